Background: an optimization exercise with open tools, aiming at small area, a short achievable clock period and few clock cycles per item. Do not read the settings as production practice. Only simulation tests tie the RTL to the original design; equivalence was not proved. Order is by start time. A run may have started before the one above it ended, and the first run may already hold edits. Some runs may be left out. An edit can pass the tests and still lose a function that they never use.

==> flow/design.v <==
package lkvt_pkg;
  localparam int CAPACITY_DEF   = 32;
  localparam int KEY_BITS_DEF   = 16;
  localparam int VALUE_BITS_DEF = 32;
  localparam int KIND_W      = 2;
  localparam int STATUS_W    = 2;
  localparam int COUNT_OUT_W = 6;
  localparam logic [KIND_W-1:0] KIND_LOOKUP = 2'd0;
  localparam logic [KIND_W-1:0] KIND_INSERT = 2'd1;
  localparam logic [KIND_W-1:0] KIND_DELETE = 2'd2;
  localparam logic [STATUS_W-1:0] STAT_DONE      = 2'd0;
  localparam logic [STATUS_W-1:0] STAT_DUPLICATE = 2'd1;
  localparam logic [STATUS_W-1:0] STAT_FULL      = 2'd2;
  localparam logic [STATUS_W-1:0] STAT_ABSENT    = 2'd3;
  typedef struct packed {
    logic start;      
    logic scan_en;    
    logic rd_last;    
    logic wr_ins;     
    logic wr_del;     
    logic out_load;   
  } lkvt_cmd_t;
  typedef struct packed {
    logic scan_hit;    
    logic scan_miss;   
    logic is_insert;
    logic is_delete;
    logic tbl_full;
  } lkvt_sts_t;
endpackage
module lkvt_ram #(
  parameter int WIDTH = 32,
  parameter int DEPTH = 32,
  localparam int AW = (DEPTH > 1) ? $clog2(DEPTH) : 1
) (
  input  logic             clk_i,
  input  logic             we_i,
  input  logic [AW-1:0]    waddr_i,
  input  logic [WIDTH-1:0] wdata_i,
  input  logic             re_i,
  input  logic [AW-1:0]    raddr_i,
  output logic [WIDTH-1:0] rdata_o
);
  logic [WIDTH-1:0] mem_q [DEPTH];
  logic [WIDTH-1:0] rdata_q;
  always_ff @(posedge clk_i) begin
    if (we_i) begin
      mem_q[waddr_i] <= wdata_i;
    end
  end
  always_ff @(posedge clk_i) begin
    if (re_i) begin
      rdata_q <= mem_q[raddr_i];
    end
  end
  assign rdata_o = rdata_q;
endmodule
module lkvt_ctrl
(
  input  logic      clk_i,
  input  logic      rst_ni,
  input  logic      s_tvalid_i,
  output logic      s_tready_o,
  output logic      m_tvalid_o,
  input  logic      m_tready_i,
  output lkvt_pkg::lkvt_cmd_t cmd_o,
  input  lkvt_pkg::lkvt_sts_t sts_i
);
  localparam logic [2:0] S_IDLE = 3'd0;
  localparam logic [2:0] S_SCAN = 3'd1;
  localparam logic [2:0] S_INS  = 3'd2;
  localparam logic [2:0] S_DRD  = 3'd3;
  localparam logic [2:0] S_DWR  = 3'd4;
  localparam logic [2:0] S_RESP = 3'd5;
  logic [2:0] state_q, state_d;
  logic       mvalid_q, mvalid_d;
  logic       out_free;
  assign out_free = !mvalid_q || m_tready_i;
  always_comb begin
    state_d = state_q;
    cmd_o   = '0;
    unique case (state_q)
      S_IDLE: begin
        if (s_tvalid_i) begin
          cmd_o.start = 1'b1;
          state_d     = S_SCAN;
        end
      end
      S_SCAN: begin
        cmd_o.scan_en = 1'b1;
        if (sts_i.scan_hit) begin
          state_d = sts_i.is_delete ? S_DRD : S_RESP;
        end else if (sts_i.scan_miss) begin
          state_d = (sts_i.is_insert && !sts_i.tbl_full) ? S_INS : S_RESP;
        end
      end
      S_INS: begin
        cmd_o.wr_ins = 1'b1;
        state_d      = S_RESP;
      end
      S_DRD: begin
        cmd_o.rd_last = 1'b1;
        state_d       = S_DWR;
      end
      S_DWR: begin
        cmd_o.wr_del = 1'b1;
        state_d      = S_RESP;
      end
      S_RESP: begin
        if (out_free) begin
          cmd_o.out_load = 1'b1;
          state_d        = S_IDLE;
        end
      end
      default: state_d = S_IDLE;
    endcase
  end
  always_comb begin
    mvalid_d = mvalid_q;
    if (cmd_o.out_load) begin
      mvalid_d = 1'b1;
    end else if (m_tready_i) begin
      mvalid_d = 1'b0;
    end
  end
  always_ff @(posedge clk_i or negedge rst_ni) begin
    if (!rst_ni) begin
      state_q  <= S_IDLE;
      mvalid_q <= 1'b0;
    end else begin
      state_q  <= state_d;
      mvalid_q <= mvalid_d;
    end
  end
  assign s_tready_o = (state_q == S_IDLE);
  assign m_tvalid_o = mvalid_q;
endmodule
module lkvt_dp
#(
  parameter int CAPACITY   = lkvt_pkg::CAPACITY_DEF,
  parameter int KEY_BITS   = lkvt_pkg::KEY_BITS_DEF,
  parameter int VALUE_BITS = lkvt_pkg::VALUE_BITS_DEF,
  localparam int RES_W = 1 + VALUE_BITS + lkvt_pkg::STATUS_W + lkvt_pkg::COUNT_OUT_W + 2
) (
  input  logic                  clk_i,
  input  logic                  rst_ni,
  input  logic [lkvt_pkg::KIND_W-1:0]     kind_i,
  input  logic [KEY_BITS-1:0]   key_i,
  input  logic [VALUE_BITS-1:0] value_i,
  input  lkvt_pkg::lkvt_cmd_t             cmd_i,
  output lkvt_pkg::lkvt_sts_t             sts_o,
  output logic [RES_W-1:0]      res_o
);
  localparam int IDX_W = $clog2(CAPACITY);
  localparam int CNT_W = $clog2(CAPACITY + 1);
  localparam logic [CNT_W-1:0] CAP_CNT = CNT_W'(CAPACITY);
  localparam logic [CNT_W-1:0] CNT_ONE = CNT_W'(1);
  logic [lkvt_pkg::KIND_W-1:0]     kind_q;
  logic [KEY_BITS-1:0]   key_q;
  logic [VALUE_BITS-1:0] value_q;
  logic [CNT_W-1:0]      count_q, count_d;
  logic [CNT_W-1:0]      ptr_q, ptr_d;
  logic                  cmp_vld_q, cmp_vld_d;
  logic [IDX_W-1:0]      cmp_idx_q;
  logic                  hit_q, ins_ok_q;
  logic [IDX_W-1:0]      hit_idx_q;
  logic [VALUE_BITS-1:0] hit_val_q;
  logic [RES_W-1:0]      res_q;
  logic                  issue, match;
  logic                  is_ins, is_del;
  logic [IDX_W-1:0]      last_idx, rd_addr, wr_addr;
  logic                  rd_en, wr_en;
  logic [KEY_BITS-1:0]   key_rdata, key_wdata;
  logic [VALUE_BITS-1:0] val_rdata, val_wdata;
  assign is_ins = (kind_q == lkvt_pkg::KIND_INSERT);
  assign is_del = (kind_q == lkvt_pkg::KIND_DELETE);
  assign issue    = ptr_q < count_q;
  assign match    = cmp_vld_q && (key_rdata == key_q);
  assign last_idx = IDX_W'(count_q - CNT_ONE);
  assign rd_en   = cmd_i.scan_en || cmd_i.rd_last;
  assign rd_addr = cmd_i.rd_last ? last_idx : ptr_q[IDX_W-1:0];
  assign wr_en     = cmd_i.wr_ins || cmd_i.wr_del;
  assign wr_addr   = cmd_i.wr_ins ? count_q[IDX_W-1:0] : hit_idx_q;
  assign key_wdata = cmd_i.wr_ins ? key_q : key_rdata;
  assign val_wdata = cmd_i.wr_ins ? value_q : val_rdata;
  lkvt_ram #(.WIDTH(KEY_BITS), .DEPTH(CAPACITY)) u_key_ram (
    .clk_i   (clk_i),
    .we_i    (wr_en),
    .waddr_i (wr_addr),
    .wdata_i (key_wdata),
    .re_i    (rd_en),
    .raddr_i (rd_addr),
    .rdata_o (key_rdata)
  );
  lkvt_ram #(.WIDTH(VALUE_BITS), .DEPTH(CAPACITY)) u_val_ram (
    .clk_i   (clk_i),
    .we_i    (wr_en),
    .waddr_i (wr_addr),
    .wdata_i (val_wdata),
    .re_i    (rd_en),
    .raddr_i (rd_addr),
    .rdata_o (val_rdata)
  );
  always_comb begin
    ptr_d     = ptr_q;
    cmp_vld_d = cmp_vld_q;
    count_d   = count_q;
    if (cmd_i.start) begin
      ptr_d     = '0;
      cmp_vld_d = 1'b0;
    end else if (cmd_i.scan_en) begin
      ptr_d     = issue ? ptr_q + CNT_ONE : ptr_q;
      cmp_vld_d = issue;
    end
    if (cmd_i.wr_ins) begin
      count_d = count_q + CNT_ONE;
    end else if (cmd_i.wr_del) begin
      count_d = count_q - CNT_ONE;
    end
  end
  always_ff @(posedge clk_i or negedge rst_ni) begin
    if (!rst_ni) begin
      count_q   <= '0;
      ptr_q     <= '0;
      cmp_vld_q <= 1'b0;
      hit_q     <= 1'b0;
      ins_ok_q  <= 1'b0;
    end else begin
      count_q   <= count_d;
      ptr_q     <= ptr_d;
      cmp_vld_q <= cmp_vld_d;
      if (cmd_i.start) begin
        hit_q    <= 1'b0;
        ins_ok_q <= 1'b0;
      end else begin
        if (cmd_i.scan_en && match) hit_q <= 1'b1;
        if (cmd_i.wr_ins) ins_ok_q <= 1'b1;
      end
    end
  end
  always_ff @(posedge clk_i) begin
    if (cmd_i.start) begin
      kind_q  <= kind_i;
      key_q   <= key_i;
      value_q <= value_i;
    end
    if (cmd_i.scan_en) begin
      cmp_idx_q <= ptr_q[IDX_W-1:0];
    end
    if (cmd_i.scan_en && match) begin
      hit_idx_q <= cmp_idx_q;
      hit_val_q <= val_rdata;
    end
  end
  always_ff @(posedge clk_i) begin
    logic [lkvt_pkg::STATUS_W-1:0]   stat;
    logic [VALUE_BITS-1:0] rval;
    if (cmd_i.out_load) begin
      rval = '0;
      if (is_ins) begin
        stat = hit_q ? lkvt_pkg::STAT_DUPLICATE : (ins_ok_q ? lkvt_pkg::STAT_DONE : lkvt_pkg::STAT_FULL);
      end else begin
        stat = hit_q ? lkvt_pkg::STAT_DONE : lkvt_pkg::STAT_ABSENT;
        if (!is_del && hit_q) rval = hit_val_q;
      end
      res_q <= {(count_q == '0), (count_q == CAP_CNT), lkvt_pkg::COUNT_OUT_W'(count_q),
                stat, rval, hit_q};
    end
  end
  assign res_o = res_q;
  assign sts_o.scan_hit  = cmd_i.scan_en && match;
  assign sts_o.scan_miss = cmd_i.scan_en && !cmp_vld_q && !issue;
  assign sts_o.is_insert = is_ins;
  assign sts_o.is_delete = is_del;
  assign sts_o.tbl_full  = (count_q == CAP_CNT);
endmodule
module linear_key_value_table
#(
  parameter int CAPACITY   = lkvt_pkg::CAPACITY_DEF,
  parameter int KEY_BITS   = lkvt_pkg::KEY_BITS_DEF,
  parameter int VALUE_BITS = lkvt_pkg::VALUE_BITS_DEF,
  localparam int IN_W  = ((KEY_BITS + VALUE_BITS + 7) / 8) * 8,
  localparam int RES_W = 1 + VALUE_BITS + lkvt_pkg::STATUS_W + lkvt_pkg::COUNT_OUT_W + 2,
  localparam int OUT_W = ((RES_W + 7) / 8) * 8
) (
  input  logic              clk_i,
  input  logic              rst_ni,
  input  logic              s_axis_tvalid,
  output logic              s_axis_tready,
  input  logic [IN_W-1:0]   s_axis_tdata,   
  input  logic [lkvt_pkg::KIND_W-1:0] s_axis_tuser,   
  output logic              m_axis_tvalid,
  input  logic              m_axis_tready,
  output logic [OUT_W-1:0]  m_axis_tdata    
);
  lkvt_pkg::lkvt_cmd_t        cmd;
  lkvt_pkg::lkvt_sts_t        sts;
  logic [RES_W-1:0] res;
  lkvt_ctrl u_ctrl (
    .clk_i      (clk_i),
    .rst_ni     (rst_ni),
    .s_tvalid_i (s_axis_tvalid),
    .s_tready_o (s_axis_tready),
    .m_tvalid_o (m_axis_tvalid),
    .m_tready_i (m_axis_tready),
    .cmd_o      (cmd),
    .sts_i      (sts)
  );
  lkvt_dp #(
    .CAPACITY   (CAPACITY),
    .KEY_BITS   (KEY_BITS),
    .VALUE_BITS (VALUE_BITS)
  ) u_dp (
    .clk_i   (clk_i),
    .rst_ni  (rst_ni),
    .kind_i  (s_axis_tuser),
    .key_i   (s_axis_tdata[KEY_BITS-1:0]),
    .value_i (s_axis_tdata[KEY_BITS+VALUE_BITS-1:KEY_BITS]),
    .cmd_i   (cmd),
    .sts_o   (sts),
    .res_o   (res)
  );
  assign m_axis_tdata = OUT_W'(res);
endmodule
==> flow/run.sh <==
#!/bin/bash
# synth_recipe.tcl (not shown) runs the flow's synth.tcl, then flattens the netlist and writes it again
# the make line also repeats each setting of config.mk as NAME=value (left out here)
make -C /OpenROAD-flow-scripts/flow DESIGN_CONFIG=/design/flow/config.mk WORK_HOME=/design/flow/orfs CLKGATE_MAP_FILE= SYNTH_SCRIPT=/design/flow/synth_recipe.tcl finish
==> flow/config.mk <==
export PLATFORM = sky130hd
export DESIGN_NAME = linear_key_value_table
export DESIGN_NICKNAME = linear_key_value_table
export VERILOG_FILES = /design/flow/design.v
export SDC_FILE = /design/flow/constraint.sdc
export NUM_CORES = 4
export LEC_CHECK = 0
export CAP_MARGIN = 20
export CORE_MARGIN = 2
export CORE_UTILIZATION = 40
export PLACE_DENSITY = 0.6
export SLEW_MARGIN = 20
==> flow/constraint.sdc <==
create_clock -name core_clock -period 5.0 [get_ports {clk_i}]
set_input_delay 1.0000 -clock core_clock [delete_from_list [all_inputs] [get_ports {clk_i}]]
set_output_delay 1.0000 -clock core_clock [all_outputs]
set_load 0.01 [all_outputs]
==> results of run 1 <==
## registers in the layout (all words and copies together) (netlist names), 5 cells and up
| name | cells |
|---|---|
| u_dp.hit_idx_q | 5 |
| u_dp.ptr_q | 6 |
| u_dp.u_key_ram.rdata_q | 16 |
| u_dp.u_val_ram.mem_q | 1024 |
| u_dp.cmp_idx_q | 5 |
| u_dp.value_q | 32 |
| u_dp.hit_val_q | 32 |
| u_dp.key_q | 16 |
| u_dp.u_val_ram.rdata_q | 32 |
| u_dp.count_q | 6 |
| u_dp.res_q | 43 |
| u_dp.u_key_ram.mem_q | 512 |
## logic make-up after synthesis
| family | count (synthesis) | share of synthesized area, % |
|---|---|---|
| AO/OA/AOI/OAI | 575 | 5.21 |
| AND/OR/NAND/NOR | 1835 | 11.6 |
| multiplexers | 345 | 5.15 |
| XOR/XNOR | 27 | 0.342 |
| adder cells (fa/ha/maj) | 8 | 0.145 |
| buffers and inverters | 323 | 2.29 |
| other | 1 | 0.00542 |
| flip-flops | 1738 | 75.3 |
## metrics by stage
step                      utilization, %  worst slack, ps  instances
after floorplan                        -              878       4856
after global placement              42.8             1280       7085
after detailed placement            42.8             1100       7085
after CTS                           45.9             1070       7391
after global routing                45.9              811       7392
final                               45.9             1040       7392
## final cells by class
type                       count  area, um2  area share (%)
inverter                      11       42.5          0.0540
clock inverter                95        667           0.846
multi-input combinational   2795      16000            20.2
timing repair buffer         231       2580            3.27
antenna                        1       2.50         0.00317
tap                         2310       2890            3.67
sequential                  1738      52100            66.1
clock buffer                 211       4600            5.83
## cells in the mapped netlist (all sizes together), types with 38 or more instances
master	count	area, um2
clkbuf	113	425
and3	99	619
buf	199	1110
o221ai	47	412
a211oi	48	510
o22ai	48	300
mux2i	291	2910
o21ai	62	318
and2	38	238
or4	51	387
nand3	389	1950
nand2	1178	4430
mux2	50	563
edfxtp	1719	51600
nor2	52	195
a21oi	247	1240
a31oi	98	613
## worst max-delay path: cells and delay by family, from the launching register on
family          cells  cell delay [ps]
compound gates      3              450
simple gates        3             1160
flops               1              510
buf+inv             2             1140
fa+ha+maj           1              200
xor+xnor            1              270
## metal layers
| metal | track usage (%) | routed length (um) | vias to the layer above |
|---|---|---|---|
| met1 | 30.4 | 81700 | 21200 |
| met5 | 0 | 0 | - |
| met4 | 7.13 | 5580 | 0 |
| li1 | - | - | 18300 |
| met3 | 3.14 | 15100 | 296 |
| met2 | 35.6 | 93500 | 1821 |
## final timing paths
kind | start | endpoint | slack (ps)
max in group asynchronous | rst_ni | u_dp.ptr_q[1] | 3640
min in group asynchronous | rst_ni | u_dp.count_q[1] | 700
worst max register to register | u_dp.count_q[0] | u_dp.u_val_ram.rdata_q[5] | 1040
worst min-delay path | u_dp.cmp_idx_q[2] | u_dp.hit_idx_q[2] | 420
worst max-delay path | u_dp.count_q[0] | u_dp.u_val_ram.rdata_q[5] | 1040
worst min register to register | u_dp.cmp_idx_q[2] | u_dp.hit_idx_q[2] | 420
==> results.cfg, run 1 <==
[worst_setup_path]
endpoint_kind = register
worstPathMaxFanout = 47
worst_setup_path_start_kind = register
crit_path_top_delay_cell = buf_4
critPathMaxStageDelay_ps = 850
path_cells = inv_1 -> ha_4 -> nor3b_1 -> xnor2_1 -> o21ai_2 -> nand2_4 -> buf_4 -> a21oi_1 -> or4_1 -> a211oi_1
cp.required_ps = 5620
critPathArrivalTime_ps = 4580
r2r_cells = 10
critPathKind = reg2reg

[synth]
async_flop_share_pct = 1.09
synth_area_per_cell_um2 = 14.3
synth-edff-count = 1719
synth_warnings = 4
synth_seq_cells = 1738
synth_cells = 4852
synthFlopType = edfxtp_1
ys_seq_area_share_pct = 75.3
synthesis.area_um2 = 69200
synth.distinct_cells = 63

[clocking]
cts_setup_buffers = 0
ctsHoldBuffers = 0
cts_buffer_depth = 3
path_clk_slew_ps = 60
ctsResizeCount = 0
clock_latency_ps = 820
cts_tree = built
clock_sinks = 1738
htreeDepth = 4
cts_made_buffers = 172
clock_tree.root_cell = clkbuf_16

[detailed_routing]
drt-initial-drc-count = 5205
drc = 0
totalWireLength_mm = 196
drt_first_pass_iters = 6
routedWlPerCell_um = 26.5
dr_total_vias = 41600
vias_per_cell = 5.63
ant_nets = 0

[global_route]
grt_pass1_wl_mm = 279
grt.total_usage_pct = 21.9
grt_pass1_vias = 39300
gr-total-overflow = 0
antenna_found_initial = 3
grt_max_degree = 111

[floorplanning]
chipHeight_um = 420
top_level_ports = 104
initial_core_util_pct = 40.3
rows = 152
die_width_um = 420
dieArea_um2 = 176000
core_area_um2 = 172000

[timing]
drv_slew = 0
skew_ps = 21.8
fin_hold_ws_ps = 422
worst_pin_slew_ps = 1170
max_freq_ghz = 0.253
setup-tns-final_ps = 0
post-route-period-util_pct = 79.2
max-slew-margin-rel_pct = 22.0
rsz0062_at_grt = no
setup_viol = 0
post-route-min-period_ps = 3960
report.final.hold_viol_count = 0

[placement]
dpl.hpwl_mm = 99.9
placedInstanceArea_um2 = 73600
gp_congestion = 0.815
io_buffers = 98

[cells_and_area]
fillers = 14800
final_area_um2 = 78800
drive_above_1_share_pct = 9.98
fin_nets = 5011
areaGrowthSynthToFinish_pct = 13.9
mostFrequentLayoutCells = 1,719 x edfxtp_1, 1,171 x nand2_1, 388 x nand3_1, 291 x mux2i_1, 245 x a21oi_1
layout_commonest_cell = edfxtp_1

[min_path]
hold_class = reg2reg
whs_path_depth = 0

[outcome]
status = timing/DRC/antenna clean

[run]
cap_violations = 0
Testbench counts, summed over its fixed seeds: cycles 358,704, items 12,000.
Power of run 1 is not shown: the default activity estimate is doubtful for this run.
==> run 2, diff against run 1 <==
==> flow/design.v (replaced) <==
package lkvt_pkg;
  localparam int CAPACITY_DEF   = 32;
  localparam int KEY_BITS_DEF   = 16;
  localparam int VALUE_BITS_DEF = 32;
  localparam int KIND_W      = 2;
  localparam int STATUS_W    = 2;
  localparam int COUNT_OUT_W = 6;
  localparam logic [KIND_W-1:0] KIND_LOOKUP = 2'd0;
  localparam logic [KIND_W-1:0] KIND_INSERT = 2'd1;
  localparam logic [KIND_W-1:0] KIND_DELETE = 2'd2;
  localparam logic [STATUS_W-1:0] STAT_DONE      = 2'd0;
  localparam logic [STATUS_W-1:0] STAT_DUPLICATE = 2'd1;
  localparam logic [STATUS_W-1:0] STAT_FULL      = 2'd2;
  localparam logic [STATUS_W-1:0] STAT_ABSENT    = 2'd3;
  typedef struct packed {
    logic start;      
    logic scan_en;    
    logic rd_last;    
    logic wr_ins;     
    logic wr_del;     
    logic out_load;   
  } lkvt_cmd_t;
  typedef struct packed {
    logic scan_hit;    
    logic scan_miss;   
    logic is_insert;
    logic is_delete;
    logic tbl_full;
  } lkvt_sts_t;
endpackage
module linear_key_value_table
#(
  parameter int CAPACITY   = lkvt_pkg::CAPACITY_DEF,
  parameter int KEY_BITS   = lkvt_pkg::KEY_BITS_DEF,
  parameter int VALUE_BITS = lkvt_pkg::VALUE_BITS_DEF,
  localparam int IN_W  = ((KEY_BITS + VALUE_BITS + 7) / 8) * 8,
  localparam int RES_W = 1 + VALUE_BITS + lkvt_pkg::STATUS_W + lkvt_pkg::COUNT_OUT_W + 2,
  localparam int OUT_W = ((RES_W + 7) / 8) * 8
) (
  input  logic              clk_i,
  input  logic              rst_ni,
  input  logic              s_axis_tvalid,
  output logic              s_axis_tready,
  input  logic [IN_W-1:0]   s_axis_tdata,   
  input  logic [lkvt_pkg::KIND_W-1:0] s_axis_tuser,   
  output logic              m_axis_tvalid,
  input  logic              m_axis_tready,
  output logic [OUT_W-1:0]  m_axis_tdata    
);
  localparam int N     = CAPACITY;
  localparam int CNT_W = $clog2(CAPACITY + 1);
  localparam logic [CNT_W-1:0] CAP_CNT = CNT_W'(CAPACITY);
  logic                          a_v;
  logic [lkvt_pkg::KIND_W-1:0]   a_kind;
  logic [KEY_BITS-1:0]           a_key;
  logic [VALUE_BITS-1:0]         a_val;
  logic                          rdy_q;
  logic                          r_v, s_v;
  logic [RES_W-1:0]              r_q, s_q;
  logic                          exec, take, acc;
  logic                          a_v_d, r_v_d, s_v_d;
  assign exec = a_v && !(r_v && s_v);
  assign take = r_v && m_axis_tready;
  assign acc  = s_axis_tvalid && rdy_q;
  assign a_v_d = (a_v && !exec) || acc;
  assign r_v_d = (r_v && !take) || s_v || exec;
  assign s_v_d = s_v ? !take : (exec && r_v && !take);
  always_ff @(posedge clk_i or negedge rst_ni) begin
    if (!rst_ni) begin
      a_v   <= 1'b0;
      r_v   <= 1'b0;
      s_v   <= 1'b0;
      rdy_q <= 1'b1;
    end else begin
      a_v   <= a_v_d;
      r_v   <= r_v_d;
      s_v   <= s_v_d;
      rdy_q <= !(a_v_d && r_v_d && s_v_d);
    end
  end
  always_ff @(posedge clk_i) begin
    if (rdy_q) begin
      a_kind <= s_axis_tuser;
      a_key  <= s_axis_tdata[KEY_BITS-1:0];
      a_val  <= s_axis_tdata[KEY_BITS+VALUE_BITS-1:KEY_BITS];
    end
  end
  assign s_axis_tready = rdy_q;
  logic [N-1:0]          valid_q;
  logic [KEY_BITS-1:0]   keys_q [N];
  logic [VALUE_BITS-1:0] vals_q [N];
  logic [CNT_W-1:0]      count_q;
  logic [N-1:0]          eq, free_oh;
  logic                  hit, full, is_ins, is_del, is_lu, ins_ok, del_ok;
  logic [CNT_W-1:0]      count_n;
  logic [VALUE_BITS-1:0] rd_val;
  assign is_ins = (a_kind == lkvt_pkg::KIND_INSERT);
  assign is_del = (a_kind == lkvt_pkg::KIND_DELETE);
  assign is_lu  = !is_ins && !is_del;
  assign full   = (count_q == CAP_CNT);
  always_comb begin
    for (int j = 0; j < N; j++) begin
      eq[j] = valid_q[j] && (keys_q[j] == a_key);
    end
  end
  assign hit = |eq;
  always_comb begin
    logic seen;
    seen = 1'b0;
    for (int j = 0; j < N; j++) begin
      free_oh[j] = !valid_q[j] && !seen;
      seen       = seen || !valid_q[j];
    end
  end
  always_comb begin
    rd_val = '0;
    for (int j = 0; j < N; j++) begin
      rd_val = rd_val | (vals_q[j] & {VALUE_BITS{eq[j]}});
    end
  end
  assign ins_ok  = is_ins && !hit && !full;
  assign del_ok  = is_del && hit;
  assign count_n = count_q + CNT_W'(ins_ok) - CNT_W'(del_ok);
  always_ff @(posedge clk_i or negedge rst_ni) begin
    if (!rst_ni) begin
      valid_q <= '0;
      count_q <= '0;
    end else if (exec) begin
      for (int j = 0; j < N; j++) begin
        valid_q[j] <= (valid_q[j] && !(is_del && eq[j])) || (ins_ok && free_oh[j]);
      end
      count_q <= count_n;
    end
  end
  always_ff @(posedge clk_i) begin
    for (int j = 0; j < N; j++) begin
      if (exec && is_ins && free_oh[j]) begin
        keys_q[j] <= a_key;
        vals_q[j] <= a_val;
      end
    end
  end
  logic [lkvt_pkg::STATUS_W-1:0] stat;
  logic [RES_W-1:0]              res_n;
  always_comb begin
    if (is_ins) begin
      stat = hit ? lkvt_pkg::STAT_DUPLICATE : (full ? lkvt_pkg::STAT_FULL : lkvt_pkg::STAT_DONE);
    end else begin
      stat = hit ? lkvt_pkg::STAT_DONE : lkvt_pkg::STAT_ABSENT;
    end
  end
  assign res_n = {(count_n == '0), (count_n == CAP_CNT), lkvt_pkg::COUNT_OUT_W'(count_n),
                  stat, (is_lu ? rd_val : '0), hit};
  always_ff @(posedge clk_i) begin
    if (!r_v || take) begin
      r_q <= s_v ? s_q : res_n;
    end
    if (!s_v) begin
      s_q <= res_n;
    end
  end
  assign m_axis_tvalid = r_v;
  assign m_axis_tdata  = OUT_W'(r_q);
endmodule
==> run 2 against run 1 <==
Still clean. Die area is 3.3% lower. Setup slack worse by 690 ps. Wire length rose by 24%.
==> results.cfg, run 2 <==
[global_route]
grt_max_degree = 57
antenna_found_initial = 4
grt.total_usage_pct = 28.2
grt_pass1_wl_mm = 334
grt_pass1_vias = 41600
gr-total-overflow = 0

[timing]
report.final.hold_viol_count = 0
worst_pin_slew_ps = 1180
drv_slew = 0
setup_viol = 0
max-slew-margin-rel_pct = 21.2
max_freq_ghz = 0.215
post-route-period-util_pct = 93.0
post-route-min-period_ps = 4650
skew_ps = 38.9

[synth]
synth_cells = 4348
synthFlopType = edfxtp_1
ys_seq_area_share_pct = 76.0
ys_top_cells_by_count = 1,629 x edfxtp_1, 1,032 x nand3_1, 417 x xnor2_1
synth_largest_area_cell = edfxtp_1
synthesis.area_um2 = 66900
synth-edff-count = 1629
async_flop_share_pct = 2.45
synth_seq_cells = 1714
synth_warnings = 3
ys_top_cells_by_area = edfxtp_1 73%, nand3_1 7.7%, xnor2_1 5.5%, nand4_1 3.3%, dfrtp_1 1.5%
synth.distinct_cells = 53
synth_top_area_share_pct = 73.1
synth_most_common_cell = edfxtp_1
synth_area_per_cell_um2 = 15.4

[floorplanning]
top_level_ports = 104
die_width_um = 413
initial_core_util_pct = 40.2
core_area_um2 = 167000
dieArea_um2 = 171000
chipHeight_um = 413
rows = 150

[worst_setup_path]
critPathMaxStageDelay_ps = 620
rrSetupSlack_ps = 350
cp.required_ps = 5570
crit_path_top_delay_cell = nor4_4
path_cells = buf_4 -> buf_4 -> xnor2_1 -> nand4_1 -> nor4_4 -> a221oi_1 -> nand4_1 -> nor2_2 -> buf_4 -> ha_1 -> nand2_1 -> xor2_1 -> ha_1 -> inv_1 -> fa_1 -> inv_1 -> a21oi_1 -> nor2_1 -> nor2_1 -> xnor2_1 -> nor3_1 -> a22o_1
crit_end = r_q[42]
worstPathMaxFanout = 15
r2r-end = r_q[42]
endpoint_kind = register
worst_setup_path_start_kind = register
r2r_cells = 22
critPathArrivalTime_ps = 5220
crit_path_frequent_cell = buf_4
startpoint = a_key[1]
rr_startpoint = a_key[1]
critPathKind = reg2reg

[cells_and_area]
drive_above_1_share_pct = 12.3
post-route-util_pct = 46.8
largest_reg_flops = 1024
areaGrowthSynthToFinish_pct = 16.6
largest_register = vals_q
fin_nets = 4639
layout_commonest_cell = edfxtp_1
mostFrequentLayoutCells = 1,629 x edfxtp_1, 1,032 x nand3_1, 417 x xnor2_1, 354 x nand4_1, 186 x buf_4
reg_top3 = vals_q x1024, keys_q x512

[detailed_routing]
vias_per_cell = 6.38
ant_nets = 0
drt-initial-drc-count = 8030
drc = 0
routedWlPerCell_um = 35.2
totalWireLength_mm = 244
dr_total_vias = 44200
drt_first_pass_iters = 6

[clocking]
htreeDepth = 4
clock_tree.root_cell = clkbuf_16
cts_tree = built
clock_latency_ps = 850
cts_made_buffers = 175
path_clk_slew_ps = 60
clock_sinks = 1714
cts_buffer_depth = 3

[outcome]
status = timing/DRC/antenna clean

[placement]
io_buffers = 98
dpl.hpwl_mm = 122
gp_congestion = 0.840

[run]
cap_violations = 0

[min_path]
hold_class = in2async
-- run 2: layer usage --
metal,vias to the layer above,GRT usage [%],wire [um]
met3,847,9.50,36600
met4,4,12.3,12600
met2,3838,42.2,106000
met5,-,0,21
met1,22200,37.4,88300
li1,17300,-,-
-- run 2: repair_timing --
item	4_1_cts	5_1_grt
resized for setup	1	6
hold buffers	0	0
cloned	0	0
setup endpoints to repair	3	9
pin swaps	0	4
setup buffers	0	1
hold endpoints to repair	0	0
-- run 2: area by class of cell --
cell class / count / area (um2)
tap: 2204 / 2760
inverter: 13 / 48.8
sequential: 1714 / 50800
clock buffer: 233 / 4690
fill: 14400 / 88600
clock inverter: 88 / 985
multi-input combinational: 2344 / 15500
antenna: 2 / 5.00
timing repair buffer: 326 / 3200
-- run 2: worst min-delay path by stage --
stage	from	to	slack, ps	depth (start not counted)
global placement	s_q[18]	s_q[18]	430	1
detailed placement	s_q[30]	s_q[30]	440	1
global route	rst_ni	r_v	290	2
CTS	rst_ni	r_v	230	2
floorplan	s_q[41]	s_q[41]	410	2
finish	rst_ni	r_v	250	2
-- run 2: cells by family (layout without fill, tap and decap cells) --
family	after synthesis	after routing	synth area share [%]
DFF	1714	1714	76.0
and+or+nand+nor	1647	1647	13.5
xor gates and xnor gates	518	518	6.78
buffers and inverters	294	660	1.96
AOI/OAI and AO/OA	158	158	1.51
adders and majority gates	11	11	0.217
muxes	5	5	0.0823
other	1	7	0.00560
-- run 2: critical path, delay by kind of cell (launching register included) --
kind                       cells  cell delay, ps
and+or+nand+nor                8            1450
AOI/OAI and AO/OA              3             470
xor gates and xnor gates       3             530
DFF                            1             360
buffers and inverters          5             800
adders and majority gates      3             780
-- run 2: per-stage QoR --
step                      area, um2  hold slack (ps)  setup TNS, ps  setup slack, ps  cells
after global placement        72300              435          -85.4            -60.8   6601
after global routing          78000              289          -11.2            -11.2   6922
after CTS                     78000              235              0              105   6922
final                         78000              254              0              351   6924
after detailed placement      72300              440          -6.03            -5.42   6601
after floorplan               67000              413        -195470            -1440   4352
Testbench counts for the RTL of run 2, summed over its fixed seeds: cycles 12,016, items 12,000.
Power of run 2 is not shown: the default activity estimate is doubtful for this run.
==> run 3, diff against run 2 <==
==> flow/design.v (replaced) <==
package lkvt_pkg;
  localparam int CAPACITY_DEF   = 32;
  localparam int KEY_BITS_DEF   = 16;
  localparam int VALUE_BITS_DEF = 32;
  localparam int KIND_W      = 2;
  localparam int STATUS_W    = 2;
  localparam int COUNT_OUT_W = 6;
  localparam logic [KIND_W-1:0] KIND_LOOKUP = 2'd0;
  localparam logic [KIND_W-1:0] KIND_INSERT = 2'd1;
  localparam logic [KIND_W-1:0] KIND_DELETE = 2'd2;
  localparam logic [STATUS_W-1:0] STAT_DONE      = 2'd0;
  localparam logic [STATUS_W-1:0] STAT_DUPLICATE = 2'd1;
  localparam logic [STATUS_W-1:0] STAT_FULL      = 2'd2;
  localparam logic [STATUS_W-1:0] STAT_ABSENT    = 2'd3;
  typedef struct packed {
    logic start;      
    logic scan_en;    
    logic rd_last;    
    logic wr_ins;     
    logic wr_del;     
    logic out_load;   
  } lkvt_cmd_t;
  typedef struct packed {
    logic scan_hit;    
    logic scan_miss;   
    logic is_insert;
    logic is_delete;
    logic tbl_full;
  } lkvt_sts_t;
endpackage
module linear_key_value_table
#(
  parameter int CAPACITY   = lkvt_pkg::CAPACITY_DEF,
  parameter int KEY_BITS   = lkvt_pkg::KEY_BITS_DEF,
  parameter int VALUE_BITS = lkvt_pkg::VALUE_BITS_DEF,
  localparam int IN_W  = ((KEY_BITS + VALUE_BITS + 7) / 8) * 8,
  localparam int RES_W = 1 + VALUE_BITS + lkvt_pkg::STATUS_W + lkvt_pkg::COUNT_OUT_W + 2,
  localparam int OUT_W = ((RES_W + 7) / 8) * 8
) (
  input  logic              clk_i,
  input  logic              rst_ni,
  input  logic              s_axis_tvalid,
  output logic              s_axis_tready,
  input  logic [IN_W-1:0]   s_axis_tdata,   
  input  logic [lkvt_pkg::KIND_W-1:0] s_axis_tuser,   
  output logic              m_axis_tvalid,
  input  logic              m_axis_tready,
  output logic [OUT_W-1:0]  m_axis_tdata    
);
  localparam int NR    = 4;                   
  localparam int RL    = CAPACITY / NR;       
  localparam int NP    = 2;                   
  localparam int NS    = NR * RL + NP;        
  localparam int CNT_W = $clog2(CAPACITY + 1);
  localparam logic [CNT_W-1:0] CAP_CNT = CNT_W'(CAPACITY);
  localparam int W     = KEY_BITS + VALUE_BITS;
  logic                          rdy_q, exec;
  logic [KEY_BITS-1:0]           key;
  logic [VALUE_BITS-1:0]         val;
  logic                          is_ins, is_del, is_lu;
  assign exec   = s_axis_tvalid && rdy_q;
  assign key    = s_axis_tdata[KEY_BITS-1:0];
  assign val    = s_axis_tdata[KEY_BITS+VALUE_BITS-1:KEY_BITS];
  assign is_ins = (s_axis_tuser == lkvt_pkg::KIND_INSERT);
  assign is_del = (s_axis_tuser == lkvt_pkg::KIND_DELETE);
  assign is_lu  = !is_ins && !is_del;
  assign s_axis_tready = rdy_q;
  logic [NR*RL-1:0]      rvld_q;
  logic [W-1:0]          rdat_q [NR*RL];
  logic [NP-1:0]         pvld_q;
  logic [W-1:0]          pdat_q [NP];
  logic [CNT_W-1:0]      count_q;
  logic [NS-1:0]         svld;
  logic [W-1:0]          sdat [NS];
  always_comb begin
    for (int j = 0; j < NR*RL; j++) begin
      svld[j] = rvld_q[j];
      sdat[j] = rdat_q[j];
    end
    for (int d = 0; d < NP; d++) begin
      svld[NR*RL+d] = pvld_q[d];
      sdat[NR*RL+d] = pdat_q[d];
    end
  end
  logic [NS-1:0]         eq, clr;
  logic                  hit, full, ins_ok, del_ok;
  logic [VALUE_BITS-1:0] rd_val;
  logic [CNT_W-1:0]      count_n;
  always_comb begin
    for (int j = 0; j < NS; j++) begin
      eq[j] = svld[j] && (sdat[j][KEY_BITS-1:0] == key);
    end
  end
  assign hit = |eq;
  assign clr = (exec && is_del) ? eq : '0;
  always_comb begin
    rd_val = '0;
    for (int j = 0; j < NS; j++) begin
      rd_val = rd_val | (sdat[j][W-1:KEY_BITS] & {VALUE_BITS{eq[j]}});
    end
  end
  logic [CNT_W-1:0]      count_p1, count_m1;
  logic                  full_n, empty_n, c_31, c_1, empty;
  assign full     = (count_q == CAP_CNT);
  assign empty    = (count_q == '0);
  assign c_31     = (count_q == CAP_CNT - 1);
  assign c_1      = (count_q == CNT_W'(1));
  assign count_p1 = count_q + CNT_W'(1);
  assign count_m1 = count_q - CNT_W'(1);
  assign ins_ok   = exec && is_ins && !hit && !full;
  assign del_ok   = exec && is_del && hit;
  assign count_n  = ins_ok ? count_p1 : (del_ok ? count_m1 : count_q);
  assign full_n   = ins_ok ? c_31 : (full && !del_ok);
  assign empty_n  = del_ok ? c_1 : (empty && !ins_ok);
  logic [NR-1:0]         rfree, rtgt;
  logic [NP-1:0]         psrc, pgo, ptgt;
  logic                  drain;
  logic [W-1:0]          ddat;
  logic                  dvld;
  always_comb begin
    logic seen;
    seen = 1'b0;
    for (int r = 0; r < NR; r++) begin
      rfree[r] = !rvld_q[r*RL + RL-1];
      rtgt[r]  = rfree[r] && !seen;
      seen     = seen || rfree[r];
    end
    seen = 1'b0;
    for (int d = 0; d < NP; d++) begin
      psrc[d] = pvld_q[d] && !seen;
      seen    = seen || pvld_q[d];
    end
  end
  assign drain = (|pvld_q) && (|rfree);
  assign pgo   = drain ? psrc : '0;
  always_comb begin
    ddat = '0;
    dvld = 1'b0;
    for (int d = 0; d < NP; d++) begin
      ddat = ddat | (pdat_q[d] & {W{psrc[d]}});
      dvld = dvld | (psrc[d] && !clr[NR*RL+d]);
    end
  end
  always_comb begin
    logic seen;
    seen = 1'b0;
    for (int d = 0; d < NP; d++) begin
      ptgt[d] = (!pvld_q[d] || pgo[d]) && !seen;
      seen    = seen || !pvld_q[d] || pgo[d];
    end
  end
  logic [NR*RL-1:0]      rvld_n;
  logic [NP-1:0]         pvld_n;
  always_comb begin
    for (int r = 0; r < NR; r++) begin
      for (int i = 1; i < RL; i++) begin
        rvld_n[r*RL+i] = rvld_q[r*RL+i-1] && !clr[r*RL+i-1];
      end
      if (drain && rtgt[r]) begin
        rvld_n[r*RL] = dvld;
      end else begin
        rvld_n[r*RL] = rvld_q[r*RL+RL-1] && !clr[r*RL+RL-1];
      end
    end
    for (int d = 0; d < NP; d++) begin
      pvld_n[d] = (pvld_q[d] && !pgo[d] && !clr[NR*RL+d]) || (ins_ok && ptgt[d]);
    end
  end
  always_ff @(posedge clk_i or negedge rst_ni) begin
    if (!rst_ni) begin
      rvld_q  <= '0;
      pvld_q  <= '0;
      count_q <= '0;
    end else begin
      rvld_q  <= rvld_n;
      pvld_q  <= pvld_n;
      count_q <= count_n;
    end
  end
  always_ff @(posedge clk_i) begin
    for (int r = 0; r < NR; r++) begin
      for (int i = 1; i < RL; i++) begin
        rdat_q[r*RL+i] <= rdat_q[r*RL+i-1];
      end
      rdat_q[r*RL] <= (drain && rtgt[r]) ? ddat : rdat_q[r*RL+RL-1];
    end
    for (int d = 0; d < NP; d++) begin
      if (exec && is_ins && ptgt[d]) begin
        pdat_q[d] <= {val, key};
      end
    end
  end
  logic                          r_v, s_v, take;
  logic                          r_v_d, s_v_d;
  logic [RES_W-1:0]              r_q, s_q, res_n;
  logic [lkvt_pkg::STATUS_W-1:0] stat;
  logic                          room_n, pfree_n;
  always_comb begin
    if (is_ins) begin
      stat = hit ? lkvt_pkg::STAT_DUPLICATE : (full ? lkvt_pkg::STAT_FULL : lkvt_pkg::STAT_DONE);
    end else begin
      stat = hit ? lkvt_pkg::STAT_DONE : lkvt_pkg::STAT_ABSENT;
    end
  end
  assign res_n = {empty_n, full_n, lkvt_pkg::COUNT_OUT_W'(count_n),
                  stat, (is_lu ? rd_val : '0), hit};
  assign take  = r_v && m_axis_tready;
  assign r_v_d = (r_v && !take) || s_v || exec;
  assign s_v_d = s_v ? !take : (exec && r_v && !take);
  always_comb begin
    logic rf;
    rf = 1'b0;
    for (int r = 0; r < NR; r++) begin
      rf = rf || !rvld_n[r*RL + RL-1];
    end
    room_n  = !(r_v_d && s_v_d);
    pfree_n = !(&pvld_n) || rf || full_n;
  end
  always_ff @(posedge clk_i or negedge rst_ni) begin
    if (!rst_ni) begin
      r_v   <= 1'b0;
      s_v   <= 1'b0;
      rdy_q <= 1'b1;
    end else begin
      r_v   <= r_v_d;
      s_v   <= s_v_d;
      rdy_q <= room_n && pfree_n;
    end
  end
  always_ff @(posedge clk_i) begin
    if (!r_v || take) begin
      r_q <= s_v ? s_q : res_n;
    end
    if (!s_v) begin
      s_q <= res_n;
    end
  end
  assign m_axis_tvalid = r_v;
  assign m_axis_tdata  = OUT_W'(r_q);
endmodule
==> run 3 against run 2 <==
Still clean. Utilization grew 0.61 points. First-iteration DRC count shrank 44%. Clock skew shrank 13 ps. Via count shrank 15%. Synthesized cell count grew 2.1%. Critical path depth shrank 9. Sequential cell count grew 47. Maximum frequency grew 16%. Hold slack lost 160 ps. Sequential share of layout area shrank 8.5 points. Highest routed layer is now met4.
==> results.cfg, run 3 <==
[outcome]
status = timing/DRC/antenna clean

[worst_setup_path]
critPathArrivalTime_ps = 4610
crit_end = r_q[40]
crit_path_top_delay_cell = or4b_2
worstPathMaxFanout = 10
path_cells = buf_2 -> buf_4 -> xnor2_1 -> nand2_1 -> or4b_2 -> nor4_1 -> buf_4 -> or4_1 -> nor4b_2 -> and3_1 -> nor4b_1 -> nor3_1 -> o31ai_1
r2r-end = r_q[37]
rr_startpoint = rdat_q[27][2]
r2r_cells = 10
endpoint_kind = register
cp.required_ps = 5600
critPathMaxStageDelay_ps = 630
worst_setup_path_start_kind = input port
rrSetupSlack_ps = 1400
critPathKind = in2reg
crit_path_frequent_cell = buf_4
startpoint = s_axis_tdata[14]

[synth]
post_synth_fa_ha_maj_area_fraction_pct = 0.114
ys_top_cells_by_area = dfxtp_1 57%, edfxtp_1 7.6%, xnor2_1 6.2%, a22oi_1 4.4%, xor2_1 2.5%
synthesis.area_um2 = 55100
synthFlopType = dfxtp_1
synthMuxAreaShare_pct = 0.116
synth_area_per_cell_um2 = 12.4
synthXorXnorAreaFrac_pct = 8.76
ys_top_cells_by_count = 1,579 x dfxtp_1, 390 x xnor2_1, 320 x a22oi_1
ys_seq_area_share_pct = 66.9
synth-edff-count = 139
synth_top_area_share_pct = 57.4
synth_largest_area_cell = dfxtp_1
synth_most_common_cell = dfxtp_1
yosys.area_share.simple_pct = 9.83
synth_comb_area_leader = compound AO/OA/AOI/OAI gates
synth_seq_cells = 1761
async_flop_share_pct = 2.44
synth.distinct_cells = 73
synth_warnings = 4
synth_compound_area_share_pct = 12.1
synth_cells = 4440

[timing]
worst_pin_slew_ps = 1120
post-route-period-util_pct = 80.2
max_freq_ghz = 0.249
setup-tns-final_ps = 0
fin_hold_ws_ps = 94.7
max-slew-margin-rel_pct = 25.6
drv_slew = 0
rsz0062_at_grt = no
post-route-min-period_ps = 4010
setup_viol = 0
report.final.hold_viol_count = 0
skew_ps = 26.2

[detailed_routing]
ant_nets = 0
totalWireLength_mm = 185
vias_per_cell = 5.71
routedWlPerCell_um = 28.0
drt_first_pass_iters = 6
drt-initial-drc-count = 4480
drc = 0
dr_total_vias = 37700

[global_route]
grt_pass1_vias = 37900
grt.total_usage_pct = 25.7
antenna_found_initial = 3
grt_pass1_wl_mm = 262
gr-total-overflow = 0
grt_max_degree = 68

[cells_and_area]
largest_register = rdat_q
areaGrowthSynthToFinish_pct = 18.1
final_area_um2 = 65100
largest_reg_flops = 1536
fin_nets = 4717
layout_commonest_cell = dfxtp_1
fillers = 12100
n_antenna_cell = 0
reg_top3 = rdat_q x1536, pdat_q x96
mostFrequentLayoutCells = 1,579 x dfxtp_1, 390 x xnor2_1, 320 x a22oi_1, 193 x nand2_1, 189 x nor2_1
drive_above_1_share_pct = 11.1

[placement]
gp_congestion = 0.934
placedInstanceArea_um2 = 59300
dpl.hpwl_mm = 116
io_buffers = 98

[clocking]
path_clk_slew_ps = 60
clock_latency_ps = 800
cts_tree = built
cts_setup_buffers = 0
htreeDepth = 4
ctsResizeCount = 0
cts_made_buffers = 171
cts_buffer_depth = 3
ctsHoldBuffers = 0
clock_tree.root_cell = clkbuf_16
clock_sinks = 1761

[run]
cap_violations = 0

[floorplanning]
core_area_um2 = 137000
rows = 136
initial_core_util_pct = 40.2
chipHeight_um = 375
dieArea_um2 = 141000
top_level_ports = 104
die_width_um = 375

[min_path]
hold_class = in2async
-- run 3: cell count changes in the layout (fill, tap and decap cells not counted), moves of 177 or more --
cell and delta:
edfxtp_1 -1490, dfxtp_1 +1536, nor2_1 +177, nand4_1 -194, nand3_1 -875, a22oi_1 +320
-- run 3: how the worst min path moves through the flow --
stage | to | slack [ps] | depth (start not counted)
3_5_place_dp | rdat_q[23][45] | 340 | 0
3_3_place_gp | rdat_q[1][43] | 330 | 0
5_1_grt | s_v | 80 | 1
4_1_cts | s_v | 50 | 1
6_report | s_v | 90 | 1
2_1_floorplan | rdat_q[10][27] | 330 | 0
-- run 3: critical path: cells and delay by family --
family	cells	cell delay [ps]
AOI/OAI and AO/OA	1	250
xor gates and xnor gates	1	180
buffers and inverters	3	990
and+or+nand+nor	8	2160
-- run 3: metrics by stage --
step,setup slack [ps],utilization (%),std cells
after floorplan,803,-,4444
after global placement,407,43.3,6279
after detailed placement,281,43.3,6279
after CTS,1120,47.4,6596
after global routing,981,47.4,6596
final,991,47.4,6596
-- run 3: cell families after synthesis --
| family | Yosys count |
|---|---|
| fa+ha+maj | 5 |
| simple gates | 969 |
| buf+inv | 227 |
| mux | 6 |
| compound gates | 922 |
| xor+xnor | 549 |
| other cells | 1 |
| flops | 1761 |
-- run 3: per-layer routing --
layer  track usage, %  share of wire [%]  up-vias
met3             5.17                8.7      438
met4             10.2                4.0        0
li1                 -                  -    16600
met1             34.6                 42    18600
met2             40.5                 45     1957
met5                0                  0        -
-- run 3: layout make-up --
cell class | instances | area [um2] | share of cell area, %
multi-input cells | 2456 | 17400 | 26.8
inverters | 13 | 48.8 | 0.0750
flip-flops and latches | 1761 | 36900 | 56.7
repair buffers | 255 | 2750 | 4.23
clock inverters | 61 | 712 | 1.09
clock buffers | 256 | 5020 | 7.71
well taps | 1794 | 2240 | 3.45
Testbench counts for the RTL of run 3, summed over its fixed seeds: cycles 12,076, items 12,000.
Power of run 3 is not shown: the default activity estimate is doubtful for this run.
==> run 4, diff against run 3 <==
--- a/flow/config.mk
+++ b/flow/config.mk
@@ -7,6 +7,7 @@
 export LEC_CHECK = 0
 export CAP_MARGIN = 20
 export CORE_MARGIN = 2
-export CORE_UTILIZATION = 40
-export PLACE_DENSITY = 0.6
+export CORE_UTILIZATION = 60
+export PLACE_DENSITY = 0.75
+export SETUP_SLACK_MARGIN = 2.0
 export SLEW_MARGIN = 20
==> run 4 against run 3 <==
Clock-buffer cell count down 14. First-iteration DRC count up 53%. Utilization up 28 points. Setup slack gained 740 ps. Hold slack gained 200 ps.
==> results.cfg, run 4 <==
[synth]
async_flop_share_pct = 2.44
ys_seq_area_share_pct = 66.9
ys_top_cells_by_area = dfxtp_1 57%, edfxtp_1 7.6%, xnor2_1 6.2%, a22oi_1 4.4%, xor2_1 2.5%
synth_area_per_cell_um2 = 12.4
synth_largest_area_cell = dfxtp_1
synth_top_area_share_pct = 57.4
synth_seq_cells = 1761
synth-edff-count = 139
synth_warnings = 4
ys_top_cells_by_count = 1,579 x dfxtp_1, 390 x xnor2_1, 320 x a22oi_1
synth_cells = 4440
synth_most_common_cell = dfxtp_1
synthesis.area_um2 = 55100
synth.distinct_cells = 73
synthFlopType = dfxtp_1

[global_route]
grt_use_met3_pct = 10.9
grt_pass1_vias = 40200
grt.total_usage_pct = 39.1
grt_pass1_wl_mm = 268
gr-total-overflow = 0
gr-usage-met1_pct = 50.6
antenna_found_initial = 6
use_met2_pct = 58.5
busiest_layer = met2
grt_max_degree = 68

[clocking]
path_clk_slew_ps = 70
htreeDepth = 4
cts_made_buffers = 162
clock_sinks = 1761
cts_tree = built
clock_latency_ps = 800
clock_tree.root_cell = clkbuf_16
cts_buffer_depth = 3

[worst_setup_path]
crit_path_frequent_cell = nor4b_4
rr_startpoint = rdat_q[1][11]
endpoint_kind = register
cp.buffers_inverters = 2
worst_setup_path_start_kind = input port
crit_path_top_delay_cell = or4b_4
r2r_cells = 11
worstPathMaxFanout = 10
critPathArrivalTime_ps = 3770
critPathKind = in2reg
critPathMaxStageDelay_ps = 540
rrSetupSlack_ps = 1750
cp_top_family = simple AND/OR/NAND/NOR gates
cp.required_ps = 5500
path_cells = buf_8 -> xnor2_1 -> nand2_1 -> or4b_4 -> nor4_2 -> buf_4 -> or4_4 -> nor4b_4 -> and3_4 -> nor4b_4 -> o21a_1 -> o31ai_2
r2r-end = r_q[40]

[placement]
dpl.hpwl_mm = 111
io_buffers = 98
gp_congestion = 0.974
placedInstanceArea_um2 = 58800
place_inst = 5667

[timing]
max_freq_ghz = 0.306
drv_slew = 0
max-slew-margin-rel_pct = 17.5
report.final.hold_viol_count = 0
setup-tns-final_ps = 0
setup_viol = 0
post-route-period-util_pct = 65.4
rsz0062_at_grt = yes
skew_ps = 34.5
post-route-min-period_ps = 3270
worst_pin_slew_ps = 1240

[cells_and_area]
fin_nets = 4916
post-route-util_pct = 75.9
largest_reg_flops = 1536
drive_above_1_share_pct = 19.5
largest_register = rdat_q
stdcell_count = 6190
reg_top3 = rdat_q x1536, pdat_q x96
final_area_um2 = 69400
mostFrequentLayoutCells = 1,579 x dfxtp_1, 333 x xnor2_1, 312 x a22oi_1, 193 x buf_4, 190 x nand2_1
areaGrowthSynthToFinish_pct = 25.9
layout_commonest_cell = dfxtp_1

[floorplanning]
initial_core_util_pct = 60.3
dieArea_um2 = 94200
rows = 111
die_width_um = 307
chipHeight_um = 307
top_level_ports = 104
core_area_um2 = 91400

[detailed_routing]
totalWireLength_mm = 201
drt_first_pass_iters = 10
vias_per_cell = 6.79
routedWlPerCell_um = 32.5
ant_nets = 0
drt-initial-drc-count = 6862
drc = 0
dr_total_vias = 42100

[outcome]
status = timing/DRC/antenna clean

[run]
cap_violations = 0

[min_path]
hold_class = in2async
[run 4: layout make-up]
cell class	count	area [um2]
repair buffers	463	5560
multi-input cells	2456	19800
diodes	10	25.0
clock inverters	59	778
well taps	1186	1480
flip-flops and latches	1761	36900
fillers	5239	22000
clock buffers	242	4800
inverters	13	48.8
[run 4: worst max-delay path by stage]
| stage | start | end | slack (ps) | cells after the start |
|---|---|---|---|---|
| floorplan | s_axis_tdata[15] | r_q[35] | 1350 | 13 |
| global route | s_axis_tdata[0] | r_q[36] | 1670 | 13 |
| finish | s_axis_tdata[11] | r_q[40] | 1730 | 12 |
| global placement | s_axis_tdata[14] | r_q[37] | 490 | 11 |
| CTS | s_axis_tdata[0] | r_q[37] | 1890 | 13 |
| detailed placement | s_axis_tdata[14] | r_q[36] | 440 | 11 |
[run 4: kinds of logic after synthesis]
kind of cell | count (synthesis) | share of synthesized area [%]
compound gates | 922 | 12.1
simple gates | 969 | 9.83
fa+ha+maj | 5 | 0.114
xor+xnor | 549 | 8.76
other cells | 1 | 0.00681
flops | 1761 | 66.9
buf+inv | 227 | 2.20
mux | 6 | 0.116
[run 4: what timing repair did]
item	CTS	global route
gates resized for setup	245	247
setup endpoints to repair	101	124
cloned	12	14
pin swaps	62	103
hold buffers	0	0
setup buffers	102	84
[run 4: through the flow]
| step | hold slack, ps | worst slack [ps] |
|---|---|---|
| after floorplan | 331 | 1350 |
| after CTS | 298 | 1890 |
| after detailed placement | 336 | 436 |
| after global placement | 331 | 489 |
| after global routing | 305 | 1670 |
| final | 291 | 1730 |
[run 4: per-layer routing]
| metal | wire length (um) | vias to the layer above |
|---|---|---|
| li1 | - | 17000 |
| met3 | 28700 | 986 |
| met5 | 46 | - |
| met1 | 70600 | 20300 |
| met4 | 15700 | 6 |
| met2 | 86200 | 3736 |
Power of run 4 is not shown: the default activity estimate is doubtful for this run.
==> run 5, diff against run 4 <==
--- a/flow/config.mk
+++ b/flow/config.mk
@@ -7,7 +7,7 @@
 export LEC_CHECK = 0
 export CAP_MARGIN = 20
 export CORE_MARGIN = 2
-export CORE_UTILIZATION = 60
-export PLACE_DENSITY = 0.75
+export CORE_UTILIZATION = 40
+export PLACE_DENSITY = 0.6
 export SETUP_SLACK_MARGIN = 2.0
 export SLEW_MARGIN = 20
==> run 5 against run 4 <==
Clock-buffer cell count fell by 11. Clock skew up 1.2 ps. Non-clock buffer count rose by 16. Setup slack lost 8.2 ps. Via count fell by 4.6%. Still clean. First-iteration DRC count shrank 22%. Synthesized cell count stayed put. Highest routed layer unchanged. Cell area rose by 2.2%.
==> results.cfg, run 5 <==
[outcome]
status = timing/DRC/antenna clean

[worst_setup_path]
rrSetupSlack_ps = 1840
worst_setup_path_start_kind = input port
endpoint_kind = register
worstPathMaxFanout = 5
cp.required_ps = 5560
critPathArrivalTime_ps = 3840
critPathKind = in2reg

[placement]
dpl.hpwl_mm = 118
gp_congestion = 0.950
io_buffers = 98
pre_cts_ws_ps = 210
place_inst = 6280

[clocking]
clock_latency_ps = 820
path_clk_slew_ps = 70
cts_buffer_depth = 3
cts_made_buffers = 170
htreeDepth = 4
clock_tree.root_cell = clkbuf_16
clock_sinks = 1761
cts_tree = built

[synth]
synthesis.area_um2 = 55100
synth_top_area_share_pct = 57.4
synth_warnings = 4
async_flop_share_pct = 2.44
ys_top_cells_by_area = dfxtp_1 57%, edfxtp_1 7.6%, xnor2_1 6.2%, a22oi_1 4.4%, xor2_1 2.5%
synthXorXnorAreaFrac_pct = 8.76
synth_cells = 4440
ys_top_cells_by_count = 1,579 x dfxtp_1, 390 x xnor2_1, 320 x a22oi_1
ys_seq_area_share_pct = 66.9
synth-edff-count = 139
synth_seq_cells = 1761
synthFlopType = dfxtp_1
synth_most_common_cell = dfxtp_1
synthMuxAreaShare_pct = 0.116
yosys.area_share.simple_pct = 9.83
synth_compound_area_share_pct = 12.1
post_synth_fa_ha_maj_area_fraction_pct = 0.114
synth_comb_area_leader = compound AO/OA/AOI/OAI gates
synth_area_per_cell_um2 = 12.4
synth.distinct_cells = 73
synth_largest_area_cell = dfxtp_1

[detailed_routing]
drc = 0
ant_nets = 0
drt-initial-drc-count = 5354
routedWlPerCell_um = 30.5
dr_total_vias = 40100
drt_first_pass_iters = 6
totalWireLength_mm = 208
vias_per_cell = 5.89

[floorplanning]
die_width_um = 375
core_area_um2 = 137000
top_level_ports = 104
initial_core_util_pct = 40.2
chipHeight_um = 375
rows = 136
dieArea_um2 = 141000

[global_route]
grt.total_usage_pct = 28.0
antenna_found_initial = 9
grt_pass1_wl_mm = 284
gr-total-overflow = 0
grt_pass1_vias = 39600
grt_max_degree = 61

[timing]
report.final.hold_viol_count = 0
rsz0062_at_grt = yes
setup-tns-final_ps = 0
setup_viol = 0
drv_slew = 0
post-route-min-period_ps = 3280
max-slew-margin-rel_pct = 23.7
post-route-period-util_pct = 65.5
max_freq_ghz = 0.305
fin_hold_ws_ps = 201
skew_ps = 35.7
worst_pin_slew_ps = 1140
worst_slack_ps = 1720

[cells_and_area]
areaGrowthSynthToFinish_pct = 28.7
fillers = 11500
layout_commonest_cell = dfxtp_1
largest_register = rdat_q
multi_input_area_um2 = 19900
seq_area_um2 = 36900
reg_top3 = rdat_q x1536, pdat_q x96
stdcell_count = 6816
largest_reg_flops = 1536
drive_above_1_share_pct = 20.6
fin_nets = 4940
mostFrequentLayoutCells = 1,578 x dfxtp_1, 327 x xnor2_1, 312 x a22oi_1, 202 x buf_4, 189 x nand2_1

[run]
cap_violations = 0

[min_path]
hold_class = in2async
## run 5: logic make-up (layout without fill, tap and decap cells)
family,Yosys count,in the layout
mux,6,6
compound gates,922,922
xor+xnor,549,549
buf+inv,227,804
flops,1761,1761
simple gates,969,969
fa+ha+maj,5,5
other cells,1,6
## run 5: layer usage
metal	share of wire [%]	vias up	routed length (um)	GRT usage [%]
met1	40	19900	82800	37.2
met2	44	2582	91000	42.4
met4	5.2	6	10700	13.4
met5	0.016	-	34	0
li1	-	17100	-	-
met3	11	601	23400	7.47
## run 5: repair_timing
action / 4_1_cts / 5_1_grt
resized for setup: 281 / 243
pin swaps: 97 / 115
gates cloned: 25 / 11
setup endpoints to repair: 135 / 99
setup buffers: 116 / 71
hold buffers: 0 / 0
## run 5: per-stage QoR
| step | area (um2) | utilization (%) |
|---|---|---|
| detailed placement | 59700 | 43.5 |
| finish | 70900 | 51.7 |
| global route | 70900 | 51.7 |
| floorplan | 55800 | - |
| CTS | 68700 | 50.1 |
| global placement | 59700 | 43.5 |
## run 5: path summary, 6_finish.rpt
kind,from,endpoint,depth (start not counted)
min,rst_ni,rvld_q[24],1
min reg2reg,rdat_q[30][21],rdat_q[31][21],0
max,s_axis_tdata[5],r_q[38],14
max reg2reg,rdat_q[16][9],r_q[35],11
min in group core_clock,rdat_q[30][21],rdat_q[31][21],0
max in group asynchronous,rst_ni,pvld_q[0],2
## run 5: final cells by class
type                       instances  share of cell area (%)
sequential                      1761                    52.0
clock buffer                     231                    6.80
timing repair buffer             479                    8.61
tap                             1794                    3.17
antenna                            1                 0.00353
multi-input combinational       2456                    28.1
clock inverter                    81                    1.22
inverter                          13                  0.0688
## run 5: critical path, stage by stage
cell	delay, ps
buf_12	120
bufbuf_16	280
buf_6	130
xnor2_2	140
nand4_1	170
nor4_4	70
buf_6	150
nor4_4	350
nand3_2	170
nand4b_4	330
buf_6	220
o311ai_4	240
mux2i_1	150
a221o_1	290
Power of run 5 is not shown: the default activity estimate is doubtful for this run.
==> run 6, diff against run 5 <==
==> flow/design.v (replaced) <==
package lkvt_pkg;
  localparam int CAPACITY_DEF   = 32;
  localparam int KEY_BITS_DEF   = 16;
  localparam int VALUE_BITS_DEF = 32;
  localparam int KIND_W      = 2;
  localparam int STATUS_W    = 2;
  localparam int COUNT_OUT_W = 6;
  localparam logic [KIND_W-1:0] KIND_LOOKUP = 2'd0;
  localparam logic [KIND_W-1:0] KIND_INSERT = 2'd1;
  localparam logic [KIND_W-1:0] KIND_DELETE = 2'd2;
  localparam logic [STATUS_W-1:0] STAT_DONE      = 2'd0;
  localparam logic [STATUS_W-1:0] STAT_DUPLICATE = 2'd1;
  localparam logic [STATUS_W-1:0] STAT_FULL      = 2'd2;
  localparam logic [STATUS_W-1:0] STAT_ABSENT    = 2'd3;
  typedef struct packed {
    logic start;      
    logic scan_en;    
    logic rd_last;    
    logic wr_ins;     
    logic wr_del;     
    logic out_load;   
  } lkvt_cmd_t;
  typedef struct packed {
    logic scan_hit;    
    logic scan_miss;   
    logic is_insert;
    logic is_delete;
    logic tbl_full;
  } lkvt_sts_t;
endpackage
module linear_key_value_table
#(
  parameter int CAPACITY   = lkvt_pkg::CAPACITY_DEF,
  parameter int KEY_BITS   = lkvt_pkg::KEY_BITS_DEF,
  parameter int VALUE_BITS = lkvt_pkg::VALUE_BITS_DEF,
  localparam int IN_W  = ((KEY_BITS + VALUE_BITS + 7) / 8) * 8,
  localparam int RES_W = 1 + VALUE_BITS + lkvt_pkg::STATUS_W + lkvt_pkg::COUNT_OUT_W + 2,
  localparam int OUT_W = ((RES_W + 7) / 8) * 8
) (
  input  logic              clk_i,
  input  logic              rst_ni,
  input  logic              s_axis_tvalid,
  output logic              s_axis_tready,
  input  logic [IN_W-1:0]   s_axis_tdata,   
  input  logic [lkvt_pkg::KIND_W-1:0] s_axis_tuser,   
  output logic              m_axis_tvalid,
  input  logic              m_axis_tready,
  output logic [OUT_W-1:0]  m_axis_tdata    
);
  localparam int NR    = 4;                   
  localparam int RL    = CAPACITY / NR;       
  localparam int NP    = 2;                   
  localparam int NQ    = NR * RL;             
  localparam int NS    = NQ + NP;             
  localparam int CNT_W = $clog2(CAPACITY + 1);
  localparam logic [CNT_W-1:0] CAP_CNT = CNT_W'(CAPACITY);
  localparam int W     = KEY_BITS + VALUE_BITS;
  logic [NQ-1:0]         rvld_q;
  logic [W-1:0]          rdat_q [NQ];
  logic [NP-1:0]         pvld_q;
  logic [W-1:0]          pdat_q [NP];
  logic [CNT_W-1:0]      count_q;
  logic [NS-1:0]         svld;
  logic [W-1:0]          sdat [NS];
  always_comb begin
    for (int j = 0; j < NQ; j++) begin
      svld[j] = rvld_q[j];
      sdat[j] = rdat_q[j];
    end
    for (int d = 0; d < NP; d++) begin
      svld[NQ+d] = pvld_q[d];
      sdat[NQ+d] = pdat_q[d];
    end
  end
  logic [NR-1:0]         rfree, rtgt;
  logic [NP-1:0]         psrc, pgo, ptgt;
  logic                  drain;
  logic [W-1:0]          ddat;
  always_comb begin
    logic seen;
    seen = 1'b0;
    for (int r = 0; r < NR; r++) begin
      rfree[r] = !rvld_q[r*RL + RL-1];
      rtgt[r]  = rfree[r] && !seen;
      seen     = seen || rfree[r];
    end
    seen = 1'b0;
    for (int d = 0; d < NP; d++) begin
      psrc[d] = pvld_q[d] && !seen;
      seen    = seen || pvld_q[d];
    end
  end
  assign drain = (|pvld_q) && (|rfree);
  assign pgo   = drain ? psrc : '0;
  always_comb begin
    ddat = '0;
    for (int d = 0; d < NP; d++) begin
      ddat = ddat | (pdat_q[d] & {W{psrc[d]}});
    end
  end
  always_comb begin
    logic seen;
    seen = 1'b0;
    for (int d = 0; d < NP; d++) begin
      ptgt[d] = (!pvld_q[d] || pgo[d]) && !seen;
      seen    = seen || !pvld_q[d] || pgo[d];
    end
  end
  logic                          b_v, b_hit;
  logic [lkvt_pkg::KIND_W-1:0]   b_kind;
  logic [KEY_BITS-1:0]           b_key;
  logic [VALUE_BITS-1:0]         b_val;
  logic [NS-1:0]                 b_m;
  logic                          r_v, s_v, take, stall;
  logic [RES_W-1:0]              r_q, s_q;
  logic                          rdy_q;
  assign stall = r_v && s_v;
  logic                  ex, b_ins, b_del, b_lu;
  logic                  full, empty, c_31, c_1;
  logic                  ins_ok, del_ok, full_n, empty_n;
  logic [CNT_W-1:0]      count_p1, count_m1, count_n;
  logic [NS-1:0]         clr;
  logic [VALUE_BITS-1:0] rd_val;
  logic                  dvld;
  assign ex    = b_v && !stall;
  assign b_ins = (b_kind == lkvt_pkg::KIND_INSERT);
  assign b_del = (b_kind == lkvt_pkg::KIND_DELETE);
  assign b_lu  = !b_ins && !b_del;
  assign full     = (count_q == CAP_CNT);
  assign empty    = (count_q == '0);
  assign c_31     = (count_q == CAP_CNT - 1);
  assign c_1      = (count_q == CNT_W'(1));
  assign count_p1 = count_q + CNT_W'(1);
  assign count_m1 = count_q - CNT_W'(1);
  assign ins_ok   = ex && b_ins && !b_hit && !full;
  assign del_ok   = ex && b_del && b_hit;
  assign count_n  = ins_ok ? count_p1 : (del_ok ? count_m1 : count_q);
  assign full_n   = ins_ok ? c_31 : (full && !del_ok);
  assign empty_n  = del_ok ? c_1 : (empty && !ins_ok);
  assign clr = del_ok ? b_m : '0;
  always_comb begin
    rd_val = '0;
    for (int j = 0; j < NS; j++) begin
      rd_val = rd_val | (sdat[j][W-1:KEY_BITS] & {VALUE_BITS{b_m[j]}});
    end
  end
  always_comb begin
    dvld = 1'b0;
    for (int d = 0; d < NP; d++) begin
      dvld = dvld | (psrc[d] && !clr[NQ+d]);
    end
  end
  logic [NQ-1:0]         rvld_n;
  logic [NP-1:0]         pvld_n;
  always_comb begin
    for (int r = 0; r < NR; r++) begin
      for (int i = 1; i < RL; i++) begin
        rvld_n[r*RL+i] = rvld_q[r*RL+i-1] && !clr[r*RL+i-1];
      end
      if (drain && rtgt[r]) begin
        rvld_n[r*RL] = dvld;
      end else begin
        rvld_n[r*RL] = rvld_q[r*RL+RL-1] && !clr[r*RL+RL-1];
      end
    end
    for (int d = 0; d < NP; d++) begin
      pvld_n[d] = (pvld_q[d] && !pgo[d] && !clr[NQ+d]) || (ins_ok && ptgt[d]);
    end
  end
  always_ff @(posedge clk_i or negedge rst_ni) begin
    if (!rst_ni) begin
      rvld_q  <= '0;
      pvld_q  <= '0;
      count_q <= '0;
    end else begin
      rvld_q  <= rvld_n;
      pvld_q  <= pvld_n;
      count_q <= count_n;
    end
  end
  always_ff @(posedge clk_i) begin
    for (int r = 0; r < NR; r++) begin
      for (int i = 1; i < RL; i++) begin
        rdat_q[r*RL+i] <= rdat_q[r*RL+i-1];
      end
      rdat_q[r*RL] <= (drain && rtgt[r]) ? ddat : rdat_q[r*RL+RL-1];
    end
    for (int d = 0; d < NP; d++) begin
      if (ex && b_ins && ptgt[d]) begin
        pdat_q[d] <= {b_val, b_key};
      end
    end
  end
  logic                          acc, same, pres, hit1;
  logic [KEY_BITS-1:0]           key;
  logic [NS-1:0]                 m1, m_rot, b_m_n;
  assign acc = s_axis_tvalid && rdy_q;
  assign key = s_axis_tdata[KEY_BITS-1:0];
  always_comb begin
    for (int j = 0; j < NS; j++) begin
      m1[j] = svld[j] && (sdat[j][KEY_BITS-1:0] == key);
    end
  end
  assign same = b_v && (b_key == key);
  assign pres = b_ins ? (b_hit || !full) : (b_lu && b_hit);
  assign hit1 = same ? pres : |m1;
  always_comb begin
    logic [NS-1:0] m;
    m = stall ? b_m : m1;
    for (int r = 0; r < NR; r++) begin
      for (int i = 1; i < RL; i++) begin
        m_rot[r*RL+i] = m[r*RL+i-1];
      end
      m_rot[r*RL] = (drain && rtgt[r]) ? |(m[NS-1:NQ] & psrc) : m[r*RL+RL-1];
    end
    for (int d = 0; d < NP; d++) begin
      m_rot[NQ+d] = m[NQ+d] && !pgo[d];
    end
  end
  always_comb begin
    b_m_n = m_rot;
    if (!stall && same && ins_ok) begin
      b_m_n = {ptgt, {NQ{1'b0}}};
    end else if (!stall && same && del_ok) begin
      b_m_n = '0;
    end
  end
  always_ff @(posedge clk_i or negedge rst_ni) begin
    if (!rst_ni) begin
      b_v <= 1'b0;
    end else if (!stall) begin
      b_v <= acc;
    end
  end
  always_ff @(posedge clk_i) begin
    b_m <= b_m_n;
    if (!stall) begin
      b_kind <= s_axis_tuser;
      b_key  <= key;
      b_val  <= s_axis_tdata[KEY_BITS+VALUE_BITS-1:KEY_BITS];
      b_hit  <= hit1;
    end
  end
  logic [lkvt_pkg::STATUS_W-1:0] stat;
  logic [RES_W-1:0]              res_n;
  logic                          r_v_d, s_v_d;
  always_comb begin
    if (b_ins) begin
      stat = b_hit ? lkvt_pkg::STAT_DUPLICATE : (full ? lkvt_pkg::STAT_FULL : lkvt_pkg::STAT_DONE);
    end else begin
      stat = b_hit ? lkvt_pkg::STAT_DONE : lkvt_pkg::STAT_ABSENT;
    end
  end
  assign res_n = {empty_n, full_n, lkvt_pkg::COUNT_OUT_W'(count_n),
                  stat, (b_lu ? rd_val : '0), b_hit};
  assign take  = r_v && m_axis_tready;
  assign r_v_d = (r_v && !take) || s_v || ex;
  assign s_v_d = s_v ? !take : (ex && r_v && !take);
  logic                  stall_n, bv_n, bins_n, bdel_n, bhit_n, insq, drn_n, drn_nn;
  logic [1:0]            pcnt_n;
  assign bv_n   = stall ? b_v : acc;
  assign bins_n = stall ? b_ins : (s_axis_tuser == lkvt_pkg::KIND_INSERT);
  assign bdel_n = stall ? b_del : (s_axis_tuser == lkvt_pkg::KIND_DELETE);
  assign bhit_n = stall ? b_hit : hit1;
  assign insq   = bv_n && bins_n && !bhit_n && !full_n;
  always_comb begin
    logic rf, rf2;
    rf  = 1'b0;
    rf2 = 1'b0;
    for (int r = 0; r < NR; r++) begin
      rf  = rf  || !rvld_n[r*RL + RL-1];
      rf2 = rf2 || !rvld_n[r*RL + RL-2];
    end
    drn_n  = (|pvld_n) && rf;
    drn_nn = rf2;
    pcnt_n = 2'(pvld_n[0]) + 2'(pvld_n[1]) - 2'(drn_n) + 2'(insq);
  end
  assign stall_n = r_v_d && s_v_d;
  always_ff @(posedge clk_i or negedge rst_ni) begin
    if (!rst_ni) begin
      r_v   <= 1'b0;
      s_v   <= 1'b0;
      rdy_q <= 1'b1;
    end else begin
      r_v   <= r_v_d;
      s_v   <= s_v_d;
      rdy_q <= !stall_n && ((pcnt_n < 2'(NP)) || drn_nn ||
                            (full_n && !(bv_n && bdel_n && bhit_n)));
    end
  end
  always_ff @(posedge clk_i) begin
    if (!r_v || take) begin
      r_q <= s_v ? s_q : res_n;
    end
    if (!s_v) begin
      s_q <= res_n;
    end
  end
  assign s_axis_tready = rdy_q;
  assign m_axis_tvalid = r_v;
  assign m_axis_tdata  = OUT_W'(r_q);
endmodule
--- a/flow/config.mk
+++ b/flow/config.mk
@@ -7,7 +7,7 @@
 export LEC_CHECK = 0
 export CAP_MARGIN = 20
 export CORE_MARGIN = 2
-export CORE_UTILIZATION = 40
-export PLACE_DENSITY = 0.6
-export SETUP_SLACK_MARGIN = 2.0
+export CORE_UTILIZATION = 55
+export PLACE_DENSITY = 0.7
+export SETUP_SLACK_MARGIN = 2.5
 export SLEW_MARGIN = 20
==> run 6 against run 5 <==
Still clean. Clock-buffer cell count grew 23. Setup slack gained 22 ps. Via count shrank 6.9%. Highest routed layer is now met4.
==> results.cfg, run 6 <==
[synth]
ys_top_cells_by_area = dfxtp_1 58%, edfxtp_1 10%, xnor2_1 6.5%, a22o_1 3.0%, a221oi_1 3.0%
synth_seq_cells = 1847
synth_most_common_cell = dfxtp_1
ys_top_cells_by_count = 1,614 x dfxtp_1, 417 x xnor2_1, 211 x a22oi_1
synthesis.area_um2 = 56100
synth_top_area_share_pct = 57.6
synth_area_per_cell_um2 = 12.9
synth-edff-count = 189
synthFlopType = dfxtp_1
synth_warnings = 4
async_flop_share_pct = 2.38
synth_largest_area_cell = dfxtp_1
synth_cells = 4355
synth.distinct_cells = 58
ys_seq_area_share_pct = 69.7

[detailed_routing]
drc = 0
dr_total_vias = 37400
drt-initial-drc-count = 4694
vias_per_cell = 6.17
totalWireLength_mm = 177
ant_nets = 0
drt_first_pass_iters = 6
routedWlPerCell_um = 29.2

[placement]
gp_congestion = 0.909
dpl.hpwl_mm = 104
io_buffers = 98

[worst_setup_path]
r2r_cells = 14
critPathArrivalTime_ps = 3980
worst_setup_path_start_kind = input port
rr_startpoint = s_v
crit_path_top_delay_cell = nor4_2
worstPathMaxFanout = 9
cp.buffers_inverters = 2
endpoint_kind = register
r2r-end = rdy_q
rrSetupSlack_ps = 1820
critPathMaxStageDelay_ps = 460
cp_top_family = simple AND/OR/NAND/NOR gates
cp.required_ps = 5720
path_cells = buf_4 -> buf_12 -> xor2_1 -> nor4_1 -> nand4_1 -> nor4_2 -> nor4_2 -> nand4_1 -> or3_4 -> a21oi_2 -> ha_1 -> a21oi_2 -> xor2_2 -> nor4_4 -> a211oi_2
critPathKind = in2reg

[global_route]
grt.total_usage_pct = 33.3
grt_pass1_wl_mm = 251
gr-total-overflow = 0
antenna_found_initial = 2
grt_pass1_vias = 37300
grt_max_degree = 68

[floorplanning]
chipHeight_um = 323
dieArea_um2 = 105000
core_area_um2 = 101000
top_level_ports = 104
rows = 117
initial_core_util_pct = 55.3
die_width_um = 323

[clocking]
cts_made_buffers = 171
clock_sinks = 1847
cts_tree = built
clock_latency_ps = 800
cts_buffer_depth = 3
htreeDepth = 4
clock_tree.root_cell = clkbuf_16
path_clk_slew_ps = 60

[cells_and_area]
largest_reg_flops = 1536
reg_top3 = rdat_q x1536, pdat_q x96
fillers = 7411
largest_register = rdat_q
multi_input_area_um2 = 16000
areaGrowthSynthToFinish_pct = 17.4
fin_nets = 4600
layout_commonest_cell = dfxtp_1
seq_area_um2 = 39200
drive_above_1_share_pct = 13.5
mostFrequentLayoutCells = 1,579 x dfxtp_1, 416 x xnor2_1, 210 x a22oi_1, 195 x a22o_1, 192 x a221oi_1

[timing]
setup_viol = 0
post-route-min-period_ps = 3260
rsz0062_at_grt = yes
report.final.hold_viol_count = 0
post-route-period-util_pct = 65.1
setup-tns-final_ps = 0
skew_ps = 50.3
drv_slew = 0
fin_hold_ws_ps = 287
max_freq_ghz = 0.307
max-slew-margin-rel_pct = 22.9
worst_pin_slew_ps = 1160

[run]
cap_violations = 0

[outcome]
status = timing/DRC/antenna clean

[min_path]
hold_class = in2async
## run 6: worst max-delay path by stage
| stage | startpoint | to | slack (ps) | cells past startpoint |
|---|---|---|---|---|
| 6_report | s_axis_tdata[2] | rdy_q | 1740 | 15 |
| 4_1_cts | s_axis_tdata[15] | rdy_q | 1860 | 17 |
| 3_3_place_gp | s_axis_tdata[9] | rdy_q | 570 | 15 |
| 5_1_grt | s_v | rdy_q | 1640 | 14 |
| 2_1_floorplan | s_axis_tdata[4] | rdy_q | 1520 | 15 |
| 3_5_place_dp | s_axis_tdata[9] | rdy_q | 490 | 15 |
## run 6: layout make-up
class	count	area share (%)
antenna	1	0.00380
clock buffer	254	7.72
clock inverter	68	1.27
inverter	10	0.0760
multi-input combinational	2220	24.3
sequential	1847	59.5
tap	1368	2.60
timing repair buffer	288	4.54
timing repair inverter	1	0.0133
## run 6: what timing repair did
action / in CTS / in global routing
setup endpoints to repair: 186 / 134
hold buffers: 0 / 0
gates cloned: 15 / 1
pin swaps: 24 / 12
gates resized for setup: 171 / 36
setup buffers: 47 / 11
## run 6: per-stage QoR
stage | cells | instance area, um2 | util [%] | worst slack, ps
detailed placement | 5659 | 58600 | 57.7 | 490
floorplan | 4359 | 56300 | - | 1520
CTS | 6043 | 65600 | 64.7 | 1860
global route | 6057 | 65900 | 64.9 | 1640
finish | 6057 | 65900 | 64.9 | 1740
global placement | 5657 | 58500 | 57.7 | 574
## run 6: routing by layer
layer  global-route usage (%)  wire length [um]  vias up
met2                     53.1             81000     2396
met5                        0                 0        -
li1                         -                 -    16000
met3                     6.26             17500      614
met1                     42.7             67500    18400
met4                     18.9             10700        0
## run 6: cells by family (layout without fill, tap and decap cells)
family	Yosys count	count (layout)	share of synthesized area, %
adders and majority gates	7	7	0.156
other	1	6	0.00668
xor gates and xnor gates	567	567	8.85
buffers and inverters	296	621	2.76
DFF	1847	1847	69.7
AOI/OAI and AO/OA	954	954	12.5
and+or+nand+nor	672	676	5.88
muxes	11	11	0.221
## run 6: worst register-to-register path: cells and delay by family (launching register included)
family / cells / cell delay (ps)
flip-flops: 1 / 480
AND/OR/NAND/NOR: 4 / 540
AO/OA/AOI/OAI: 5 / 1070
buffers and inverters: 3 / 490
XOR/XNOR: 1 / 240
adder cells (fa/ha/maj): 1 / 300
Testbench counts for the RTL of run 6, summed over its fixed seeds: cycles 12,126, items 12,000.
Power of run 6 is not shown: the default activity estimate is doubtful for this run.
==> run 7, diff against run 6 <==
--- a/flow/design.v
+++ b/flow/design.v
@@ -256,13 +256,14 @@
   assign take  = r_v && m_axis_tready;
   assign r_v_d = (r_v && !take) || s_v || ex;
   assign s_v_d = s_v ? !take : (ex && r_v && !take);
-  logic                  stall_n, bv_n, bins_n, bdel_n, bhit_n, insq, drn_n, drn_nn;
-  logic [1:0]            pcnt_n;
+  logic                  stall_n, bv_n, bins_n, bdel_n, bhit_n, drn_n, drn_nn;
+  logic                  p_any, p_all, q_ins, q_del, rdy_e, rdy_h, rdy_m;
   assign bv_n   = stall ? b_v : acc;
   assign bins_n = stall ? b_ins : (s_axis_tuser == lkvt_pkg::KIND_INSERT);
   assign bdel_n = stall ? b_del : (s_axis_tuser == lkvt_pkg::KIND_DELETE);
   assign bhit_n = stall ? b_hit : hit1;
-  assign insq   = bv_n && bins_n && !bhit_n && !full_n;
+  assign q_ins  = bv_n && bins_n && !full_n;    
+  assign q_del  = bv_n && bdel_n;                
   always_comb begin
     logic rf, rf2;
     rf  = 1'b0;
@@ -271,10 +272,14 @@
       rf  = rf  || !rvld_n[r*RL + RL-1];
       rf2 = rf2 || !rvld_n[r*RL + RL-2];
     end
-    drn_n  = (|pvld_n) && rf;
+    p_any  = |pvld_n;
+    p_all  = &pvld_n;
+    drn_n  = p_any && rf;
     drn_nn = rf2;
-    pcnt_n = 2'(pvld_n[0]) + 2'(pvld_n[1]) - 2'(drn_n) + 2'(insq);
   end
+  assign rdy_e = drn_nn || (full_n && !q_del);
+  assign rdy_h = p_all ? drn_n : 1'b1;
+  assign rdy_m = p_all ? (drn_n && !q_ins) : (!p_any || drn_n || !q_ins);
   assign stall_n = r_v_d && s_v_d;
   always_ff @(posedge clk_i or negedge rst_ni) begin
     if (!rst_ni) begin
@@ -284,8 +289,8 @@
     end else begin
       r_v   <= r_v_d;
       s_v   <= s_v_d;
-      rdy_q <= !stall_n && ((pcnt_n < 2'(NP)) || drn_nn ||
-                            (full_n && !(bv_n && bdel_n && bhit_n)));
+      rdy_q <= !stall_n && (bhit_n ? (rdy_e || rdy_h)
+                                   : (rdy_e || rdy_m || full_n));
     end
   end
   always_ff @(posedge clk_i) begin
--- a/flow/config.mk
+++ b/flow/config.mk
@@ -7,7 +7,7 @@
 export LEC_CHECK = 0
 export CAP_MARGIN = 20
 export CORE_MARGIN = 2
-export CORE_UTILIZATION = 55
-export PLACE_DENSITY = 0.7
+export CORE_UTILIZATION = 45
+export PLACE_DENSITY = 0.65
 export SETUP_SLACK_MARGIN = 2.5
 export SLEW_MARGIN = 20
==> run 7 against run 6 <==
Utilization shrank 12 points. Sequential share of layout area decreased by 1.8 points. Final cell count up 8.9%. First-iteration DRC count rose by 4.2%. Die area up 25%. Area after synthesis up 2.6%. Still clean on timing, DRC and antenna.
==> results.cfg, run 7 <==
[outcome]
status = timing/DRC/antenna clean

[timing]
report.final.hold_viol_count = 0
setup-tns-final_ps = 0
post-route-period-util_pct = 52.5
max-slew-margin-rel_pct = 23.3
skew_ps = 53.2
rsz0062_at_grt = yes
setup_viol = 0
drv_slew = 0
worst_pin_slew_ps = 1150
worst_slack_ps = 2370
post-route-min-period_ps = 2630
max_freq_ghz = 0.381

[detailed_routing]
drt-initial-drc-count = 4891
totalWireLength_mm = 191
drc = 0
routedWlPerCell_um = 29.0
drt_first_pass_iters = 7
ant_nets = 0
vias_per_cell = 6.00
dr_total_vias = 39600

[clocking]
clock_sinks = 1847
htreeDepth = 4
cts_buffer_depth = 3
path_clk_slew_ps = 60
cts_tree = built
clock_tree.root_cell = clkbuf_16
cts_made_buffers = 177
clock_latency_ps = 820

[run]
cap_violations = 0

[floorplanning]
core_area_um2 = 127000
top_level_ports = 104
chipHeight_um = 362
dieArea_um2 = 131000
initial_core_util_pct = 45.3
rows = 131
die_width_um = 362

[synth]
async_flop_share_pct = 2.38
ys_seq_area_share_pct = 67.9
ys_top_cells_by_area = dfxtp_1 56%, edfxtp_1 9.9%, xor2_1 5.5%, xnor2_1 3.1%, a221oi_1 2.9%
synth_area_per_cell_um2 = 12.4
synth_most_common_cell = dfxtp_1
synth_cells = 4634
synth-edff-count = 189
synth.distinct_cells = 67
synthesis.area_um2 = 57600
synthFlopType = dfxtp_1
ys_top_cells_by_count = 1,614 x dfxtp_1, 364 x xor2_1, 240 x nand2_1
synth_seq_cells = 1847
synth_largest_area_cell = dfxtp_1
synth_top_area_share_pct = 56.1
synth_warnings = 4

[cells_and_area]
layout_commonest_cell = dfxtp_1
fin_nets = 4846
final_area_um2 = 67900
post-route-util_pct = 53.4
largest_register = rdat_q
mostFrequentLayoutCells = 1,579 x dfxtp_1, 361 x xor2_1, 237 x nand2_1, 210 x a22oi_1, 203 x nor2_1
reg_top3 = rdat_q x1536, pdat_q x96
fillers = 10700
areaGrowthSynthToFinish_pct = 18.0
largest_reg_flops = 1536
drive_above_1_share_pct = 13.3

[placement]
dpl.hpwl_mm = 119
gp_congestion = 0.965
io_buffers = 98
pre_cts_ws_ps = 835
placedInstanceArea_um2 = 60600

[worst_setup_path]
startpoint = s_axis_tdata[15]
worst_setup_path_start_kind = input port
critPathKind = in2reg
endpoint_kind = register
cp.required_ps = 5740
critPathArrivalTime_ps = 3360
rr_startpoint = b_kind[1]
worstPathMaxFanout = 16

[min_path]
hold_class = in2async

[global_route]
grt_max_degree = 67
grt_pass1_vias = 39600
grt_pass1_wl_mm = 272
gr-total-overflow = 0
grt.total_usage_pct = 28.6
antenna_found_initial = 6
-- run 7: area by class of cell --
type	count	area, um2	share of cell area [%]
Clock buffer	255	5120	7.53
Tap cell	1662	2080	3.06
Timing Repair inverter	1	11.3	0.0166
Antenna cell	2	5.00	0.00737
Clock inverter	71	990	1.46
Sequential cell	1847	39200	57.7
Inverter	12	71.3	0.105
Multi-Input combinational cell	2493	18100	26.6
Timing Repair Buffer	255	2400	3.53
-- run 7: metal layers --
metal  vias to the layer above  global-route usage, %  share of wire (%)  routed length (um)
li1                      17100                      -                  -                   -
met1                     19600                   37.5                 40               77200
met2                      2354                   45.4                 45               86500
met3                       523                   5.75                9.5               18100
met4                         4                   13.3                5.1                9670
met5                         -                      0              0.012                  23
-- run 7: final timing paths --
check / cells after the start / slack [ps] / end
max: 10 / 2370 / rdy_q
min reg2reg: 0 / 320 / rdat_q[9][21]
max in group asynchronous: 2 / 4220 / pvld_q[0]
min in group core_clock: 0 / 320 / rdat_q[9][21]
min: 2 / 300 / count_q[0]
max reg2reg: 8 / 2410 / rdy_q
-- run 7: kinds of logic (layout without fill, tap and decap cells) --
kind of cell    count (synthesis)  after routing  synth area share (%)
other cells                     1              7               0.00651
mux                            11             11                 0.213
xor+xnor                      566            566                  8.61
fa+ha+maj                       6              6                 0.126
flops                        1847           1847                  67.9
compound gates                953            953                  12.1
buf+inv                       302            594                  2.33
simple gates                  948            952                  8.66
-- run 7: worst max-delay path, stage by stage --
cell	delay (ps)
buf_8	230
buf_12	230
xor2_1	180
nor4_1	280
nand4b_1	120
or4b_1	590
o2111ai_2	300
nor4_2	80
o21ba_1	200
nor3_2	120
-- run 7: repair_timing --
action | CTS | global route
setup buffers | 25 | 17
pin swaps | 8 | 17
gates cloned | 5 | 1
setup endpoints to repair | 362 | 110
hold buffers | 0 | 0
resized for setup | 201 | 103
-- run 7: metrics by stage --
step | hold slack [ps] | cells
floorplan | 331 | 4638
global placement | 333 | 6222
detailed placement | 336 | 6222
CTS | 281 | 6578
global route | 309 | 6596
finish | 297 | 6598
Testbench counts for the RTL of run 7, summed over its fixed seeds: cycles 12,126, items 12,000.
Power of run 7 is not shown: the default activity estimate is doubtful for this run.
==> run 8, diff against run 7 <==
--- a/flow/design.v
+++ b/flow/design.v
@@ -285,7 +285,7 @@
     if (!rst_ni) begin
       r_v   <= 1'b0;
       s_v   <= 1'b0;
-      rdy_q <= 1'b1;
+      rdy_q <= 1'b0;
     end else begin
       r_v   <= r_v_d;
       s_v   <= s_v_d;
@@ -293,10 +293,12 @@
                                    : (rdy_e || rdy_m || full_n));
     end
   end
+  logic             r_ld;
+  logic [RES_W-1:0] r_src;
+  assign r_ld  = !r_v || take;
+  assign r_src = s_v ? s_q : res_n;
   always_ff @(posedge clk_i) begin
-    if (!r_v || take) begin
-      r_q <= s_v ? s_q : res_n;
-    end
+    r_q <= (r_src & {RES_W{r_ld}}) | (r_q & {RES_W{!r_ld}});
     if (!s_v) begin
       s_q <= res_n;
     end
--- a/flow/config.mk
+++ b/flow/config.mk
@@ -8,6 +8,8 @@
 export CAP_MARGIN = 20
 export CORE_MARGIN = 2
 export CORE_UTILIZATION = 45
+export CTS_CLUSTER_DIAMETER = 80
+export CTS_CLUSTER_SIZE = 25
 export PLACE_DENSITY = 0.65
 export SETUP_SLACK_MARGIN = 2.5
 export SLEW_MARGIN = 20
==> run 8 against run 7 <==
Area after synthesis fell by 2.0%. Sequential cell count stayed put. Still clean. Die area down 2.0%. Global-route usage fell by 1.8 points. First-iteration DRC count fell by 15%. Via count shrank 8.2%. Utilization down 2.3 points. Wire length is 8.1% lower. Setup slack got worse by 170 ps. Synthesized cell count fell by 4.8%. Critical path depth is 1 higher.
==> results.cfg, run 8 <==
[worst_setup_path]
critPathKind = in2reg
cp.buffers_inverters = 3
crit_path_top_delay_cell = or4_4
cp.required_ps = 5610
cp_top_family = simple AND/OR/NAND/NOR gates
critPathMaxStageDelay_ps = 570
worstPathMaxFanout = 23
endpoint_kind = register
path_cells = buf_12 -> buf_12 -> xor2_1 -> nor4_2 -> nand3_1 -> nor4_2 -> or4b_4 -> or4_4 -> nor3_4 -> buf_4 -> nor2_2
worst_setup_path_start_kind = input port
critPathArrivalTime_ps = 3400

[detailed_routing]
ant_nets = 0
vias_per_cell = 5.86
drt-initial-drc-count = 4171
drt_first_pass_iters = 6
drc = 0
totalWireLength_mm = 176
routedWlPerCell_um = 28.4
dr_total_vias = 36300
wl_met2_mm = 80.4
route.met3.wl_mm = 14.3
drt-met1-wl_mm = 73.8
highest_layer = met5

[cells_and_area]
areaGrowthSynthToFinish_pct = 12.3
drive_above_1_share_pct = 10.4
fillers = 10700
layout_commonest_cell = dfxtp_1
reg_top3 = rdat_q x1536, pdat_q x96, s_q x43
fin_nets = 4557
largest_register = rdat_q
mostFrequentLayoutCells = 1,579 x dfxtp_1, 396 x xnor2_1, 192 x a22o_1, 192 x a221oi_1, 189 x edfxtp_1
largest_reg_flops = 1536
post-route-util_pct = 51.1

[timing]
worst_pin_slew_ps = 1260
post-route-period-util_pct = 55.8
drv_slew = 0
rsz0062_at_grt = yes
report.final.hold_viol_count = 0
setup-tns-final_ps = 0
max_freq_ghz = 0.358
post-route-min-period_ps = 2790
skew_ps = 64.8
max-slew-margin-rel_pct = 16.0
setup_viol = 0

[clocking]
clock_tree.root_cell = clkbuf_16
clock_sinks = 1847
path_clk_slew_ps = 100
cts_buffer_depth = 3
htreeDepth = 3
clock_latency_ps = 720
cts_tree = built
cts_made_buffers = 87

[global_route]
grt_pass1_wl_mm = 250
antenna_found_initial = 1
grt.total_usage_pct = 26.8
gr-total-overflow = 0
grt_max_degree = 65
grt_pass1_vias = 36000

[synth]
synthFlopType = dfxtp_1
synth_largest_area_cell = dfxtp_1
synth.distinct_cells = 65
synth_cells = 4413
ys_top_cells_by_count = 1,614 x dfxtp_1, 401 x xnor2_1, 205 x a21oi_1
synth_area_per_cell_um2 = 12.8
synth_seq_cells = 1847
ys_seq_area_share_pct = 69.3
synth_warnings = 4
synth_top_area_share_pct = 57.3
synth-edff-count = 189
synthesis.area_um2 = 56400
synth_most_common_cell = dfxtp_1
ys_top_cells_by_area = dfxtp_1 57%, edfxtp_1 10%, xnor2_1 6.2%, a221oi_1 3.0%, a22o_1 3.0%
async_flop_share_pct = 2.38

[floorplanning]
chipHeight_um = 358
top_level_ports = 104
dieArea_um2 = 128000
die_width_um = 358
rows = 129
initial_core_util_pct = 45.5
core_area_um2 = 124000

[placement]
dpl.hpwl_mm = 109
io_buffers = 98
gp_congestion = 0.923

[outcome]
status = timing/DRC/antenna clean

[min_path]
hold_class = in2async

[run]
cap_violations = 0
## run 8: stage by stage
stage	hold WS, ps	instance area [um2]	cells	setup WS (ps)
after global placement	333	59200	5973	1020
after global routing	87.8	63300	6195	2180
after CTS	66.8	62800	6161	2280
final	97.8	63300	6196	2210
after detailed placement	337	59200	5975	980
after floorplan	331	56900	4417	1960
## run 8: worst reg2reg max path, cell delays in order, from the launching register on
cell and delay [ps]:
dfrtp_4 650, inv_4 310, nor4_2 110, or4b_4 560, or4_4 570, nor3_4 220, buf_4 140, nor2_2 30
## run 8: final timing paths
kind / endpoint / start / depth (start not counted) / slack [ps]
min: count_q[1] / rst_ni / 1 / 100
min in group core_clock: rdat_q[5][41] / rdat_q[4][41] / 0 / 330
min reg2reg: rdat_q[5][41] / rdat_q[4][41] / 0 / 330
max in group asynchronous: pvld_q[0] / rst_ni / 2 / 4070
max reg2reg: b_hit / pvld_q[0] / 7 / 2300
max: b_hit / s_axis_tdata[2] / 11 / 2210
## run 8: cell type report
cell class	instances	area [um2]	share of cell area (%)
timing repair buffer	280	2910	4.59
inverter	10	42.5	0.0672
multi-input combinational	2272	16500	26.0
clock inverter	13	230	0.364
clock buffer	136	2430	3.85
antenna	1	2.50	0.00395
sequential	1847	39200	61.9
tap	1637	2050	3.24
## run 8: logic make-up after synthesis
kind of cell	count (synthesis)	share of synthesized area, %
buffers and inverters	301	2.62
AO/OA/AOI/OAI	955	12.3
AND/OR/NAND/NOR	725	6.53
XOR/XNOR	567	8.86
flip-flops	1847	69.3
multiplexers	11	0.217
adder cells (fa/ha/maj)	6	0.129
other	1	0.00665
## run 8: repair_timing
item,CTS,global route
setup buffers,28,33
cloned,9,0
hold buffers,0,0
resized for setup,195,56
pin swaps,20,14
endpoints found under the setup margin,257,66
## run 8: per-layer routing
metal	up-vias	track usage, %
met5	-	0
met4	2	10.7
met3	431	4.58
met2	1843	42.9
met1	18100	36.2
li1	15900	-
Testbench counts for the RTL of run 8, summed over its fixed seeds: cycles 12,126, items 12,000.
Power of run 8 is not shown: the default activity estimate is doubtful for this run.
==> run 9, diff against run 8 <==
--- a/flow/design.v
+++ b/flow/design.v
@@ -106,7 +106,7 @@
       seen    = seen || !pvld_q[d] || pgo[d];
     end
   end
-  logic                          b_v, b_hit;
+  logic                          b_v, b_hit;    
   logic [lkvt_pkg::KIND_W-1:0]   b_kind;
   logic [KEY_BITS-1:0]           b_key;
   logic [VALUE_BITS-1:0]         b_val;
@@ -132,6 +132,7 @@
   assign c_1      = (count_q == CNT_W'(1));
   assign count_p1 = count_q + CNT_W'(1);
   assign count_m1 = count_q - CNT_W'(1);
+  assign b_hit    = |b_m;
   assign ins_ok   = ex && b_ins && !b_hit && !full;
   assign del_ok   = ex && b_del && b_hit;
   assign count_n  = ins_ok ? count_p1 : (del_ok ? count_m1 : count_q);
@@ -191,7 +192,7 @@
       end
     end
   end
-  logic                          acc, same, pres, hit1;
+  logic                          acc, same;
   logic [KEY_BITS-1:0]           key;
   logic [NS-1:0]                 m1, m_rot, b_m_n;
   assign acc = s_axis_tvalid && rdy_q;
@@ -202,8 +203,6 @@
     end
   end
   assign same = b_v && (b_key == key);
-  assign pres = b_ins ? (b_hit || !full) : (b_lu && b_hit);
-  assign hit1 = same ? pres : |m1;
   always_comb begin
     logic [NS-1:0] m;
     m = stall ? b_m : m1;
@@ -238,7 +237,6 @@
       b_kind <= s_axis_tuser;
       b_key  <= key;
       b_val  <= s_axis_tdata[KEY_BITS+VALUE_BITS-1:KEY_BITS];
-      b_hit  <= hit1;
     end
   end
   logic [lkvt_pkg::STATUS_W-1:0] stat;
@@ -256,14 +254,13 @@
   assign take  = r_v && m_axis_tready;
   assign r_v_d = (r_v && !take) || s_v || ex;
   assign s_v_d = s_v ? !take : (ex && r_v && !take);
-  logic                  stall_n, bv_n, bins_n, bdel_n, bhit_n, drn_n, drn_nn;
-  logic                  p_any, p_all, q_ins, q_del, rdy_e, rdy_h, rdy_m;
+  logic                  stall_n, bv_n, bins_n, bdel_n, drn_n, drn_nn;
+  logic                  p_any, p_all, q_ins, q_del;
   assign bv_n   = stall ? b_v : acc;
   assign bins_n = stall ? b_ins : (s_axis_tuser == lkvt_pkg::KIND_INSERT);
   assign bdel_n = stall ? b_del : (s_axis_tuser == lkvt_pkg::KIND_DELETE);
-  assign bhit_n = stall ? b_hit : hit1;
-  assign q_ins  = bv_n && bins_n && !full_n;    
-  assign q_del  = bv_n && bdel_n;                
+  assign q_ins  = bv_n && bins_n && !full_n;
+  assign q_del  = bv_n && bdel_n;
   always_comb begin
     logic rf, rf2;
     rf  = 1'b0;
@@ -277,9 +274,6 @@
     drn_n  = p_any && rf;
     drn_nn = rf2;
   end
-  assign rdy_e = drn_nn || (full_n && !q_del);
-  assign rdy_h = p_all ? drn_n : 1'b1;
-  assign rdy_m = p_all ? (drn_n && !q_ins) : (!p_any || drn_n || !q_ins);
   assign stall_n = r_v_d && s_v_d;
   always_ff @(posedge clk_i or negedge rst_ni) begin
     if (!rst_ni) begin
@@ -289,8 +283,8 @@
     end else begin
       r_v   <= r_v_d;
       s_v   <= s_v_d;
-      rdy_q <= !stall_n && (bhit_n ? (rdy_e || rdy_h)
-                                   : (rdy_e || rdy_m || full_n));
+      rdy_q <= !stall_n && (drn_nn || (full_n && !q_del) ||
+                            (p_all ? (drn_n && !q_ins) : (!p_any || drn_n || !q_ins)));
     end
   end
   logic             r_ld;
==> run 9 against run 8 <==
Hold slack improved by 230 ps. Sequential share of layout area is 1.4 points higher. Largest cell class unchanged. Still clean on timing, DRC and antenna. Final cell count fell by 1.8%. Sequential cell count fell by 1. Register-to-register slack gained 80 ps. Area after synthesis shrank 1.0%. Wire length down 2.0%. Setup slack better by 180 ps.
==> results.cfg, run 9 <==
[synth]
synthFlopType = dfxtp_1
ys_top_cells_by_count = 1,613 x dfxtp_1, 415 x xnor2_1, 226 x clkbuf_1
ys_seq_area_share_pct = 70.0
synth_most_common_cell = dfxtp_1
synthesis.area_um2 = 55800
synth_cells = 4370
async_flop_share_pct = 2.38
synth_seq_cells = 1846
synth_top_area_share_pct = 57.9
synth.distinct_cells = 62
ys_top_cells_by_area = dfxtp_1 58%, edfxtp_1 10%, xnor2_1 6.5%, a221oi_1 3.0%, a22o_1 3.0%
synth_largest_area_cell = dfxtp_1
synth_area_per_cell_um2 = 12.8
synth_warnings = 4
synth-edff-count = 189

[global_route]
grt_max_degree = 65
grt_pass1_wl_mm = 245
grt.total_usage_pct = 26.5
gr-total-overflow = 0
antenna_found_initial = 6
grt_pass1_vias = 35100

[min_path]
hold_class = reg2reg

[placement]
dpl.hpwl_mm = 102
io_buffers = 98
gp_congestion = 0.871

[floorplanning]
dieArea_um2 = 127000
rows = 129
die_width_um = 356
core_area_um2 = 123000
chipHeight_um = 356
initial_core_util_pct = 45.3
top_level_ports = 104

[clocking]
clock_sinks = 1846
cts_buffer_depth = 3
htreeDepth = 3
cts_made_buffers = 86
clock_tree.root_cell = clkbuf_16
clock_latency_ps = 730
ctsHoldBuffers = 0
cts_tree = built
path_clk_slew_ps = 100

[timing]
max_freq_ghz = 0.382
post-route-min-period_ps = 2620
setup_viol = 0
setup-tns-final_ps = 0
post-route-period-util_pct = 52.3
max-slew-margin-rel_pct = 24.1
drv_slew = 0
worst_pin_slew_ps = 1140
report.final.hold_viol_count = 0
fin_hold_ws_ps = 325
rsz0062_at_grt = yes
skew_ps = 47.6

[cells_and_area]
fillers = 10800
largest_register = rdat_q
layout_commonest_cell = dfxtp_1
drive_above_1_share_pct = 8.03
mostFrequentLayoutCells = 1,579 x dfxtp_1, 414 x xnor2_1, 201 x nand2_1, 192 x a22o_1, 192 x a221oi_1
fin_nets = 4440
largest_reg_flops = 1536
reg_top3 = rdat_q x1536, pdat_q x96, s_q x43
areaGrowthSynthToFinish_pct = 10.9

[worst_setup_path]
endpoint_kind = register
cp.required_ps = 5470
critPathKind = reg2reg
critPathArrivalTime_ps = 3090
worst_setup_path_start_kind = register
worstPathMaxFanout = 5

[detailed_routing]
dr_total_vias = 35700
drc = 0
ant_nets = 0
routedWlPerCell_um = 28.3
drt_first_pass_iters = 6
drt-initial-drc-count = 4131
vias_per_cell = 5.87
totalWireLength_mm = 172

[run]
cap_violations = 0

[outcome]
status = timing/DRC/antenna clean
## run 9: cell count changes in the layout (fill, tap and decap cells not counted), sizes merged, moves of 20 or more
cell and change:
nand4 +29, o21ai +92, nor3 -20, nor2 -76, buf -69, nand2 +45
nor4 +21, a21oi -89
## run 9: critical path: stages (launching register included)
cell and delay, ps:
dfxtp_2 330, or4_4 540, nor3_4 220, nand4_4 180, o21a_4 320, buf_6 140, a22oi_2 210, xnor2_2 130
mux2_4 290
## run 9: logic make-up after synthesis
family,after synthesis,synth area share [%]
fa+ha+maj,5,0.112
other cells,1,0.00672
xor+xnor,566,8.88
simple gates,684,6.28
mux,7,0.141
flops,1846,70.0
compound gates,959,12.4
buf+inv,302,2.13
## run 9: metrics by stage
stage,worst slack [ps],instance area [um2],cells,util [%]
after global routing,2330,61900,6082,50.2
after CTS,2390,61600,6078,50.0
after detailed placement,1150,58400,5901,47.4
after global placement,1220,58400,5900,47.4
after floorplan,2390,56100,4374,-
final,2380,61900,6083,50.2
## run 9: layout make-up
class | instances | area, um2 | area share, %
Timing Repair Buffer | 209 | 1940 | 3.14
Clock buffer | 141 | 2450 | 3.96
Sequential cell | 1846 | 39100 | 63.3
Inverter | 9 | 46.3 | 0.0748
Antenna cell | 1 | 2.50 | 0.00404
Clock inverter | 11 | 188 | 0.303
Multi-Input combinational cell | 2229 | 16000 | 25.9
Tap cell | 1637 | 2050 | 3.31
## run 9: worst paths after layout
path                            endpoint           from  cells after the start  slack [ps]
setup / recovery                register        b_m[25]                      8        2380
hold / removal             rdat_q[9][18]  rdat_q[8][18]                      0         330
setup reg to reg                register        b_m[25]                      8        2380
hold reg to reg            rdat_q[9][18]  rdat_q[8][18]                      0         330
max in group asynchronous      pvld_q[0]         rst_ni                      2        4130
min in group asynchronous          rdy_q         rst_ni                      2         370
## run 9: routing by layer
layer / share of wire [%] / GRT usage [%]
met3: 8.2 / 4.57
met4: 4.0 / 9.94
met1: 43 / 36.5
met5: 0 / 0
met2: 45 / 41.7
## run 9: what timing repair did
action / 4_1_cts / 5_1_grt
setup buffers: 21 / 4
endpoints found under the setup margin: 322 / 103
gates cloned: 4 / 0
gates resized for setup: 134 / 53
endpoints found under the hold margin: 0 / 0
pin swaps: 16 / 11
Testbench counts for the RTL of run 9, summed over its fixed seeds: cycles 12,172, items 12,000.
Power of run 9 is not shown: the default activity estimate is doubtful for this run.
==> run 10, diff against run 9 <==
--- a/flow/config.mk
+++ b/flow/config.mk
@@ -7,9 +7,9 @@
 export LEC_CHECK = 0
 export CAP_MARGIN = 20
 export CORE_MARGIN = 2
-export CORE_UTILIZATION = 45
+export CORE_UTILIZATION = 55
 export CTS_CLUSTER_DIAMETER = 80
 export CTS_CLUSTER_SIZE = 25
-export PLACE_DENSITY = 0.65
-export SETUP_SLACK_MARGIN = 2.5
+export PLACE_DENSITY = 0.7
+export SETUP_SLACK_MARGIN = 2.8
 export SLEW_MARGIN = 20
==> run 10 against run 9 <==
Sequential share of layout area fell by 0.39 points. Synthesized cell count unchanged. Sequential cell count did not move. Critical path depth stayed put. Critical path type unchanged. Via count increased by 2.5%. Highest routed layer is now met5. Setup slack got worse by 100 ps. Clock skew down 19 ps. Cell area rose by 0.58%. First-iteration DRC count grew 17%. Die area is 18% lower. Area after synthesis stayed put. Still clean.
==> results.cfg, run 10 <==
[cells_and_area]
areaGrowthSynthToFinish_pct = 11.5
fillers = 7784
post-route-util_pct = 62.0
largest_reg_flops = 1536
layout_commonest_cell = dfxtp_1
multi_input_area_um2 = 16300
seq_area_um2 = 39100
largest_register = rdat_q
reg_top3 = rdat_q x1536, pdat_q x96, s_q x43
mostFrequentLayoutCells = 1,579 x dfxtp_1, 413 x xnor2_1, 201 x nand2_1, 192 x a22o_1, 189 x edfxtp_1
final_area_um2 = 62200
fin_nets = 4477
drive_above_1_share_pct = 10.4

[global_route]
gr-total-overflow = 0
antenna_found_initial = 4
grt.total_usage_pct = 33.4
grt_pass1_vias = 36000
grt_max_degree = 67
grt_pass1_wl_mm = 251

[floorplanning]
chipHeight_um = 323
die_width_um = 323
top_level_ports = 104
rows = 116
initial_core_util_pct = 55.6
dieArea_um2 = 104000
core_area_um2 = 100000

[worst_setup_path]
critPathArrivalTime_ps = 3160
crit_path_top_delay_cell = or4_4
worst_setup_path_start_kind = register
cp.required_ps = 5450
critPathKind = reg2reg
path_cells = or4_4 -> nor3_4 -> nand4_4 -> buf_12 -> o2111a_1 -> a41o_1 -> xor2_1 -> mux2_4
endpoint_kind = register
worstPathMaxFanout = 4
critPathMaxStageDelay_ps = 540

[outcome]
status = timing/DRC/antenna clean

[clocking]
ctsHoldBuffers = 0
cts_tree = built
htreeDepth = 3
cts_made_buffers = 84
cts_buffer_depth = 3
clock_tree.root_cell = clkbuf_16
clock_sinks = 1846
path_clk_slew_ps = 100
clock_latency_ps = 700

[timing]
drv_slew = 0
post-route-period-util_pct = 54.3
report.final.hold_viol_count = 0
skew_ps = 28.2
setup_viol = 0
rsz0062_at_grt = yes
setup-tns-final_ps = 0
worst_pin_slew_ps = 944
post-route-min-period_ps = 2720
max-slew-margin-rel_pct = 37.0
max_freq_ghz = 0.368

[placement]
gp_congestion = 0.971
io_buffers = 98
placedInstanceArea_um2 = 58100
dpl.hpwl_mm = 99.3

[detailed_routing]
dr_total_vias = 36600
drt_first_pass_iters = 8
drt-initial-drc-count = 4842
ant_nets = 0
routedWlPerCell_um = 30.3
vias_per_cell = 6.28
drc = 0
totalWireLength_mm = 177

[synth]
synth.distinct_cells = 62
synth_cells = 4370
synth_seq_cells = 1846
async_flop_share_pct = 2.38
synth_top_area_share_pct = 57.9
synthFlopType = dfxtp_1
synth_warnings = 4
synth_most_common_cell = dfxtp_1
synth_area_per_cell_um2 = 12.8
synthesis.area_um2 = 55800
ys_seq_area_share_pct = 70.0
synth_largest_area_cell = dfxtp_1
synth-edff-count = 189
ys_top_cells_by_count = 1,613 x dfxtp_1, 415 x xnor2_1, 226 x clkbuf_1
ys_top_cells_by_area = dfxtp_1 58%, edfxtp_1 10%, xnor2_1 6.5%, a221oi_1 3.0%, a22o_1 3.0%

[min_path]
hold_class = reg2reg

[run]
cap_violations = 0
## run 10: cell counts after synthesis
Identical to the previous run, type by type.
## run 10: per-stage QoR
stage,worst slack [ps],cells,hold WS [ps]
floorplan,2410,4374,331
global placement,1260,5620,333
detailed placement,1250,5620,336
CTS,2310,5818,344
global route,2260,5827,351
finish,2280,5830,344
## run 10: cell type report
| type | count | area share [%] |
|---|---|---|
| Tap cell | 1357 | 2.73 |
| Inverter | 9 | 0.101 |
| Clock inverter | 6 | 0.135 |
| Multi-Input combinational cell | 2232 | 26.2 |
| Timing Repair Buffer | 245 | 4.13 |
| Clock buffer | 132 | 3.79 |
| Sequential cell | 1846 | 62.9 |
| Antenna cell | 3 | 0.0121 |
## run 10: worst paths after layout
kind | cells past startpoint | slack (ps) | from | end
min reg2reg | 0 | 340 | rdat_q[0][45] | rdat_q[1][45]
max | 8 | 2280 | b_m[25] | register
min in group asynchronous | 2 | 400 | rst_ni | count_q[0]
max in group asynchronous | 2 | 4050 | rst_ni | rvld_q[23]
max reg2reg | 8 | 2280 | b_m[25] | register
min | 0 | 340 | rdat_q[0][45] | rdat_q[1][45]
## run 10: critical path, delay by kind of cell (launching register included)
family,cells,cell delay [ps]
simple gates,3,990
mux,1,280
xor+xnor,1,160
compound gates,2,460
flops,1,340
buf+inv,1,220
## run 10: layer usage
layer | track usage, % | vias up | part of all wire [%]
met4 | 14.7 | 4 | 5.3
met3 | 6.00 | 515 | 9.7
met2 | 53.4 | 2230 | 45
met1 | 44.7 | 18100 | 40
li1 | - | 15700 | -
met5 | 0 | - | 0.015
## run 10: cell families (layout without fill, tap and decap cells)
kind of cell | after synthesis | count (layout) | synth area share, %
xor+xnor | 566 | 566 | 8.88
mux | 7 | 7 | 0.141
buf+inv | 302 | 392 | 2.13
compound gates | 959 | 960 | 12.4
other cells | 1 | 8 | 0.00672
flops | 1846 | 1846 | 70.0
fa+ha+maj | 5 | 5 | 0.112
simple gates | 684 | 689 | 6.28
## run 10: timing repair
action                                  4_1_cts  5_1_grt
endpoints found under the setup margin      479      261
setup buffers                                46        8
resized for setup                           376       75
cloned                                       14        1
pin swaps                                    29       15
Power of run 10 is not shown: the default activity estimate is doubtful for this run.
==> run 11, diff against run 10 <==
--- a/flow/design.v
+++ b/flow/design.v
@@ -72,41 +72,26 @@
       sdat[NQ+d] = pdat_q[d];
     end
   end
-  logic [NR-1:0]         rfree, rtgt;
-  logic [NP-1:0]         psrc, pgo, ptgt;
-  logic                  drain;
+  logic [NR-1:0]         dsel_q;
+  logic [NP-1:0]         psrc_q, pgo_q, ptgt;
   logic [W-1:0]          ddat;
   always_comb begin
-    logic seen;
-    seen = 1'b0;
-    for (int r = 0; r < NR; r++) begin
-      rfree[r] = !rvld_q[r*RL + RL-1];
-      rtgt[r]  = rfree[r] && !seen;
-      seen     = seen || rfree[r];
-    end
-    seen = 1'b0;
-    for (int d = 0; d < NP; d++) begin
-      psrc[d] = pvld_q[d] && !seen;
-      seen    = seen || pvld_q[d];
-    end
-  end
-  assign drain = (|pvld_q) && (|rfree);
-  assign pgo   = drain ? psrc : '0;
-  always_comb begin
     ddat = '0;
     for (int d = 0; d < NP; d++) begin
-      ddat = ddat | (pdat_q[d] & {W{psrc[d]}});
+      ddat = ddat | (pdat_q[d] & {W{psrc_q[d]}});
     end
   end
   always_comb begin
     logic seen;
     seen = 1'b0;
     for (int d = 0; d < NP; d++) begin
-      ptgt[d] = (!pvld_q[d] || pgo[d]) && !seen;
-      seen    = seen || !pvld_q[d] || pgo[d];
+      ptgt[d] = (!pvld_q[d] || pgo_q[d]) && !seen;
+      seen    = seen || !pvld_q[d] || pgo_q[d];
     end
   end
   logic                          b_v, b_hit;    
+  logic [NR:0]                   b_g;           
+  logic                          b_sins, b_sdel;
   logic [lkvt_pkg::KIND_W-1:0]   b_kind;
   logic [KEY_BITS-1:0]           b_key;
   logic [VALUE_BITS-1:0]         b_val;
@@ -132,7 +117,7 @@
   assign c_1      = (count_q == CNT_W'(1));
   assign count_p1 = count_q + CNT_W'(1);
   assign count_m1 = count_q - CNT_W'(1);
-  assign b_hit    = |b_m;
+  assign b_hit    = b_sins || (!b_sdel && (|b_g));
   assign ins_ok   = ex && b_ins && !b_hit && !full;
   assign del_ok   = ex && b_del && b_hit;
   assign count_n  = ins_ok ? count_p1 : (del_ok ? count_m1 : count_q);
@@ -148,7 +133,7 @@
   always_comb begin
     dvld = 1'b0;
     for (int d = 0; d < NP; d++) begin
-      dvld = dvld | (psrc[d] && !clr[NQ+d]);
+      dvld = dvld | (psrc_q[d] && !clr[NQ+d]);
     end
   end
   logic [NQ-1:0]         rvld_n;
@@ -158,14 +143,14 @@
       for (int i = 1; i < RL; i++) begin
         rvld_n[r*RL+i] = rvld_q[r*RL+i-1] && !clr[r*RL+i-1];
       end
-      if (drain && rtgt[r]) begin
+      if (dsel_q[r]) begin
         rvld_n[r*RL] = dvld;
       end else begin
         rvld_n[r*RL] = rvld_q[r*RL+RL-1] && !clr[r*RL+RL-1];
       end
     end
     for (int d = 0; d < NP; d++) begin
-      pvld_n[d] = (pvld_q[d] && !pgo[d] && !clr[NQ+d]) || (ins_ok && ptgt[d]);
+      pvld_n[d] = (pvld_q[d] && !pgo_q[d] && !clr[NQ+d]) || (ins_ok && ptgt[d]);
     end
   end
   always_ff @(posedge clk_i or negedge rst_ni) begin
@@ -184,7 +169,7 @@
       for (int i = 1; i < RL; i++) begin
         rdat_q[r*RL+i] <= rdat_q[r*RL+i-1];
       end
-      rdat_q[r*RL] <= (drain && rtgt[r]) ? ddat : rdat_q[r*RL+RL-1];
+      rdat_q[r*RL] <= dsel_q[r] ? ddat : rdat_q[r*RL+RL-1];
     end
     for (int d = 0; d < NP; d++) begin
       if (ex && b_ins && ptgt[d]) begin
@@ -210,10 +195,10 @@
       for (int i = 1; i < RL; i++) begin
         m_rot[r*RL+i] = m[r*RL+i-1];
       end
-      m_rot[r*RL] = (drain && rtgt[r]) ? |(m[NS-1:NQ] & psrc) : m[r*RL+RL-1];
+      m_rot[r*RL] = dsel_q[r] ? |(m[NS-1:NQ] & psrc_q) : m[r*RL+RL-1];
     end
     for (int d = 0; d < NP; d++) begin
-      m_rot[NQ+d] = m[NQ+d] && !pgo[d];
+      m_rot[NQ+d] = m[NQ+d] && !pgo_q[d];
     end
   end
   always_comb begin
@@ -231,9 +216,19 @@
       b_v <= acc;
     end
   end
+  logic [NR:0]                   g_n;
+  always_comb begin
+    for (int r = 0; r < NR; r++) begin
+      g_n[r] = |m1[r*RL +: RL];
+    end
+    g_n[NR] = |m1[NS-1:NQ];
+  end
   always_ff @(posedge clk_i) begin
     b_m <= b_m_n;
     if (!stall) begin
+      b_g    <= g_n;
+      b_sins <= same && ins_ok;
+      b_sdel <= same && del_ok;
       b_kind <= s_axis_tuser;
       b_key  <= key;
       b_val  <= s_axis_tdata[KEY_BITS+VALUE_BITS-1:KEY_BITS];
@@ -261,19 +256,37 @@
   assign bdel_n = stall ? b_del : (s_axis_tuser == lkvt_pkg::KIND_DELETE);
   assign q_ins  = bv_n && bins_n && !full_n;
   assign q_del  = bv_n && bdel_n;
+  logic [NR-1:0]         rtgt_n;
+  logic [NP-1:0]         psrc_n;
   always_comb begin
     logic rf, rf2;
     rf  = 1'b0;
     rf2 = 1'b0;
     for (int r = 0; r < NR; r++) begin
-      rf  = rf  || !rvld_n[r*RL + RL-1];
-      rf2 = rf2 || !rvld_n[r*RL + RL-2];
+      rtgt_n[r] = !rvld_n[r*RL + RL-1] && !rf;
+      rf        = rf  || !rvld_n[r*RL + RL-1];
+      rf2       = rf2 || !rvld_n[r*RL + RL-2];
+    end
+    p_any = 1'b0;
+    for (int d = 0; d < NP; d++) begin
+      psrc_n[d] = pvld_n[d] && !p_any;
+      p_any     = p_any || pvld_n[d];
     end
-    p_any  = |pvld_n;
     p_all  = &pvld_n;
     drn_n  = p_any && rf;
     drn_nn = rf2;
   end
+  always_ff @(posedge clk_i or negedge rst_ni) begin
+    if (!rst_ni) begin
+      dsel_q  <= '0;
+      psrc_q  <= '0;
+      pgo_q   <= '0;
+    end else begin
+      dsel_q  <= drn_n ? rtgt_n : '0;
+      psrc_q  <= psrc_n;
+      pgo_q   <= drn_n ? psrc_n : '0;
+    end
+  end
   assign stall_n = r_v_d && s_v_d;
   always_ff @(posedge clk_i or negedge rst_ni) begin
     if (!rst_ni) begin
@@ -287,12 +300,10 @@
                             (p_all ? (drn_n && !q_ins) : (!p_any || drn_n || !q_ins)));
     end
   end
-  logic             r_ld;
-  logic [RES_W-1:0] r_src;
-  assign r_ld  = !r_v || take;
-  assign r_src = s_v ? s_q : res_n;
   always_ff @(posedge clk_i) begin
-    r_q <= (r_src & {RES_W{r_ld}}) | (r_q & {RES_W{!r_ld}});
+    if (!r_v || take) begin
+      r_q <= s_v ? s_q : res_n;
+    end
     if (!s_v) begin
       s_q <= res_n;
     end
--- a/flow/config.mk
+++ b/flow/config.mk
@@ -7,9 +7,9 @@
 export LEC_CHECK = 0
 export CAP_MARGIN = 20
 export CORE_MARGIN = 2
-export CORE_UTILIZATION = 55
+export CORE_UTILIZATION = 45
 export CTS_CLUSTER_DIAMETER = 80
 export CTS_CLUSTER_SIZE = 25
-export PLACE_DENSITY = 0.7
-export SETUP_SLACK_MARGIN = 2.8
+export PLACE_DENSITY = 0.65
+export SETUP_SLACK_MARGIN = 2.5
 export SLEW_MARGIN = 20
==> run 11 against run 10 <==
Register-to-register slack hardly changed. Highest routed layer unchanged. Critical path type unchanged. Setup slack improved by 7.8 ps. Sequential cell count rose by 14. Die area up 23%. Maximum frequency up 0.29%. Via count decreased by 1.9%. Clock-buffer cell count unchanged.
==> results.cfg, run 11 <==
[detailed_routing]
vias_per_cell = 5.88
drt_first_pass_iters = 7
ant_nets = 0
drc = 0
routedWlPerCell_um = 28.3
totalWireLength_mm = 173
dr_total_vias = 35900
drt-initial-drc-count = 4005

[synth]
synth_comb_area_leader = compound AO/OA/AOI/OAI gates
async_flop_share_pct = 2.74
ys_top_cells_by_count = 1,613 x dfxtp_1, 443 x xnor2_1, 231 x a21oi_1
synth.distinct_cells = 59
synth_cells = 4393
synth_seq_cells = 1860
synth_largest_area_cell = dfxtp_1
synth_compound_area_share_pct = 12.4
synthesis.area_um2 = 56200
synthMuxAreaShare_pct = 0.174
synthFlopType = dfxtp_1
synth-edff-count = 196
synth_top_area_share_pct = 57.5
ys_top_cells_by_area = dfxtp_1 57%, edfxtp_1 10%, xnor2_1 6.9%, a22o_1 3.0%, a221oi_1 3.0%
synth_area_per_cell_um2 = 12.8
post_synth_fa_ha_maj_area_fraction_pct = 0.131
synth_most_common_cell = dfxtp_1
ys_seq_area_share_pct = 70.2
synth_warnings = 4
synthXorXnorAreaFrac_pct = 8.82
yosys.area_share.simple_pct = 6.04

[cells_and_area]
layout_commonest_cell = dfxtp_1
reg_top3 = rdat_q x1536, pdat_q x96
largest_register = rdat_q
largest_reg_flops = 1536
drive_above_1_share_pct = 8.06
mostFrequentLayoutCells = 1,579 x dfxtp_1, 442 x xnor2_1, 226 x a21oi_1, 208 x a22oi_1, 204 x nor2_1
areaGrowthSynthToFinish_pct = 10.6
fillers = 10600
multi_input_area_um2 = 16000
stdcell_count = 6108
seq_area_um2 = 39600
fin_nets = 4475

[timing]
rsz0062_at_grt = yes
post-route-period-util_pct = 54.2
worst_pin_slew_ps = 1180
fin_hold_ws_ps = 322
max-slew-margin-rel_pct = 21.4
post-route-min-period_ps = 2710
skew_ps = 44.8
max_freq_ghz = 0.369
report.final.hold_viol_count = 0
drv_slew = 0
setup_viol = 0
setup-tns-final_ps = 0

[worst_setup_path]
critPathKind = reg2reg
critPathArrivalTime_ps = 3290
rrSetupSlack_ps = 2290
cp.required_ps = 5590
endpoint_kind = register
r2r-end = rdy_q
rr_startpoint = b_g[1]
worst_setup_path_start_kind = register
r2r_cells = 7
worstPathMaxFanout = 6

[floorplanning]
rows = 129
dieArea_um2 = 128000
core_area_um2 = 124000
top_level_ports = 104
die_width_um = 357
initial_core_util_pct = 45.4
chipHeight_um = 357

[placement]
dpl.hpwl_mm = 107
gp_congestion = 0.880
place_inst = 5938
io_buffers = 98

[global_route]
grt_max_degree = 70
grt_pass1_vias = 35700
gr-total-overflow = 0
grt_pass1_wl_mm = 246
grt.total_usage_pct = 26.4
antenna_found_initial = 6

[run]
cap_violations = 0

[clocking]
clock_sinks = 1860
path_clk_slew_ps = 100
cts_buffer_depth = 3
clock_latency_ps = 710
clock_tree.root_cell = clkbuf_16
cts_tree = built
htreeDepth = 3
cts_made_buffers = 85

[min_path]
whs_path_depth = 0
min_from = rdat_q[22][22]
holdPathEnd = rdat_q[23][22]
hold_class = reg2reg

[outcome]
status = timing/DRC/antenna clean
run 11: cell count changes after synthesis, moves of 20 or more:
cell	before	now
o21ai_0	184	48
nor2_1	98	209
a21oi_1	116	231
xor2_1	151	123
nand2_1	202	149
clkbuf_1	226	205
buf_2	9	38
xnor2_1	415	443
and3_1	35	3
nand3_1	73	53
a22oi_1	177	209
run 11: cell families (layout without fill, tap and decap cells):
family	count (synthesis)	after routing
compound gates	956	956
other cells	1	7
xor+xnor	566	566
simple gates	692	693
buf+inv	303	374
flops	1860	1860
mux	9	9
fa+ha+maj	6	6
run 11: worst max-delay path by stage:
stage               startpoint      end  slack, ps  depth (start not counted)
2_1_floorplan    m_axis_tready   r_q[0]       2500                          1
3_5_place_dp   s_axis_tdata[9]  b_m[24]       1480                          9
6_report                b_g[1]    rdy_q       2290                          7
5_1_grt                 b_g[1]    rdy_q       2290                          7
3_3_place_gp   s_axis_tdata[7]   b_g[1]       1540                          8
4_1_cts                 b_g[1]    rdy_q       2330                          7
run 11: metrics by stage:
stage	cell area, um2	util (%)	setup slack (ps)
after floorplan	56500	-	2500
after global placement	58900	47.5	1540
after detailed placement	58900	47.6	1480
after CTS	61800	49.9	2330
after global routing	62100	50.2	2290
final	62100	50.2	2290
run 11: timing repair:
| action | CTS | global route |
|---|---|---|
| hold buffers | 0 | 0 |
| resized for setup | 129 | 66 |
| setup buffers | 18 | 8 |
| pin swaps | 11 | 11 |
| gates cloned | 2 | 0 |
| setup endpoints to repair | 277 | 87 |
run 11: layout make-up:
type / instances / share of cell area [%]
antenna: 2 / 0.00805
clock buffer: 132 / 3.78
clock inverter: 8 / 0.230
inverter: 13 / 0.0866
multi-input combinational: 2235 / 25.7
sequential: 1860 / 63.7
tap: 1637 / 3.30
timing repair buffer: 221 / 3.28
run 11: metal layers:
metal | track usage (%) | vias up | part of all wire [%]
li1 | - | 15700 | -
met1 | 35.5 | 17900 | 42
met2 | 42.6 | 1847 | 46
met3 | 3.98 | 405 | 8.2
met4 | 11.1 | 2 | 4.4
met5 | 0 | - | 0.012
run 11: worst max-delay path, stage by stage (launching register included):
cell,delay (ps)
edfxtp_1,470
or4_4,560
o31a_4,320
or3_4,450
o21a_1,250
maj3_2,330
o21bai_4,120
a21oi_2,70
Testbench counts for the RTL of run 11, summed over its fixed seeds: cycles 12,172, items 12,000.
Power of run 11 is not shown: the default activity estimate is doubtful for this run.
==> run 12, diff against run 11 <==
--- a/flow/config.mk
+++ b/flow/config.mk
@@ -11,5 +11,5 @@
 export CTS_CLUSTER_DIAMETER = 80
 export CTS_CLUSTER_SIZE = 25
 export PLACE_DENSITY = 0.65
-export SETUP_SLACK_MARGIN = 2.5
+export SETUP_SLACK_MARGIN = 2.7
 export SLEW_MARGIN = 20
==> run 12 against run 11 <==
Area after synthesis is the same. Global-route usage rose by 0.32 points. Hold slack better by 11 ps. Maximum frequency decreased by 2.6%. Clock-buffer cell count fell by 2.
==> results.cfg, run 12 <==
[worst_setup_path]
crit_path_frequent_cell = buf_6
cp.required_ps = 5580
cp.buffers_inverters = 3
critPathKind = reg2reg
endpoint_kind = register
critPathArrivalTime_ps = 3360
path_cells = or4_4 -> o31a_4 -> buf_4 -> buf_6 -> buf_6 -> a31o_4 -> o21a_1 -> maj3_2 -> o21bai_4 -> a21oi_2
worstPathMaxFanout = 3
worst_setup_path_start_kind = register
critPathMaxStageDelay_ps = 600
crit_path_top_delay_cell = or4_4
cp_top_family = compound AO/OA/AOI/OAI gates

[run]
cap_violations = 0

[cells_and_area]
reg_top3 = rdat_q x1536, pdat_q x96
seq_area_um2 = 39600
mostFrequentLayoutCells = 1,579 x dfxtp_1, 424 x xnor2_1, 208 x a22oi_1, 202 x nor2_1, 200 x a21oi_1
layout_commonest_cell = dfxtp_1
multi_input_area_um2 = 16600
fin_nets = 4527
largest_register = rdat_q
post-route-util_pct = 51.2
areaGrowthSynthToFinish_pct = 12.9
largest_reg_flops = 1536
drive_above_1_share_pct = 12.3
fillers = 10500

[global_route]
gr-total-overflow = 0
antenna_found_initial = 2
grt_pass1_vias = 35600
grt_pass1_wl_mm = 249
grt.total_usage_pct = 26.7
grt_max_degree = 77

[floorplanning]
initial_core_util_pct = 45.4
die_width_um = 357
top_level_ports = 104
rows = 129
dieArea_um2 = 128000
chipHeight_um = 357
core_area_um2 = 124000

[timing]
setup-tns-final_ps = 0
worst_pin_slew_ps = 1110
drv_slew = 0
fin_hold_ws_ps = 333
report.final.hold_viol_count = 0
setup_viol = 0
rsz0062_at_grt = yes
skew_ps = 37.6
post-route-min-period_ps = 2780
max_freq_ghz = 0.359
max-slew-margin-rel_pct = 26.2
post-route-period-util_pct = 55.6

[synth]
synthesis.area_um2 = 56200
async_flop_share_pct = 2.74
synth_top_area_share_pct = 57.5
synth-edff-count = 196
synth_area_per_cell_um2 = 12.8
ys_top_cells_by_count = 1,613 x dfxtp_1, 443 x xnor2_1, 231 x a21oi_1
synth_most_common_cell = dfxtp_1
synth_cells = 4393
ys_top_cells_by_area = dfxtp_1 57%, edfxtp_1 10%, xnor2_1 6.9%, a22o_1 3.0%, a221oi_1 3.0%
synth_warnings = 4
synthFlopType = dfxtp_1
synth_seq_cells = 1860
synth_largest_area_cell = dfxtp_1
synth.distinct_cells = 59
ys_seq_area_share_pct = 70.2

[detailed_routing]
drc = 0
ant_nets = 0
dr_total_vias = 36400
routedWlPerCell_um = 28.8
drt-initial-drc-count = 4268
drt_first_pass_iters = 5
vias_per_cell = 5.90
totalWireLength_mm = 177

[clocking]
cts_made_buffers = 86
htreeDepth = 3
clock_tree.root_cell = clkbuf_16
cts_tree = built
clock_sinks = 1860
path_clk_slew_ps = 100
clock_latency_ps = 720
cts_buffer_depth = 3
ctsHoldBuffers = 0

[outcome]
status = timing/DRC/antenna clean

[placement]
io_buffers = 98
dpl.hpwl_mm = 110
gp_congestion = 0.909

[min_path]
hold_class = reg2reg
## run 12: cell count changes in the layout (fill, tap and decap cells not counted), moves of 15 or more
cell,previous run,this run
a21oi_1,226,200
buf_6,15,56
buf_2,11,55
dlygate4sd2_1,42,0
o31ai_1,26,11
a21oi_2,5,31
nor4_1,60,45
xnor2_1,442,424
a21boi_0,26,8
xnor2_2,1,19
## run 12: path summary, 6_finish.rpt
kind                       slack [ps]            end           from  cells after the start
setup / recovery                 2220          rdy_q         b_g[3]                     10
hold / removal                    330  rdat_q[1][18]  rdat_q[0][18]                      0
min in group asynchronous         420     count_q[1]         rst_ni                      2
max in group asynchronous        3990      dsel_q[3]         rst_ni                      2
hold reg to reg                   330  rdat_q[1][18]  rdat_q[0][18]                      0
setup reg to reg                 2220          rdy_q         b_g[3]                     10
## run 12: metrics by stage
step | cells | cell area, um2 | worst slack (ps)
finish | 6163 | 63400 | 2220
global route | 6161 | 63400 | 2150
CTS | 6130 | 62500 | 2290
detailed placement | 5945 | 59200 | 1450
floorplan | 4397 | 57200 | 2550
global placement | 5943 | 59200 | 1490
## run 12: layout make-up
cell class,instances,share of cell area [%]
multi-input cells,2236,26.1
well taps,1637,3.23
flip-flops and latches,1860,62.4
clock inverters,14,0.300
clock buffers,130,3.75
diodes,2,0.00789
repair buffers,271,4.11
inverters,13,0.0848
## run 12: metal layers
metal  up-vias  track usage [%]  wire (um)
met1     18200             36.1      72900
met3       392             4.38      15500
li1      15900                -          -
met2      1894             43.2      81400
met4         0             10.0       7590
met5         -                0          0
## run 12: logic make-up (layout without fill, tap and decap cells)
logic type,Yosys count,after routing,share of synthesized area (%)
compound gates,956,956,12.4
xor+xnor,566,566,8.82
fa+ha+maj,6,6,0.131
buf+inv,303,428,2.18
flops,1860,1860,70.2
mux,9,9,0.174
other cells,1,7,0.00667
simple gates,692,694,6.04
## run 12: timing repair
item                       CTS  global route
gates cloned                 4             2
pin swaps                   20            25
setup buffers               37            29
setup endpoints to repair  311           153
hold endpoints to repair     0             0
gates resized for setup    331           147
## run 12: worst reg2reg max path: stages, from the launching register on
cell and delay [ps]:
edfxtp_1 410, or4_4 600, o31a_4 330, buf_4 140, buf_6 110, buf_6 120
a31o_4 230, o21a_1 130, maj3_2 340, o21bai_4 140, a21oi_2 90
Power of run 12 is not shown: the default activity estimate is doubtful for this run.
==> run 13, diff against run 12 <==
--- a/flow/design.v
+++ b/flow/design.v
@@ -249,32 +249,49 @@
   assign take  = r_v && m_axis_tready;
   assign r_v_d = (r_v && !take) || s_v || ex;
   assign s_v_d = s_v ? !take : (ex && r_v && !take);
-  logic                  stall_n, bv_n, bins_n, bdel_n, drn_n, drn_nn;
-  logic                  p_any, p_all, q_ins, q_del;
+  logic                  stall_n, bv_n, bins_n, bdel_n;
+  logic [1:0]            rdy_h, drn_h;
+  logic [NR-1:0]         dsel_h [2];
+  logic [NP-1:0]         psrc_h [2], pgo_h [2];
   assign bv_n   = stall ? b_v : acc;
   assign bins_n = stall ? b_ins : (s_axis_tuser == lkvt_pkg::KIND_INSERT);
   assign bdel_n = stall ? b_del : (s_axis_tuser == lkvt_pkg::KIND_DELETE);
-  assign q_ins  = bv_n && bins_n && !full_n;
-  assign q_del  = bv_n && bdel_n;
-  logic [NR-1:0]         rtgt_n;
-  logic [NP-1:0]         psrc_n;
   always_comb begin
-    logic rf, rf2;
-    rf  = 1'b0;
-    rf2 = 1'b0;
-    for (int r = 0; r < NR; r++) begin
-      rtgt_n[r] = !rvld_n[r*RL + RL-1] && !rf;
-      rf        = rf  || !rvld_n[r*RL + RL-1];
-      rf2       = rf2 || !rvld_n[r*RL + RL-2];
+    for (int h = 0; h < 2; h++) begin
+      logic          ins_h, del_h, full_h, rf, rf2, p_any, p_all, q_ins, q_del;
+      logic [NS-1:0] clr_h;
+      logic [NP-1:0] pv;
+      logic [NR-1:0] rt;
+      logic [NP-1:0] ps;
+      ins_h = (h == 0) && ex && b_ins && !full;
+      del_h = (h == 1) && ex && b_del;
+      clr_h = del_h ? b_m : '0;
+      full_h = ins_h ? c_31 : (full && !del_h);
+      for (int d = 0; d < NP; d++) begin
+        pv[d] = (pvld_q[d] && !pgo_q[d] && !clr_h[NQ+d]) || (ins_h && ptgt[d]);
+      end
+      rf  = 1'b0;
+      rf2 = 1'b0;
+      for (int r = 0; r < NR; r++) begin
+        rt[r] = !(rvld_q[r*RL + RL-2] && !clr_h[r*RL + RL-2]) && !rf;
+        rf    = rf  || !(rvld_q[r*RL + RL-2] && !clr_h[r*RL + RL-2]);
+        rf2   = rf2 || !(rvld_q[r*RL + RL-3] && !clr_h[r*RL + RL-3]);
+      end
+      p_any = 1'b0;
+      for (int d = 0; d < NP; d++) begin
+        ps[d] = pv[d] && !p_any;
+        p_any = p_any || pv[d];
+      end
+      p_all = &pv;
+      drn_h[h]  = p_any && rf;
+      dsel_h[h] = (p_any && rf) ? rt : '0;
+      psrc_h[h] = ps;
+      pgo_h[h]  = (p_any && rf) ? ps : '0;
+      q_ins = bv_n && bins_n && !full_h;
+      q_del = bv_n && bdel_n;
+      rdy_h[h] = rf2 || (full_h && !q_del) ||
+                 (p_all ? ((p_any && rf) && !q_ins) : (!p_any || (p_any && rf) || !q_ins));
     end
-    p_any = 1'b0;
-    for (int d = 0; d < NP; d++) begin
-      psrc_n[d] = pvld_n[d] && !p_any;
-      p_any     = p_any || pvld_n[d];
-    end
-    p_all  = &pvld_n;
-    drn_n  = p_any && rf;
-    drn_nn = rf2;
   end
   always_ff @(posedge clk_i or negedge rst_ni) begin
     if (!rst_ni) begin
@@ -282,9 +299,9 @@
       psrc_q  <= '0;
       pgo_q   <= '0;
     end else begin
-      dsel_q  <= drn_n ? rtgt_n : '0;
-      psrc_q  <= psrc_n;
-      pgo_q   <= drn_n ? psrc_n : '0;
+      dsel_q  <= b_hit ? dsel_h[1] : dsel_h[0];
+      psrc_q  <= b_hit ? psrc_h[1] : psrc_h[0];
+      pgo_q   <= b_hit ? pgo_h[1]  : pgo_h[0];
     end
   end
   assign stall_n = r_v_d && s_v_d;
@@ -296,8 +313,7 @@
     end else begin
       r_v   <= r_v_d;
       s_v   <= s_v_d;
-      rdy_q <= !stall_n && (drn_nn || (full_n && !q_del) ||
-                            (p_all ? (drn_n && !q_ins) : (!p_any || drn_n || !q_ins)));
+      rdy_q <= !stall_n && (b_hit ? rdy_h[1] : rdy_h[0]);
     end
   end
   always_ff @(posedge clk_i) begin
--- a/flow/config.mk
+++ b/flow/config.mk
@@ -11,5 +11,5 @@
 export CTS_CLUSTER_DIAMETER = 80
 export CTS_CLUSTER_SIZE = 25
 export PLACE_DENSITY = 0.65
-export SETUP_SLACK_MARGIN = 2.7
+export SETUP_SLACK_MARGIN = 2.6
 export SLEW_MARGIN = 20
==> run 13 against run 12 <==
Still clean. Cell area shrank 0.80%. Area after synthesis is 1.4% higher. Clock skew increased by 13 ps. Sequential cell count up 1. Sequential share of layout area increased by 0.53 points. Register-to-register slack gained 360 ps. Via count is 0.97% higher. Final cell count up 0.36%. Maximum frequency grew 15%. First-iteration DRC count increased by 5.5%. Clock-buffer cell count increased by 4. Utilization decreased by 1.2 points. Critical endpoint is now r_q[30].
==> results.cfg, run 13 <==
[outcome]
status = timing/DRC/antenna clean

[timing]
post-route-period-util_pct = 48.5
worst_pin_slew_ps = 1190
setup_viol = 0
skew_ps = 50.3
max_freq_ghz = 0.413
drv_slew = 0
max-slew-margin-rel_pct = 20.6
rsz0062_at_grt = no
post-route-min-period_ps = 2420
report.final.hold_viol_count = 0
setup-tns-final_ps = 0

[global_route]
antenna_found_initial = 3
grt_pass1_vias = 36400
grt.total_usage_pct = 26.0
grt_max_degree = 78
gr-total-overflow = 0
grt_pass1_wl_mm = 250

[floorplanning]
initial_core_util_pct = 45.3
die_width_um = 360
chipHeight_um = 360
core_area_um2 = 126000
rows = 130
dieArea_um2 = 130000
top_level_ports = 104

[synth]
synth.distinct_cells = 67
synthesis.area_um2 = 57000
synth_cells = 4464
synth_top_area_share_pct = 56.6
synthFlopType = dfxtp_1
synth_largest_area_cell = dfxtp_1
async_flop_share_pct = 2.79
ys_seq_area_share_pct = 69.3
synth_most_common_cell = dfxtp_1
ys_top_cells_by_count = 1,613 x dfxtp_1, 560 x xnor2_1, 222 x nor2_1
synth_seq_cells = 1861
synth_area_per_cell_um2 = 12.8
synth_warnings = 7
ys_top_cells_by_area = dfxtp_1 57%, edfxtp_1 10%, xnor2_1 8.6%, a221oi_1 3.0%, a22o_1 3.0%
synth-edff-count = 196

[cells_and_area]
reg_top3 = rdat_q x1536, pdat_q x96
n_antenna_cell = 0
layout_commonest_cell = dfxtp_1
fin_nets = 4533
mostFrequentLayoutCells = 1,579 x dfxtp_1, 557 x xnor2_1, 221 x nor2_1, 211 x a22oi_1, 207 x a21oi_1
largest_reg_flops = 1536
largest_register = rdat_q
drive_above_1_share_pct = 8.47
areaGrowthSynthToFinish_pct = 10.4

[detailed_routing]
totalWireLength_mm = 174
wl_met2_mm = 80.1
drt-met1-wl_mm = 72.9
ant_nets = 0
drt_first_pass_iters = 8
highest_layer = met5
route.met3.wl_mm = 14.9
dr_total_vias = 36700
drc = 0
routedWlPerCell_um = 28.2
vias_per_cell = 5.93
drt-initial-drc-count = 4503

[clocking]
clock_tree.root_cell = clkbuf_16
clock_latency_ps = 730
cts_made_buffers = 87
cts_buffer_depth = 3
htreeDepth = 3
clock_sinks = 1861
cts_tree = built
path_clk_slew_ps = 100

[worst_setup_path]
cp.required_ps = 5450
worstPathMaxFanout = 17
critPathKind = reg2reg
endpoint_kind = register
critPathArrivalTime_ps = 2870
worst_setup_path_start_kind = register

[min_path]
hold_class = in2async

[run]
cap_violations = 0

[placement]
gp_congestion = 0.895
dpl.hpwl_mm = 109
io_buffers = 98
-- run 13: area by class of cell --
| class | count | area, um2 |
|---|---|---|
| clock inverters | 16 | 233 |
| inverters | 15 | 63.8 |
| repair buffers | 211 | 1920 |
| clock buffers | 134 | 2380 |
| multi-input cells | 2298 | 16700 |
| flip-flops and latches | 1861 | 39600 |
| well taps | 1650 | 2060 |
| fillers | 10800 | 62800 |
-- run 13: critical path: stages (launching register included) --
cell and delay [ps]:
dfxtp_2 530, buf_6 300, a22o_1 250, a221oi_1 270, nand4_1 190, o31ai_4 420, o21ai_0 170
-- run 13: routing by layer --
layer  vias to the layer above  GRT usage (%)
li1                      16100              -
met1                     18300           35.3
met2                      1942           42.0
met3                       390           4.32
met4                         2           9.41
met5                         -              0
-- run 13: per-stage QoR --
stage               setup WS, ps  hold slack [ps]  instances  area (um2)  utilization, %
floorplan                   2240              331       4468       57200               -
global placement            1530              333       6017       59700            47.4
detailed placement          1520              336       6017       59700            47.4
CTS                         2560             17.2       6175       62600            49.8
global route                2600             22.8       6185       62900            50.1
finish                      2580             49.5       6185       62900            50.1
-- run 13: path summary, 6_finish.rpt --
path	to	slack (ps)	cells after the start	from
min in group core_clock	rdat_q[13][40]	310	0	rdat_q[12][40]
hold reg to reg	rdat_q[13][40]	310	0	rdat_q[12][40]
hold / removal	r_v	50	1	rst_ni
max in group asynchronous	dsel_q[2]	4000	2	rst_ni
setup / recovery	r_q[30]	2580	6	b_m[8]
setup reg to reg	r_q[30]	2580	6	b_m[8]
-- run 13: logic make-up after synthesis --
group	after synthesis	synth area share, %
AOI/OAI and AO/OA	1012	13.5
xor gates and xnor gates	563	8.65
adders and majority gates	7	0.147
buffers and inverters	309	2.26
DFF	1861	69.3
muxes	5	0.0900
other	1	0.00658
and+or+nand+nor	706	6.12
-- run 13: timing repair --
action | in CTS | in global routing
endpoints found under the setup margin | 208 | 114
setup buffers | 8 | 10
hold buffers | 0 | 0
gates resized for setup | 154 | 65
pin swaps | 2 | 2
Testbench counts for the RTL of run 13, summed over its fixed seeds: cycles 12,172, items 12,000.
Power of run 13 is not shown: the default activity estimate is doubtful for this run.
==> run 14, diff against run 13 <==
--- a/flow/design.v
+++ b/flow/design.v
@@ -120,10 +120,13 @@
   assign b_hit    = b_sins || (!b_sdel && (|b_g));
   assign ins_ok   = ex && b_ins && !b_hit && !full;
   assign del_ok   = ex && b_del && b_hit;
-  assign count_n  = ins_ok ? count_p1 : (del_ok ? count_m1 : count_q);
-  assign full_n   = ins_ok ? c_31 : (full && !del_ok);
-  assign empty_n  = del_ok ? c_1 : (empty && !ins_ok);
-  assign clr = del_ok ? b_m : '0;
+  logic                  ins_m, del_m;
+  assign ins_m    = ex && b_ins && !full;
+  assign del_m    = ex && b_del;
+  assign count_n  = b_hit ? (del_m ? count_m1 : count_q) : (ins_m ? count_p1 : count_q);
+  assign full_n   = b_hit ? (full && !del_m) : (ins_m ? c_31 : full);
+  assign empty_n  = b_hit ? (del_m ? c_1 : empty) : (empty && !ins_m);
+  assign clr = (ex && b_del) ? b_m : '0;
   always_comb begin
     rd_val = '0;
     for (int j = 0; j < NS; j++) begin
@@ -150,7 +153,8 @@
       end
     end
     for (int d = 0; d < NP; d++) begin
-      pvld_n[d] = (pvld_q[d] && !pgo_q[d] && !clr[NQ+d]) || (ins_ok && ptgt[d]);
+      pvld_n[d] = (pvld_q[d] && !pgo_q[d] && !clr[NQ+d]) ||
+                  (!b_hit && ex && b_ins && !full && ptgt[d]);
     end
   end
   always_ff @(posedge clk_i or negedge rst_ni) begin
@@ -265,7 +269,7 @@
       logic [NP-1:0] ps;
       ins_h = (h == 0) && ex && b_ins && !full;
       del_h = (h == 1) && ex && b_del;
-      clr_h = del_h ? b_m : '0;
+      clr_h = clr;
       full_h = ins_h ? c_31 : (full && !del_h);
       for (int d = 0; d < NP; d++) begin
         pv[d] = (pvld_q[d] && !pgo_q[d] && !clr_h[NQ+d]) || (ins_h && ptgt[d]);
==> run 14 against run 13 <==
First-iteration DRC count grew 8.1%. Non-clock buffer count grew 22. Utilization grew 0.17 points. Global-route usage grew 0.75 points. Maximum frequency grew 1.0%. Hold slack gained 270 ps. Sequential cell count is the same. Die area shrank 0.88%. Critical path depth is the same. Clock skew shrank 11 ps. Critical endpoint is now r_q[32].
==> results.cfg, run 14 <==
[outcome]
status = timing/DRC/antenna clean

[worst_setup_path]
cp.required_ps = 5400
worst_setup_path_start_kind = register
cp.buffers_inverters = 1
worstPathMaxFanout = 19
endpoint_kind = register
critPathKind = reg2reg
startpoint = b_m[16]
cp_top_family = compound AO/OA/AOI/OAI gates
crit_path_top_delay_cell = dfxtp_4
rr_startpoint = b_m[16]
critPathArrivalTime_ps = 2800
critPathMaxStageDelay_ps = 520
path_cells = buf_4 -> a22o_1 -> a221oi_1 -> nand4_1 -> o31ai_1 -> o21ai_1

[global_route]
grt_pass1_wl_mm = 250
grt_pass1_vias = 36000
gr-total-overflow = 0
antenna_found_initial = 5
grt_max_degree = 72
grt.total_usage_pct = 26.8

[clocking]
clock_tree.root_cell = clkbuf_16
htreeDepth = 3
path_clk_slew_ps = 110
ctsHoldBuffers = 0
cts_tree = built
clock_latency_ps = 740
clock_sinks = 1861
cts_buffer_depth = 3
cts_made_buffers = 86

[detailed_routing]
totalWireLength_mm = 178
ant_nets = 0
drt-initial-drc-count = 4869
dr_total_vias = 36500
routedWlPerCell_um = 28.8
drt_first_pass_iters = 5
drc = 0
vias_per_cell = 5.90

[cells_and_area]
n_antenna_cell = 0
largest_register = rdat_q
drive_above_1_share_pct = 8.81
largest_reg_flops = 1536
layout_commonest_cell = dfxtp_1
areaGrowthSynthToFinish_pct = 11.2
fin_nets = 4529
reg_top3 = rdat_q x1536, pdat_q x96
mostFrequentLayoutCells = 1,579 x dfxtp_1, 364 x xnor2_1, 222 x a21oi_1, 212 x nor2_1, 208 x a22oi_1

[synth]
ys_top_cells_by_count = 1,613 x dfxtp_1, 364 x xnor2_1, 232 x a21oi_1
synth_top_area_share_pct = 57.2
synth-edff-count = 196
synthesis.area_um2 = 56500
synth_most_common_cell = dfxtp_1
synthFlopType = dfxtp_1
ys_seq_area_share_pct = 69.9
async_flop_share_pct = 2.79
synth_seq_cells = 1861
synth_cells = 4433
synth_warnings = 7
ys_top_cells_by_area = dfxtp_1 57%, edfxtp_1 10%, xnor2_1 5.6%, xor2_1 3.1%, a22o_1 3.0%
synth.distinct_cells = 64
synth_area_per_cell_um2 = 12.7
synth_largest_area_cell = dfxtp_1

[timing]
rsz0062_at_grt = yes
skew_ps = 39.7
max-slew-margin-rel_pct = 21.1
drv_slew = 0
post-route-period-util_pct = 48.0
post-route-min-period_ps = 2400
report.final.hold_viol_count = 0
setup_viol = 0
setup-tns-final_ps = 0
worst_pin_slew_ps = 1180
max_freq_ghz = 0.417

[floorplanning]
die_width_um = 358
top_level_ports = 104
rows = 130
chipHeight_um = 358
core_area_um2 = 125000
initial_core_util_pct = 45.2
dieArea_um2 = 128000

[placement]
dpl.hpwl_mm = 111
io_buffers = 98
gp_congestion = 0.924

[min_path]
min_from = rdat_q[13][24]
hold_class = reg2reg

[run]
cap_violations = 0
[run 14: cell count changes in the layout (fill, tap and decap cells not counted), moves of 17 or more]
cell and delta:
o31ai_2 -25, xor2_1 +199, nand2_1 +66, nand3_1 -46
nand4_1 -24, nor4_1 +36, buf_4 +26, xnor2_1 -193
a32oi_1 -17
[run 14: metal layers]
metal	vias to the layer above	share of wire, %	GRT usage [%]
met3	404	8.9	4.00
met5	-	0.0073	0
met1	18200	42	37.2
met2	1967	45	42.3
met4	2	4.1	10.1
li1	15900	-	-
[run 14: cell type report]
cell class	instances	area, um2
clock inverters	14	231
well taps	1650	2060
multi-input cells	2277	16300
clock buffers	132	2380
inverters	11	57.6
fillers	10800	62300
flip-flops and latches	1861	39600
repair buffers	233	2200
[run 14: per-stage QoR]
stage | cell area, um2 | std cells | util (%) | worst slack [ps] | hold slack, ps
floorplan | 56800 | 4437 | - | 2510 | 331
global placement | 59300 | 5994 | 47.4 | 1070 | 333
detailed placement | 59300 | 5997 | 47.4 | 1100 | 336
CTS | 62300 | 6159 | 49.8 | 2510 | 330
global route | 62800 | 6178 | 50.2 | 2490 | 336
finish | 62800 | 6178 | 50.2 | 2600 | 324
[run 14: path summary, 6_finish.rpt]
path | end | slack [ps] | depth (start not counted)
max reg2reg | r_q[32] | 2600 | 6
min reg2reg | rdat_q[14][24] | 320 | 0
min in group asynchronous | rvld_q[10] | 430 | 2
min | rdat_q[14][24] | 320 | 0
max in group asynchronous | dsel_q[0] | 3950 | 2
max | r_q[32] | 2600 | 6
[run 14: cell families (layout without fill, tap and decap cells)]
| family | Yosys count | in the layout | share of synthesized area (%) |
|---|---|---|---|
| AOI/OAI and AO/OA | 975 | 975 | 12.6 |
| xor gates and xnor gates | 566 | 566 | 8.77 |
| adders and majority gates | 7 | 7 | 0.146 |
| buffers and inverters | 301 | 390 | 2.27 |
| DFF | 1861 | 1861 | 69.9 |
| muxes | 7 | 7 | 0.137 |
| other | 1 | 5 | 0.00664 |
| and+or+nand+nor | 715 | 717 | 6.16 |
[run 14: what timing repair did]
action | 4_1_cts | 5_1_grt
setup buffers | 14 | 18
pin swaps | 5 | 7
endpoints found under the setup margin | 280 | 78
cloned | 2 | 1
gates resized for setup | 187 | 63
Testbench counts for the RTL of run 14, summed over its fixed seeds: cycles 12,172, items 12,000.
Power of run 14 is not shown: the default activity estimate is doubtful for this run.
==> run 15, diff against run 14 <==
--- a/flow/design.v
+++ b/flow/design.v
@@ -96,10 +96,11 @@
   logic [KEY_BITS-1:0]           b_key;
   logic [VALUE_BITS-1:0]         b_val;
   logic [NS-1:0]                 b_m;
-  logic                          r_v, s_v, take, stall;
-  logic [RES_W-1:0]              r_q, s_q;
+  logic                          r_v, take, stall;
+  logic [RES_W-1:0]              r_q;
   logic                          rdy_q;
-  assign stall = r_v && s_v;
+  assign take  = r_v && m_axis_tready;
+  assign stall = b_v && r_v && !m_axis_tready;
   logic                  ex, b_ins, b_del, b_lu;
   logic                  full, empty, c_31, c_1;
   logic                  ins_ok, del_ok, full_n, empty_n;
@@ -184,7 +185,7 @@
   logic                          acc, same;
   logic [KEY_BITS-1:0]           key;
   logic [NS-1:0]                 m1, m_rot, b_m_n;
-  assign acc = s_axis_tvalid && rdy_q;
+  assign acc = s_axis_tvalid && s_axis_tready;
   assign key = s_axis_tdata[KEY_BITS-1:0];
   always_comb begin
     for (int j = 0; j < NS; j++) begin
@@ -240,7 +241,7 @@
   end
   logic [lkvt_pkg::STATUS_W-1:0] stat;
   logic [RES_W-1:0]              res_n;
-  logic                          r_v_d, s_v_d;
+  logic                          r_v_d;
   always_comb begin
     if (b_ins) begin
       stat = b_hit ? lkvt_pkg::STAT_DUPLICATE : (full ? lkvt_pkg::STAT_FULL : lkvt_pkg::STAT_DONE);
@@ -250,10 +251,8 @@
   end
   assign res_n = {empty_n, full_n, lkvt_pkg::COUNT_OUT_W'(count_n),
                   stat, (b_lu ? rd_val : '0), b_hit};
-  assign take  = r_v && m_axis_tready;
-  assign r_v_d = (r_v && !take) || s_v || ex;
-  assign s_v_d = s_v ? !take : (ex && r_v && !take);
-  logic                  stall_n, bv_n, bins_n, bdel_n;
+  assign r_v_d = (r_v && !take) || ex;
+  logic                  bv_n, bins_n, bdel_n;
   logic [1:0]            rdy_h, drn_h;
   logic [NR-1:0]         dsel_h [2];
   logic [NP-1:0]         psrc_h [2], pgo_h [2];
@@ -308,27 +307,21 @@
       pgo_q   <= b_hit ? pgo_h[1]  : pgo_h[0];
     end
   end
-  assign stall_n = r_v_d && s_v_d;
   always_ff @(posedge clk_i or negedge rst_ni) begin
     if (!rst_ni) begin
       r_v   <= 1'b0;
-      s_v   <= 1'b0;
       rdy_q <= 1'b0;
     end else begin
       r_v   <= r_v_d;
-      s_v   <= s_v_d;
-      rdy_q <= !stall_n && (b_hit ? rdy_h[1] : rdy_h[0]);
+      rdy_q <= b_hit ? rdy_h[1] : rdy_h[0];
     end
   end
   always_ff @(posedge clk_i) begin
-    if (!r_v || take) begin
-      r_q <= s_v ? s_q : res_n;
-    end
-    if (!s_v) begin
-      s_q <= res_n;
+    if (ex) begin
+      r_q <= res_n;
     end
   end
-  assign s_axis_tready = rdy_q;
+  assign s_axis_tready = rdy_q && (!b_v || !r_v || m_axis_tready);
   assign m_axis_tvalid = r_v;
   assign m_axis_tdata  = OUT_W'(r_q);
 endmodule
==> run 15 against run 14 <==
Still clean on timing, DRC and antenna. Final cell count fell by 3.4%. Via count fell by 4.7%. Cell area fell by 3.5%. Critical path depth fell by 1. Non-clock buffer count fell by 27. Hold slack got worse by 140 ps. First-iteration DRC count fell by 17%. Highest routed layer unchanged.
==> results.cfg, run 15 <==
[outcome]
status = timing/DRC/antenna clean

[timing]
max-slew-margin-rel_pct = 20.2
worst_pin_slew_ps = 1200
max_freq_ghz = 0.369
post-route-min-period_ps = 2710
report.final.hold_viol_count = 0
setup_viol = 0
setup-tns-final_ps = 0
post-route-period-util_pct = 54.2
skew_ps = 45.4
rsz0062_at_grt = yes
drv_slew = 0

[floorplanning]
top_level_ports = 104
chipHeight_um = 354
core_area_um2 = 122000
rows = 128
dieArea_um2 = 126000
initial_core_util_pct = 45.3
die_width_um = 354

[placement]
gp_congestion = 0.880
io_buffers = 98
dpl.hpwl_mm = 98.3
place_inst = 5797

[synth]
synth-edff-count = 196
synth_seq_cells = 1817
synth_largest_area_cell = dfxtp_1
ys_top_cells_by_count = 1,570 x dfxtp_1, 391 x xnor2_1, 232 x a21oi_1
synth_cells = 4267
async_flop_share_pct = 2.81
synth_top_area_share_pct = 56.9
ys_top_cells_by_area = dfxtp_1 57%, edfxtp_1 11%, xnor2_1 6.2%, a221oi_1 3.0%, a22o_1 3.0%
synthFlopType = dfxtp_1
synth_most_common_cell = dfxtp_1
synth_warnings = 7
ys_seq_area_share_pct = 69.8
synth_area_per_cell_um2 = 12.9
synthesis.area_um2 = 55300
synth.distinct_cells = 65

[global_route]
grt.total_usage_pct = 25.5
grt_pass1_vias = 34400
grt_pass1_wl_mm = 235
grt_max_degree = 77
gr-total-overflow = 0
antenna_found_initial = 1

[detailed_routing]
ant_nets = 0
drt-initial-drc-count = 4025
drt_first_pass_iters = 5
vias_per_cell = 5.82
totalWireLength_mm = 166
drc = 0
dr_total_vias = 34700
routedWlPerCell_um = 27.8

[clocking]
path_clk_slew_ps = 100
clock_latency_ps = 710
clock_sinks = 1817
cts_made_buffers = 83
clock_tree.root_cell = clkbuf_16
cts_tree = built
cts_buffer_depth = 3
htreeDepth = 3

[worst_setup_path]
worst_setup_path_start_kind = input port
critPathKind = in2out
worstPathMaxFanout = 2
cp.required_ps = 4000
endpoint_kind = output port
critPathArrivalTime_ps = 1710

[cells_and_area]
stdcell_count = 5965
largest_reg_flops = 1536
largest_register = rdat_q
fin_nets = 4341
mostFrequentLayoutCells = 1,536 x dfxtp_1, 391 x xnor2_1, 232 x a21oi_1, 211 x a22oi_1, 202 x nor2_1
areaGrowthSynthToFinish_pct = 9.69
reg_top3 = rdat_q x1536, pdat_q x96, r_q x43
fillers = 10600
drive_above_1_share_pct = 7.77
layout_commonest_cell = dfxtp_1

[run]
cap_violations = 0

[min_path]
hold_class = in2async
-- run 15: cells by family after synthesis --
| group | Yosys count | share of synthesized area [%] |
|---|---|---|
| DFF | 1817 | 69.8 |
| adders and majority gates | 6 | 0.131 |
| other | 1 | 0.00679 |
| muxes | 4 | 0.0725 |
| AOI/OAI and AO/OA | 926 | 12.5 |
| and+or+nand+nor | 656 | 5.99 |
| buffers and inverters | 291 | 2.48 |
| xor gates and xnor gates | 566 | 8.97 |
-- run 15: path summary, 6_finish.rpt --
path	from	endpoint	slack, ps	cells after the start
hold / removal	rst_ni	rvld_q[3]	180	1
min in group core_clock	rdat_q[18][44]	rdat_q[19][44]	310	0
hold reg to reg	rdat_q[18][44]	rdat_q[19][44]	310	0
setup reg to reg	psrc_q[0]	rdat_q[8][8]	2590	3
max in group asynchronous	rst_ni	dsel_q[2]	3920	2
setup / recovery	m_axis_tready	s_axis_tready	2290	5
-- run 15: area by class of cell --
cell class	count	area (um2)	area share, %
Inverter	9	46.3	0.0764
Clock inverter	10	148	0.244
Timing Repair inverter	1	8.76	0.0144
Tap cell	1625	2030	3.35
Timing Repair Buffer	206	1860	3.06
Clock buffer	132	2310	3.82
Sequential cell	1817	38700	63.8
Multi-Input combinational cell	2164	15500	25.6
Antenna cell	1	2.50	0.00413
-- run 15: critical path, stage by stage --
cell and delay [ps]:
buf_6 100, and3b_2 310, clkinv_8 60, and2_4 130, buf_6 110
-- run 15: routing by layer --
metal	track usage, %	share of wire, %	wire length [um]	vias up
li1	-	-	-	15300
met1	34.3	41	68800	17200
met2	41.3	46	76200	1850
met3	4.70	8.8	14700	377
met4	9.29	3.7	6220	2
met5	0	0.010	17	-
-- run 15: stage by stage --
step           hold slack [ps]  util [%]  worst slack [ps]  instance area, um2
6_report                   181      49.7              2290               60600
5_1_grt                    180      49.7              2280               60600
4_1_cts                    151      49.5              2270               60300
3_5_place_dp               336      47.3              1120               57600
3_3_place_gp               333      47.3              1140               57600
2_1_floorplan              331         -              2180               55400
-- run 15: repair_timing --
item | CTS | global route
hold buffers | 0 | 0
pin swaps | 3 | 7
gates cloned | 2 | 0
resized for setup | 165 | 46
setup buffers | 10 | 13
setup endpoints to repair | 227 | 121
Testbench counts for the RTL of run 15, summed over its fixed seeds: cycles 12,172, items 12,000.
Power of run 15 is not shown: the default activity estimate is doubtful for this run.
==> run 16, diff against run 15 <==
--- a/flow/design.v
+++ b/flow/design.v
@@ -98,7 +98,7 @@
   logic [NS-1:0]                 b_m;
   logic                          r_v, take, stall;
   logic [RES_W-1:0]              r_q;
-  logic                          rdy_q;
+  logic                          rdy_q, rdyb_q;
   assign take  = r_v && m_axis_tready;
   assign stall = b_v && r_v && !m_axis_tready;
   logic                  ex, b_ins, b_del, b_lu;
@@ -309,11 +309,13 @@
   end
   always_ff @(posedge clk_i or negedge rst_ni) begin
     if (!rst_ni) begin
-      r_v   <= 1'b0;
-      rdy_q <= 1'b0;
+      r_v    <= 1'b0;
+      rdy_q  <= 1'b0;
+      rdyb_q <= 1'b0;
     end else begin
-      r_v   <= r_v_d;
-      rdy_q <= b_hit ? rdy_h[1] : rdy_h[0];
+      r_v    <= r_v_d;
+      rdy_q  <= b_hit ? rdy_h[1] : rdy_h[0];
+      rdyb_q <= (b_hit ? rdy_h[1] : rdy_h[0]) && !(bv_n && r_v_d);
     end
   end
   always_ff @(posedge clk_i) begin
@@ -321,7 +323,7 @@
       r_q <= res_n;
     end
   end
-  assign s_axis_tready = rdy_q && (!b_v || !r_v || m_axis_tready);
+  assign s_axis_tready = rdyb_q || (rdy_q && m_axis_tready);
   assign m_axis_tvalid = r_v;
   assign m_axis_tdata  = OUT_W'(r_q);
 endmodule
==> run 16 against run 15 <==
Setup slack improved by 110 ps. Via count up 1.0%. Die area fell by 0.18%. Final cell count barely moved. Utilization up 0.15 points. Area after synthesis shrank 0.18%. Global-route usage is 0.30 points higher. Clock-buffer cell count rose by 4. Sequential cell count rose by 1. Cell area grew 0.17%. Largest cell class unchanged.
==> results.cfg, run 16 <==
[timing]
post-route-min-period_ps = 2600
drv_slew = 0
setup_viol = 0
rsz0062_at_grt = yes
max_freq_ghz = 0.385
worst_pin_slew_ps = 1220
setup-tns-final_ps = 0
skew_ps = 43.1
post-route-period-util_pct = 52.0
report.final.hold_viol_count = 0
max-slew-margin-rel_pct = 18.6

[clocking]
ctsHoldBuffers = 0
cts_tree = built
clock_sinks = 1818
cts_buffer_depth = 3
htreeDepth = 3
path_clk_slew_ps = 100
clock_tree.root_cell = clkbuf_16
clock_latency_ps = 720
cts_made_buffers = 84

[detailed_routing]
totalWireLength_mm = 167
dr_total_vias = 35100
drt-initial-drc-count = 4644
drc = 0
vias_per_cell = 5.89
drt_first_pass_iters = 6
routedWlPerCell_um = 28.0
ant_nets = 0

[global_route]
use_met2_pct = 40.9
gr-total-overflow = 0
grt_pass1_wl_mm = 239
antenna_found_initial = 5
grt_pass1_vias = 34600
grt_max_degree = 75
gr-usage-met1_pct = 36.5
busiest_layer = met2
grt.total_usage_pct = 25.8
grt_use_met3_pct = 3.20

[floorplanning]
dieArea_um2 = 125000
rows = 128
initial_core_util_pct = 45.3
top_level_ports = 104
die_width_um = 354
core_area_um2 = 122000
chipHeight_um = 354

[synth]
ys_top_cells_by_count = 1,570 x dfxtp_1, 383 x xnor2_1, 231 x a21oi_1
synth_area_per_cell_um2 = 12.9
async_flop_share_pct = 2.86
synth_seq_cells = 1818
synthFlopType = dfxtp_1
synth.distinct_cells = 65
synth_most_common_cell = dfxtp_1
ys_top_cells_by_area = dfxtp_1 57%, edfxtp_1 11%, xnor2_1 6.1%, a221oi_1 3.0%, a22o_1 3.0%
synth_warnings = 7
synth_cells = 4280
ys_seq_area_share_pct = 70.0
synthesis.area_um2 = 55200
synth-edff-count = 196
synth_largest_area_cell = dfxtp_1
synth_top_area_share_pct = 57.0

[worst_setup_path]
worstPathMaxFanout = 4
endpoint_kind = output port
rr_startpoint = psrc_q[1]
rrSetupSlack_ps = 2550
startpoint = m_axis_tready
r2r_cells = 4
r2r-end = rdat_q[16][9]
critPathArrivalTime_ps = 1600
crit_end = s_axis_tready
worst_setup_path_start_kind = input port
cp.required_ps = 4000
critPathKind = in2out

[placement]
gp_congestion = 0.861
io_buffers = 98
placedInstanceArea_um2 = 57800
dpl.hpwl_mm = 99.3

[run]
cap_violations = 0

[cells_and_area]
final_area_um2 = 60700
mostFrequentLayoutCells = 1,536 x dfxtp_1, 383 x xnor2_1, 210 x a22oi_1, 206 x a21oi_1, 201 x nor2_1
drive_above_1_share_pct = 7.98
largest_reg_flops = 1536
layout_commonest_cell = dfxtp_1
fin_nets = 4332
fillers = 10600
largest_register = rdat_q
areaGrowthSynthToFinish_pct = 10.1
reg_top3 = rdat_q x1536, pdat_q x96, r_q x43

[min_path]
hold_class = in2async

[outcome]
status = timing/DRC/antenna clean
-- run 16: changes by cell type after synthesis, moves of 8 or more --
cell     delta
buf_2      +23
buf_4      -13
buf_6      -16
nor4_1      +8
xnor2_1     -8
xor2_1      +8
-- run 16: how the worst min path moves through the flow --
stage | endpoint | slack, ps | depth (start not counted)
2_1_floorplan | rdat_q[10][21] | 330 | 0
3_3_place_gp | rdat_q[9][16] | 330 | 0
3_5_place_dp | rdat_q[7][29] | 340 | 0
4_1_cts | rvld_q[2] | 280 | 1
5_1_grt | rvld_q[4] | 320 | 1
6_report | rvld_q[2] | 300 | 1
-- run 16: metrics by stage --
| stage | setup WS (ps) | util (%) | cells | hold WS [ps] |
|---|---|---|---|---|
| 6_report | 2400 | 49.9 | 5960 | 298 |
| 5_1_grt | 2370 | 49.9 | 5959 | 317 |
| 4_1_cts | 2360 | 49.7 | 5956 | 280 |
| 3_5_place_dp | 1090 | 47.5 | 5801 | 337 |
| 3_3_place_gp | 1090 | 47.5 | 5800 | 333 |
| 2_1_floorplan | 2540 | - | 4284 | 331 |
-- run 16: timing repair --
item,CTS,global route
setup buffers,8,3
pin swaps,4,5
setup endpoints to repair,125,50
gates cloned,0,0
resized for setup,157,58
-- run 16: layout make-up --
class / instances / area, um2 / share of cell area, %
antenna: 1 / 2.50 / 0.00412
clock buffer: 136 / 2320 / 3.82
clock inverter: 11 / 186 / 0.307
inverter: 10 / 42.5 / 0.0701
multi-input combinational: 2176 / 15700 / 25.9
sequential: 1818 / 38700 / 63.7
tap: 1625 / 2030 / 3.35
timing repair buffer: 183 / 1720 / 2.83
-- run 16: kinds of logic (layout without fill, tap and decap cells) --
group                      after synthesis  in the layout  share of synthesized area (%)
AOI/OAI and AO/OA                      930            930                           12.6
xor gates and xnor gates               566            566                           8.99
adders and majority gates                6              6                          0.132
buffers and inverters                  290            340                           2.22
DFF                                   1818           1818                           70.0
muxes                                    4              4                         0.0726
other                                    1              6                        0.00680
and+or+nand+nor                        665            665                           6.00
-- run 16: per-layer routing --
metal / up-vias / part of all wire [%]
met3: 379 / 8.3
met1: 17600 / 43
met2: 1780 / 45
li1: 15300 / -
met5: - / 0
met4: 0 / 3.7
-- run 16: critical path, stage by stage --
cell and delay [ps]:
buf_6 100, and2_4 150, or2_4 230, buf_6 120
Testbench counts for the RTL of run 16, summed over its fixed seeds: cycles 12,172, items 12,000.
Power of run 16 is not shown: the default activity estimate is doubtful for this run.
==> run 17, diff against run 16 <==
--- a/flow/config.mk
+++ b/flow/config.mk
@@ -11,5 +11,5 @@
 export CTS_CLUSTER_DIAMETER = 80
 export CTS_CLUSTER_SIZE = 25
 export PLACE_DENSITY = 0.65
-export SETUP_SLACK_MARGIN = 2.6
+export SETUP_SLACK_MARGIN = 2.75
 export SLEW_MARGIN = 20
==> run 17 against run 16 <==
Highest routed layer unchanged. Non-clock buffer count increased by 62. Critical path type unchanged. Largest cell class unchanged. First-iteration DRC count decreased by 6.6%. Register-to-register slack improved by 170 ps. Synthesized cell count unchanged. Cell area increased by 1.4%. Via count increased by 0.54%. Still clean on timing, DRC and antenna.
==> results.cfg, run 17 <==
[detailed_routing]
drt_first_pass_iters = 6
dr_total_vias = 35300
vias_per_cell = 5.87
totalWireLength_mm = 172
ant_nets = 0
drc = 0
routedWlPerCell_um = 28.7
drt-initial-drc-count = 4338

[worst_setup_path]
worst_setup_path_start_kind = input port
cp_top_family = simple AND/OR/NAND/NOR gates
critPathMaxStageDelay_ps = 240
startpoint = m_axis_tready
critPathArrivalTime_ps = 1620
critPathKind = in2out
endpoint_kind = output port
crit_path_top_delay_cell = or2_4
r2r_cells = 7
path_cells = buf_6 -> and2_4 -> or2_4 -> buf_6
worstSetupPathDepth = 4
crit_path_frequent_cell = buf_6
rr_startpoint = b_g[1]
worstPathMaxFanout = 4
cp.buffers_inverters = 2
cp.required_ps = 4000

[cells_and_area]
n_antenna_cell = 0
fin_nets = 4394
mostFrequentLayoutCells = 1,536 x dfxtp_1, 382 x xnor2_1, 211 x a22oi_1, 207 x a21oi_1, 201 x nor2_1
largest_reg_flops = 1536
areaGrowthSynthToFinish_pct = 11.6
largest_register = rdat_q
reg_top3 = rdat_q x1536, pdat_q x96, r_q x43
drive_above_1_share_pct = 10.3
layout_commonest_cell = dfxtp_1

[timing]
worst_pin_slew_ps = 1030
rsz0062_at_grt = yes
post-route-min-period_ps = 2620
setup_viol = 0
max_freq_ghz = 0.382
report.final.hold_viol_count = 0
post-route-period-util_pct = 52.4
max-slew-margin-rel_pct = 31.6
skew_ps = 44.8
setup-tns-final_ps = 0
drv_slew = 0
worst_slack_ps = 2380

[clocking]
cts_buffer_depth = 3
clock_tree.root_cell = clkbuf_16
path_clk_slew_ps = 100
clock_latency_ps = 720
clock_sinks = 1818
cts_made_buffers = 84
htreeDepth = 3
cts_tree = built

[placement]
pre_cts_ws_ps = 1350
gp_congestion = 0.883
dpl.hpwl_mm = 101
io_buffers = 98

[floorplanning]
core_area_um2 = 122000
top_level_ports = 104
die_width_um = 354
chipHeight_um = 354
initial_core_util_pct = 45.3
rows = 128
dieArea_um2 = 125000

[global_route]
antenna_found_initial = 1
grt_pass1_wl_mm = 242
gr-usage-met1_pct = 36.1
gr-total-overflow = 0
grt_use_met3_pct = 3.71
grt.total_usage_pct = 26.3
use_met2_pct = 42.9
grt_pass1_vias = 34400
busiest_layer = met2
grt_max_degree = 66

[synth]
synth_largest_area_cell = dfxtp_1
synth_top_area_share_pct = 57.0
synth_most_common_cell = dfxtp_1
synth-edff-count = 196
ys_seq_area_share_pct = 70.0
synth_cells = 4280
async_flop_share_pct = 2.86
ys_top_cells_by_area = dfxtp_1 57%, edfxtp_1 11%, xnor2_1 6.1%, a221oi_1 3.0%, a22o_1 3.0%
synthFlopType = dfxtp_1
ys_top_cells_by_count = 1,570 x dfxtp_1, 383 x xnor2_1, 231 x a21oi_1
synth_area_per_cell_um2 = 12.9
synth_seq_cells = 1818
synthesis.area_um2 = 55200
synth_warnings = 7
synth.distinct_cells = 65

[run]
cap_violations = 0

[min_path]
hold_class = reg2reg
whs_path_depth = 0
min_from = rdat_q[6][21]

[outcome]
status = timing/DRC/antenna clean
## run 17: worst reg2reg max path, delay by kind of cell (launching register included)
kind | cells | cell delay (ps)
AOI/OAI and AO/OA | 3 | 440
DFF | 1 | 510
and+or+nand+nor | 2 | 840
buffers and inverters | 2 | 330
## run 17: metrics by stage
stage	hold slack, ps	instance area, um2	instances	util [%]
6_report	324	61600	6013	50.6
5_1_grt	331	61600	6013	50.6
4_1_cts	331	60600	5955	49.8
3_5_place_dp	336	57900	5804	47.6
3_3_place_gp	333	57900	5803	47.6
2_1_floorplan	331	55900	4284	-
## run 17: worst paths after layout
path / endpoint / slack, ps
max in group asynchronous: dsel_q[3] / 4040
setup reg to reg: b_m[8] / 2720
setup / recovery: s_axis_tready / 2380
hold reg to reg: rdat_q[7][21] / 320
hold / removal: rdat_q[7][21] / 320
min in group asynchronous: count_q[5] / 400
## run 17: per-layer routing
layer	wire [um]	share of wire (%)	vias up
li1	-	-	15400
met5	0	0	-
met2	80400	47	1795
met1	71600	42	17700
met4	6330	3.7	0
met3	14000	8.1	361
## run 17: cell families after synthesis
| group | share of synthesized area [%] |
|---|---|
| flip-flops | 70.0 |
| AO/OA/AOI/OAI | 12.6 |
| AND/OR/NAND/NOR | 6.00 |
| XOR/XNOR | 8.99 |
| buffers and inverters | 2.22 |
| adder cells (fa/ha/maj) | 0.132 |
| multiplexers | 0.0726 |
| other | 0.00680 |
## run 17: area by class of cell
cell class,instances,area [um2]
fillers,10500,60100
flip-flops and latches,1818,38700
multi-input cells,2176,16000
repair buffers,245,2360
clock buffers,129,2270
well taps,1625,2030
clock inverters,10,138
inverters,10,63.8
## run 17: what timing repair did
item,in CTS,in global routing
hold buffers,0,0
setup buffers,12,49
hold endpoints to repair,0,0
resized for setup,257,77
pin swaps,8,13
endpoints found under the setup margin,234,102
gates cloned,0,9
Power of run 17 is not shown: the default activity estimate is doubtful for this run.
==> run 18, diff against run 17 <==
--- a/flow/design.v
+++ b/flow/design.v
@@ -185,7 +185,7 @@
   logic                          acc, same;
   logic [KEY_BITS-1:0]           key;
   logic [NS-1:0]                 m1, m_rot, b_m_n;
-  assign acc = s_axis_tvalid && s_axis_tready;
+  assign acc = s_axis_tvalid && rdy_q && (!(b_v && r_v) || m_axis_tready);
   assign key = s_axis_tdata[KEY_BITS-1:0];
   always_comb begin
     for (int j = 0; j < NS; j++) begin
--- a/flow/config.mk
+++ b/flow/config.mk
@@ -11,5 +11,5 @@
 export CTS_CLUSTER_DIAMETER = 80
 export CTS_CLUSTER_SIZE = 25
 export PLACE_DENSITY = 0.65
-export SETUP_SLACK_MARGIN = 2.75
+export SETUP_SLACK_MARGIN = 2.6
 export SLEW_MARGIN = 20
==> run 18 against run 17 <==
Register-to-register slack got worse by 90 ps. Synthesized cell count rose by 0.14%. Non-clock buffer count fell by 51. Critical path depth fell by 2. Clock-buffer cell count rose by 3. Setup slack improved by 160 ps. Die area barely moved. Sequential share of layout area rose by 0.68 points. Cell area fell by 1.1%. Sequential cell count did not move. Largest cell class unchanged.
==> results.cfg, run 18 <==
[placement]
placedInstanceArea_um2 = 57900
io_buffers = 98
gp_congestion = 0.855
dpl.hpwl_mm = 98.6

[cells_and_area]
fin_nets = 4349
final_area_um2 = 60900
fillers = 10600
mostFrequentLayoutCells = 1,536 x dfxtp_1, 386 x xnor2_1, 210 x a21oi_1, 209 x a22oi_1, 201 x nor2_1
drive_above_1_share_pct = 8.17
reg_top3 = rdat_q x1536, pdat_q x96, r_q x43
multi_input_area_um2 = 15900
post-route-util_pct = 50.0
seq_area_um2 = 38700
largest_register = rdat_q
layout_commonest_cell = dfxtp_1
largest_reg_flops = 1536
areaGrowthSynthToFinish_pct = 10.3

[synth]
synthFlopType = dfxtp_1
synth.distinct_cells = 64
synth_warnings = 7
synth_top_area_share_pct = 56.9
synthesis.area_um2 = 55200
synth_most_common_cell = dfxtp_1
synth_area_per_cell_um2 = 12.9
synth_largest_area_cell = dfxtp_1
synth_cells = 4286
ys_seq_area_share_pct = 69.9
async_flop_share_pct = 2.86
synth-edff-count = 196
ys_top_cells_by_area = dfxtp_1 57%, edfxtp_1 11%, xnor2_1 6.1%, a221oi_1 3.0%, a22o_1 3.0%
ys_top_cells_by_count = 1,570 x dfxtp_1, 386 x xnor2_1, 227 x a21oi_1
synth_seq_cells = 1818

[detailed_routing]
dr_total_vias = 35000
drt-initial-drc-count = 4404
routedWlPerCell_um = 27.7
vias_per_cell = 5.86
totalWireLength_mm = 166
drt_first_pass_iters = 6
ant_nets = 0
drc = 0

[run]
cap_violations = 0

[clocking]
cts_made_buffers = 83
htreeDepth = 3
clock_latency_ps = 720
clock_tree.root_cell = clkbuf_16
path_clk_slew_ps = 100
cts_buffer_depth = 3
clock_sinks = 1818
cts_tree = built

[timing]
skew_ps = 51.0
report.final.hold_viol_count = 0
post-route-min-period_ps = 2460
setup-tns-final_ps = 0
drv_slew = 0
rsz0062_at_grt = yes
worst_pin_slew_ps = 1100
post-route-period-util_pct = 49.2
setup_viol = 0
max_freq_ghz = 0.407
max-slew-margin-rel_pct = 26.7

[worst_setup_path]
critPathArrivalTime_ps = 1460
rrSetupSlack_ps = 2630
endpoint_kind = output port
cp.required_ps = 4000
crit_end = s_axis_tready
critPathKind = reg2out
worst_setup_path_start_kind = register
startpoint = rdy_q
r2r-end = b_m[17]
worstPathMaxFanout = 4
r2r_cells = 8
rr_startpoint = b_key[2]

[floorplanning]
top_level_ports = 104
core_area_um2 = 122000
rows = 128
die_width_um = 354
dieArea_um2 = 126000
initial_core_util_pct = 45.4
chipHeight_um = 354

[outcome]
status = timing/DRC/antenna clean

[global_route]
grt.total_usage_pct = 25.7
gr-total-overflow = 0
grt_max_degree = 67
grt_pass1_wl_mm = 237
antenna_found_initial = 1
grt_pass1_vias = 34800

[min_path]
hold_class = reg2reg
[run 18: how the worst min path moves through the flow]
| stage | startpoint | end | slack, ps | depth (start not counted) |
|---|---|---|---|---|
| final | rdat_q[25][46] | rdat_q[26][46] | 330 | 0 |
| after CTS | rdat_q[12][42] | rdat_q[13][42] | 340 | 0 |
| after detailed placement | rdat_q[24][37] | rdat_q[25][37] | 340 | 0 |
| after global placement | rdat_q[2][19] | rdat_q[3][19] | 330 | 0 |
| after floorplan | rdat_q[9][24] | rdat_q[10][24] | 330 | 0 |
| after global routing | rdat_q[10][4] | rdat_q[11][4] | 340 | 0 |
[run 18: logic make-up after synthesis]
kind of cell	Yosys count	synth area share [%]
AOI/OAI and AO/OA	928	12.5
xor gates and xnor gates	566	8.98
adders and majority gates	6	0.134
buffers and inverters	292	2.24
DFF	1818	69.9
muxes	6	0.118
other	1	0.00679
and+or+nand+nor	669	6.02
[run 18: repair_timing]
item	in CTS	in global routing
pin swaps	6	4
gates resized for setup	166	51
setup buffers	4	12
hold buffers	0	0
endpoints found under the setup margin	192	61
gates cloned	3	1
[run 18: layout make-up]
class	instances	share of cell area [%]
diodes	1	0.00411
clock buffers	132	3.82
clock inverters	7	0.242
inverters	11	0.0884
multi-input cells	2182	26.0
flip-flops and latches	1818	63.5
well taps	1625	3.34
repair buffers	194	2.94
[run 18: worst max-delay path, cell delays in order, from the launching register on]
cell and delay [ps]:
dfrtp_1 430, a21o_1 190, buf_6 120
[run 18: metrics by stage]
stage	cells	hold slack (ps)	setup slack, ps
2_1_floorplan	4290	331	2520
3_3_place_gp	5809	333	1120
3_5_place_dp	5810	337	1110
4_1_cts	5956	339	2510
5_1_grt	5969	339	2500
6_report	5970	327	2540
[run 18: per-layer routing]
layer / GRT usage (%) / share of wire [%] / vias to the layer above
li1: - / - / 15300
met1: 36.4 / 43 / 17600
met2: 40.4 / 45 / 1717
met3: 3.59 / 8.1 / 350
met4: 8.77 / 3.6 / 0
met5: 0 / 0 / -
Testbench counts for the RTL of run 18, summed over its fixed seeds: cycles 12,172, items 12,000.
Power of run 18 is not shown: the default activity estimate is doubtful for this run.
==> run 19, diff against run 18 <==
--- a/flow/design.v
+++ b/flow/design.v
@@ -98,7 +98,7 @@
   logic [NS-1:0]                 b_m;
   logic                          r_v, take, stall;
   logic [RES_W-1:0]              r_q;
-  logic                          rdy_q, rdyb_q;
+  logic                          rdy_q, nbr_q;
   assign take  = r_v && m_axis_tready;
   assign stall = b_v && r_v && !m_axis_tready;
   logic                  ex, b_ins, b_del, b_lu;
@@ -311,11 +311,11 @@
     if (!rst_ni) begin
       r_v    <= 1'b0;
       rdy_q  <= 1'b0;
-      rdyb_q <= 1'b0;
+      nbr_q  <= 1'b0;
     end else begin
       r_v    <= r_v_d;
       rdy_q  <= b_hit ? rdy_h[1] : rdy_h[0];
-      rdyb_q <= (b_hit ? rdy_h[1] : rdy_h[0]) && !(bv_n && r_v_d);
+      nbr_q  <= !(bv_n && r_v_d);
     end
   end
   always_ff @(posedge clk_i) begin
@@ -323,7 +323,7 @@
       r_q <= res_n;
     end
   end
-  assign s_axis_tready = rdyb_q || (rdy_q && m_axis_tready);
+  assign s_axis_tready = rdy_q && (nbr_q || m_axis_tready);
   assign m_axis_tvalid = r_v;
   assign m_axis_tdata  = OUT_W'(r_q);
 endmodule
==> run 19 against run 18 <==
Still clean. Critical path depth is the same. Hold slack worse by 68 ps. Cell area is 0.32% lower. Sequential cell count unchanged. Non-clock buffer count grew 10. Maximum frequency up 0.84%. Register-to-register slack worse by 40 ps. Synthesized cell count shrank 0.21%. Wire length up 0.84%. Critical path type unchanged. Critical endpoint unchanged.
==> results.cfg, run 19 <==
[cells_and_area]
largest_register = rdat_q
mostFrequentLayoutCells = 1,536 x dfxtp_1, 404 x xnor2_1, 211 x a22oi_1, 204 x nor2_1, 204 x a21oi_1
seq_area_um2 = 38700
final_area_um2 = 60700
largest_reg_flops = 1536
multi_input_area_um2 = 15700
stdcell_count = 5968
areaGrowthSynthToFinish_pct = 10.1
reg_top3 = rdat_q x1536, pdat_q x96, r_q x43
fillers = 10600
fin_nets = 4348
layout_commonest_cell = dfxtp_1
drive_above_1_share_pct = 8.31
n_antenna_cell = 0

[floorplanning]
core_area_um2 = 122000
die_width_um = 354
initial_core_util_pct = 45.3
rows = 128
chipHeight_um = 354
dieArea_um2 = 125000
top_level_ports = 104

[clocking]
clock_tree.root_cell = clkbuf_16
ctsHoldBuffers = 0
cts_tree = built
clock_sinks = 1818
cts_buffer_depth = 3
htreeDepth = 3
path_clk_slew_ps = 100
clock_latency_ps = 720
cts_made_buffers = 84

[synth]
synthesis.area_um2 = 55100
synth_top_area_share_pct = 57.0
synth_cells = 4277
ys_top_cells_by_area = dfxtp_1 57%, edfxtp_1 11%, xnor2_1 6.4%, a221oi_1 3.0%, a22o_1 3.0%
synth_area_per_cell_um2 = 12.9
ys_seq_area_share_pct = 70.0
synth_most_common_cell = dfxtp_1
synth-edff-count = 196
synth_largest_area_cell = dfxtp_1
synth_seq_cells = 1818
synth_warnings = 7
synth.distinct_cells = 58
synthFlopType = dfxtp_1
async_flop_share_pct = 2.86
ys_top_cells_by_count = 1,570 x dfxtp_1, 404 x xnor2_1, 225 x a21oi_1

[timing]
report.final.hold_viol_count = 0
setup-tns-final_ps = 0
post-route-period-util_pct = 48.8
max-slew-margin-rel_pct = 19.8
max_freq_ghz = 0.410
setup_viol = 0
drv_slew = 0
worst_pin_slew_ps = 1200
skew_ps = 53.2
rsz0062_at_grt = yes
post-route-min-period_ps = 2440

[global_route]
grt_pass1_wl_mm = 239
busiest_layer = met2
grt_use_met3_pct = 4.28
gr-total-overflow = 0
use_met2_pct = 41.1
gr-usage-met1_pct = 35.5
grt_pass1_vias = 34600
antenna_found_initial = 3
grt.total_usage_pct = 25.9
grt_max_degree = 72

[detailed_routing]
vias_per_cell = 5.84
routedWlPerCell_um = 28.0
ant_nets = 0
drt-initial-drc-count = 4309
dr_total_vias = 34900
drc = 0
totalWireLength_mm = 167
drt_first_pass_iters = 8

[worst_setup_path]
critPathKind = reg2out
critPathMaxStageDelay_ps = 440
worstPathMaxFanout = 2
cp.required_ps = 4000
startpoint = rdy_q
endpoint_kind = output port
rr_startpoint = b_g[3]
critPathArrivalTime_ps = 1440
worst_setup_path_start_kind = register
crit_path_top_delay_cell = dfrtp_1
rrSetupSlack_ps = 2590
path_cells = o21a_1 -> buf_2

[run]
cap_violations = 0

[placement]
place_inst = 5810
gp_congestion = 0.879
dpl.hpwl_mm = 101
placedInstanceArea_um2 = 57900
io_buffers = 98

[outcome]
status = timing/DRC/antenna clean

[min_path]
hold_class = in2async
-- run 19: cell count changes after synthesis, sizes merged, moves of 4 or more --
cell,change
xor2,-18
nand2,-5
o21ai,+5
nor4,-8
or2,-5
nand2b,+4
xnor2,+18
and3,-5
nand3,+12
-- run 19: worst paths after layout --
check                           endpoint  cells past startpoint
setup / recovery           s_axis_tready                      2
hold reg to reg            rdat_q[2][23]                      0
max in group asynchronous     rvld_q[29]                      2
setup reg to reg                  b_m[0]                      8
hold / removal                count_q[4]                      1
min in group core_clock    rdat_q[2][23]                      0
-- run 19: kinds of logic after synthesis --
family                     Yosys count  synth area share (%)
AOI/OAI and AO/OA                  927                  12.6
xor gates and xnor gates           566                  8.99
adders and majority gates            5                 0.113
buffers and inverters              291                  2.21
DFF                               1818                  70.0
muxes                                7                 0.127
other                                1               0.00680
and+or+nand+nor                    662                  5.97
-- run 19: timing repair --
action,CTS,global route
endpoints found under the setup margin,160,61
setup buffers,11,6
gates cloned,1,0
pin swaps,5,6
endpoints found under the hold margin,0,0
resized for setup,153,46
-- run 19: per-stage QoR --
| step | hold slack (ps) | worst slack, ps | util, % |
|---|---|---|---|
| 6_report | 258 | 2560 | 49.9 |
| 5_1_grt | 273 | 2480 | 49.9 |
| 4_1_cts | 234 | 2460 | 49.8 |
| 3_5_place_dp | 337 | 1240 | 47.6 |
| 3_3_place_gp | 333 | 1250 | 47.5 |
| 2_1_floorplan | 331 | 2330 | - |
-- run 19: area by class of cell --
type                    instances  area share (%)
clock buffers                 129            3.78
flip-flops and latches       1818            63.7
repair buffers                204            2.96
clock inverters                11           0.280
multi-input cells            2172            25.9
inverters                       9          0.0598
well taps                    1625            3.35
-- run 19: per-layer routing --
layer	vias up	part of all wire [%]
met4	2	4.2
met2	1733	45
met1	17400	42
met5	-	0.0078
li1	15300	-
met3	394	8.3
-- run 19: critical path: cells and delay by family, from the launching register on --
family / cells / cell delay, ps
buffers and inverters: 1 / 120
AOI/OAI and AO/OA: 1 / 150
DFF: 1 / 440
Testbench counts for the RTL of run 19, summed over its fixed seeds: cycles 12,172, items 12,000.
Power of run 19 is not shown: the default activity estimate is doubtful for this run.
==> run 20, diff against run 19 <==
--- a/flow/design.v
+++ b/flow/design.v
@@ -98,7 +98,7 @@
   logic [NS-1:0]                 b_m;
   logic                          r_v, take, stall;
   logic [RES_W-1:0]              r_q;
-  logic                          rdy_q, nbr_q;
+  logic                          rdy_q, rdyb_q;
   assign take  = r_v && m_axis_tready;
   assign stall = b_v && r_v && !m_axis_tready;
   logic                  ex, b_ins, b_del, b_lu;
@@ -311,11 +311,11 @@
     if (!rst_ni) begin
       r_v    <= 1'b0;
       rdy_q  <= 1'b0;
-      nbr_q  <= 1'b0;
+      rdyb_q <= 1'b0;
     end else begin
       r_v    <= r_v_d;
       rdy_q  <= b_hit ? rdy_h[1] : rdy_h[0];
-      nbr_q  <= !(bv_n && r_v_d);
+      rdyb_q <= (b_hit ? rdy_h[1] : rdy_h[0]) && !(bv_n && r_v_d);
     end
   end
   always_ff @(posedge clk_i) begin
@@ -323,7 +323,7 @@
       r_q <= res_n;
     end
   end
-  assign s_axis_tready = rdy_q && (nbr_q || m_axis_tready);
+  assign s_axis_tready = rdyb_q || (rdy_q && m_axis_tready);
   assign m_axis_tvalid = r_v;
   assign m_axis_tdata  = OUT_W'(r_q);
 endmodule
--- a/flow/config.mk
+++ b/flow/config.mk
@@ -11,5 +11,5 @@
 export CTS_CLUSTER_DIAMETER = 80
 export CTS_CLUSTER_SIZE = 25
 export PLACE_DENSITY = 0.65
-export SETUP_SLACK_MARGIN = 2.6
+export SETUP_SLACK_MARGIN = 2.5
 export SLEW_MARGIN = 20
==> run 20 against run 19 <==
Area after synthesis rose by 0.11%. Cell area fell by 0.34%. Highest routed layer is now met4. Clock-buffer cell count rose by 1. Critical path type unchanged.
==> results.cfg, run 20 <==
[clocking]
clock_sinks = 1818
clock_tree.root_cell = clkbuf_16
path_clk_slew_ps = 100
cts_made_buffers = 84
cts_tree = built
htreeDepth = 3
cts_buffer_depth = 3
clock_latency_ps = 710
ctsHoldBuffers = 0

[synth]
synth_warnings = 7
synth_cells = 4286
async_flop_share_pct = 2.86
ys_top_cells_by_area = dfxtp_1 57%, edfxtp_1 11%, xnor2_1 6.1%, a221oi_1 3.0%, a22o_1 3.0%
ys_top_cells_by_count = 1,570 x dfxtp_1, 386 x xnor2_1, 227 x a21oi_1
ys_seq_area_share_pct = 69.9
synth_top_area_share_pct = 56.9
synthFlopType = dfxtp_1
synth_most_common_cell = dfxtp_1
synth_area_per_cell_um2 = 12.9
synthesis.area_um2 = 55200
synth-edff-count = 196
synth_largest_area_cell = dfxtp_1
synth.distinct_cells = 64
synth_seq_cells = 1818

[worst_setup_path]
startpoint = r_q[1]
endpoint_kind = output port
cp_top_family = flip-flops
cp.buffers_inverters = 1
crit_path_top_delay_cell = edfxtp_1
worst_setup_path_start_kind = register
cp.required_ps = 4000
rr_startpoint = b_kind[1]
worstPathMaxFanout = 1
path_cells = dlygate4sd2_1
critPathKind = reg2out
critPathMaxStageDelay_ps = 440
critPathArrivalTime_ps = 1470

[cells_and_area]
n_antenna_cell = 0
multi_input_area_um2 = 15600
drive_above_1_share_pct = 6.84
layout_commonest_cell = dfxtp_1
final_area_um2 = 60500
mostFrequentLayoutCells = 1,536 x dfxtp_1, 386 x xnor2_1, 227 x a21oi_1, 209 x a22oi_1, 201 x nor2_1
fin_nets = 4347
fillers = 10600
areaGrowthSynthToFinish_pct = 9.58
seq_area_um2 = 38700
reg_top3 = rdat_q x1536, pdat_q x96, r_q x43
largest_reg_flops = 1536
largest_register = rdat_q

[floorplanning]
chipHeight_um = 354
top_level_ports = 104
core_area_um2 = 122000
initial_core_util_pct = 45.4
dieArea_um2 = 126000
rows = 128
die_width_um = 354

[run]
cap_violations = 0

[detailed_routing]
drt_first_pass_iters = 6
ant_nets = 0
drc = 0
routedWlPerCell_um = 27.7
dr_total_vias = 35000
totalWireLength_mm = 165
drt-initial-drc-count = 4159
vias_per_cell = 5.86

[timing]
post-route-min-period_ps = 2470
worst_pin_slew_ps = 1200
max-slew-margin-rel_pct = 19.7
max_freq_ghz = 0.405
setup_viol = 0
drv_slew = 0
rsz0062_at_grt = yes
skew_ps = 36.5
setup-tns-final_ps = 0
report.final.hold_viol_count = 0
fin_hold_ws_ps = 330
post-route-period-util_pct = 49.4

[global_route]
grt_pass1_vias = 34200
grt_pass1_wl_mm = 236
grt_max_degree = 66
grt.total_usage_pct = 25.6
gr-total-overflow = 0
antenna_found_initial = 1

[outcome]
status = timing/DRC/antenna clean

[min_path]
min_from = rdat_q[1][31]
hold_class = reg2reg

[placement]
gp_congestion = 0.867
io_buffers = 98
placedInstanceArea_um2 = 57800
dpl.hpwl_mm = 97.9
-- run 20: cell types whose count changed after synthesis, moves of 4 or more --
cell / previous run / this run
a21oi_2: 5 / 0
and3_1: 0 / 5
buf_2: 64 / 56
buf_4: 6 / 19
nand2_1: 123 / 128
nand2b_1: 7 / 3
nand3_1: 50 / 40
nor4_1: 81 / 89
or2_2: 0 / 5
xnor2_1: 404 / 386
xor2_1: 162 / 180
-- run 20: cell type report --
class | instances | share of cell area, %
repair buffers | 193 | 2.82
inverters | 11 | 0.0889
flip-flops and latches | 1818 | 63.9
multi-input cells | 2180 | 25.7
well taps | 1625 | 3.36
clock inverters | 10 | 0.296
clock buffers | 130 | 3.76
-- run 20: final timing paths --
kind	endpoint	slack, ps	cells after the start
max	m_axis_tdata[1]	2530	1
min	rdat_q[2][31]	330	0
max reg2reg	pdat_q[0][21]	2610	5
min reg2reg	rdat_q[2][31]	330	0
max in group asynchronous	dsel_q[2]	4060	2
min in group asynchronous	count_q[2]	390	2
-- run 20: what timing repair did --
action / 4_1_cts / 5_1_grt
hold endpoints to repair: 0 / 0
endpoints found under the setup margin: 137 / 84
setup buffers: 4 / 5
gates resized for setup: 83 / 36
pin swaps: 1 / 1
-- run 20: metrics by stage --
step / setup slack [ps] / instances / util [%]
finish: 2530 / 5967 / 49.7
global route: 2490 / 5967 / 49.7
CTS: 2330 / 5962 / 49.6
detailed placement: 1230 / 5818 / 47.5
global placement: 1270 / 5815 / 47.4
floorplan: 2500 / 4290 / -
-- run 20: cell families (layout without fill, tap and decap cells) --
kind of cell | count (synthesis) | in the layout | share of synthesized area [%]
fa+ha+maj | 6 | 6 | 0.134
flops | 1818 | 1818 | 69.9
simple gates | 669 | 669 | 6.02
buf+inv | 292 | 344 | 2.24
other cells | 1 | 5 | 0.00679
compound gates | 928 | 928 | 12.5
xor+xnor | 566 | 566 | 8.98
mux | 6 | 6 | 0.118
-- run 20: metal layers --
layer	vias up	share of wire, %	GRT usage, %
li1	15300	-	-
met1	17600	43	36.0
met2	1739	45	40.4
met3	309	8.6	4.35
met4	0	3.2	7.60
met5	-	0	0
Testbench counts for the RTL of run 20, summed over its fixed seeds: cycles 12,172, items 12,000.
Power of run 20 is not shown: the default activity estimate is doubtful for this run.
==> run 21, diff against run 20 <==
--- a/flow/config.mk
+++ b/flow/config.mk
@@ -11,5 +11,5 @@
 export CTS_CLUSTER_DIAMETER = 80
 export CTS_CLUSTER_SIZE = 25
 export PLACE_DENSITY = 0.65
-export SETUP_SLACK_MARGIN = 2.5
+export SETUP_SLACK_MARGIN = 2.7
 export SLEW_MARGIN = 20
==> run 21 against run 20 <==
Still clean on timing, DRC and antenna. Clock-buffer cell count fell by 4. Cell area grew 0.93%. First-iteration DRC count grew 5.4%. Sequential share of layout area fell by 0.59 points. Critical endpoint is now s_axis_tready. Largest cell class unchanged.
==> results.cfg, run 21 <==
[worst_setup_path]
worstPathMaxFanout = 3
cp_top_family = buffers and inverters
critPathMaxStageDelay_ps = 180
endpoint_kind = output port
path_cells = buf_2 -> a21o_1 -> buf_2
cp.required_ps = 4000
crit_path_frequent_cell = buf_2
critPathKind = in2out
crit_path_top_delay_cell = a21o_1
r2r_cells = 7
worstSetupPathDepth = 3
critPathArrivalTime_ps = 1450
cp.buffers_inverters = 2
worst_setup_path_start_kind = input port

[floorplanning]
die_width_um = 354
chipHeight_um = 354
initial_core_util_pct = 45.4
core_area_um2 = 122000
top_level_ports = 104
rows = 128
dieArea_um2 = 126000

[synth]
async_flop_share_pct = 2.86
ys_seq_area_share_pct = 69.9
ys_top_cells_by_area = dfxtp_1 57%, edfxtp_1 11%, xnor2_1 6.1%, a221oi_1 3.0%, a22o_1 3.0%
synthFlopType = dfxtp_1
ys_top_cells_by_count = 1,570 x dfxtp_1, 386 x xnor2_1, 227 x a21oi_1
synth_seq_cells = 1818
synth_area_per_cell_um2 = 12.9
synth_most_common_cell = dfxtp_1
synth.distinct_cells = 64
synth_largest_area_cell = dfxtp_1
synth_top_area_share_pct = 56.9
synth-edff-count = 196
synth_warnings = 7
synth_cells = 4286
synthesis.area_um2 = 55200

[global_route]
gr-total-overflow = 0
grt_pass1_vias = 34300
grt.total_usage_pct = 25.2
grt_pass1_wl_mm = 233
grt_max_degree = 67
antenna_found_initial = 2

[clocking]
cts_made_buffers = 85
cts_tree = built
clock_sinks = 1818
clock_latency_ps = 710
ctsHoldBuffers = 0
path_clk_slew_ps = 100
clock_tree.root_cell = clkbuf_16
htreeDepth = 3
cts_buffer_depth = 3

[timing]
setup_viol = 0
max_freq_ghz = 0.409
post-route-period-util_pct = 48.9
post-route-min-period_ps = 2450
setup-tns-final_ps = 0
worst_pin_slew_ps = 1190
drv_slew = 0
skew_ps = 37.7
max-slew-margin-rel_pct = 20.4
report.final.hold_viol_count = 0
fin_hold_ws_ps = 338
rsz0062_at_grt = yes
worst_slack_ps = 2550

[cells_and_area]
drive_above_1_share_pct = 9.35
mostFrequentLayoutCells = 1,536 x dfxtp_1, 381 x xnor2_1, 210 x a22oi_1, 203 x a21oi_1, 201 x nor2_1
areaGrowthSynthToFinish_pct = 10.6
reg_top3 = rdat_q x1536, pdat_q x96, r_q x43
fin_nets = 4357
stdcell_count = 5979
layout_commonest_cell = dfxtp_1
largest_register = rdat_q
fillers = 10500
largest_reg_flops = 1536

[placement]
place_inst = 5811
pre_cts_ws_ps = 1040
gp_congestion = 0.878
dpl.hpwl_mm = 96.8
io_buffers = 98

[run]
cap_violations = 0

[detailed_routing]
drt-initial-drc-count = 4382
routedWlPerCell_um = 27.7
totalWireLength_mm = 165
ant_nets = 0
dr_total_vias = 34700
drt_first_pass_iters = 6
vias_per_cell = 5.80
drc = 0

[min_path]
hold_class = reg2reg
whs_path_depth = 0

[outcome]
status = timing/DRC/antenna clean
run 21: cell counts after synthesis:
No cell type changed its count.
run 21: timing repair:
| item | 4_1_cts | 5_1_grt |
|---|---|---|
| endpoints found under the hold margin | 0 | 0 |
| gates cloned | 1 | 6 |
| gates resized for setup | 237 | 41 |
| endpoints found under the setup margin | 221 | 102 |
| pin swaps | 5 | 10 |
| setup buffers | 5 | 13 |
run 21: logic make-up after synthesis:
group / synth area share [%]
AO/OA/AOI/OAI: 12.5
AND/OR/NAND/NOR: 6.02
XOR/XNOR: 8.98
buffers and inverters: 2.24
other: 0.00679
multiplexers: 0.118
flip-flops: 69.9
adder cells (fa/ha/maj): 0.134
run 21: stage by stage:
stage          area (um2)  utilization [%]
3_3_place_gp        58000             47.7
4_1_cts             60600             49.8
6_report            61100             50.2
5_1_grt             61100             50.2
2_1_floorplan       55900                -
3_5_place_dp        58000             47.7
run 21: layout make-up:
type,count,area (um2),share of cell area [%]
Sequential cell,1818,38700,63.4
Multi-Input combinational cell,2181,15900,26.1
Clock buffer,126,2280,3.74
Tap cell,1625,2030,3.33
Timing Repair Buffer,201,1830,2.99
Clock inverter,14,225,0.369
Inverter,11,70.1,0.115
Antenna cell,3,7.51,0.0123
run 21: worst reg2reg max path, delay by kind of cell, from the launching register on:
kind / cells / cell delay, ps
AOI/OAI and AO/OA: 2 / 360
xor gates and xnor gates: 1 / 180
buffers and inverters: 2 / 230
DFF: 1 / 500
and+or+nand+nor: 2 / 770
run 21: path summary, 6_finish.rpt:
kind,from,endpoint,slack [ps]
max,m_axis_tready,s_axis_tready,2550
min,rdat_q[13][18],rdat_q[14][18],340
max reg2reg,b_g[0],r_q[38],2700
min reg2reg,rdat_q[13][18],rdat_q[14][18],340
max in group asynchronous,rst_ni,dsel_q[1],4020
min in group asynchronous,rst_ni,rvld_q[2],410
run 21: layer usage:
layer | track usage (%) | share of wire, % | up-vias
li1 | - | - | 15400
met1 | 35.0 | 42 | 17300
met3 | 4.28 | 8.5 | 319
met5 | 0 | 0 | -
met2 | 40.3 | 46 | 1693
met4 | 8.08 | 3.3 | 0
Power of run 21 is not shown: the default activity estimate is doubtful for this run.

re-timing with driven ports:
Ports are ideal in the flow. The routed layouts listed here were re-timed in OpenROAD. Step 1 sets driving cells, clkbuf_16 on the clock port and buf_2 on the other inputs (assumed; they add their load-dependent delay and slew). Step 2, shift: input delay + t, output delay - t, t = (earliest + latest rising clock arrival at the registers) / 2. This alone moves slack from input paths to output paths. Three values: no drivers, after step 1, after step 2; two values: the first two.
| run | t (ns) | setup WS [ns] | cell pins on the clock port's net |
|---|---|---|---|
| run 1 | 0.886 | 1.041 / 1.041 / 1.041 | 1 |
| run 2 | 0.922 | 0.351 / 0.351 / 0.351 | 1 |
| run 3 | 0.859 | 0.991 / 1.040 / 0.182 | 1 |
| run 4 | 0.857 | 1.731 / 1.745 / 0.905 | 1 |
| run 5 | 0.884 | 1.723 / 1.746 / 0.862 | 1 |
| run 6 | 0.852 | 1.745 / 1.793 / 0.941 | 1 |
| run 7 | 0.871 | 2.374 / 2.351 / 1.527 | 1 |
| run 8 | 0.764 | 2.208 / 2.219 / 1.455 | 1 |
| run 9 | 0.778 | 2.383 / 2.383 / 1.735 | 1 |
| run 10 | 0.762 | 2.283 / 2.283 / 1.827 | 1 |
| run 11 | 0.766 | 2.291 / 2.291 / 1.882 | 1 |
| run 12 | 0.778 | 2.218 / 2.218 / 1.718 | 1 |
| run 13 | 0.774 | 2.576 / 2.564 / 1.939 | 1 |
| run 14 | 0.786 | 2.601 / 2.575 / 1.821 | 1 |
| run 15 | 0.772 | 2.288 / 2.239 / 1.918 | 1 |
| run 16 | 0.760 | 2.400 / 2.346 / 1.913 | 1 |
| run 17 | 0.774 | 2.381 / 2.316 / 1.996 | 1 |
| run 18 | 0.772 | 2.540 / 2.466 / 1.966 | 1 |
| run 19 | 0.772 | 2.561 / 2.486 / 1.875 | 1 |
| run 20 | 0.776 | 2.528 / 2.459 / 1.870 | 1 |
| run 21 | 0.772 | 2.555 / 2.498 / 2.012 | 1 |
After both steps every run listed still meets setup and hold. For run 5, which loses most, drivers alone change the setup slack by +0.023 ns; drivers and shift together by -0.861 ns.
